What follows belongs to an exercise in optimizing a design on an open flow for small area and few clock cycles per item; a production flow would make more cautious choices.
At most, simulation tests tie the RTL to the original design; equivalence was not proved.
Runs are listed by start time; runs that overlapped did not see each other's results, and the first one shown may already differ from the original design.
Not every run is shown, and edits may drop behaviour that the tests do not exercise.
Function not checked in runs 3 to 7: the RTL went through the layout flow alone.

**run.sh**
```bash
#!/bin/bash
# synth_recipe.tcl (not shown) runs the flow's synth.tcl, then flattens the netlist and writes it again
# the make line also repeats each setting of config.mk as NAME=value (left out here)
make -C /OpenROAD-flow-scripts/flow DESIGN_CONFIG=/design/flow/config.mk WORK_HOME=/design/flow/orfs CLKGATE_MAP_FILE= SYNTH_SCRIPT=/design/flow/synth_recipe.tcl finish
```
**config.mk**
```make
export PLATFORM = sky130hd
export DESIGN_NAME = barrier_basket_payoff
export DESIGN_NICKNAME = barrier_basket_payoff
export VERILOG_FILES = /design/flow/design.v
export SDC_FILE = /design/flow/constraint.sdc
export NUM_CORES = 4
export LEC_CHECK = 0
export CAP_MARGIN = 20
export CORE_MARGIN = 2
export CORE_UTILIZATION = 40
export SLEW_MARGIN = 20
```
**constraint.sdc**
```tcl
create_clock -name core_clock -period 10.0 [get_ports {clk_i}]
set_input_delay 2.0000 -clock core_clock [delete_from_list [all_inputs] [get_ports {clk_i}]]
set_output_delay 2.0000 -clock core_clock [all_outputs]
set_load 0.01 [all_outputs]
```
**design.v**
```verilog
`default_nettype none
package bbp_pkg;
  localparam int unsigned MaxAssetsDefault = 16;
  localparam int unsigned MaxStepsDefault  = 1024;
  localparam int unsigned AssetW  = 4;
  localparam int unsigned StepW   = 10;
  localparam int unsigned PriceW  = 32;
  localparam int unsigned WeightW = 16;
  localparam int unsigned StrikeW = 16;
  localparam int unsigned TStepsW = 11;
  localparam int unsigned ACountW = 5;
  localparam int unsigned CfgIdxW = 2;
  localparam int unsigned CfgW    = 16;
  localparam int unsigned SumW    = 64;
  localparam int unsigned ProdW   = PriceW + 1 + WeightW;
  localparam int unsigned FracDrop = 12;
  localparam int unsigned StrikeShift = 28;
  localparam int unsigned InDataW = 128;
  localparam logic [CfgIdxW-1:0] CFG_STRIKE = 2'd0;
  localparam logic [CfgIdxW-1:0] CFG_TSTEPS = 2'd1;
  localparam logic [CfgIdxW-1:0] CFG_ACOUNT = 2'd2;
  localparam logic CMD_LOAD   = 1'b0;
  localparam logic CMD_SAMPLE = 1'b1;
  typedef struct packed {
    logic [WeightW-1:0] weight;
    logic [PriceW-1:0]  lower;
    logic [PriceW-1:0]  upper;
  } bbp_entry_t;
endpackage
`default_nettype wire
`default_nettype none
module bbp_tables #(
  parameter int unsigned MAX_ASSETS = bbp_pkg::MaxAssetsDefault
) (
  input  wire                                          clk_i,
  input  wire                                          we_i,
  input  wire  [(MAX_ASSETS > 1 ? $clog2(MAX_ASSETS) : 1)-1:0] waddr_i,
  input  bbp_pkg::bbp_entry_t                          wdata_i,
  input  wire                                          re_i,
  input  wire  [(MAX_ASSETS > 1 ? $clog2(MAX_ASSETS) : 1)-1:0] raddr_i,
  output bbp_pkg::bbp_entry_t                          rdata_o
);
  logic [bbp_pkg::WeightW+2*bbp_pkg::PriceW-1:0] mem_q [MAX_ASSETS];
  logic [bbp_pkg::WeightW+2*bbp_pkg::PriceW-1:0] rdata_q;
  always_ff @(posedge clk_i) begin
    if (we_i) begin
      mem_q[waddr_i] <= wdata_i;
    end
  end
  always_ff @(posedge clk_i) begin
    if (re_i) begin
      rdata_q <= mem_q[raddr_i];
    end
  end
  assign rdata_o = rdata_q;
endmodule
`default_nettype wire
`default_nettype none
module barrier_basket_payoff #(
  parameter int unsigned MAX_ASSETS = bbp_pkg::MaxAssetsDefault,
  parameter int unsigned MAX_STEPS  = bbp_pkg::MaxStepsDefault
) (
  input  wire                                clk_i,
  input  wire                                rst_ni,
  input  wire                                cfg_we_i,
  input  wire  [bbp_pkg::CfgIdxW-1:0]        cfg_idx_i,
  input  wire  [bbp_pkg::CfgW-1:0]           cfg_data_i,
  input  wire                                s_axis_tvalid,
  output logic                               s_axis_tready,
  input  wire  [bbp_pkg::InDataW-1:0]        s_axis_tdata,
  input  wire                                s_axis_tuser,
  input  wire                                s_axis_tlast,
  output logic                               m_axis_tvalid,
  input  wire                                m_axis_tready,
  output logic [bbp_pkg::PriceW-1:0]         m_axis_tdata,
  output logic                               m_axis_tuser
);
  localparam int unsigned AW  = (MAX_ASSETS > 1) ? $clog2(MAX_ASSETS) : 1;
  localparam int unsigned IW  = 7;
  localparam int unsigned MSW = $clog2(MAX_STEPS + 1);
  localparam int unsigned SW  = (MSW > bbp_pkg::TStepsW) ? MSW : bbp_pkg::TStepsW;
  localparam logic [SW-1:0]  MaxStepsC  = SW'(MAX_STEPS);
  localparam logic [IW-1:0]  MaxAssetsC = IW'(MAX_ASSETS);
  localparam int unsigned SW64 = bbp_pkg::SumW;
  logic [bbp_pkg::StrikeW-1:0] strike_q;
  logic [bbp_pkg::TStepsW-1:0] tsteps_q;
  logic [bbp_pkg::ACountW-1:0] acount_q;
  always_ff @(posedge clk_i or negedge rst_ni) begin
    if (!rst_ni) begin
      strike_q <= '0;
      tsteps_q <= bbp_pkg::TStepsW'(1);
      acount_q <= bbp_pkg::ACountW'(1);
    end else if (cfg_we_i) begin
      unique case (cfg_idx_i)
        bbp_pkg::CFG_STRIKE: strike_q <= cfg_data_i[bbp_pkg::StrikeW-1:0];
        bbp_pkg::CFG_TSTEPS: tsteps_q <= cfg_data_i[bbp_pkg::TStepsW-1:0];
        bbp_pkg::CFG_ACOUNT: acount_q <= cfg_data_i[bbp_pkg::ACountW-1:0];
        default: ;
      endcase
    end
  end
  logic [bbp_pkg::AssetW-1:0]  in_asset;
  logic [bbp_pkg::StepW-1:0]   in_step;
  logic [bbp_pkg::PriceW-1:0]  in_price;
  bbp_pkg::bbp_entry_t         in_entry;
  assign in_asset        = s_axis_tdata[3:0];
  assign in_step         = s_axis_tdata[13:4];
  assign in_price        = s_axis_tdata[45:14];
  assign in_entry.weight = s_axis_tdata[61:46];
  assign in_entry.lower  = s_axis_tdata[93:62];
  assign in_entry.upper  = s_axis_tdata[125:94];
  logic            in_take;
  logic [IW-1:0]   asset_ext;
  logic            asset_in_tbl;
  logic            asset_used;
  logic [SW-1:0]   steps_eff;
  logic [SW-1:0]   step_ext;
  logic            step_ok;
  logic            step_final;
  logic            load_we;
  logic            sample_go;
  assign in_take      = s_axis_tvalid && s_axis_tready;
  assign asset_ext    = IW'(in_asset);
  assign asset_in_tbl = asset_ext < MaxAssetsC;
  assign asset_used   = asset_in_tbl && (asset_ext < IW'(acount_q));
  assign steps_eff    = (SW'(tsteps_q) < MaxStepsC) ? SW'(tsteps_q) : MaxStepsC;
  assign step_ext     = SW'(in_step);
  assign step_ok      = step_ext < steps_eff;
  assign step_final   = (step_ext + SW'(1)) == steps_eff;
  assign load_we      = in_take && (s_axis_tuser == bbp_pkg::CMD_LOAD) && asset_in_tbl;
  assign sample_go    = in_take && (s_axis_tuser == bbp_pkg::CMD_SAMPLE) && asset_used;
  bbp_pkg::bbp_entry_t tbl_rd;
  bbp_tables #(
    .MAX_ASSETS (MAX_ASSETS)
  ) u_tables (
    .clk_i   (clk_i),
    .we_i    (load_we),
    .waddr_i (asset_ext[AW-1:0]),
    .wdata_i (in_entry),
    .re_i    (sample_go),
    .raddr_i (asset_ext[AW-1:0]),
    .rdata_o (tbl_rd)
  );
  logic s1_v_q, s2_v_q, s3_v_q, out_v_q;
  logic s1_ok_q, s1_fin_q, s1_last_q;
  logic [bbp_pkg::PriceW-1:0] s1_price_q;
  logic s2_acc_q, s2_brk_q, s2_last_q;
  logic signed [bbp_pkg::ProdW-1:0] s2_prod_q;
  logic out_free, s3_free, s2_adv, s2_free, s1_adv, s1_free;
  assign out_free = !out_v_q || m_axis_tready;
  assign s3_free  = !s3_v_q || out_free;
  assign s2_adv   = s2_v_q && (!s2_last_q || s3_free);
  assign s2_free  = !s2_v_q || s2_adv;
  assign s1_adv   = s1_v_q && s2_free;
  assign s1_free  = !s1_v_q || s1_adv;
  assign s_axis_tready = s1_free;
  always_ff @(posedge clk_i or negedge rst_ni) begin
    if (!rst_ni) begin
      s1_v_q <= 1'b0;
    end else if (s1_free) begin
      s1_v_q <= sample_go;
    end
  end
  always_ff @(posedge clk_i) begin
    if (sample_go) begin
      s1_ok_q    <= step_ok;
      s1_fin_q   <= step_ok && step_final;
      s1_last_q  <= s_axis_tlast;
      s1_price_q <= in_price;
    end
  end
  logic signed [bbp_pkg::ProdW-1:0] prod;
  logic                             breach;
  assign prod   = $signed({1'b0, s1_price_q}) * $signed(tbl_rd.weight);
  assign breach = s1_ok_q && ((s1_price_q < tbl_rd.lower) || (s1_price_q > tbl_rd.upper));
  always_ff @(posedge clk_i or negedge rst_ni) begin
    if (!rst_ni) begin
      s2_v_q <= 1'b0;
    end else if (s2_free) begin
      s2_v_q <= s1_adv;
    end
  end
  always_ff @(posedge clk_i) begin
    if (s1_adv) begin
      s2_prod_q <= prod;
      s2_acc_q  <= s1_fin_q;
      s2_brk_q  <= breach;
      s2_last_q <= s1_last_q;
    end
  end
  logic [SW64-1:0] sum_q;
  logic            brk_q;
  logic [SW64-1:0] sum_d;
  logic            brk_d;
  logic [SW64-1:0] res_sum_q;
  logic            res_brk_q;
  assign sum_d = sum_q + (s2_acc_q ? SW64'(s2_prod_q) : '0);
  assign brk_d = brk_q || s2_brk_q;
  always_ff @(posedge clk_i or negedge rst_ni) begin
    if (!rst_ni) begin
      sum_q  <= '0;
      brk_q  <= 1'b0;
      s3_v_q <= 1'b0;
    end else begin
      if (s2_adv) begin
        if (s2_last_q) begin
          sum_q <= '0;
          brk_q <= 1'b0;
        end else begin
          sum_q <= sum_d;
          brk_q <= brk_d;
        end
      end
      if (s2_adv && s2_last_q) begin
        s3_v_q <= 1'b1;
      end else if (out_free) begin
        s3_v_q <= 1'b0;
      end
    end
  end
  always_ff @(posedge clk_i) begin
    if (s2_adv && s2_last_q) begin
      res_sum_q <= sum_d;
      res_brk_q <= brk_d;
    end
  end
  logic [SW64-1:0]             diff;
  logic                        in_money;
  logic                        sat;
  logic [bbp_pkg::PriceW-1:0]  payoff;
  logic [bbp_pkg::PriceW-1:0]  out_data_q;
  logic                        out_ko_q;
  assign diff     = res_sum_q - (SW64'(strike_q) << bbp_pkg::StrikeShift);
  assign in_money = !res_brk_q && (diff != '0) && !diff[SW64-1];
  assign sat      = |diff[SW64-2:bbp_pkg::PriceW+bbp_pkg::FracDrop];
  assign payoff   = !in_money ? '0 :
                    sat ? '1 : diff[bbp_pkg::PriceW+bbp_pkg::FracDrop-1:bbp_pkg::FracDrop];
  always_ff @(posedge clk_i or negedge rst_ni) begin
    if (!rst_ni) begin
      out_v_q <= 1'b0;
    end else if (out_free) begin
      out_v_q <= s3_v_q;
    end
  end
  always_ff @(posedge clk_i) begin
    if (out_free && s3_v_q) begin
      out_data_q <= payoff;
      out_ko_q   <= res_brk_q;
    end
  end
  assign m_axis_tvalid = out_v_q;
  assign m_axis_tdata  = out_data_q;
  assign m_axis_tuser  = out_ko_q;
endmodule
`default_nettype wire
```
==> flow_summary.yaml, run 1 <==
cells_and_area:
  fillers: 18194
  fin_nets: 6579
  area_growth_pct: 13.3
  layout-drive-gt1-share_pct: 13.5
  final_cells: 8648
  final_util_pct: 45.6
global_route:
  track_usage_pct: 19.2
  grt_pass1_vias: 48591
  gr-usage-met2_pct: 32.3
  grt_util_met1_pct: 25.8
  grt-ovfl-total: 0
  grt_use_met3_pct: 2.91
  grt_pass1_wl_um: 310000
  grt_max_degree: 133
  busiest_layer: "met2"
  antenna_found_initial: 22
critical_path:
  cp_cell_sequence: "buf_4 > nand2_1 > fa_1 > inv_1 > fa_1 > fa_1 > fa_1 > fa_1 > inv_1 > fa_1 > inv_1 > ha_1 > a21o_1 > a31o_2 > a221o_1 > a221oi_1 > o31a_1 > o31a_1 > nand2_1 > a221o_1 > a21oi_1 > xnor2_1"
  cp_num_buf_inv: 4
  cp-end-kind: "flip-flop"
  critical-path-top-delay-family: "adder cells"
  crit_top_cell: "fa_1"
  critPathKind: "reg2reg"
  required_ns: 10.56
  cp.arrival_ns: 8.15
  path_max_fanout: 22
  r2r_cells: 22
  crit_path_max_incr_delay_ns: 0.78
  path_depth: 22
  critPathLaunchType: "flip-flop"
  crit_slowest_cell: "edfxtp_1"
synth:
  async_flop_share_pct: 6.14
  syn_area_per_cell_um2: 15.4
  ys_seq_elements: 1646
  syn_inst: 5486
  synth_enable_flop_cells: 1545
  synthesis.area_um2: 84300
  ys.flop_type: "edfxtp_1"
  yosysSeqAreaShare_pct: 58.0
  yosys_warnings: 2
  synth_cell_type_count: 81
routing:
  drc: 0
  drtAntennaViolNets: 0
  routed_wl_um: 205000
  first_iter_violations: 3876
  vias_per_cell: 5.38
  num_vias: 46532
  wl_per_cell_um: 23.7
  first_pass_iters: 6
placed_design:
  portBuffers: 185
  place_hpwl_um: 123000
  dp_slack_ns: 2.48
  gp_congestion: 0.856
  dp.cells: 8328
cts:
  htree_levels: 4
  clock-sinks: 1646
  cts_made_buffers: 171
  clk_pin_slew_ns: 0.07
  cts_resized: 0
  cts_max_path_buffers: 3
  cts_tree: "built"
  ctsHoldBuffers: 0
  postCtsSetupBuffers: 0
  clock_latency_ns: 0.86
  root_buffer: "clkbuf_16"
floorplanning:
  dieArea_um2: 215000
  die_height_um: 463
  initial_core_util_pct: 40.2
  num_rows: 168
  io_pins: 188
  core-area_um2: 210000
  die_width_um: 463
timing:
  finalHoldViolations: 0
  maxSlewViolCount: 0
  slew-limit-headroom_pct: 20.1
  finalSetupTns_ns: 0
  worst_pin_slew_ns: 1.20
  period_needed_ns: 7.60
  setup_ws_ns: 2.40
  rsz0062_at_grt: "no"
  finalCritPeriodShare_pct: 76.0
  finalSetupViolations: 0
  max_freq_mhz: 132
  fin_worst_skew_ns: 0.0891
worst_hold_path:
  min_path_type: "reg2reg"
  holdPathStages: 0
flow_run:
  cap_violations: 0
run_status:
  status: "no timing/DRC/antenna violations"
## registers in the layout (all words and copies together) (netlist names), 5 cells and up
register          count
strike_q             16
u_tables.rdata_q     80
u_tables.mem_q     1280
sum_q                64
acount_q              5
res_sum_q            64
s1_price_q           32
tsteps_q             11
out_data_q           32
s2_prod_q            49
## final cells by class
cell class / instances / area (um2) / share of cell area (%)
diodes: 5 / 12.5 / 0.0131
clock buffers: 214 / 4460 / 4.67
clock inverters: 101 / 1390 / 1.45
inverters: 633 / 2380 / 2.49
multi-input cells: 2975 / 32300 / 33.8
flip-flops and latches: 1646 / 48900 / 51.2
well taps: 2805 / 3510 / 3.67
repair buffers: 269 / 2630 / 2.75
## kinds of logic (layout without fill, tap and decap cells)
family	count (synthesis)	after routing	share of synthesized area (%)
AO/OA/AOI/OAI	608	608	4.75
XOR/XNOR	131	131	1.36
adder cells (fa/ha/maj)	730	730	14.6
buffers and inverters	865	1217	3.90
flip-flops	1646	1646	58.0
multiplexers	422	422	11.0
other	0	5	0
AND/OR/NAND/NOR	1084	1084	6.43
## layout by cell type (no fill, tap or decap), types with 16 or more instances in the layout
cell	Yosys	routed
nand2_1	402	401
edfxtp_1	1545	1545
nor3_1	27	23
nor2b_1	29	28
buf_4	1	74
and3_1	19	19
dfrtp_1	99	99
mux4_2	400	400
inv_1	632	632
mux2_2	17	17
clkdlybuf4s50_1	0	180
clkbuf_1	197	41
nand4_1	45	45
bufinv_16	0	21
a21oi_1	171	171
xor2_1	41	41
o21a_1	19	19
o211ai_1	17	17
xnor2_1	90	90
ha_1	310	310
nand2b_1	39	39
clkbuf_16	0	171
a22o_1	57	57
fa_1	420	420
and2_1	282	281
clkinv_2	0	22
a31oi_1	18	18
nor4_1	16	16
nand3_1	48	48
o21ai_0	109	109
nor2_1	133	119
clkinv_1	0	33
o21bai_1	21	21
a21o_1	92	92
## routing by layer
layer,wire length [um],up-vias
met5,119,-
met4,5470,18
met3,11200,318
met2,101000,1347
met1,86900,24347
li1,-,20502
## synthesized netlist by cell type, types with 27 or more instances
cell / instances / area [um2]
a22o_1: 57 / 499
nor2b_1: 29 / 181
inv_1: 632 / 2370
dfrtp_1: 99 / 2480
nand3_1: 48 / 240
clkbuf_1: 197 / 739
nor3_1: 27 / 135
fa_1: 420 / 8410
mux4_2: 400 / 9010
nor2_1: 133 / 499
a21oi_1: 171 / 856
a21o_1: 92 / 691
xnor2_1: 90 / 788
nand2_1: 402 / 1510
edfxtp_1: 1545 / 46400
o21ai_0: 109 / 546
ha_1: 310 / 3880
and2_1: 282 / 1760
xor2_1: 41 / 359
nand2b_1: 39 / 244
nand4_1: 45 / 282
## worst paths after layout
| kind | slack, ns | start | end |
|---|---|---|---|
| max | 2.40 | u_tables.rdata_q[74] | s2_prod_q[47] |
| min | 0.44 | s1_last_q | s2_last_q |
| max reg2reg | 2.40 | u_tables.rdata_q[74] | s2_prod_q[47] |
| min reg2reg | 0.44 | s1_last_q | s2_last_q |
| max in group asynchronous | 7.47 | rst_ni | sum_q[36] |
| min in group asynchronous | 1.16 | rst_ni | tsteps_q[9] |
## metrics by stage
stage,hold slack (ns),cell area (um2)
2_1_floorplan,0.400,84300
3_3_place_gp,0.408,89700
3_5_place_dp,0.412,89700
4_1_cts,0.442,95500
5_1_grt,0.454,95600
6_report,0.436,95600
Testbench counts, summed over its fixed seeds: cycles 15,456, items 320.
Power of run 1 is not shown: the default activity estimate is doubtful for this run.
==> run 2: changes to the inputs <==
==> design.v (replaced) <==
`default_nettype none
package bbp_pkg;
  localparam int unsigned MaxAssetsDefault = 16;
  localparam int unsigned MaxStepsDefault  = 1024;
  localparam int unsigned AssetW  = 4;
  localparam int unsigned StepW   = 10;
  localparam int unsigned PriceW  = 32;
  localparam int unsigned WeightW = 16;
  localparam int unsigned StrikeW = 16;
  localparam int unsigned TStepsW = 11;
  localparam int unsigned ACountW = 5;
  localparam int unsigned CfgIdxW = 2;
  localparam int unsigned CfgW    = 16;
  localparam int unsigned SumW    = 64;
  localparam int unsigned ProdW   = PriceW + 1 + WeightW;
  localparam int unsigned FracDrop = 12;
  localparam int unsigned StrikeShift = 28;
  localparam int unsigned InDataW = 128;
  localparam logic [CfgIdxW-1:0] CFG_STRIKE = 2'd0;
  localparam logic [CfgIdxW-1:0] CFG_TSTEPS = 2'd1;
  localparam logic [CfgIdxW-1:0] CFG_ACOUNT = 2'd2;
  localparam logic CMD_LOAD   = 1'b0;
  localparam logic CMD_SAMPLE = 1'b1;
  typedef struct packed {
    logic [WeightW-1:0] weight;
    logic [PriceW-1:0]  lower;
    logic [PriceW-1:0]  upper;
  } bbp_entry_t;
endpackage
`default_nettype wire
`default_nettype none
module bbp_tables #(
  parameter int unsigned MAX_ASSETS = bbp_pkg::MaxAssetsDefault
) (
  input  wire                                          clk_i,
  input  wire                                          we_i,
  input  bbp_pkg::bbp_entry_t                          wdata_i,
  input  wire  [MAX_ASSETS-1:0]                        rsel_i,
  input  wire  [MAX_ASSETS-1:0]                        wsel_i,
  output bbp_pkg::bbp_entry_t                          rdata_o
);
  localparam int unsigned EW = bbp_pkg::WeightW + 2 * bbp_pkg::PriceW;
  localparam int unsigned BW = 2 * bbp_pkg::PriceW;
  logic [MAX_ASSETS*EW-1:0] ring_q;
  logic [EW-1:0]            head;
  assign head = we_i ? EW'(wdata_i) : ring_q[(MAX_ASSETS-1)*EW +: EW];
  always_ff @(posedge clk_i) begin
    ring_q <= {ring_q[(MAX_ASSETS-1)*EW-1:0], head};
  end
  logic [EW-1:0] rd;
  always_comb begin
    rd = '0;
    for (int p = 0; p < MAX_ASSETS; p++) begin
      rd[BW-1:0]  = rd[BW-1:0]  | (ring_q[p*EW +: BW] & {BW{rsel_i[p]}});
      rd[EW-1:BW] = rd[EW-1:BW] | (ring_q[p*EW+BW +: bbp_pkg::WeightW] & {bbp_pkg::WeightW{wsel_i[p]}});
    end
  end
  assign rdata_o = rd;
endmodule
`default_nettype wire
`default_nettype none
module barrier_basket_payoff #(
  parameter int unsigned MAX_ASSETS = bbp_pkg::MaxAssetsDefault,
  parameter int unsigned MAX_STEPS  = bbp_pkg::MaxStepsDefault
) (
  input  wire                                clk_i,
  input  wire                                rst_ni,
  input  wire                                cfg_we_i,
  input  wire  [bbp_pkg::CfgIdxW-1:0]        cfg_idx_i,
  input  wire  [bbp_pkg::CfgW-1:0]           cfg_data_i,
  input  wire                                s_axis_tvalid,
  output logic                               s_axis_tready,
  input  wire  [bbp_pkg::InDataW-1:0]        s_axis_tdata,
  input  wire                                s_axis_tuser,
  input  wire                                s_axis_tlast,
  output logic                               m_axis_tvalid,
  input  wire                                m_axis_tready,
  output logic [bbp_pkg::PriceW-1:0]         m_axis_tdata,
  output logic                               m_axis_tuser
);
  localparam int unsigned AW   = bbp_pkg::AssetW;
  localparam int unsigned SW   = bbp_pkg::StepW;
  localparam int unsigned PW   = bbp_pkg::PriceW;
  localparam int unsigned SW64 = bbp_pkg::SumW;
  logic [bbp_pkg::StrikeW-1:0] strike_q;
  logic [SW-1:0]               elast_q;
  logic                        ezero_q;
  logic [bbp_pkg::ACountW-1:0] acount_q;
  logic [bbp_pkg::TStepsW-1:0] cfg_t;
  assign cfg_t = cfg_data_i[bbp_pkg::TStepsW-1:0];
  always_ff @(posedge clk_i or negedge rst_ni) begin
    if (!rst_ni) begin
      strike_q <= '0;
      elast_q  <= '0;
      ezero_q  <= 1'b0;
      acount_q <= bbp_pkg::ACountW'(1);
    end else if (cfg_we_i) begin
      unique case (cfg_idx_i)
        bbp_pkg::CFG_STRIKE: strike_q <= cfg_data_i[bbp_pkg::StrikeW-1:0];
        bbp_pkg::CFG_TSTEPS: begin
          ezero_q <= (cfg_t == '0);
          elast_q <= cfg_t[bbp_pkg::TStepsW-1] ? '1 : SW'(cfg_t[SW-1:0] - SW'(1));
        end
        bbp_pkg::CFG_ACOUNT: acount_q <= cfg_data_i[bbp_pkg::ACountW-1:0];
        default: ;
      endcase
    end
  end
  logic [AW-1:0] pos_q, pos_d;
  assign pos_d = pos_q + AW'(1);
  always_ff @(posedge clk_i or negedge rst_ni) begin
    if (!rst_ni) pos_q <= '0;
    else         pos_q <= pos_d;
  end
  logic [AW-1:0]  in_asset;
  logic [SW-1:0]  in_step;
  logic [PW-1:0]  in_price;
  bbp_pkg::bbp_entry_t in_entry;
  assign in_asset        = s_axis_tdata[3:0];
  assign in_step         = s_axis_tdata[13:4];
  assign in_price        = s_axis_tdata[45:14];
  assign in_entry.weight = s_axis_tdata[61:46];
  assign in_entry.lower  = s_axis_tdata[93:62];
  assign in_entry.upper  = s_axis_tdata[125:94];
  logic s1_acc_q, s1_chk_q, s1_last_q;    
  logic rv_q;                              
  logic first_q;                           
  logic out_v_q;
  logic asset_used, step_ok, step_fin, load_slot, last_block, in_take, sample_go, load_we;
  assign asset_used = acount_q[AW] || (in_asset < acount_q[AW-1:0]);
  assign step_ok    = !ezero_q && (in_step <= elast_q);
  assign step_fin   = !ezero_q && (in_step == elast_q);
  assign load_slot  = (in_asset == pos_d);
  assign last_block = s1_last_q || rv_q || (out_v_q && !m_axis_tready);
  assign s_axis_tready = (s_axis_tuser == bbp_pkg::CMD_SAMPLE) ? !(s_axis_tlast && last_block)
                                                                : load_slot;
  assign in_take   = s_axis_tvalid && s_axis_tready;
  assign sample_go = in_take && (s_axis_tuser == bbp_pkg::CMD_SAMPLE) && asset_used;
  assign load_we   = in_take && (s_axis_tuser == bbp_pkg::CMD_LOAD);
  logic [PW-1:0] s1_price_q;
  logic [AW-1:0] s1_pos_q;
  always_ff @(posedge clk_i or negedge rst_ni) begin
    if (!rst_ni) begin
      s1_acc_q  <= 1'b0;
      s1_chk_q  <= 1'b0;
      s1_last_q <= 1'b0;
    end else begin
      s1_acc_q  <= sample_go && step_fin;
      s1_chk_q  <= sample_go && step_ok;
      s1_last_q <= sample_go && s_axis_tlast;
    end
  end
  always_ff @(posedge clk_i) begin
    s1_price_q <= in_price;
    s1_pos_q   <= pos_d - in_asset;
  end
  logic [MAX_ASSETS-1:0] rsel, wsel;
  bbp_pkg::bbp_entry_t   tbl_rd;
  always_comb begin
    for (int p = 0; p < MAX_ASSETS; p++) begin
      rsel[p] = (s1_pos_q == AW'(p));
      wsel[p] = rsel[p] && s1_acc_q;
    end
  end
  bbp_tables #(
    .MAX_ASSETS (MAX_ASSETS)
  ) u_tables (
    .clk_i   (clk_i),
    .we_i    (load_we),
    .wdata_i (in_entry),
    .rsel_i  (rsel),
    .wsel_i  (wsel),
    .rdata_o (tbl_rd)
  );
  logic signed [bbp_pkg::ProdW-1:0] prod;
  logic                             breach;
  logic [SW64-1:0]                  sum_q, sum_d;
  logic                             brk_q, brk_d;
  assign prod   = $signed({1'b0, s1_price_q}) * $signed(tbl_rd.weight);
  assign breach = s1_chk_q && ((s1_price_q < tbl_rd.lower) || (s1_price_q > tbl_rd.upper));
  assign sum_d  = (first_q ? '0 : sum_q) + SW64'(prod);
  assign brk_d  = (!first_q && brk_q) || breach;
  always_ff @(posedge clk_i) begin
    sum_q <= sum_d;
    brk_q <= brk_d;
  end
  always_ff @(posedge clk_i or negedge rst_ni) begin
    if (!rst_ni) begin
      rv_q    <= 1'b0;
      first_q <= 1'b1;
    end else begin
      rv_q    <= s1_last_q;
      first_q <= s1_last_q;
    end
  end
  logic [SW64-1:0] diff;
  logic            in_money;
  logic            sat;
  logic [PW-1:0]   payoff;
  logic [PW-1:0]   out_data_q;
  logic            out_ko_q;
  assign diff     = sum_q - (SW64'(strike_q) << bbp_pkg::StrikeShift);
  assign in_money = !brk_q && (diff != '0) && !diff[SW64-1];
  assign sat      = |diff[SW64-2:PW+bbp_pkg::FracDrop];
  assign payoff   = !in_money ? '0 :
                    sat ? '1 : diff[PW+bbp_pkg::FracDrop-1:bbp_pkg::FracDrop];
  always_ff @(posedge clk_i or negedge rst_ni) begin
    if (!rst_ni) out_v_q <= 1'b0;
    else         out_v_q <= rv_q || (out_v_q && !m_axis_tready);
  end
  always_ff @(posedge clk_i) begin
    if (rv_q) begin
      out_data_q <= payoff;
      out_ko_q   <= brk_q;
    end
  end
  assign m_axis_tvalid = out_v_q;
  assign m_axis_tdata  = out_data_q;
  assign m_axis_tuser  = out_ko_q;
endmodule
`default_nettype wire
==> run 2 against run 1 <==
The layout now fails its checks (setup timing). Synthesized cell count is 5.0% higher. Count of clock-buffer cells in the layout shrank 17. Final area shrank 19%. Die area down 25%. Via count down 3.6%. Hold slack got worse by 0.12 ns. Critical path depth increased by 25. Fmax shrank 26%. Critical endpoint is now sum_q[62]. First-iteration DRC count down 19%. Global-route usage is 2.9 points higher. Cell count shrank 1.3%.
==> flow_summary.yaml, run 2 <==
critical_path:
  critPathLaunchType: "flip-flop"
  required_ns: 10.67
  cp-end-kind: "flip-flop"
  critPathKind: "reg2reg"
  cp.arrival_ns: 10.97
  rrSetupSlack_ns: -0.31
  crit_slowest_cell: "fa_1"
  crit_top_cell: "fa_1"
  path_max_fanout: 8
  crit_path_max_incr_delay_ns: 0.59
cells_and_area:
  area_growth_pct: 23.1
  final_common_cell: "dfxtp_1"
  reg_top3: "u_tables.ring_q (1280), sum_q (64)"
  top_register: "u_tables.ring_q"
  fillers: 13928
  multiInputGateArea_um2: 31200
  regArea_um2: 29700
  layout-drive-gt1-share_pct: 17.8
  largest_reg_flops: 1280
  fin_nets: 7243
  final_cell_mix: "dfxtp_1 (1378), inv_1 (577), buf_4 (491)"
  antenna_cells: 0
timing:
  finalHoldViolations: 0
  maxSlewViolCount: 0
  rsz0062_at_grt: "yes"
  finalSetupViolations: 9
  setup_ws_ns: -0.308
  fin_worst_skew_ns: 0.0798
  finalCritPeriodShare_pct: 103
  period_needed_ns: 10.31
  max_freq_mhz: 97.0
  slew-limit-headroom_pct: 33.4
  worst_pin_slew_ns: 0.999
cts:
  root_buffer: "clkbuf_16"
  clk_pin_slew_ns: 0.06
  cts_max_path_buffers: 3
  clock-sinks: 1456
  htree_levels: 4
  cts_made_buffers: 145
  clock_latency_ns: 0.83
  cts_tree: "built"
floorplanning:
  io_pins: 188
  die_width_um: 401
  dieArea_um2: 161000
  initial_core_util_pct: 40.3
  die_height_um: 401
  core-area_um2: 156000
  num_rows: 145
synth:
  synth_enable_flop_cells: 33
  syn_area_per_cell_um2: 10.9
  post-synth-top-count-cell: "dfxtp_1"
  synth_top_area_cell: "dfxtp_1"
  synth_compound_area_share_pct: 13.8
  synthXorXnorAreaFrac_pct: 1.90
  synth_comb_area_leader: "adder cells"
  yosysSeqAreaShare_pct: 47.2
  ys_seq_elements: 1456
  synthTopCellsByCount: "dfxtp_1 (1381), inv_1 (591), fa_1 (421)"
  synthesis.area_um2: 62900
  syn_inst: 5758
  yosys_warnings: 2
  netlist.area_leader.share_pct: 43.9
  synthSimpleGateAreaFrac_pct: 10.7
  synth_fa_ha_area_share_pct: 19.6
  synth_cell_type_count: 84
  ys_top_cells_by_area: "dfxtp_1 (44%), fa_1 (13%), ha_1 (6.1%)"
  ys.flop_type: "dfxtp_1"
  async_flop_share_pct: 2.88
  synth.area.mux_share_pct: 1.55
routing:
  drtAntennaViolNets: 0
  drc: 0
  routed_wl_um: 179000
  first_iter_violations: 3135
  vias_per_cell: 5.26
  num_vias: 44858
  first_pass_iters: 5
  wl_per_cell_um: 21.0
global_route:
  grt_pass1_vias: 46658
  grt_max_degree: 75
  antenna_found_initial: 5
  grt-ovfl-total: 0
  grt_pass1_wl_um: 276000
  track_usage_pct: 22.1
placed_design:
  gp_congestion: 0.887
  portBuffers: 185
  place_hpwl_um: 124000
  dp_slack_ns: -0.873
run_status:
  check-failures: "setup timing"
  status: "complete, but fails checks"
flow_run:
  cap_violations: 0
worst_hold_path:
  min_path_type: "reg2reg"
-- run 2: changes by cell type after synthesis, sizes merged, moves of 61 or more --
cell,before,now
a221oi,5,95
a22o,57,127
a22oi,6,391
and2,282,61
clkbuf,197,258
dfxtp,0,1381
edfxtp,1545,33
mux2,17,84
mux4,400,0
nand2,402,288
nand3,48,129
nor2b,29,317
-- run 2: metal layers --
layer | share of wire [%] | vias up | track usage (%)
li1 | - | 20878 | -
met1 | 45 | 22411 | 29.6
met2 | 47 | 1276 | 36.4
met3 | 5.4 | 293 | 3.37
met4 | 3.0 | 0 | 7.48
met5 | 0 | - | 0
-- run 2: kinds of logic (layout without fill, tap and decap cells) --
family,count (synthesis),in the layout
flops,1456,1456
simple gates,1277,1277
compound gates,1184,1184
buf+inv,892,1610
fa+ha+maj,731,731
xor+xnor,131,131
mux,87,87
-- run 2: worst max-delay path: cells and delay by family (launching register included) --
kind | cells | cell delay, ns
AOI/OAI and AO/OA | 18 | 3.23
xor gates and xnor gates | 2 | 0.33
adders and majority gates | 8 | 3.59
buffers and inverters | 11 | 1.31
DFF | 1 | 0.40
and+or+nand+nor | 8 | 1.31
-- run 2: what timing repair did --
item                                   4_1_cts  5_1_grt
pin swaps                                  105       53
gates cloned                                 8        0
gates resized for setup                    201       96
hold buffers                                 0        0
setup buffers                               76       25
setup endpoints to repair                   25       25
endpoints found under the hold margin        0        0
-- run 2: metrics by stage --
stage / setup TNS (ns) / util (%) / hold slack (ns) / std cells / area (um2)
after floorplan: -0.0164 / - / 0.331 / 5758 / 63500
after global placement: -9.79 / 45.1 / 0.332 / 8172 / 70500
after detailed placement: -10.37 / 45.1 / 0.335 / 8172 / 70500
after CTS: -1.50 / 49.3 / 0.304 / 8516 / 77000
after global routing: -7.87 / 49.6 / 0.311 / 8534 / 77500
final: -1.58 / 49.6 / 0.313 / 8534 / 77500
-- run 2: layout make-up --
type	count	area share (%)
Clock inverter	66	1.23
Clock buffer	197	5.15
Tap cell	2058	3.32
Multi-Input combinational cell	3410	40.3
Sequential cell	1456	38.3
Inverter	593	2.87
Timing Repair Buffer	754	8.79
-- run 2: path summary, 6_finish.rpt --
| kind | start | end | depth (start not counted) |
|---|---|---|---|
| min in group asynchronous | rst_ni | strike_q[5] | 1 |
| worst min-delay path | u_tables.ring_q[312] | u_tables.ring_q[392] | 0 |
| worst max-delay path | s1_pos_q[3] | sum_q[62] | 47 |
| worst max register to register | s1_pos_q[3] | sum_q[62] | 47 |
| worst min register to register | u_tables.ring_q[312] | u_tables.ring_q[392] | 0 |
| max in group asynchronous | rst_ni | acount_q[0] | 1 |
Testbench counts for the RTL of run 2, summed over its fixed seeds: cycles 15,480, items 320.
Power of run 2 is not shown: the default activity estimate is doubtful for this run.
--- run 3: outline of the changes from run 2 ---
design.v: 221 -> 1589 lines; modules unchanged: 0
  bbp_tables: edited, 28 -> 18 lines
  bbp_mac: new, 1320 lines, shown in part
  bbp_resolve: new, 9 lines
  bbp_fa: new, 10 lines
  bbp_ha: new, 9 lines
  bbp_bpp: new, 10 lines
  barrier_basket_payoff: edited, 159 -> 180 lines
  code outside the modules changed too, not shown
==> module bbp_tables as of run 3 <==
module bbp_tables #(
  parameter int unsigned N  = 16,
  parameter int unsigned EW = 80,
  parameter int unsigned BW = 64
) (
  input  wire  [N*EW-1:0] ring_i,
  input  wire  [N-1:0]    rsel_i,
  input  wire  [N-1:0]    wsel_i,
  output logic [EW-1:0]   rdata_o
);
  always_comb begin
    rdata_o = '0;
    for (int p = 0; p < N; p++) begin
      rdata_o[BW-1:0]  = rdata_o[BW-1:0]  | (ring_i[p*EW +: BW] & {BW{rsel_i[p]}});
      rdata_o[EW-1:BW] = rdata_o[EW-1:BW] | (ring_i[p*EW+BW +: EW-BW] & {(EW-BW){wsel_i[p]}});
    end
  end
endmodule
==> module bbp_mac as of run 3, first 36 of 1320 lines <==
module bbp_mac (
  input  wire [31:0] x_i,        
  input  wire [15:0] w_i,        
  input  wire [63:0] acc_i,      
  input  wire [5:0]  cin_i,      
  input  wire        last_i,     
  input  wire [15:0] strike_i,
  output wire [63:0] sum_o,
  output wire [5:0]  cout_o      
);
  wire one0 = w_i[0] ^ 1'b0;
  wire two0 = (w_i[1] & ~w_i[0] & ~1'b0) | (~w_i[1] & w_i[0] & 1'b0);
  wire neg0 = w_i[1];
  wire pp0_0;
  bbp_bpp u_pp0_0 (.one_i(one0), .two_i(two0), .neg_i(neg0), .x_i(x_i[0]), .xm_i(1'b0), .pp_o(pp0_0));
  wire pp0_1;
  bbp_bpp u_pp0_1 (.one_i(one0), .two_i(two0), .neg_i(neg0), .x_i(x_i[1]), .xm_i(x_i[0]), .pp_o(pp0_1));
  wire pp0_2;
  bbp_bpp u_pp0_2 (.one_i(one0), .two_i(two0), .neg_i(neg0), .x_i(x_i[2]), .xm_i(x_i[1]), .pp_o(pp0_2));
  wire pp0_3;
  bbp_bpp u_pp0_3 (.one_i(one0), .two_i(two0), .neg_i(neg0), .x_i(x_i[3]), .xm_i(x_i[2]), .pp_o(pp0_3));
  wire pp0_4;
  bbp_bpp u_pp0_4 (.one_i(one0), .two_i(two0), .neg_i(neg0), .x_i(x_i[4]), .xm_i(x_i[3]), .pp_o(pp0_4));
  wire pp0_5;
  bbp_bpp u_pp0_5 (.one_i(one0), .two_i(two0), .neg_i(neg0), .x_i(x_i[5]), .xm_i(x_i[4]), .pp_o(pp0_5));
  wire pp0_6;
  bbp_bpp u_pp0_6 (.one_i(one0), .two_i(two0), .neg_i(neg0), .x_i(x_i[6]), .xm_i(x_i[5]), .pp_o(pp0_6));
  wire pp0_7;
  bbp_bpp u_pp0_7 (.one_i(one0), .two_i(two0), .neg_i(neg0), .x_i(x_i[7]), .xm_i(x_i[6]), .pp_o(pp0_7));
  wire pp0_8;
  bbp_bpp u_pp0_8 (.one_i(one0), .two_i(two0), .neg_i(neg0), .x_i(x_i[8]), .xm_i(x_i[7]), .pp_o(pp0_8));
  wire pp0_9;
  bbp_bpp u_pp0_9 (.one_i(one0), .two_i(two0), .neg_i(neg0), .x_i(x_i[9]), .xm_i(x_i[8]), .pp_o(pp0_9));
  wire pp0_10;
  bbp_bpp u_pp0_10 (.one_i(one0), .two_i(two0), .neg_i(neg0), .x_i(x_i[10]), .xm_i(x_i[9]), .pp_o(pp0_10));
  wire pp0_11;
==> module bbp_resolve as of run 3 <==
module bbp_resolve (
  input  wire [63:0] sum_i,
  input  wire [5:0]  c_i,
  output wire [63:0] val_o
);
  wire [63:0] cv;
  assign cv = {({63'd0, c_i[0]} << 14) | ({63'd0, c_i[1]} << 23) | ({63'd0, c_i[2]} << 31) | ({63'd0, c_i[3]} << 39) | ({63'd0, c_i[4]} << 48) | ({63'd0, c_i[5]} << 62)};
  assign val_o = sum_i + cv;
endmodule
==> module bbp_fa as of run 3 <==
module bbp_fa (
  input  wire a_i,
  input  wire b_i,
  input  wire c_i,
  output wire s_o,
  output wire c_o
);
  assign s_o = a_i ^ b_i ^ c_i;
  assign c_o = (a_i & b_i) | (a_i & c_i) | (b_i & c_i);
endmodule
==> module bbp_ha as of run 3 <==
module bbp_ha (
  input  wire a_i,
  input  wire b_i,
  output wire s_o,
  output wire c_o
);
  assign s_o = a_i ^ b_i;
  assign c_o = a_i & b_i;
endmodule
==> module bbp_bpp as of run 3 <==
module bbp_bpp (
  input  wire one_i,
  input  wire two_i,
  input  wire neg_i,
  input  wire x_i,
  input  wire xm_i,
  output wire pp_o
);
  assign pp_o = ((one_i & x_i) | (two_i & xm_i)) ^ neg_i;
endmodule
==> module barrier_basket_payoff, changes in run 3 <==
@@ -102,24 +102,41 @@
     end
   end
+  localparam int unsigned EW = bbp_pkg::WeightW + 2 * PW;
+  logic [MAX_ASSETS*EW-1:0] ring_q;
+  logic [EW-1:0]            ring_head;
+  assign ring_head = load_we ? EW'(in_entry) : ring_q[(MAX_ASSETS-1)*EW +: EW];
+  always_ff @(posedge clk_i) begin
+    ring_q <= {ring_q[(MAX_ASSETS-1)*EW-1:0], ring_head};
+  end
   bbp_tables #(
-    .MAX_ASSETS (MAX_ASSETS)
+    .N  (MAX_ASSETS),
+    .EW (EW),
+    .BW (2 * PW)
   ) u_tables (
-    .clk_i   (clk_i),
-    .we_i    (load_we),
-    .wdata_i (in_entry),
+    .ring_i  (ring_q),
     .rsel_i  (rsel),
     .wsel_i  (wsel),
     .rdata_o (tbl_rd)
   );
-  logic signed [bbp_pkg::ProdW-1:0] prod;
+  localparam int unsigned NCUT = 6;
   logic                             breach;
   logic [SW64-1:0]                  sum_q, sum_d;
+  logic [NCUT-1:0]                  cry_q, cry_d;
   logic                             brk_q, brk_d;
-  assign prod   = $signed({1'b0, s1_price_q}) * $signed(tbl_rd.weight);
   assign breach = s1_chk_q && ((s1_price_q < tbl_rd.lower) || (s1_price_q > tbl_rd.upper));
-  assign sum_d  = (first_q ? '0 : sum_q) + SW64'(prod);
   assign brk_d  = (!first_q && brk_q) || breach;
+  bbp_mac u_mac (
+    .x_i      (s1_price_q),
+    .w_i      (tbl_rd.weight),
+    .acc_i    (first_q ? '0 : sum_q),
+    .cin_i    (first_q ? '0 : cry_q),
+    .last_i   (s1_last_q),
+    .strike_i (strike_q),
+    .sum_o    (sum_d),
+    .cout_o   (cry_d)
+  );
   always_ff @(posedge clk_i) begin
     sum_q <= sum_d;
+    cry_q <= cry_d;
     brk_q <= brk_d;
   end
@@ -139,5 +156,9 @@
   logic [PW-1:0]   out_data_q;
   logic            out_ko_q;
-  assign diff     = sum_q - (SW64'(strike_q) << bbp_pkg::StrikeShift);
+  bbp_resolve u_res (
+    .sum_i (sum_q),
+    .c_i   (cry_q),
+    .val_o (diff)
+  );
   assign in_money = !brk_q && (diff != '0) && !diff[SW64-1];
   assign sat      = |diff[SW64-2:PW+bbp_pkg::FracDrop];
--- a/config.mk
+++ b/config.mk
@@ -10,2 +10,4 @@
 export CORE_UTILIZATION = 40
 export SLEW_MARGIN = 20
+export SYNTH_HIERARCHICAL = 1
+export SYNTH_MINIMUM_KEEP_SIZE = 0
==> run 3 against run 2 <==
Now clean on timing, DRC and antenna. Global-route usage decreased by 0.36 points. Critical endpoint is now sum_q[30]. Fmax increased by 9.3%. Sequential share of layout area up 7.1 points. Flip-flop and latch count increased by 6. Synthesized cell count fell by 28%. Via count decreased by 22%. Core utilization decreased by 2.5 points.
==> flow_summary.yaml, run 3 <==
timing:
  whs_ns: 0.312
  slew-limit-headroom_pct: 24.3
  finalSetupViolations: 0
  worst_pin_slew_ns: 1.13
  setup_ws_ns: 0.569
  finalHoldViolations: 0
  max_freq_mhz: 106
  period_needed_ns: 9.43
  finalSetupTns_ns: 0
  rsz0062_at_grt: "no"
  maxSlewViolCount: 0
  finalCritPeriodShare_pct: 94.3
  fin_worst_skew_ns: 0.0541
critical_path:
  path_max_fanout: 18
  rrSetupSlack_ns: 0.57
  crit-reg2reg-launch: "s1_acc_q"
  r2r_cells: 23
  cp.arrival_ns: 10.13
  cp-end-kind: "flip-flop"
  required_ns: 10.70
  worstReg2RegEnd: "sum_q[30]"
  critPathLaunchType: "flip-flop"
  critPathKind: "reg2reg"
floorplanning:
  dieArea_um2: 143000
  die_width_um: 378
  die_height_um: 378
  num_rows: 137
  io_pins: 188
  initial_core_util_pct: 40.2
  core-area_um2: 139000
synth:
  netlist.area_leader.share_pct: 49.5
  synth_cell_type_count: 73
  synth_enable_flop_cells: 33
  syn_area_per_cell_um2: 13.6
  post-synth-top-count-cell: "dfxtp_1"
  yosys_warnings: 8
  synthTopCellsByCount: "dfxtp_1 (1387), a22o_1 (320), fa_1 (320)"
  yosysSeqAreaShare_pct: 53.2
  async_flop_share_pct: 2.87
  ys_seq_elements: 1462
  syn_inst: 4125
  ys_top_cells_by_area: "dfxtp_1 (50%), fa_1 (11%), a22oi_2 (5.9%)"
  ys.flop_type: "dfxtp_1"
  synthesis.area_um2: 56000
  synth_top_area_cell: "dfxtp_1"
cells_and_area:
  top_register: "ring_q"
  area_growth_pct: 17.1
  layout-drive-gt1-share_pct: 18.8
  final_cell_mix: "dfxtp_1 (1383), a22o_1 (320), a221oi_1 (312)"
  fillers: 12361
  fin_nets: 5062
  largest_reg_flops: 1280
  reg_top3: "ring_q (1280), sum_q (64)"
  final_common_cell: "dfxtp_1"
routing:
  first_iter_violations: 2364
  drtAntennaViolNets: 0
  first_pass_iters: 7
  num_vias: 34816
  vias_per_cell: 5.41
  drc: 0
  routed_wl_um: 155000
  wl_per_cell_um: 24.1
cts:
  cts_tree: "built"
  postCtsSetupBuffers: 0
  cts_resized: 0
  cts_made_buffers: 146
  htree_levels: 4
  clock_latency_ns: 0.79
  clock-sinks: 1462
  root_buffer: "clkbuf_16"
  cts_max_path_buffers: 3
  ctsHoldBuffers: 0
  clk_pin_slew_ns: 0.07
global_route:
  grt_pass1_vias: 37006
  grt-ovfl-total: 0
  track_usage_pct: 21.7
  grt_max_degree: 54
  grt_pass1_wl_um: 234000
  antenna_found_initial: 5
worst_hold_path:
  min_path_type: "reg2reg"
  holdPathStages: 0
  min_from: "ring_q[563]"
  min_to: "ring_q[643]"
flow_run:
  cap_violations: 0
placed_design:
  portBuffers: 185
  gp_congestion: 0.849
  dp_slack_ns: 0.502
  place_hpwl_um: 99500
run_status:
  status: "no timing/DRC/antenna violations"
[run 3: worst max path at each step]
stage	start	end	slack [ns]	cells past startpoint
2_1_floorplan	s1_pos_q[3]	cry_q[4]	-2.23	25
3_3_place_gp	s1_acc_q	sum_q[38]	0.59	23
3_5_place_dp	s1_acc_q	sum_q[38]	0.50	23
4_1_cts	s1_acc_q	sum_q[38]	0.46	23
5_1_grt	s1_acc_q	sum_q[30]	0.24	23
6_report	s1_acc_q	sum_q[30]	0.57	23
[run 3: logic make-up after synthesis]
| family | Yosys count | share of synthesized area, % |
|---|---|---|
| XOR/XNOR | 330 | 5.18 |
| multiplexers | 99 | 1.99 |
| AO/OA/AOI/OAI | 1049 | 17.6 |
| AND/OR/NAND/NOR | 424 | 4.28 |
| buffers and inverters | 295 | 3.09 |
| other | 2 | 0.0134 |
| adder cells (fa/ha/maj) | 464 | 14.6 |
| flip-flops | 1462 | 53.2 |
[run 3: metal layers]
layer,share of wire (%),track usage (%)
met4,2.4,6.57
met2,48,36.1
met3,4.9,3.49
met5,0,0
met1,45,29.0
[run 3: Yosys stat by module, one instance, submodules excluded, a selection]
module / cells inside / flip-flops and latches
bbp_resolve: 175 / 0
barrier_basket_payoff: 2120 / 1462
bbp_ha: 1 / 0
bbp_bpp: 2 / 0
bbp_fa: 1 / 0
bbp_mac: 63 / 0
[run 3: through the flow]
stage          utilization [%]  instances  cell area (um2)
5_1_grt                   47.1       6432            65700
3_5_place_dp              43.6       6172            60700
6_report                  47.1       6432            65700
2_1_floorplan                -       4162            56400
3_3_place_gp              43.6       6172            60700
4_1_cts                   47.1       6430            65600
[run 3: final cells by class]
cell class              instances  area [um2]  share of cell area (%)
well taps                    1876        2350                    3.57
clock buffers                 205        4240                    6.46
flip-flops and latches       1462       29800                    45.4
repair buffers                333        3030                    4.61
inverters                      97         364                   0.555
clock inverters                53         676                    1.03
diodes                          1        2.50                 0.00381
multi-input cells            2405       25200                    38.4
[run 3: critical path, cell delays in order (launching register included)]
cell and delay [ns]:
dfrtp_1 0.58, nand3_2 0.17, nor2_1 0.87, buf_4 0.34
a22o_1 0.15, a221oi_1 0.05, nand4_1 0.43, nand2b_1 0.18
o21ai_4 0.78, buf_4 0.32, a22oi_2 0.08, xnor2_1 0.36
fa_1 0.51, fa_1 0.44, fa_1 0.41, fa_1 0.46
fa_2 0.39, fa_2 0.38, fa_2 0.38, fa_2 0.38
fa_2 0.38, fa_2 0.38, fa_2 0.39, fa_2 0.52
Power of run 3 is not shown: the default activity estimate is doubtful for this run.
==> run 4: changes to the inputs <==
--- a/config.mk
+++ b/config.mk
@@ -9,4 +9,5 @@
 export CORE_MARGIN = 2
 export CORE_UTILIZATION = 40
+export CTS_BUF_LIST = sky130_fd_sc_hd__clkbuf_4 sky130_fd_sc_hd__clkbuf_8
 export SLEW_MARGIN = 20
 export SYNTH_HIERARCHICAL = 1
==> run 4 against run 3 <==
Setup slack better by 0.027 ns. Critical endpoint is now sum_q[38]. Register-to-register slack improved by 0.03 ns. Synthesized cell count unchanged. Hold slack improved by 0.013 ns. Final area decreased by 0.19%. Critical path type unchanged. Core utilization shrank 0.088 points. First-iteration DRC count down 8.0%.
==> flow_summary.yaml, run 4 <==
critical_path:
  r2r_cells: 23
  path_max_fanout: 18
  cp_cell_sequence: "nand3_2 > nor2_1 > buf_4 > a22o_1 > a221oi_1 > nand4_1 > nand2b_1 > o21ai_4 > buf_4 > a22oi_2 > xnor2_1 > fa_1 > fa_1 > fa_1 > fa_1 > fa_2 > fa_2 > fa_2 > fa_2 > fa_2 > fa_2 > fa_2 > fa_2"
  worstReg2RegEnd: "sum_q[38]"
  cp_num_buf_inv: 2
  crit_slowest_cell: "nor2_1"
  critPathKind: "reg2reg"
  path_depth: 23
  cp.arrival_ns: 10.25
  critical-path-top-delay-family: "adder cells"
  rrSetupSlack_ns: 0.60
  crit_path_max_incr_delay_ns: 0.87
  critPathLaunchType: "flip-flop"
  required_ns: 10.85
  crit_top_cell: "fa_2"
  cp-end-kind: "flip-flop"
  crit-reg2reg-launch: "s1_acc_q"
synth:
  synthTopCellsByCount: "dfxtp_1 (1387), a22o_1 (320), fa_1 (320)"
  synth_cell_type_count: 73
  synth_enable_flop_cells: 33
  syn_inst: 4125
  yosysSeqAreaShare_pct: 53.2
  syn_area_per_cell_um2: 13.6
  ys_seq_elements: 1462
  netlist.area_leader.share_pct: 49.5
  post-synth-top-count-cell: "dfxtp_1"
  async_flop_share_pct: 2.87
  synthesis.area_um2: 56000
  yosys_warnings: 8
  synth_top_area_cell: "dfxtp_1"
  ys_top_cells_by_area: "dfxtp_1 (50%), fa_1 (11%), a22oi_2 (5.9%)"
  ys.flop_type: "dfxtp_1"
timing:
  maxSlewViolCount: 0
  fin_worst_skew_ns: 0.0540
  worst_pin_slew_ns: 1.12
  slew-limit-headroom_pct: 24.8
  max_freq_mhz: 106
  finalCritPeriodShare_pct: 94.0
  rsz0062_at_grt: "no"
  finalSetupViolations: 0
  whs_ns: 0.325
  finalHoldViolations: 0
  period_needed_ns: 9.40
cells_and_area:
  layout-drive-gt1-share_pct: 21.7
  final_common_cell: "dfxtp_1"
  area_growth_pct: 16.9
  fin_nets: 5136
  final_cell_mix: "dfxtp_1 (1383), a22o_1 (320), a221oi_1 (312)"
  top_register: "ring_q"
  reg_top3: "ring_q (1280), sum_q (64)"
  largest_reg_flops: 1280
global_route:
  grt_max_degree: 54
  track_usage_pct: 21.8
  grt_pass1_vias: 37657
  grt_pass1_wl_um: 235000
  grt-ovfl-total: 0
  antenna_found_initial: 5
routing:
  wl_per_cell_um: 23.7
  drtAntennaViolNets: 0
  first_iter_violations: 2176
  num_vias: 35313
  first_pass_iters: 7
  drc: 0
  routed_wl_um: 156000
  vias_per_cell: 5.38
cts:
  clk_pin_slew_ns: 0.07
  postCtsSetupBuffers: 0
  cts_max_path_buffers: 3
  clock-sinks: 1462
  root_buffer: "clkbuf_8"
  ctsHoldBuffers: 0
  cts_made_buffers: 220
  htree_levels: 4
  clock_latency_ns: 0.94
  cts_resized: 0
  cts_tree: "built"
floorplanning:
  io_pins: 188
  num_rows: 137
  die_width_um: 378
  core-area_um2: 139000
  initial_core_util_pct: 40.2
  die_height_um: 378
  dieArea_um2: 143000
flow_run:
  cap_violations: 0
worst_hold_path:
  holdPathStages: 0
  min_path_type: "reg2reg"
  min_from: "ring_q[377]"
  min_to: "ring_q[457]"
run_status:
  status: "no timing/DRC/antenna violations"
placed_design:
  gp_congestion: 0.849
  place_hpwl_um: 99500
  portBuffers: 185
[run 4: modules after synthesis, one instance, submodules excluded, excerpt]
module,times used,cells,flip-flops and latches
bbp_mac,1,63,0
bbp_fa,319,1,0
bbp_ha,56,1,0
bbp_resolve,1,175,0
bbp_bpp,264,2,0
barrier_basket_payoff,1,2120,1462
[run 4: layer usage]
layer	vias up	global-route usage, %	part of all wire (%)	routed length, um
met4	0	7.67	2.8	4310
met1	17952	29.0	45	69700
met3	236	3.77	5.4	8440
li1	16071	-	-	-
met5	-	0	0	0
met2	1054	35.8	47	73500
[run 4: worst max-delay path by stage]
stage               slack [ns]         to        start
finish                    0.60  sum_q[38]     s1_acc_q
CTS                       0.47  sum_q[38]     s1_acc_q
global placement          0.59  sum_q[38]     s1_acc_q
global route              0.28  sum_q[30]     s1_acc_q
floorplan                -2.23   cry_q[4]  s1_pos_q[3]
detailed placement        0.50  sum_q[38]     s1_acc_q
[run 4: layout make-up]
type	count	area [um2]
multi-input cells	2405	25200
fillers	12432	73800
well taps	1876	2350
flip-flops and latches	1462	29800
clock inverters	37	422
clock buffers	355	4370
repair buffers	333	3030
inverters	97	364
diodes	1	2.50
[run 4: stage by stage]
stage	setup TNS [ns]	instance area [um2]	cells	util, %	setup WS, ns
after floorplan	-37.43	56400	4162	-	-2.23
after global placement	0	60700	6172	43.6	0.586
after detailed placement	0	60700	6172	43.6	0.502
after CTS	0	65500	6564	47.0	0.474
after global routing	0	65500	6566	47.0	0.275
final	0	65500	6566	47.0	0.596
[run 4: logic make-up after synthesis]
group,after synthesis,share of synthesized area (%)
xor gates and xnor gates,330,5.18
muxes,99,1.99
buffers and inverters,295,3.09
and+or+nand+nor,424,4.28
other,2,0.0134
AOI/OAI and AO/OA,1049,17.6
adders and majority gates,464,14.6
DFF,1462,53.2
Power of run 4 is not shown: the default activity estimate is doubtful for this run.
==> run 5: changes to the inputs <==
--- a/config.mk
+++ b/config.mk
@@ -9,5 +9,7 @@
 export CORE_MARGIN = 2
 export CORE_UTILIZATION = 40
-export CTS_BUF_LIST = sky130_fd_sc_hd__clkbuf_4 sky130_fd_sc_hd__clkbuf_8
+export CTS_BUF_LIST = sky130_fd_sc_hd__clkbuf_8 sky130_fd_sc_hd__clkbuf_16
+export CTS_CLUSTER_DIAMETER = 100
+export CTS_CLUSTER_SIZE = 30
 export SLEW_MARGIN = 20
 export SYNTH_HIERARCHICAL = 1
==> run 5 against run 4 <==
Largest cell class unchanged. Core utilization decreased by 2.2 points. Count of clock-buffer cells in the layout is 295 lower. Sequential share of layout area increased by 2.2 points. Via count down 3.5%. Hold slack better by 0.0019 ns. Cell count is 4.8% lower. Synthesized area unchanged. Fmax is 0.60% lower.
==> flow_summary.yaml, run 5 <==
run_status:
  status: "no timing/DRC/antenna violations"
cts:
  clk_pin_slew_ns: 0.11
  ctsHoldBuffers: 0
  postCtsSetupBuffers: 0
  clock-sinks: 1462
  cts_made_buffers: 60
  clock_latency_ns: 0.73
  cts_tree: "built"
  cts_max_path_buffers: 3
  cts_resized: 0
  htree_levels: 2
  root_buffer: "clkbuf_16"
global_route:
  grt-ovfl-total: 0
  grt_pass1_vias: 35898
  antenna_found_initial: 5
  grt_max_degree: 54
  track_usage_pct: 21.2
  grt_pass1_wl_um: 229000
floorplanning:
  num_rows: 137
  io_pins: 188
  initial_core_util_pct: 40.2
  die_width_um: 378
  die_height_um: 378
  dieArea_um2: 143000
  core-area_um2: 139000
worst_hold_path:
  min_path_type: "reg2reg"
synth:
  synth_cell_type_count: 73
  synth_enable_flop_cells: 33
  netlist.area_leader.share_pct: 49.5
  post-synth-top-count-cell: "dfxtp_1"
  syn_inst: 4125
  ys.flop_type: "dfxtp_1"
  yosys_warnings: 8
  async_flop_share_pct: 2.87
  ys_top_cells_by_area: "dfxtp_1 (50%), fa_1 (11%), a22oi_2 (5.9%)"
  yosysSeqAreaShare_pct: 53.2
  synth_top_area_cell: "dfxtp_1"
  synthTopCellsByCount: "dfxtp_1 (1387), a22o_1 (320), fa_1 (320)"
  ys_seq_elements: 1462
  syn_area_per_cell_um2: 13.6
  synthesis.area_um2: 56000
cells_and_area:
  final_common_cell: "dfxtp_1"
  final_cell_mix: "dfxtp_1 (1383), a22o_1 (320), a221oi_1 (312)"
  final_cells: 6250
  fin_nets: 4976
  layout-drive-gt1-share_pct: 16.1
  largest_reg_flops: 1280
  reg_top3: "ring_q (1280), sum_q (64)"
  top_register: "ring_q"
  area_growth_pct: 11.5
routing:
  first_pass_iters: 8
  routed_wl_um: 152000
  wl_per_cell_um: 24.4
  top_layer: "met4"
  drc: 0
  num_vias: 34086
  wl_met2_um: 72500
  vias_per_cell: 5.45
  m1WireLength_um: 69600
  first_iter_violations: 2281
  drtAntennaViolNets: 0
  wl_met3_um: 6690
placed_design:
  place_hpwl_um: 99500
  gp_congestion: 0.849
  dp.cells: 6172
  portBuffers: 185
  dp_slack_ns: 0.502
timing:
  max_freq_mhz: 106
  worst_pin_slew_ns: 1.12
  whs_ns: 0.327
  slew-limit-headroom_pct: 25.3
  finalCritPeriodShare_pct: 94.6
  maxSlewViolCount: 0
  period_needed_ns: 9.46
  fin_worst_skew_ns: 0.0545
  setup_ws_ns: 0.540
  rsz0062_at_grt: "no"
  finalHoldViolations: 0
  finalSetupTns_ns: 0
  finalSetupViolations: 0
critical_path:
  crit-reg2reg-launch: "s1_acc_q"
  cp_cell_sequence: "nand3_2 > nor2_1 > buf_4 > a22o_1 > a221oi_1 > nand4_1 > nand2b_1 > o21ai_4 > buf_4 > a22oi_2 > xnor2_1 > fa_1 > fa_1 > fa_1 > fa_1 > fa_2 > fa_2 > fa_2 > fa_2 > fa_2 > fa_2 > fa_2 > fa_2"
  path_depth: 23
  crit_slowest_cell: "nor2_1"
  critPathLaunchType: "flip-flop"
  cp-endpoint: "sum_q[38]"
  rrSetupSlack_ns: 0.54
  cp-end-kind: "flip-flop"
  path_max_fanout: 18
  crit_top_cell: "fa_2"
  cp_num_buf_inv: 2
  required_ns: 10.63
  crit_path_max_incr_delay_ns: 0.87
  critical-path-top-delay-family: "adder cells"
  critPathKind: "reg2reg"
  r2r_cells: 23
  cp.arrival_ns: 10.09
  startpoint: "s1_acc_q"
  worstReg2RegEnd: "sum_q[38]"
flow_run:
  cap_violations: 0
[run 5: metrics by stage]
stage	instance area (um2)	utilization (%)
CTS	62500	44.8
finish	62500	44.9
floorplan	56400	-
detailed placement	60700	43.6
global placement	60700	43.6
global route	62500	44.9
[run 5: worst min path at each step]
stage                       from           end  cells past startpoint
global placement     ring_q[367]   ring_q[447]                      0
CTS                 ring_q[1175]  ring_q[1255]                      0
finish              ring_q[1175]  ring_q[1255]                      0
global route         ring_q[617]   ring_q[697]                      0
detailed placement   ring_q[264]   ring_q[344]                      0
floorplan            ring_q[160]   ring_q[240]                      0
[run 5: cell type report]
type | instances | area, um2
Antenna cell | 1 | 2.50
Clock buffer | 60 | 1500
Clock inverter | 16 | 273
Fill cell | 12650 | 76800
Inverter | 97 | 364
Multi-Input combinational cell | 2405 | 25200
Sequential cell | 1462 | 29800
Tap cell | 1876 | 2350
Timing Repair Buffer | 333 | 3030
[run 5: Yosys stat by module, one instance, submodules excluded, a selection]
module                 flip-flops and latches  cells inside  cell area, um2
barrier_basket_payoff                    1462          2120           34600
bbp_resolve                                 0           175            1250
bbp_mac                                     0            63             354
bbp_bpp                                     0             2            21.3
bbp_fa                                      0             1            20.0
bbp_ha                                      0             1            12.5
[run 5: kinds of logic (layout without fill, tap and decap cells)]
kind of cell / count (synthesis) / after routing / synth area share, %
compound gates: 1049 / 1049 / 17.6
simple gates: 424 / 424 / 4.28
xor+xnor: 330 / 330 / 5.18
mux: 99 / 99 / 1.99
buf+inv: 295 / 506 / 3.09
fa+ha+maj: 464 / 464 / 14.6
flops: 1462 / 1462 / 53.2
other cells: 2 / 40 / 0.0134
[run 5: per-layer routing]
layer  up-vias  GRT usage, %
li1      15591             -
met1     17546          29.1
met2       784          35.3
met3       165          2.51
met4         0          5.43
met5         -             0
Power of run 5 is not shown: the default activity estimate is doubtful for this run.
==> run 6: changes to the inputs <==
--- a/design.v
+++ b/design.v
@@ -40,12 +40,41 @@
   output logic [EW-1:0]   rdata_o
 );
-  always_comb begin
-    rdata_o = '0;
-    for (int p = 0; p < N; p++) begin
-      rdata_o[BW-1:0]  = rdata_o[BW-1:0]  | (ring_i[p*EW +: BW] & {BW{rsel_i[p]}});
-      rdata_o[EW-1:BW] = rdata_o[EW-1:BW] | (ring_i[p*EW+BW +: EW-BW] & {(EW-BW){wsel_i[p]}});
+  for (genvar b = 0; b < EW; b++) begin : g_bit
+    logic [N-1:0] sel, d;
+    assign sel = (b < BW) ? rsel_i : wsel_i;
+    for (genvar p = 0; p < N; p++) begin : g_pos
+      assign d[p] = ring_i[p*EW + b];
     end
+    bbp_mux16 u_mux (.d_i(d), .s_i(sel), .y_o(rdata_o[b]));
   end
 endmodule
+module bbp_mux16 (
+  input  wire [15:0] d_i,
+  input  wire [15:0] s_i,
+  output wire        y_o
+);
+  wire [5:0] g;
+  for (genvar k = 0; k < 5; k++) begin : g_aoi
+    bbp_aoi222 u_aoi (
+      .a1_i (d_i[3*k]),   .a2_i (s_i[3*k]),
+      .b1_i (d_i[3*k+1]), .b2_i (s_i[3*k+1]),
+      .c1_i (d_i[3*k+2]), .c2_i (s_i[3*k+2]),
+      .y_o  (g[k])
+    );
+  end
+  assign g[5] = ~(d_i[15] & s_i[15]);
+  assign y_o = ~(g[0] & g[1] & g[2]) | ~(g[3] & g[4] & g[5]);
+endmodule
+module bbp_aoi222 (
+  input  wire a1_i,
+  input  wire a2_i,
+  input  wire b1_i,
+  input  wire b2_i,
+  input  wire c1_i,
+  input  wire c2_i,
+  output wire y_o
+);
+  assign y_o = ~((a1_i & a2_i) | (b1_i & b2_i) | (c1_i & c2_i));
+endmodule
 module bbp_mac (
   input  wire [31:0] x_i,        
@@ -62,5 +91,5 @@
   wire neg0 = w_i[1];
   wire pp0_0;
-  bbp_bpp u_pp0_0 (.one_i(one0), .two_i(two0), .neg_i(neg0), .x_i(x_i[0]), .xm_i(1'b0), .pp_o(pp0_0));
+  assign pp0_0 = (one0 & x_i[0]) ^ neg0;
   wire pp0_1;
   bbp_bpp u_pp0_1 (.one_i(one0), .two_i(two0), .neg_i(neg0), .x_i(x_i[1]), .xm_i(x_i[0]), .pp_o(pp0_1));
@@ -126,10 +155,10 @@
   bbp_bpp u_pp0_31 (.one_i(one0), .two_i(two0), .neg_i(neg0), .x_i(x_i[31]), .xm_i(x_i[30]), .pp_o(pp0_31));
   wire pp0_32;
-  bbp_bpp u_pp0_32 (.one_i(one0), .two_i(two0), .neg_i(neg0), .x_i(1'b0), .xm_i(x_i[31]), .pp_o(pp0_32));
+  assign pp0_32 = (two0 & x_i[31]) ^ neg0;
   wire one1 = w_i[2] ^ w_i[1];
   wire two1 = (w_i[3] & ~w_i[2] & ~w_i[1]) | (~w_i[3] & w_i[2] & w_i[1]);
   wire neg1 = w_i[3];
   wire pp1_0;
-  bbp_bpp u_pp1_0 (.one_i(one1), .two_i(two1), .neg_i(neg1), .x_i(x_i[0]), .xm_i(1'b0), .pp_o(pp1_0));
+  assign pp1_0 = (one1 & x_i[0]) ^ neg1;
   wire pp1_1;
   bbp_bpp u_pp1_1 (.one_i(one1), .two_i(two1), .neg_i(neg1), .x_i(x_i[1]), .xm_i(x_i[0]), .pp_o(pp1_1));
@@ -195,10 +224,10 @@
   bbp_bpp u_pp1_31 (.one_i(one1), .two_i(two1), .neg_i(neg1), .x_i(x_i[31]), .xm_i(x_i[30]), .pp_o(pp1_31));
   wire pp1_32;
-  bbp_bpp u_pp1_32 (.one_i(one1), .two_i(two1), .neg_i(neg1), .x_i(1'b0), .xm_i(x_i[31]), .pp_o(pp1_32));
+  assign pp1_32 = (two1 & x_i[31]) ^ neg1;
   wire one2 = w_i[4] ^ w_i[3];
   wire two2 = (w_i[5] & ~w_i[4] & ~w_i[3]) | (~w_i[5] & w_i[4] & w_i[3]);
   wire neg2 = w_i[5];
   wire pp2_0;
-  bbp_bpp u_pp2_0 (.one_i(one2), .two_i(two2), .neg_i(neg2), .x_i(x_i[0]), .xm_i(1'b0), .pp_o(pp2_0));
+  assign pp2_0 = (one2 & x_i[0]) ^ neg2;
   wire pp2_1;
   bbp_bpp u_pp2_1 (.one_i(one2), .two_i(two2), .neg_i(neg2), .x_i(x_i[1]), .xm_i(x_i[0]), .pp_o(pp2_1));
@@ -264,10 +293,10 @@
   bbp_bpp u_pp2_31 (.one_i(one2), .two_i(two2), .neg_i(neg2), .x_i(x_i[31]), .xm_i(x_i[30]), .pp_o(pp2_31));
   wire pp2_32;
-  bbp_bpp u_pp2_32 (.one_i(one2), .two_i(two2), .neg_i(neg2), .x_i(1'b0), .xm_i(x_i[31]), .pp_o(pp2_32));
+  assign pp2_32 = (two2 & x_i[31]) ^ neg2;
   wire one3 = w_i[6] ^ w_i[5];
   wire two3 = (w_i[7] & ~w_i[6] & ~w_i[5]) | (~w_i[7] & w_i[6] & w_i[5]);
   wire neg3 = w_i[7];
   wire pp3_0;
-  bbp_bpp u_pp3_0 (.one_i(one3), .two_i(two3), .neg_i(neg3), .x_i(x_i[0]), .xm_i(1'b0), .pp_o(pp3_0));
+  assign pp3_0 = (one3 & x_i[0]) ^ neg3;
   wire pp3_1;
   bbp_bpp u_pp3_1 (.one_i(one3), .two_i(two3), .neg_i(neg3), .x_i(x_i[1]), .xm_i(x_i[0]), .pp_o(pp3_1));
@@ -333,10 +362,10 @@
   bbp_bpp u_pp3_31 (.one_i(one3), .two_i(two3), .neg_i(neg3), .x_i(x_i[31]), .xm_i(x_i[30]), .pp_o(pp3_31));
   wire pp3_32;
-  bbp_bpp u_pp3_32 (.one_i(one3), .two_i(two3), .neg_i(neg3), .x_i(1'b0), .xm_i(x_i[31]), .pp_o(pp3_32));
+  assign pp3_32 = (two3 & x_i[31]) ^ neg3;
   wire one4 = w_i[8] ^ w_i[7];
   wire two4 = (w_i[9] & ~w_i[8] & ~w_i[7]) | (~w_i[9] & w_i[8] & w_i[7]);
   wire neg4 = w_i[9];
   wire pp4_0;
-  bbp_bpp u_pp4_0 (.one_i(one4), .two_i(two4), .neg_i(neg4), .x_i(x_i[0]), .xm_i(1'b0), .pp_o(pp4_0));
+  assign pp4_0 = (one4 & x_i[0]) ^ neg4;
   wire pp4_1;
   bbp_bpp u_pp4_1 (.one_i(one4), .two_i(two4), .neg_i(neg4), .x_i(x_i[1]), .xm_i(x_i[0]), .pp_o(pp4_1));
@@ -402,10 +431,10 @@
   bbp_bpp u_pp4_31 (.one_i(one4), .two_i(two4), .neg_i(neg4), .x_i(x_i[31]), .xm_i(x_i[30]), .pp_o(pp4_31));
   wire pp4_32;
-  bbp_bpp u_pp4_32 (.one_i(one4), .two_i(two4), .neg_i(neg4), .x_i(1'b0), .xm_i(x_i[31]), .pp_o(pp4_32));
+  assign pp4_32 = (two4 & x_i[31]) ^ neg4;
   wire one5 = w_i[10] ^ w_i[9];
   wire two5 = (w_i[11] & ~w_i[10] & ~w_i[9]) | (~w_i[11] & w_i[10] & w_i[9]);
   wire neg5 = w_i[11];
   wire pp5_0;
-  bbp_bpp u_pp5_0 (.one_i(one5), .two_i(two5), .neg_i(neg5), .x_i(x_i[0]), .xm_i(1'b0), .pp_o(pp5_0));
+  assign pp5_0 = (one5 & x_i[0]) ^ neg5;
   wire pp5_1;
   bbp_bpp u_pp5_1 (.one_i(one5), .two_i(two5), .neg_i(neg5), .x_i(x_i[1]), .xm_i(x_i[0]), .pp_o(pp5_1));
@@ -471,10 +500,10 @@
   bbp_bpp u_pp5_31 (.one_i(one5), .two_i(two5), .neg_i(neg5), .x_i(x_i[31]), .xm_i(x_i[30]), .pp_o(pp5_31));
   wire pp5_32;
-  bbp_bpp u_pp5_32 (.one_i(one5), .two_i(two5), .neg_i(neg5), .x_i(1'b0), .xm_i(x_i[31]), .pp_o(pp5_32));
+  assign pp5_32 = (two5 & x_i[31]) ^ neg5;
   wire one6 = w_i[12] ^ w_i[11];
   wire two6 = (w_i[13] & ~w_i[12] & ~w_i[11]) | (~w_i[13] & w_i[12] & w_i[11]);
   wire neg6 = w_i[13];
   wire pp6_0;
-  bbp_bpp u_pp6_0 (.one_i(one6), .two_i(two6), .neg_i(neg6), .x_i(x_i[0]), .xm_i(1'b0), .pp_o(pp6_0));
+  assign pp6_0 = (one6 & x_i[0]) ^ neg6;
   wire pp6_1;
   bbp_bpp u_pp6_1 (.one_i(one6), .two_i(two6), .neg_i(neg6), .x_i(x_i[1]), .xm_i(x_i[0]), .pp_o(pp6_1));
@@ -540,10 +569,10 @@
   bbp_bpp u_pp6_31 (.one_i(one6), .two_i(two6), .neg_i(neg6), .x_i(x_i[31]), .xm_i(x_i[30]), .pp_o(pp6_31));
   wire pp6_32;
-  bbp_bpp u_pp6_32 (.one_i(one6), .two_i(two6), .neg_i(neg6), .x_i(1'b0), .xm_i(x_i[31]), .pp_o(pp6_32));
+  assign pp6_32 = (two6 & x_i[31]) ^ neg6;
   wire one7 = w_i[14] ^ w_i[13];
   wire two7 = (w_i[15] & ~w_i[14] & ~w_i[13]) | (~w_i[15] & w_i[14] & w_i[13]);
   wire neg7 = w_i[15];
   wire pp7_0;
-  bbp_bpp u_pp7_0 (.one_i(one7), .two_i(two7), .neg_i(neg7), .x_i(x_i[0]), .xm_i(1'b0), .pp_o(pp7_0));
+  assign pp7_0 = (one7 & x_i[0]) ^ neg7;
   wire pp7_1;
   bbp_bpp u_pp7_1 (.one_i(one7), .two_i(two7), .neg_i(neg7), .x_i(x_i[1]), .xm_i(x_i[0]), .pp_o(pp7_1));
@@ -609,5 +638,5 @@
   bbp_bpp u_pp7_31 (.one_i(one7), .two_i(two7), .neg_i(neg7), .x_i(x_i[31]), .xm_i(x_i[30]), .pp_o(pp7_31));
   wire pp7_32;
-  bbp_bpp u_pp7_32 (.one_i(one7), .two_i(two7), .neg_i(neg7), .x_i(1'b0), .xm_i(x_i[31]), .pp_o(pp7_32));
+  assign pp7_32 = (two7 & x_i[31]) ^ neg7;
   wire [15:0] nstk = {16{last_i}} & ~strike_i;
   wire s1, k2;
@@ -660,9 +689,11 @@
   bbp_ha u_k48 (.a_i(pp1_30), .b_i(pp2_28), .s_o(s47), .c_o(k48));
   wire s49, k50;
-  bbp_fa u_k50 (.a_i(1'b1), .b_i(nstk[5]), .c_i(acc_i[33]), .s_o(s49), .c_o(k50));
+  assign s49 = ~(nstk[5] ^ acc_i[33]);
+  assign k50 = nstk[5] | acc_i[33];
   wire s51, k52;
   bbp_fa u_k52 (.a_i(~neg0), .b_i(pp1_31), .c_i(pp2_29), .s_o(s51), .c_o(k52));
   wire s53, k54;
-  bbp_fa u_k54 (.a_i(1'b1), .b_i(nstk[6]), .c_i(acc_i[34]), .s_o(s53), .c_o(k54));
+  assign s53 = ~(nstk[6] ^ acc_i[34]);
+  assign k54 = nstk[6] | acc_i[34];
   wire s55, k56;
   bbp_ha u_k56 (.a_i(pp1_32), .b_i(pp2_30), .s_o(s55), .c_o(k56));
@@ -670,5 +701,6 @@
   bbp_fa u_k58 (.a_i(nstk[7]), .b_i(acc_i[35]), .c_i(~neg1), .s_o(s57), .c_o(k58));
   wire s59, k60;
-  bbp_ha u_k60 (.a_i(1'b1), .b_i(nstk[8]), .s_o(s59), .c_o(k60));
+  assign s59 = ~nstk[8];
+  assign k60 = nstk[8];
   wire s61, k62;
   bbp_ha u_k62 (.a_i(acc_i[8]), .b_i(neg4), .s_o(s61), .c_o(k62));
@@ -840,5 +872,6 @@
   bbp_fa u_k228 (.a_i(pp5_27), .b_i(pp6_25), .c_i(pp7_23), .s_o(s227), .c_o(k228));
   wire s229, k230;
-  bbp_fa u_k230 (.a_i(1'b1), .b_i(nstk[10]), .c_i(acc_i[38]), .s_o(s229), .c_o(k230));
+  assign s229 = ~(nstk[10] ^ acc_i[38]);
+  assign k230 = nstk[10] | acc_i[38];
   wire s231, k232;
   bbp_fa u_k232 (.a_i(pp3_32), .b_i(pp4_30), .c_i(pp5_28), .s_o(s231), .c_o(k232));
@@ -850,5 +883,6 @@
   bbp_fa u_k238 (.a_i(pp4_31), .b_i(pp5_29), .c_i(pp6_27), .s_o(s237), .c_o(k238));
   wire s239, k240;
-  bbp_fa u_k240 (.a_i(1'b1), .b_i(nstk[12]), .c_i(acc_i[40]), .s_o(s239), .c_o(k240));
+  assign s239 = ~(nstk[12] ^ acc_i[40]);
+  assign k240 = nstk[12] | acc_i[40];
   wire s241, k242;
   bbp_ha u_k242 (.a_i(pp4_32), .b_i(pp5_30), .s_o(s241), .c_o(k242));
@@ -856,5 +890,6 @@
   bbp_fa u_k244 (.a_i(nstk[13]), .b_i(acc_i[41]), .c_i(~neg4), .s_o(s243), .c_o(k244));
   wire s245, k246;
-  bbp_ha u_k246 (.a_i(1'b1), .b_i(nstk[14]), .s_o(s245), .c_o(k246));
+  assign s245 = ~nstk[14];
+  assign k246 = nstk[14];
   wire s247, k248;
   bbp_ha u_k248 (.a_i(acc_i[4]), .b_i(neg2), .s_o(s247), .c_o(k248));
@@ -1104,5 +1139,6 @@
   bbp_fa u_k492 (.a_i(acc_i[45]), .b_i(~neg6), .c_i(pp7_31), .s_o(s491), .c_o(k492));
   wire s493, k494;
-  bbp_ha u_k494 (.a_i(1'b1), .b_i(acc_i[46]), .s_o(s493), .c_o(k494));
+  assign s493 = ~acc_i[46];
+  assign k494 = acc_i[46];
   wire s495, k496;
   bbp_ha u_k496 (.a_i(acc_i[0]), .b_i(neg0), .s_o(s495), .c_o(k496));
@@ -1202,35 +1238,51 @@
   bbp_fa u_k590 (.a_i(acc_i[47]), .b_i(k494), .c_i(~neg7), .s_o(s589), .c_o(k590));
   wire s591, k592;
-  bbp_ha u_k592 (.a_i(1'b1), .b_i(acc_i[48]), .s_o(s591), .c_o(k592));
+  assign s591 = ~acc_i[48];
+  assign k592 = acc_i[48];
   wire s593, k594;
-  bbp_ha u_k594 (.a_i(1'b1), .b_i(acc_i[49]), .s_o(s593), .c_o(k594));
+  assign s593 = ~acc_i[49];
+  assign k594 = acc_i[49];
   wire s595, k596;
-  bbp_ha u_k596 (.a_i(1'b1), .b_i(acc_i[50]), .s_o(s595), .c_o(k596));
+  assign s595 = ~acc_i[50];
+  assign k596 = acc_i[50];
   wire s597, k598;
-  bbp_ha u_k598 (.a_i(1'b1), .b_i(acc_i[51]), .s_o(s597), .c_o(k598));
+  assign s597 = ~acc_i[51];
+  assign k598 = acc_i[51];
   wire s599, k600;
-  bbp_ha u_k600 (.a_i(1'b1), .b_i(acc_i[52]), .s_o(s599), .c_o(k600));
+  assign s599 = ~acc_i[52];
+  assign k600 = acc_i[52];
   wire s601, k602;
-  bbp_ha u_k602 (.a_i(1'b1), .b_i(acc_i[53]), .s_o(s601), .c_o(k602));
+  assign s601 = ~acc_i[53];
+  assign k602 = acc_i[53];
   wire s603, k604;
-  bbp_ha u_k604 (.a_i(1'b1), .b_i(acc_i[54]), .s_o(s603), .c_o(k604));
+  assign s603 = ~acc_i[54];
+  assign k604 = acc_i[54];
   wire s605, k606;
-  bbp_ha u_k606 (.a_i(1'b1), .b_i(acc_i[55]), .s_o(s605), .c_o(k606));
+  assign s605 = ~acc_i[55];
+  assign k606 = acc_i[55];
   wire s607, k608;
-  bbp_ha u_k608 (.a_i(1'b1), .b_i(acc_i[56]), .s_o(s607), .c_o(k608));
+  assign s607 = ~acc_i[56];
+  assign k608 = acc_i[56];
   wire s609, k610;
-  bbp_ha u_k610 (.a_i(1'b1), .b_i(acc_i[57]), .s_o(s609), .c_o(k610));
+  assign s609 = ~acc_i[57];
+  assign k610 = acc_i[57];
   wire s611, k612;
-  bbp_ha u_k612 (.a_i(1'b1), .b_i(acc_i[58]), .s_o(s611), .c_o(k612));
+  assign s611 = ~acc_i[58];
+  assign k612 = acc_i[58];
   wire s613, k614;
-  bbp_ha u_k614 (.a_i(1'b1), .b_i(acc_i[59]), .s_o(s613), .c_o(k614));
+  assign s613 = ~acc_i[59];
+  assign k614 = acc_i[59];
   wire s615, k616;
-  bbp_ha u_k616 (.a_i(1'b1), .b_i(acc_i[60]), .s_o(s615), .c_o(k616));
+  assign s615 = ~acc_i[60];
+  assign k616 = acc_i[60];
   wire s617, k618;
-  bbp_ha u_k618 (.a_i(1'b1), .b_i(acc_i[61]), .s_o(s617), .c_o(k618));
+  assign s617 = ~acc_i[61];
+  assign k618 = acc_i[61];
   wire s619, k620;
-  bbp_ha u_k620 (.a_i(1'b1), .b_i(acc_i[62]), .s_o(s619), .c_o(k620));
+  assign s619 = ~acc_i[62];
+  assign k620 = acc_i[62];
   wire s621, k622;
-  bbp_ha u_k622 (.a_i(1'b1), .b_i(acc_i[63]), .s_o(s621), .c_o(k622));
+  assign s621 = ~acc_i[63];
+  assign k622 = acc_i[63];
   wire r623;
   bbp_ha u_r623 (.a_i(s495), .b_i(pp0_0), .s_o(sum_o[0]), .c_o(r623));
==> flow/run.sh (new file) <==
#!/bin/bash
set -euo pipefail
export RECOVER_POWER=100
export BUFFER_PORTS_ARGS="-buffer_cell sky130_fd_sc_hd__buf_1"
bash standard.sh > make_finish.log 2>&1
==> standard.sh (new file) <==
#!/bin/bash
# synth_recipe.tcl (not shown) runs the flow's synth.tcl, then flattens the netlist and writes it again
# the make line also repeats each setting of config.mk as NAME=value (left out here)
make -C /OpenROAD-flow-scripts/flow DESIGN_CONFIG=/design/flow/config.mk WORK_HOME=/design/flow/orfs CLKGATE_MAP_FILE= SYNTH_SCRIPT=/design/flow/synth_recipe.tcl "${@:-finish}"
removed: run.sh
==> run 6 against run 5 <==
Hold slack worse by 0.0054 ns. Fmax decreased by 0.39%. Die area decreased by 3.0%. Setup slack got worse by 0.037 ns. Critical path depth unchanged. Now fails the layout checks on capacitance limit, slew limit.
==> flow_summary.yaml, run 6 <==
timing:
  maxSlewViolCount: 283
  rsz0062_at_grt: "no"
  slew-limit-headroom_pct: -149
  finalCritPeriodShare_pct: 95.0
  fin_worst_skew_ns: 0.0755
  finalSetupViolations: 0
  finalHoldViolations: 0
  max_freq_mhz: 105
  period_needed_ns: 9.50
  worst_pin_slew_ns: 3.73
synth:
  synth_cell_type_count: 69
  synth_fa_ha_area_share_pct: 14.6
  ys_top_cells_by_area: "dfxtp_1 (51%), fa_1 (12%), a222oi_1 (7.4%)"
  synth_top_area_cell: "dfxtp_1"
  synth_comb_area_leader: "compound AO/OA/AOI/OAI gates"
  synth_enable_flop_cells: 33
  synth.area.mux_share_pct: 2.05
  syn_inst: 3988
  netlist.area_leader.share_pct: 51.1
  synthXorXnorAreaFrac_pct: 5.05
  yosysSeqAreaShare_pct: 54.8
  yosys_warnings: 7
  synthTopCellsByCount: "dfxtp_1 (1387), a222oi_1 (400), fa_1 (316)"
  post-synth-top-count-cell: "dfxtp_1"
  syn_area_per_cell_um2: 13.6
  ys_seq_elements: 1462
  ys.flop_type: "dfxtp_1"
  synthesis.area_um2: 54400
  async_flop_share_pct: 2.87
  synthSimpleGateAreaFrac_pct: 6.47
  synth_compound_area_share_pct: 15.4
routing:
  routed_wl_um: 151000
  first_pass_iters: 10
  first_iter_violations: 3949
  vias_per_cell: 5.73
  wl_per_cell_um: 24.9
  drtAntennaViolNets: 0
  drc: 0
  num_vias: 34819
critical_path:
  critical-path-top-delay-family: "adder cells"
  crit_path_max_incr_delay_ns: 0.95
  critPathLaunchType: "flip-flop"
  cp-end-kind: "flip-flop"
  cp_cell_sequence: "nand2b_1 > nor2_2 > a222oi_1 > and3_1 > nand4_1 > inv_1 > nor2_4 > buf_4 > a22oi_1 > xnor2_1 > fa_1 > fa_1 > fa_1 > fa_1 > fa_2 > fa_2 > fa_2 > fa_2 > fa_2 > fa_2 > fa_2 > fa_2 > fa_2"
  crit-reg2reg-launch: "s1_pos_q[0]"
  crit_top_cell: "fa_2"
  cp_num_buf_inv: 2
  cp.arrival_ns: 10.16
  startpoint: "s1_pos_q[0]"
  required_ns: 10.67
  crit_slowest_cell: "nor2_2"
  critPathKind: "reg2reg"
  path_max_fanout: 16
cells_and_area:
  multiInputGateArea_um2: 24100
  reg_top3: "ring_q (1280), sum_q (64)"
  layout-drive-gt1-share_pct: 14.3
  final_common_cell: "dfxtp_1"
  final_cell_mix: "dfxtp_1 (1386), a222oi_1 (400), xnor2_1 (282)"
  area_growth_pct: 10.5
  fin_nets: 4874
  fillers: 12457
  largest_reg_flops: 1280
  regArea_um2: 29800
  fin_area_um2: 60100
  top_register: "ring_q"
floorplanning:
  io_pins: 188
  core-area_um2: 135000
  die_width_um: 373
  num_rows: 135
  die_height_um: 373
  initial_core_util_pct: 40.2
  dieArea_um2: 139000
cts:
  postCtsSetupBuffers: 0
  cts_max_path_buffers: 3
  htree_levels: 2
  clock_latency_ns: 0.76
  clk_pin_slew_ns: 0.11
  cts_made_buffers: 61
  ctsHoldBuffers: 0
  clock-sinks: 1462
  cts_resized: 0
  cts_tree: "built"
  root_buffer: "clkbuf_16"
global_route:
  track_usage_pct: 21.2
  grt_use_met3_pct: 3.41
  gr-usage-met2_pct: 34.3
  grt_pass1_wl_um: 225000
  grt-ovfl-total: 0
  busiest_layer: "met2"
  grt_pass1_vias: 35393
  grt_max_degree: 65
  grt_util_met1_pct: 29.2
  antenna_found_initial: 7
run_status:
  status: "complete, but fails checks"
  check-failures: "capacitance limit, slew limit"
worst_hold_path:
  min_path_type: "reg2reg"
  min_from: "ring_q[829]"
placed_design:
  portBuffers: 185
  post_dp_cell_area_um2: 58300
  gp_congestion: 0.843
  place_hpwl_um: 98600
flow_run:
  cap_violations: 8
==> run 6: worst reg2reg max path, stage by stage (launching register included) <==
cell and delay [ns]:
dfxtp_1 0.34, nand2b_1 0.42, nor2_2 0.95, a222oi_1 0.22, and3_1 0.25, nand4_1 0.42
inv_1 0.26, nor2_4 0.55, buf_4 0.32, a22oi_1 0.10, xnor2_1 0.28, fa_1 0.48
fa_1 0.43, fa_1 0.41, fa_1 0.44, fa_2 0.39, fa_2 0.38, fa_2 0.38
fa_2 0.38, fa_2 0.38, fa_2 0.37, fa_2 0.38, fa_2 0.37, fa_2 0.52
==> run 6: path summary, 6_finish.rpt <==
check                      depth (start not counted)           end  slack [ns]
setup / recovery                                  23     sum_q[13]        0.50
hold / removal                                     0   ring_q[909]        0.32
setup reg to reg                                  23     sum_q[13]        0.50
hold reg to reg                                    0   ring_q[909]        0.32
max in group asynchronous                          1  strike_q[13]        6.73
min in group asynchronous                          1    elast_q[2]        1.93
==> run 6: area by class of cell <==
type / instances / share of cell area (%)
Inverter: 129 / 0.806
Clock buffer: 62 / 2.58
Clock inverter: 16 / 0.583
Timing Repair Buffer: 296 / 2.65
Antenna cell: 1 / 0.00416
Tap cell: 1781 / 3.71
Multi-Input combinational cell: 2326 / 40.0
Sequential cell: 1462 / 49.6
==> run 6: metrics by stage <==
stage          TNS (ns)  setup WS [ns]  hold slack, ns  std cells  utilization, %
2_1_floorplan    -31.56          -2.02           0.330       3988               -
3_3_place_gp          0          0.668           0.332       5994            43.1
3_5_place_dp          0          0.595           0.334       5994            43.1
4_1_cts               0          0.565           0.313       6072            44.5
5_1_grt               0         0.0945           0.317       6072            44.5
6_report              0          0.503           0.322       6073            44.5
==> run 6: metal layers <==
layer	wire, um	vias to the layer above	part of all wire (%)
li1	-	15573	-
met1	66500	17803	44
met2	69600	1221	46
met3	10800	210	7.1
met4	4210	12	2.8
met5	73	-	0.048
==> run 6: logic make-up (layout without fill, tap and decap cells) <==
kind of cell    Yosys count  count (layout)
flops                  1462            1462
compound gates          832             832
simple gates            638             638
fa+ha+maj               445             445
xor+xnor                312             312
buf+inv                 200             503
mux                      99              99
other cells               0               1
==> run 6: per-module statistics from Yosys, one instance, submodules excluded, a selection <==
module | cell area (um2) | copies in the design | cells
barrier_basket_payoff | 34600 | 1 | 2116
bbp_aoi222 | 10.0 | 400 | 1
bbp_bpp | 21.3 | 248 | 2
bbp_fa | 20.0 | 315 | 1
bbp_ha | 12.5 | 37 | 1
bbp_mac | 791 | 1 | 143
bbp_mux16 | 16.3 | 80 | 3
bbp_resolve | 1660 | 1 | 241
Power of run 6 is not shown: the default activity estimate is doubtful for this run.
==> run 7: changes to the inputs <==
==> run.sh (new file) <==
#!/bin/bash
# synth_recipe.tcl (not shown) runs the flow's synth.tcl, then flattens the netlist and writes it again
# the make line also repeats each setting of config.mk as NAME=value (left out here)
make -C /OpenROAD-flow-scripts/flow DESIGN_CONFIG=/design/flow/config.mk WORK_HOME=/design/flow/orfs CLKGATE_MAP_FILE= SYNTH_SCRIPT=/design/flow/synth_recipe.tcl finish
removed: flow/run.sh
removed: standard.sh
==> run 7 against run 6 <==
Critical path depth is 1 lower. Die area unchanged. Count of clock-buffer cells in the layout decreased by 1. Critical endpoint is now sum_q[47]. Largest cell class unchanged. Now clean on timing, DRC and antenna. Synthesized area unchanged. Fmax rose by 1.1%. Core utilization increased by 0.84 points. Clock skew is 0.017 ns higher. Final area is 1.9% higher.
==> flow_summary.yaml, run 7 <==
run_status:
  status: "no timing/DRC/antenna violations"
cts:
  clock-sinks: 1462
  clk_pin_slew_ns: 0.11
  postCtsSetupBuffers: 0
  cts_made_buffers: 60
  root_buffer: "clkbuf_16"
  clock_latency_ns: 0.74
  cts_tree: "built"
  cts_max_path_buffers: 3
  cts_resized: 0
  htree_levels: 2
  ctsHoldBuffers: 0
timing:
  finalSetupViolations: 0
  rsz0062_at_grt: "no"
  finalHoldViolations: 0
  slew-limit-headroom_pct: 28.5
  worst_pin_slew_ns: 1.07
  max_freq_mhz: 106
  finalCritPeriodShare_pct: 93.9
  maxSlewViolCount: 0
  period_needed_ns: 9.39
  fin_worst_skew_ns: 0.0928
critical_path:
  crit_slowest_cell: "nor2_2"
  startpoint: "s1_pos_q[0]"
  cp_cell_sequence: "nand2b_1 > nor2_2 > a222oi_1 > and3_1 > nand4_1 > nand2b_1 > o21ai_4 > buf_4 > a22oi_2 > xnor2_1 > fa_1 > fa_1 > fa_1 > fa_1 > fa_1 > fa_1 > fa_1 > fa_1 > fa_1 > fa_1 > fa_1 > fa_1"
  required_ns: 10.55
  crit_path_max_incr_delay_ns: 0.93
  path_max_fanout: 22
  critical-path-top-delay-family: "adder cells"
  cp.arrival_ns: 9.94
  critPathLaunchType: "flip-flop"
  rrSetupSlack_ns: 0.61
  crit_top_cell: "fa_1"
  cp_num_buf_inv: 1
  critPathKind: "reg2reg"
  cp-end-kind: "flip-flop"
  crit-reg2reg-launch: "s1_pos_q[0]"
routing:
  first_iter_violations: 4360
  routed_wl_um: 152000
  num_vias: 34834
  wl_per_cell_um: 25.0
  drc: 0
  first_pass_iters: 10
  drtAntennaViolNets: 0
  vias_per_cell: 5.74
cells_and_area:
  fin_nets: 4872
  area_growth_pct: 12.6
  largest_reg_flops: 1280
  final_cells: 6069
  final_common_cell: "dfxtp_1"
  top_register: "ring_q"
  reg_top3: "ring_q (1280), sum_q (64)"
  final_util_pct: 45.3
  final_cell_mix: "dfxtp_1 (1386), a222oi_1 (400), xnor2_1 (281)"
  layout-drive-gt1-share_pct: 14.7
global_route:
  grt-ovfl-total: 0
  grt_pass1_vias: 35400
  antenna_found_initial: 3
  grt_pass1_wl_um: 228000
  grt_max_degree: 65
  track_usage_pct: 21.4
synth:
  synth_top_area_cell: "dfxtp_1"
  async_flop_share_pct: 2.87
  syn_inst: 3988
  yosys_warnings: 7
  ys_seq_elements: 1462
  syn_area_per_cell_um2: 13.6
  post-synth-top-count-cell: "dfxtp_1"
  ys_top_cells_by_area: "dfxtp_1 (51%), fa_1 (12%), a222oi_1 (7.4%)"
  ys.flop_type: "dfxtp_1"
  synthesis.area_um2: 54400
  synthTopCellsByCount: "dfxtp_1 (1387), a222oi_1 (400), fa_1 (316)"
  yosysSeqAreaShare_pct: 54.8
  netlist.area_leader.share_pct: 51.1
  synth_cell_type_count: 69
  synth_enable_flop_cells: 33
placed_design:
  gp_congestion: 0.827
  portBuffers: 185
  place_hpwl_um: 98400
  dp.cells: 5993
floorplanning:
  dieArea_um2: 139000
  initial_core_util_pct: 40.2
  num_rows: 135
  io_pins: 188
  die_height_um: 373
  die_width_um: 373
  core-area_um2: 135000
worst_hold_path:
  min_path_type: "reg2reg"
  min_from: "ring_q[146]"
flow_run:
  cap_violations: 0
## run 7: cell counts after synthesis
No cell type changed its count.
## run 7: worst paths after layout
| check | end | depth (start not counted) |
|---|---|---|
| worst max-delay path | sum_q[47] | 22 |
| worst min-delay path | ring_q[226] | 0 |
| worst max register to register | sum_q[47] | 22 |
| worst min register to register | ring_q[226] | 0 |
| max in group asynchronous | strike_q[13] | 1 |
| min in group asynchronous | elast_q[4] | 1 |
## run 7: metal layers
metal	global-route usage (%)	vias up	routed length, um
met5	0	-	0
met4	4.67	0	2930
met3	2.73	143	10200
met2	34.5	1259	70100
met1	30.5	17868	68800
li1	-	15564	-
## run 7: per-stage QoR
stage | hold slack [ns] | area, um2 | TNS [ns] | setup WS [ns]
after floorplan | 0.330 | 54700 | -31.56 | -2.02
after global placement | 0.332 | 59400 | 0 | 0.768
after detailed placement | 0.334 | 59400 | 0 | 0.717
after CTS | 0.331 | 61200 | 0 | 0.617
after global routing | 0.337 | 61200 | 0 | 0.191
final | 0.332 | 61200 | 0 | 0.610
## run 7: cells by family (layout without fill, tap and decap cells)
logic type | count (synthesis) | after routing | share of synthesized area, %
buf+inv | 200 | 499 | 1.64
compound gates | 832 | 832 | 15.4
flops | 1462 | 1462 | 54.8
simple gates | 638 | 638 | 6.47
mux | 99 | 99 | 2.05
fa+ha+maj | 445 | 445 | 14.6
other cells | 0 | 1 | 0
xor+xnor | 312 | 312 | 5.05
## run 7: final cells by class
class                   count  area [um2]
diodes                      1        2.50
clock buffers              61        1530
clock inverters            14         268
fillers                 12341       73900
inverters                 129         484
multi-input cells        2326       24100
flip-flops and latches   1462       29800
well taps                1781        2230
repair buffers            295        2750
## run 7: Yosys stat by module, one instance, submodules excluded, excerpt
module	times used	cell area [um2]	flops+latches
bbp_aoi222	400	10.0	0
bbp_ha	37	12.5	0
bbp_resolve	1	1660	0
bbp_fa	315	20.0	0
barrier_basket_payoff	1	34600	1462
bbp_mac	1	791	0
bbp_mux16	80	16.3	0
bbp_bpp	248	21.3	0
Power of run 7 is not shown: the default activity estimate is doubtful for this run.
==> run 8: changes to the inputs <==
--- a/design.v
+++ b/design.v
@@ -1425,7 +1425,118 @@
   output wire [63:0] val_o
 );
-  wire [63:0] cv;
-  assign cv = {({63'd0, c_i[0]} << 14) | ({63'd0, c_i[1]} << 23) | ({63'd0, c_i[2]} << 31) | ({63'd0, c_i[3]} << 39) | ({63'd0, c_i[4]} << 48) | ({63'd0, c_i[5]} << 62)};
-  assign val_o = sum_i + cv;
+  assign val_o[0] = sum_i[0];
+  assign val_o[1] = sum_i[1];
+  assign val_o[2] = sum_i[2];
+  assign val_o[3] = sum_i[3];
+  assign val_o[4] = sum_i[4];
+  assign val_o[5] = sum_i[5];
+  assign val_o[6] = sum_i[6];
+  assign val_o[7] = sum_i[7];
+  assign val_o[8] = sum_i[8];
+  assign val_o[9] = sum_i[9];
+  assign val_o[10] = sum_i[10];
+  assign val_o[11] = sum_i[11];
+  assign val_o[12] = sum_i[12];
+  assign val_o[13] = sum_i[13];
+  assign val_o[14] = sum_i[14] ^ c_i[0];
+  wire t14 = sum_i[14] & c_i[0];
+  assign val_o[15] = sum_i[15] ^ t14;
+  wire t15 = sum_i[15] & t14;
+  assign val_o[16] = sum_i[16] ^ t15;
+  wire t16 = sum_i[16] & t15;
+  assign val_o[17] = sum_i[17] ^ t16;
+  wire t17 = sum_i[17] & t16;
+  assign val_o[18] = sum_i[18] ^ t17;
+  wire t18 = sum_i[18] & t17;
+  assign val_o[19] = sum_i[19] ^ t18;
+  wire t19 = sum_i[19] & t18;
+  assign val_o[20] = sum_i[20] ^ t19;
+  wire t20 = sum_i[20] & t19;
+  assign val_o[21] = sum_i[21] ^ t20;
+  wire t21 = sum_i[21] & t20;
+  assign val_o[22] = sum_i[22] ^ t21;
+  wire t22 = sum_i[22] & t21;
+  assign val_o[23] = sum_i[23] ^ c_i[1] ^ t22;
+  wire t23 = (sum_i[23] & c_i[1]) | (sum_i[23] & t22) | (c_i[1] & t22);
+  assign val_o[24] = sum_i[24] ^ t23;
+  wire t24 = sum_i[24] & t23;
+  assign val_o[25] = sum_i[25] ^ t24;
+  wire t25 = sum_i[25] & t24;
+  assign val_o[26] = sum_i[26] ^ t25;
+  wire t26 = sum_i[26] & t25;
+  assign val_o[27] = sum_i[27] ^ t26;
+  wire t27 = sum_i[27] & t26;
+  assign val_o[28] = sum_i[28] ^ t27;
+  wire t28 = sum_i[28] & t27;
+  assign val_o[29] = sum_i[29] ^ t28;
+  wire t29 = sum_i[29] & t28;
+  assign val_o[30] = sum_i[30] ^ t29;
+  wire t30 = sum_i[30] & t29;
+  assign val_o[31] = sum_i[31] ^ c_i[2] ^ t30;
+  wire t31 = (sum_i[31] & c_i[2]) | (sum_i[31] & t30) | (c_i[2] & t30);
+  assign val_o[32] = sum_i[32] ^ t31;
+  wire t32 = sum_i[32] & t31;
+  assign val_o[33] = sum_i[33] ^ t32;
+  wire t33 = sum_i[33] & t32;
+  assign val_o[34] = sum_i[34] ^ t33;
+  wire t34 = sum_i[34] & t33;
+  assign val_o[35] = sum_i[35] ^ t34;
+  wire t35 = sum_i[35] & t34;
+  assign val_o[36] = sum_i[36] ^ t35;
+  wire t36 = sum_i[36] & t35;
+  assign val_o[37] = sum_i[37] ^ t36;
+  wire t37 = sum_i[37] & t36;
+  assign val_o[38] = sum_i[38] ^ t37;
+  wire t38 = sum_i[38] & t37;
+  assign val_o[39] = sum_i[39] ^ c_i[3] ^ t38;
+  wire t39 = (sum_i[39] & c_i[3]) | (sum_i[39] & t38) | (c_i[3] & t38);
+  assign val_o[40] = sum_i[40] ^ t39;
+  wire t40 = sum_i[40] & t39;
+  assign val_o[41] = sum_i[41] ^ t40;
+  wire t41 = sum_i[41] & t40;
+  assign val_o[42] = sum_i[42] ^ t41;
+  wire t42 = sum_i[42] & t41;
+  assign val_o[43] = sum_i[43] ^ t42;
+  wire t43 = sum_i[43] & t42;
+  assign val_o[44] = sum_i[44] ^ t43;
+  wire t44 = sum_i[44] & t43;
+  assign val_o[45] = sum_i[45] ^ t44;
+  wire t45 = sum_i[45] & t44;
+  assign val_o[46] = sum_i[46] ^ t45;
+  wire t46 = sum_i[46] & t45;
+  assign val_o[47] = sum_i[47] ^ t46;
+  wire t47 = sum_i[47] & t46;
+  assign val_o[48] = sum_i[48] ^ c_i[4] ^ t47;
+  wire t48 = (sum_i[48] & c_i[4]) | (sum_i[48] & t47) | (c_i[4] & t47);
+  assign val_o[49] = sum_i[49] ^ t48;
+  wire t49 = sum_i[49] & t48;
+  assign val_o[50] = sum_i[50] ^ t49;
+  wire t50 = sum_i[50] & t49;
+  assign val_o[51] = sum_i[51] ^ t50;
+  wire t51 = sum_i[51] & t50;
+  assign val_o[52] = sum_i[52] ^ t51;
+  wire t52 = sum_i[52] & t51;
+  assign val_o[53] = sum_i[53] ^ t52;
+  wire t53 = sum_i[53] & t52;
+  assign val_o[54] = sum_i[54] ^ t53;
+  wire t54 = sum_i[54] & t53;
+  assign val_o[55] = sum_i[55] ^ t54;
+  wire t55 = sum_i[55] & t54;
+  assign val_o[56] = sum_i[56] ^ t55;
+  wire t56 = sum_i[56] & t55;
+  assign val_o[57] = sum_i[57] ^ t56;
+  wire t57 = sum_i[57] & t56;
+  assign val_o[58] = sum_i[58] ^ t57;
+  wire t58 = sum_i[58] & t57;
+  assign val_o[59] = sum_i[59] ^ t58;
+  wire t59 = sum_i[59] & t58;
+  assign val_o[60] = sum_i[60] ^ t59;
+  wire t60 = sum_i[60] & t59;
+  assign val_o[61] = sum_i[61] ^ t60;
+  wire t61 = sum_i[61] & t60;
+  assign val_o[62] = sum_i[62] ^ c_i[5] ^ t61;
+  wire t62 = (sum_i[62] & c_i[5]) | (sum_i[62] & t61) | (c_i[5] & t61);
+  assign val_o[63] = sum_i[63] ^ t62;
+  wire t63 = sum_i[63] & t62;
 endmodule
 module bbp_fa (
==> run 8 against run 7 <==
Now fails the layout checks on setup timing. Clock skew shrank 0.015 ns. Fmax shrank 9.1%. Non-clock buffer count up 3. Sequential share of layout area hardly changed. Die area shrank 1.6%. Synthesized area decreased by 1.6%. Setup slack worse by 0.94 ns. Cell count shrank 2.7%. Count of clock-buffer cells in the layout is 1 higher. Final area hardly changed. Global-route usage rose by 0.28 points.
==> flow_summary.yaml, run 8 <==
timing:
  finalCritPeriodShare_pct: 103
  worst_pin_slew_ns: 1.09
  finalSetupTns_ns: -9.39
  max_freq_mhz: 96.8
  period_needed_ns: 10.33
  setup_ws_ns: -0.333
  finalSetupViolations: 32
  maxSlewViolCount: 0
  fin_worst_skew_ns: 0.0779
  slew-limit-headroom_pct: 27.3
  rsz0062_at_grt: "yes"
  finalHoldViolations: 0
global_route:
  grt_pass1_wl_um: 224000
  grt_pass1_vias: 34608
  grt_max_degree: 65
  antenna_found_initial: 2
  grt-ovfl-total: 0
  track_usage_pct: 21.6
floorplanning:
  initial_core_util_pct: 40.2
  die_height_um: 370
  core-area_um2: 133000
  dieArea_um2: 137000
  num_rows: 134
  die_width_um: 370
  io_pins: 188
cts:
  root_buffer: "clkbuf_16"
  htree_levels: 2
  clock_latency_ns: 0.75
  ctsHoldBuffers: 0
  clk_pin_slew_ns: 0.10
  cts_tree: "built"
  clock-sinks: 1462
  cts_made_buffers: 61
  cts_max_path_buffers: 3
critical_path:
  crit-reg2reg-launch: "cry_q[0]"
  crit_slowest_cell: "or4_4"
  startpoint: "cry_q[0]"
  worstReg2RegEnd: "out_data_q[2]"
  crit_top_cell: "ha_4"
  cp-end-kind: "flip-flop"
  rrSetupSlack_ns: -0.33
  path_max_fanout: 27
  r2r_cells: 57
  cp-endpoint: "out_data_q[2]"
  cp.arrival_ns: 10.78
  crit_path_max_incr_delay_ns: 0.48
  required_ns: 10.45
  critPathLaunchType: "flip-flop"
  critPathKind: "reg2reg"
synth:
  synthesis.area_um2: 53500
  yosysSeqAreaShare_pct: 55.7
  synth_enable_flop_cells: 33
  syn_inst: 3815
  ys_seq_elements: 1462
  synthTopCellsByCount: "dfxtp_1 (1387), a222oi_1 (400), fa_1 (321)"
  synth_top_area_cell: "dfxtp_1"
  async_flop_share_pct: 2.87
  synth_cell_type_count: 51
  syn_area_per_cell_um2: 14.0
  ys_top_cells_by_area: "dfxtp_1 (52%), fa_1 (12%), a222oi_1 (7.5%)"
  post-synth-top-count-cell: "dfxtp_1"
  ys.flop_type: "dfxtp_1"
  yosys_warnings: 7
  netlist.area_leader.share_pct: 51.9
cells_and_area:
  largest_reg_flops: 1280
  multiInputGateArea_um2: 23900
  reg_top3: "ring_q (1280), sum_q (64)"
  final_util_pct: 46.0
  fillers: 11882
  regArea_um2: 29800
  area_growth_pct: 14.5
  top_register: "ring_q"
  layout-drive-gt1-share_pct: 16.5
  final_cell_mix: "dfxtp_1 (1384), a222oi_1 (400), fa_1 (278)"
  fin_nets: 4760
  final_common_cell: "dfxtp_1"
  antenna_cells: 0
placed_design:
  place_hpwl_um: 93300
  portBuffers: 185
  gp_congestion: 0.814
routing:
  first_pass_iters: 10
  routed_wl_um: 150000
  wl_per_cell_um: 25.4
  num_vias: 33670
  first_iter_violations: 4068
  vias_per_cell: 5.70
  drtAntennaViolNets: 0
  drc: 0
worst_hold_path:
  min_path_type: "reg2reg"
flow_run:
  cap_violations: 0
run_status:
  status: "complete, but fails checks"
  check-failures: "setup timing"
[run 8: timing repair]
action / in CTS / in global routing
cloned: 2 / 1
setup buffers: 1 / 2
endpoints found under the hold margin: 0 / 0
resized for setup: 4 / 4
pin swaps: 5 / 3
endpoints found under the setup margin: 32 / 32
[run 8: stage by stage]
stage	hold WS (ns)	worst slack, ns	instance area (um2)	instances
6_report	0.325	-0.333	61200	5904
5_1_grt	0.330	-0.611	61200	5904
4_1_cts	0.327	-0.411	61200	5900
3_5_place_dp	0.335	-0.717	59300	5818
3_3_place_gp	0.332	-0.636	59300	5818
2_1_floorplan	0.330	-2.02	54400	3815
[run 8: kinds of logic after synthesis]
logic type,Yosys count,synth area share (%)
flops,1462,55.7
compound gates,779,14.9
simple gates,521,5.29
fa+ha+maj,487,15.9
xor+xnor,276,4.55
buf+inv,191,1.59
mux,99,2.08
[run 8: Yosys stat by module (local to each module, per instance), excerpt]
module / times used / cells
barrier_basket_payoff: 1 / 2116
bbp_aoi222: 400 / 1
bbp_mac: 1 / 143
bbp_fa: 315 / 1
bbp_ha: 37 / 1
bbp_bpp: 248 / 2
bbp_resolve: 1 / 68
bbp_mux16: 80 / 3
[run 8: layout make-up]
class,count,area share [%]
sequential,1462,48.7
multi-input combinational,2165,39.1
timing repair buffer,298,4.77
clock inverter,17,0.525
inverter,132,0.809
tap,1768,3.61
clock buffer,62,2.52
[run 8: layer usage]
metal / share of wire (%) / track usage, % / wire (um) / vias to the layer above
met5: 0 / 0 / 0 / -
li1: - / - / - / 14942
met1: 46 / 31.3 / 68500 / 17330
met3: 6.7 / 3.11 / 10100 / 156
met2: 45 / 34.0 / 67900 / 1242
met4: 2.2 / 5.30 / 3340 / 0
[run 8: worst max-delay path, delay by kind of cell, from the launching register on]
kind	cells	cell delay (ns)
adder cells (fa/ha/maj)	49	8.34
buffers and inverters	4	0.42
flip-flops	1	0.34
AO/OA/AOI/OAI	1	0.19
AND/OR/NAND/NOR	3	0.71
[run 8: how the worst min path moves through the flow]
stage          cells past startpoint  slack (ns)           end         start
2_1_floorplan                      0        0.33   ring_q[865]   ring_q[785]
3_5_place_dp                       0        0.34   ring_q[842]   ring_q[762]
3_3_place_gp                       0        0.33   ring_q[634]   ring_q[554]
5_1_grt                            0        0.33  ring_q[1201]  ring_q[1121]
4_1_cts                            0        0.33  ring_q[1125]  ring_q[1045]
6_report                           0        0.32   ring_q[564]   ring_q[484]
Testbench counts for the RTL of run 8, summed over its fixed seeds: cycles 15,480, items 320.
Power of run 8 is not shown: the default activity estimate is doubtful for this run.
==> run 9: changes to the inputs <==
==> flow/run.sh (new file) <==
#!/bin/bash
set -euo pipefail
export BUFFER_PORTS_ARGS="-buffer_cell sky130_fd_sc_hd__buf_1"
bash standard.sh > make_finish.log 2>&1
==> standard.sh (new file) <==
#!/bin/bash
# synth_recipe.tcl (not shown) runs the flow's synth.tcl, then flattens the netlist and writes it again
# the make line also repeats each setting of config.mk as NAME=value (left out here)
make -C /OpenROAD-flow-scripts/flow DESIGN_CONFIG=/design/flow/config.mk WORK_HOME=/design/flow/orfs CLKGATE_MAP_FILE= SYNTH_SCRIPT=/design/flow/synth_recipe.tcl "${@:-finish}"
removed: run.sh
==> run 9 against run 8 <==
The layout still fails its checks (setup timing). Sequential share of layout area grew 1.1 points. Synthesized cell count is the same. Critical endpoint is now out_data_q[1]. Critical path depth is the same. Register-to-register slack is essentially flat. Synthesized area is the same. Fmax is essentially flat. Global-route usage shrank 0.22 points. Die area is the same.
==> flow_summary.yaml, run 9 <==
run_status:
  status: "complete, but fails checks"
  check-failures: "setup timing"
cells_and_area:
  fin_area_um2: 59900
  multiInputGateArea_um2: 23900
  fillers: 12096
  final_common_cell: "dfxtp_1"
  reg_top3: "ring_q (1280), sum_q (64)"
  top_register: "ring_q"
  area_growth_pct: 12.0
  regArea_um2: 29800
  antenna_cells: 0
  largest_reg_flops: 1280
  fin_nets: 4774
  layout-drive-gt1-share_pct: 16.8
  final_util_pct: 45.0
  final_cell_mix: "dfxtp_1 (1383), a222oi_1 (400), fa_1 (278)"
timing:
  finalSetupViolations: 32
  whs_ns: 0.309
  finalHoldViolations: 0
  rsz0062_at_grt: "yes"
  fin_worst_skew_ns: 0.0723
  period_needed_ns: 10.33
  maxSlewViolCount: 0
  setup_ws_ns: -0.328
  slew-limit-headroom_pct: 27.2
  finalSetupTns_ns: -9.29
  finalCritPeriodShare_pct: 103
  worst_pin_slew_ns: 1.09
  max_freq_mhz: 96.8
global_route:
  grt_pass1_wl_um: 222000
  track_usage_pct: 21.4
  grt_pass1_vias: 34327
  antenna_found_initial: 1
  grt_max_degree: 49
  grt-ovfl-total: 0
synth:
  netlist.area_leader.share_pct: 51.9
  syn_inst: 3815
  synthesis.area_um2: 53500
  post-synth-top-count-cell: "dfxtp_1"
  yosys_warnings: 7
  synthTopCellsByCount: "dfxtp_1 (1387), a222oi_1 (400), fa_1 (321)"
  yosysSeqAreaShare_pct: 55.7
  ys_seq_elements: 1462
  synth_enable_flop_cells: 33
  ys.flop_type: "dfxtp_1"
  synth_top_area_cell: "dfxtp_1"
  syn_area_per_cell_um2: 14.0
  async_flop_share_pct: 2.87
  ys_top_cells_by_area: "dfxtp_1 (52%), fa_1 (12%), a222oi_1 (7.5%)"
  synth_cell_type_count: 51
routing:
  drc: 0
  first_pass_iters: 10
  first_iter_violations: 4212
  num_vias: 33533
  wl_per_cell_um: 25.2
  drtAntennaViolNets: 0
  vias_per_cell: 5.67
  routed_wl_um: 149000
critical_path:
  cp-end-kind: "flip-flop"
  crit-reg2reg-launch: "cry_q[0]"
  worstReg2RegEnd: "out_data_q[1]"
  crit_top_cell: "ha_4"
  rrSetupSlack_ns: -0.33
  critPathLaunchType: "flip-flop"
  required_ns: 10.44
  path_max_fanout: 7
  r2r_cells: 57
  crit_slowest_cell: "or4_4"
  critPathKind: "reg2reg"
  crit_path_max_incr_delay_ns: 0.49
  cp.arrival_ns: 10.76
floorplanning:
  die_width_um: 370
  core-area_um2: 133000
  die_height_um: 370
  io_pins: 188
  dieArea_um2: 137000
  num_rows: 134
  initial_core_util_pct: 40.2
cts:
  cts_made_buffers: 59
  cts_max_path_buffers: 3
  htree_levels: 2
  cts_tree: "built"
  clock-sinks: 1462
  root_buffer: "clkbuf_16"
  clock_latency_ns: 0.74
  clk_pin_slew_ns: 0.11
placed_design:
  place_hpwl_um: 97600
  post_dp_cell_area_um2: 58100
  portBuffers: 185
  gp_congestion: 0.818
worst_hold_path:
  holdPathStages: 0
  min_path_type: "reg2reg"
  min_from: "ring_q[322]"
  min_to: "ring_q[402]"
flow_run:
  cap_violations: 0
run 9: critical path: cells and delay by family, from the launching register on:
kind            cells  cell delay [ns]
fa+ha+maj          49             8.37
simple gates        4             0.92
flops               1             0.34
compound gates      2             0.29
buf+inv             2             0.09
run 9: cell type report:
class	instances	share of cell area, %
Clock inverter	16	0.503
Inverter	132	0.827
Clock buffer	59	2.46
Tap cell	1768	3.69
Timing Repair Buffer	314	2.80
Multi-Input combinational cell	2165	39.9
Sequential cell	1462	49.8
run 9: Yosys stat by module, one instance, submodules excluded, excerpt:
module / cells / flops+latches
bbp_aoi222: 1 / 0
bbp_mac: 143 / 0
barrier_basket_payoff: 2116 / 1462
bbp_fa: 1 / 0
bbp_ha: 1 / 0
bbp_bpp: 2 / 0
bbp_resolve: 68 / 0
bbp_mux16: 3 / 0
run 9: how the worst max path moves through the flow:
stage,slack [ns],start,depth (start not counted),endpoint
finish,-0.33,cry_q[0],57,out_data_q[1]
global route,-0.59,cry_q[0],57,out_data_q[5]
CTS,-0.45,cry_q[0],57,out_data_q[8]
detailed placement,-0.71,cry_q[0],57,out_data_q[8]
global placement,-0.60,cry_q[0],57,out_data_q[2]
floorplan,-2.02,s1_pos_q[2],23,cry_q[1]
run 9: cells by family after synthesis:
logic type      share of synthesized area, %
simple gates                            5.29
compound gates                          14.9
buf+inv                                 1.59
mux                                     2.08
flops                                   55.7
fa+ha+maj                               15.9
xor+xnor                                4.55
run 9: per-layer routing:
| layer | share of wire [%] | global-route usage, % | vias to the layer above | wire [um] |
|---|---|---|---|---|
| li1 | - | - | 14953 | - |
| met5 | 0 | 0 | - | 0 |
| met3 | 6.7 | 3.04 | 176 | 10000 |
| met1 | 46 | 30.7 | 17170 | 68000 |
| met2 | 45 | 33.9 | 1234 | 67500 |
| met4 | 2.4 | 5.34 | 0 | 3510 |
run 9: per-stage QoR:
step | instances | setup slack (ns)
floorplan | 3815 | -2.02
global placement | 5837 | -0.604
detailed placement | 5837 | -0.707
CTS | 5915 | -0.447
global route | 5916 | -0.591
finish | 5916 | -0.328
run 9: repair_timing:
item,4_1_cts,5_1_grt
pin swaps,13,1
gates resized for setup,3,2
hold buffers,0,0
endpoints found under the setup margin,32,32
setup buffers,0,1
gates cloned,3,0
Power of run 9 is not shown: the default activity estimate is doubtful for this run.
==> run 10: changes to the inputs <==
--- a/design.v
+++ b/design.v
@@ -1425,118 +1425,117 @@
   output wire [63:0] val_o
 );
-  assign val_o[0] = sum_i[0];
-  assign val_o[1] = sum_i[1];
-  assign val_o[2] = sum_i[2];
-  assign val_o[3] = sum_i[3];
-  assign val_o[4] = sum_i[4];
-  assign val_o[5] = sum_i[5];
-  assign val_o[6] = sum_i[6];
-  assign val_o[7] = sum_i[7];
-  assign val_o[8] = sum_i[8];
-  assign val_o[9] = sum_i[9];
-  assign val_o[10] = sum_i[10];
-  assign val_o[11] = sum_i[11];
-  assign val_o[12] = sum_i[12];
-  assign val_o[13] = sum_i[13];
+  assign val_o[13:0] = sum_i[13:0];
   assign val_o[14] = sum_i[14] ^ c_i[0];
   wire t14 = sum_i[14] & c_i[0];
   assign val_o[15] = sum_i[15] ^ t14;
-  wire t15 = sum_i[15] & t14;
-  assign val_o[16] = sum_i[16] ^ t15;
-  wire t16 = sum_i[16] & t15;
-  assign val_o[17] = sum_i[17] ^ t16;
-  wire t17 = sum_i[17] & t16;
-  assign val_o[18] = sum_i[18] ^ t17;
-  wire t18 = sum_i[18] & t17;
-  assign val_o[19] = sum_i[19] ^ t18;
-  wire t19 = sum_i[19] & t18;
-  assign val_o[20] = sum_i[20] ^ t19;
-  wire t20 = sum_i[20] & t19;
-  assign val_o[21] = sum_i[21] ^ t20;
-  wire t21 = sum_i[21] & t20;
-  assign val_o[22] = sum_i[22] ^ t21;
-  wire t22 = sum_i[22] & t21;
-  assign val_o[23] = sum_i[23] ^ c_i[1] ^ t22;
-  wire t23 = (sum_i[23] & c_i[1]) | (sum_i[23] & t22) | (c_i[1] & t22);
+  wire a15 = t14 & sum_i[15];
+  assign val_o[16] = sum_i[16] ^ a15;
+  wire a16 = a15 & sum_i[16];
+  assign val_o[17] = sum_i[17] ^ a16;
+  wire a17 = a16 & sum_i[17];
+  assign val_o[18] = sum_i[18] ^ a17;
+  wire a18 = a17 & sum_i[18];
+  assign val_o[19] = sum_i[19] ^ a18;
+  wire a19 = a18 & sum_i[19];
+  assign val_o[20] = sum_i[20] ^ a19;
+  wire a20 = a19 & sum_i[20];
+  assign val_o[21] = sum_i[21] ^ a20;
+  wire a21 = a20 & sum_i[21];
+  assign val_o[22] = sum_i[22] ^ a21;
+  wire k23;
+  bbp_andw #(.N(9)) u_k23 (.a_i({sum_i[22:15], t14}), .y_o(k23));
+  assign val_o[23] = sum_i[23] ^ c_i[1] ^ k23;
+  wire t23 = (sum_i[23] & c_i[1]) | (sum_i[23] & k23) | (c_i[1] & k23);
   assign val_o[24] = sum_i[24] ^ t23;
-  wire t24 = sum_i[24] & t23;
-  assign val_o[25] = sum_i[25] ^ t24;
-  wire t25 = sum_i[25] & t24;
-  assign val_o[26] = sum_i[26] ^ t25;
-  wire t26 = sum_i[26] & t25;
-  assign val_o[27] = sum_i[27] ^ t26;
-  wire t27 = sum_i[27] & t26;
-  assign val_o[28] = sum_i[28] ^ t27;
-  wire t28 = sum_i[28] & t27;
-  assign val_o[29] = sum_i[29] ^ t28;
-  wire t29 = sum_i[29] & t28;
-  assign val_o[30] = sum_i[30] ^ t29;
-  wire t30 = sum_i[30] & t29;
-  assign val_o[31] = sum_i[31] ^ c_i[2] ^ t30;
-  wire t31 = (sum_i[31] & c_i[2]) | (sum_i[31] & t30) | (c_i[2] & t30);
+  wire a24 = t23 & sum_i[24];
+  assign val_o[25] = sum_i[25] ^ a24;
+  wire a25 = a24 & sum_i[25];
+  assign val_o[26] = sum_i[26] ^ a25;
+  wire a26 = a25 & sum_i[26];
+  assign val_o[27] = sum_i[27] ^ a26;
+  wire a27 = a26 & sum_i[27];
+  assign val_o[28] = sum_i[28] ^ a27;
+  wire a28 = a27 & sum_i[28];
+  assign val_o[29] = sum_i[29] ^ a28;
+  wire a29 = a28 & sum_i[29];
+  assign val_o[30] = sum_i[30] ^ a29;
+  wire k31;
+  bbp_andw #(.N(8)) u_k31 (.a_i({sum_i[30:24], t23}), .y_o(k31));
+  assign val_o[31] = sum_i[31] ^ c_i[2] ^ k31;
+  wire t31 = (sum_i[31] & c_i[2]) | (sum_i[31] & k31) | (c_i[2] & k31);
   assign val_o[32] = sum_i[32] ^ t31;
-  wire t32 = sum_i[32] & t31;
-  assign val_o[33] = sum_i[33] ^ t32;
-  wire t33 = sum_i[33] & t32;
-  assign val_o[34] = sum_i[34] ^ t33;
-  wire t34 = sum_i[34] & t33;
-  assign val_o[35] = sum_i[35] ^ t34;
-  wire t35 = sum_i[35] & t34;
-  assign val_o[36] = sum_i[36] ^ t35;
-  wire t36 = sum_i[36] & t35;
-  assign val_o[37] = sum_i[37] ^ t36;
-  wire t37 = sum_i[37] & t36;
-  assign val_o[38] = sum_i[38] ^ t37;
-  wire t38 = sum_i[38] & t37;
-  assign val_o[39] = sum_i[39] ^ c_i[3] ^ t38;
-  wire t39 = (sum_i[39] & c_i[3]) | (sum_i[39] & t38) | (c_i[3] & t38);
+  wire a32 = t31 & sum_i[32];
+  assign val_o[33] = sum_i[33] ^ a32;
+  wire a33 = a32 & sum_i[33];
+  assign val_o[34] = sum_i[34] ^ a33;
+  wire a34 = a33 & sum_i[34];
+  assign val_o[35] = sum_i[35] ^ a34;
+  wire a35 = a34 & sum_i[35];
+  assign val_o[36] = sum_i[36] ^ a35;
+  wire a36 = a35 & sum_i[36];
+  assign val_o[37] = sum_i[37] ^ a36;
+  wire a37 = a36 & sum_i[37];
+  assign val_o[38] = sum_i[38] ^ a37;
+  wire k39;
+  bbp_andw #(.N(8)) u_k39 (.a_i({sum_i[38:32], t31}), .y_o(k39));
+  assign val_o[39] = sum_i[39] ^ c_i[3] ^ k39;
+  wire t39 = (sum_i[39] & c_i[3]) | (sum_i[39] & k39) | (c_i[3] & k39);
   assign val_o[40] = sum_i[40] ^ t39;
-  wire t40 = sum_i[40] & t39;
-  assign val_o[41] = sum_i[41] ^ t40;
-  wire t41 = sum_i[41] & t40;
-  assign val_o[42] = sum_i[42] ^ t41;
-  wire t42 = sum_i[42] & t41;
-  assign val_o[43] = sum_i[43] ^ t42;
-  wire t43 = sum_i[43] & t42;
-  assign val_o[44] = sum_i[44] ^ t43;
-  wire t44 = sum_i[44] & t43;
-  assign val_o[45] = sum_i[45] ^ t44;
-  wire t45 = sum_i[45] & t44;
-  assign val_o[46] = sum_i[46] ^ t45;
-  wire t46 = sum_i[46] & t45;
-  assign val_o[47] = sum_i[47] ^ t46;
-  wire t47 = sum_i[47] & t46;
-  assign val_o[48] = sum_i[48] ^ c_i[4] ^ t47;
-  wire t48 = (sum_i[48] & c_i[4]) | (sum_i[48] & t47) | (c_i[4] & t47);
+  wire a40 = t39 & sum_i[40];
+  assign val_o[41] = sum_i[41] ^ a40;
+  wire a41 = a40 & sum_i[41];
+  assign val_o[42] = sum_i[42] ^ a41;
+  wire a42 = a41 & sum_i[42];
+  assign val_o[43] = sum_i[43] ^ a42;
+  wire a43 = a42 & sum_i[43];
+  assign val_o[44] = sum_i[44] ^ a43;
+  wire a44 = a43 & sum_i[44];
+  assign val_o[45] = sum_i[45] ^ a44;
+  wire a45 = a44 & sum_i[45];
+  assign val_o[46] = sum_i[46] ^ a45;
+  wire a46 = a45 & sum_i[46];
+  assign val_o[47] = sum_i[47] ^ a46;
+  wire k48;
+  bbp_andw #(.N(9)) u_k48 (.a_i({sum_i[47:40], t39}), .y_o(k48));
+  assign val_o[48] = sum_i[48] ^ c_i[4] ^ k48;
+  wire t48 = (sum_i[48] & c_i[4]) | (sum_i[48] & k48) | (c_i[4] & k48);
   assign val_o[49] = sum_i[49] ^ t48;
-  wire t49 = sum_i[49] & t48;
-  assign val_o[50] = sum_i[50] ^ t49;
-  wire t50 = sum_i[50] & t49;
-  assign val_o[51] = sum_i[51] ^ t50;
-  wire t51 = sum_i[51] & t50;
-  assign val_o[52] = sum_i[52] ^ t51;
-  wire t52 = sum_i[52] & t51;
-  assign val_o[53] = sum_i[53] ^ t52;
-  wire t53 = sum_i[53] & t52;
-  assign val_o[54] = sum_i[54] ^ t53;
-  wire t54 = sum_i[54] & t53;
-  assign val_o[55] = sum_i[55] ^ t54;
-  wire t55 = sum_i[55] & t54;
-  assign val_o[56] = sum_i[56] ^ t55;
-  wire t56 = sum_i[56] & t55;
-  assign val_o[57] = sum_i[57] ^ t56;
-  wire t57 = sum_i[57] & t56;
-  assign val_o[58] = sum_i[58] ^ t57;
-  wire t58 = sum_i[58] & t57;
-  assign val_o[59] = sum_i[59] ^ t58;
-  wire t59 = sum_i[59] & t58;
-  assign val_o[60] = sum_i[60] ^ t59;
-  wire t60 = sum_i[60] & t59;
-  assign val_o[61] = sum_i[61] ^ t60;
-  wire t61 = sum_i[61] & t60;
-  assign val_o[62] = sum_i[62] ^ c_i[5] ^ t61;
-  wire t62 = (sum_i[62] & c_i[5]) | (sum_i[62] & t61) | (c_i[5] & t61);
+  wire a49 = t48 & sum_i[49];
+  assign val_o[50] = sum_i[50] ^ a49;
+  wire a50 = a49 & sum_i[50];
+  assign val_o[51] = sum_i[51] ^ a50;
+  wire a51 = a50 & sum_i[51];
+  assign val_o[52] = sum_i[52] ^ a51;
+  wire a52 = a51 & sum_i[52];
+  assign val_o[53] = sum_i[53] ^ a52;
+  wire a53 = a52 & sum_i[53];
+  assign val_o[54] = sum_i[54] ^ a53;
+  wire a54 = a53 & sum_i[54];
+  assign val_o[55] = sum_i[55] ^ a54;
+  wire a55 = a54 & sum_i[55];
+  assign val_o[56] = sum_i[56] ^ a55;
+  wire a56 = a55 & sum_i[56];
+  assign val_o[57] = sum_i[57] ^ a56;
+  wire a57 = a56 & sum_i[57];
+  assign val_o[58] = sum_i[58] ^ a57;
+  wire a58 = a57 & sum_i[58];
+  assign val_o[59] = sum_i[59] ^ a58;
+  wire a59 = a58 & sum_i[59];
+  assign val_o[60] = sum_i[60] ^ a59;
+  wire a60 = a59 & sum_i[60];
+  assign val_o[61] = sum_i[61] ^ a60;
+  wire k62;
+  bbp_andw #(.N(14)) u_k62 (.a_i({sum_i[61:49], t48}), .y_o(k62));
+  assign val_o[62] = sum_i[62] ^ c_i[5] ^ k62;
+  wire t62 = (sum_i[62] & c_i[5]) | (sum_i[62] & k62) | (c_i[5] & k62);
   assign val_o[63] = sum_i[63] ^ t62;
-  wire t63 = sum_i[63] & t62;
+endmodule
+module bbp_andw #(
+  parameter int N = 2
+) (
+  input  wire [N-1:0] a_i,
+  output wire         y_o
+);
+  assign y_o = &a_i;
 endmodule
 module bbp_fa (
==> run.sh (new file) <==
#!/bin/bash
# synth_recipe.tcl (not shown) runs the flow's synth.tcl, then flattens the netlist and writes it again
# the make line also repeats each setting of config.mk as NAME=value (left out here)
make -C /OpenROAD-flow-scripts/flow DESIGN_CONFIG=/design/flow/config.mk WORK_HOME=/design/flow/orfs CLKGATE_MAP_FILE= SYNTH_SCRIPT=/design/flow/synth_recipe.tcl finish
removed: flow/run.sh
removed: standard.sh
==> run 10 against run 9 <==
The run now finishes clean. Wire length down 0.18%. Flip-flop and latch count did not move. Non-clock buffer count is 15 lower. Setup slack better by 0.94 ns. Synthesized area increased by 0.30%. Count of clock-buffer cells in the layout increased by 3. Register-to-register slack better by 0.94 ns. Core utilization increased by 0.45 points. First-iteration DRC count shrank 3.2%. Global-route usage is essentially flat. Critical path depth decreased by 34. Clock skew is 0.053 ns higher. Critical endpoint is now sum_q[47]. Largest cell class unchanged.
==> flow_summary.yaml, run 10 <==
critical_path:
  cp_cell_sequence: "nand3b_1 > nor2_2 > a222oi_1 > and3_1 > nand4_1 > inv_1 > nand3_1 > o21ai_4 > a22oi_2 > xnor2_1 > fa_1 > fa_1 > fa_1 > fa_1 > fa_1 > fa_1 > fa_1 > fa_1 > fa_1 > fa_1 > fa_1 > fa_1 > fa_1"
  crit_path_max_incr_delay_ns: 0.93
  critPathKind: "reg2reg"
  cp_num_buf_inv: 1
  crit_top_cell: "fa_1"
  cp-end-kind: "flip-flop"
  crit_slowest_cell: "nor2_2"
  critPathLaunchType: "flip-flop"
  required_ns: 10.63
  cp.arrival_ns: 10.02
  critical-path-top-delay-family: "adder cells"
  path_max_fanout: 16
placed_design:
  gp_congestion: 0.808
  place_hpwl_um: 94600
  post_dp_cell_area_um2: 58800
  portBuffers: 185
  dp.cells: 5862
synth:
  synthSimpleGateAreaFrac_pct: 5.46
  synthesis.area_um2: 53600
  synthXorXnorAreaFrac_pct: 4.62
  synth_comb_area_leader: "adder cells"
  synth_enable_flop_cells: 33
  ys_top_cells_by_area: "dfxtp_1 (52%), fa_1 (12%), a222oi_1 (7.5%)"
  synth_compound_area_share_pct: 14.9
  synthTopCellsByCount: "dfxtp_1 (1387), a222oi_1 (401), fa_1 (321)"
  synth.area.mux_share_pct: 2.08
  yosys_warnings: 7
  netlist.area_leader.share_pct: 51.8
  async_flop_share_pct: 2.87
  syn_inst: 3854
  synth_fa_ha_area_share_pct: 15.7
  synth_top_area_cell: "dfxtp_1"
  syn_area_per_cell_um2: 13.9
  ys_seq_elements: 1462
  yosysSeqAreaShare_pct: 55.6
  ys.flop_type: "dfxtp_1"
  post-synth-top-count-cell: "dfxtp_1"
  synth_cell_type_count: 55
floorplanning:
  io_pins: 188
  num_rows: 134
  die_height_um: 370
  initial_core_util_pct: 40.2
  die_width_um: 370
  dieArea_um2: 137000
  core-area_um2: 133000
timing:
  finalCritPeriodShare_pct: 93.9
  finalHoldViolations: 0
  fin_worst_skew_ns: 0.125
  slew-limit-headroom_pct: 25.5
  worst_pin_slew_ns: 1.12
  finalSetupViolations: 0
  period_needed_ns: 9.39
  rsz0062_at_grt: "no"
  maxSlewViolCount: 0
  max_freq_mhz: 107
cells_and_area:
  final_cells: 5939
  final_cell_mix: "dfxtp_1 (1386), a222oi_1 (401), fa_1 (282)"
  multiInputGateArea_um2: 23400
  reg_top3: "ring_q (1280), sum_q (64)"
  fillers: 12028
  largest_reg_flops: 1280
  regArea_um2: 29800
  final_common_cell: "dfxtp_1"
  area_growth_pct: 12.9
  fin_nets: 4791
  top_register: "ring_q"
  fin_area_um2: 60600
  layout-drive-gt1-share_pct: 15.1
cts:
  clk_pin_slew_ns: 0.12
  postCtsSetupBuffers: 0
  ctsHoldBuffers: 0
  htree_levels: 2
  cts_tree: "built"
  clock_latency_ns: 0.77
  cts_resized: 0
  root_buffer: "clkbuf_16"
  cts_made_buffers: 60
  cts_max_path_buffers: 3
  clock-sinks: 1462
routing:
  routed_wl_um: 149000
  wl_per_cell_um: 25.0
  first_pass_iters: 9
  vias_per_cell: 5.65
  drc: 0
  num_vias: 33567
  first_iter_violations: 4079
  drtAntennaViolNets: 0
worst_hold_path:
  min_path_type: "reg2reg"
global_route:
  grt_max_degree: 57
  grt-ovfl-total: 0
  track_usage_pct: 21.4
  grt_pass1_vias: 34874
  antenna_found_initial: 3
  grt_pass1_wl_um: 223000
flow_run:
  cap_violations: 0
run_status:
  status: "no timing/DRC/antenna violations"
-- run 10: cell families after synthesis --
kind of cell               Yosys count
DFF                               1462
AOI/OAI and AO/OA                  786
and+or+nand+nor                    538
adders and majority gates          482
xor gates and xnor gates           281
buffers and inverters              206
muxes                               99
-- run 10: cell type report --
| class | count | share of cell area (%) |
|---|---|---|
| Antenna cell | 1 | 0.00413 |
| Clock buffer | 62 | 2.52 |
| Clock inverter | 14 | 0.500 |
| Inverter | 147 | 0.911 |
| Multi-Input combinational cell | 2186 | 38.6 |
| Sequential cell | 1462 | 49.2 |
| Tap cell | 1768 | 3.65 |
| Timing Repair Buffer | 299 | 4.57 |
-- run 10: metrics by stage --
step | setup TNS (ns) | util [%] | setup slack [ns] | hold slack [ns]
finish | 0 | 45.5 | 0.611 | 0.248
global route | 0 | 45.5 | 0.286 | 0.257
global placement | 0 | 44.1 | 0.758 | 0.333
CTS | 0 | 45.5 | 0.631 | 0.252
floorplan | -31.56 | - | -2.02 | 0.330
detailed placement | 0 | 44.1 | 0.697 | 0.335
-- run 10: per-layer routing --
layer	vias up	track usage (%)	share of wire, %
li1	15054	-	-
met1	17207	30.5	46
met2	1137	34.5	46
met3	169	2.79	6.6
met4	0	5.10	2.1
met5	-	0	0
-- run 10: modules after synthesis (local to each module, per instance), excerpt --
module	flip-flops and latches	cells	cell area (um2)
bbp_aoi222	0	1	10.0
bbp_resolve	0	84	821
bbp_ha	0	1	12.5
barrier_basket_payoff	1462	2120	34600
bbp_mux16	0	3	16.3
bbp_fa	0	1	20.0
bbp_bpp	0	2	21.3
bbp_mac	0	143	791
-- run 10: final timing paths --
check	end	depth (start not counted)	start	slack, ns
setup / recovery	sum_q[47]	23	s1_pos_q[3]	0.61
hold / removal	ring_q[770]	0	ring_q[690]	0.25
setup reg to reg	sum_q[47]	23	s1_pos_q[3]	0.61
hold reg to reg	ring_q[770]	0	ring_q[690]	0.25
max in group asynchronous	first_q	1	rst_ni	8.31
min in group asynchronous	acount_q[2]	1	rst_ni	1.24
-- run 10: worst register-to-register path: stages, from the launching register on --
cell and delay, ns:
dfxtp_1 0.58, nand3b_1 0.32, nor2_2 0.93, a222oi_1 0.18, and3_1 0.27, nand4_1 0.43, inv_1 0.31, nand3_1 0.22
o21ai_4 0.13, a22oi_2 0.18, xnor2_1 0.17, fa_1 0.48, fa_1 0.46, fa_1 0.47, fa_1 0.45, fa_1 0.45
fa_1 0.42, fa_1 0.42, fa_1 0.40, fa_1 0.40, fa_1 0.40, fa_1 0.40, fa_1 0.39, fa_1 0.42
Testbench counts for the RTL of run 10, summed over its fixed seeds: cycles 15,480, items 320.
Power of run 10 is not shown: the default activity estimate is doubtful for this run.
==> run 11: changes to the inputs <==
==> flow/run.sh (new file) <==
#!/bin/bash
# The standard layout (standard.sh) with two changes:
#  - after the standard synthesis, flow/downsize.tcl swaps the combinational
#    cells that synthesis sized up back to their _1 variants (same function
#    and pins); the layout's own repair steps size up what timing needs;
#  - every input and output port is buffered with buf_1 instead of the
#    default clkdlybuf4s50_1 (BUFFER_PORTS_ARGS).
# Each tool's output goes to a log file of its own in this folder.
set -euo pipefail
export BUFFER_PORTS_ARGS="-buffer_cell sky130_fd_sc_hd__buf_1"
R="orfs/results/${FLOW_PLATFORM}/barrier_basket_payoff/base"
bash standard.sh synth > make_synth.log 2>&1
ODB_IN="$R/1_synth.odb" ODB_OUT="$R/1_synth_small.odb" \
  openroad -no_init -exit flow/downsize.tcl > downsize.log 2>&1
mv "$R/1_synth_small.odb" "$R/1_synth.odb"
bash standard.sh > make_finish.log 2>&1
==> flow/downsize.tcl (new file) <==
# Swap upsized combinational cells of the synthesized netlist to their _1
# variant (same function and pins); the layout's repair steps size them up
# again where timing needs it.
read_db $::env(ODB_IN)
set db [ord::get_db]
set block [[$db getChip] getBlock]
set n 0
foreach inst [$block getInsts] {
  set m [$inst getMaster]
  set name [$m getName]
  if {[regexp {^sky130_fd_sc_hd__(a22oi|a21oi|o21ai|nand2|nor2|xor2|xnor2|a22o|o22ai|a221oi|a211oi|and2|or2|nand3|nor3|and3|inv|buf|nor4|nand4|o21a|a21o)_([2-9]|1[0-9])$} $name -> base size]} {
    set new [$db findMaster sky130_fd_sc_hd__${base}_1]
    if {$new != "NULL"} {
      $inst swapMaster $new
      incr n
    }
  }
}
puts "downsized $n instances"
write_db $::env(ODB_OUT)
==> standard.sh (new file) <==
#!/bin/bash
# synth_recipe.tcl (not shown) runs the flow's synth.tcl, then flattens the netlist and writes it again
# the make line also repeats each setting of config.mk as NAME=value (left out here)
make -C /OpenROAD-flow-scripts/flow DESIGN_CONFIG=/design/flow/config.mk WORK_HOME=/design/flow/orfs CLKGATE_MAP_FILE= SYNTH_SCRIPT=/design/flow/synth_recipe.tcl "${@:-finish}"
removed: run.sh
==> run 11 against run 10 <==
Count of clock-buffer cells in the layout is the same. Global-route usage shrank 0.19 points. Setup slack gained 0.14 ns. Critical endpoint unchanged. Register-to-register slack gained 0.14 ns. Highest routed layer is now met5. Core utilization shrank 0.72 points. Non-clock buffer count shrank 4. Synthesized area shrank 2.7%.
==> flow_summary.yaml, run 11 <==
run_status:
  status: "no timing/DRC/antenna violations"
cells_and_area:
  top_register: "ring_q"
  final_util_pct: 44.7
  multiInputGateArea_um2: 22000
  regArea_um2: 29800
  reg_top3: "ring_q (1280), sum_q (64)"
  area_growth_pct: 10.9
  layout-drive-gt1-share_pct: 8.90
  fillers: 11893
  final_cell_mix: "dfxtp_1 (1386), a222oi_1 (401), fa_1 (282)"
  fin_nets: 4787
  final_common_cell: "dfxtp_1"
  largest_reg_flops: 1280
floorplanning:
  num_rows: 132
  die_height_um: 365
  initial_core_util_pct: 40.3
  io_pins: 188
  core-area_um2: 129000
  dieArea_um2: 133000
  die_width_um: 365
cts:
  htree_levels: 2
  cts_made_buffers: 60
  clock_latency_ns: 0.76
  postCtsSetupBuffers: 0
  cts_max_path_buffers: 3
  cts_resized: 0
  clock-sinks: 1462
  ctsHoldBuffers: 0
  root_buffer: "clkbuf_16"
  cts_tree: "built"
  clk_pin_slew_ns: 0.11
critical_path:
  crit_slowest_cell: "nand2b_1"
  worstReg2RegEnd: "sum_q[47]"
  critPathLaunchType: "flip-flop"
  cp-end-kind: "flip-flop"
  required_ns: 10.59
  path_max_fanout: 29
  critPathKind: "reg2reg"
  r2r_cells: 24
  cp.arrival_ns: 9.83
  crit-reg2reg-launch: "s1_pos_q[1]"
  crit_top_cell: "fa_1"
  cp_cell_sequence: "nand2b_1 > nor2_4 > a222oi_1 > and3_1 > nand4_1 > inv_1 > nand3_1 > o21ai_2 > buf_4 > a22oi_1 > xnor2_1 > fa_1 > fa_1 > fa_1 > fa_1 > fa_1 > fa_1 > fa_1 > fa_1 > fa_1 > fa_1 > fa_1 > fa_1 > fa_1"
  rrSetupSlack_ns: 0.76
  critical-path-top-delay-family: "adder cells"
  crit_path_max_incr_delay_ns: 0.57
  cp_num_buf_inv: 2
routing:
  routed_wl_um: 145000
  vias_per_cell: 5.68
  drc: 0
  first_pass_iters: 10
  wl_per_cell_um: 24.5
  drtAntennaViolNets: 0
  num_vias: 33546
  first_iter_violations: 4474
synth:
  syn_area_per_cell_um2: 13.6
  synthesis.area_um2: 52200
  yosys_warnings: 7
  syn_inst: 3854
timing:
  worst_pin_slew_ns: 1.08
  maxSlewViolCount: 0
  finalHoldViolations: 0
  max_freq_mhz: 108
  slew-limit-headroom_pct: 27.8
  rsz0062_at_grt: "no"
  finalCritPeriodShare_pct: 92.4
  period_needed_ns: 9.24
  finalSetupViolations: 0
  fin_worst_skew_ns: 0.0873
global_route:
  antenna_found_initial: 7
  grt-ovfl-total: 0
  grt_max_degree: 65
  grt_pass1_vias: 33703
  track_usage_pct: 21.2
  grt_pass1_wl_um: 215000
placed_design:
  portBuffers: 185
  place_hpwl_um: 91300
  gp_congestion: 0.833
worst_hold_path:
  min_path_type: "reg2reg"
  min_from: "ring_q[1019]"
  holdPathStages: 0
  min_to: "ring_q[1099]"
flow_run:
  cap_violations: 0
run 11: how the worst max path moves through the flow:
stage / cells past startpoint / to / start
CTS: 24 / sum_q[47] / s1_pos_q[1]
detailed placement: 24 / sum_q[47] / s1_pos_q[0]
global placement: 24 / sum_q[47] / s1_pos_q[0]
floorplan: 23 / cry_q[1] / s1_pos_q[2]
finish: 24 / sum_q[47] / s1_pos_q[1]
global route: 24 / sum_q[47] / s1_pos_q[1]
run 11: layout make-up:
class | count | area share [%]
Tap cell | 1742 | 3.76
Timing Repair Buffer | 295 | 2.67
Inverter | 147 | 0.953
Multi-Input combinational cell | 2186 | 38.0
Sequential cell | 1462 | 51.5
Antenna cell | 1 | 0.00432
Clock buffer | 62 | 2.68
Clock inverter | 16 | 0.508
run 11: metal layers:
layer | track usage, % | wire [um]
met1 | 30.6 | 65300
met2 | 34.0 | 65800
met3 | 3.00 | 10900
met4 | 4.47 | 2580
met5 | 0 | 13
run 11: through the flow:
stage	instance area [um2]	hold slack [ns]	setup TNS [ns]	instances	setup slack, ns
4_1_cts	57900	0.290	0	5910	0.801
3_5_place_dp	56100	0.335	0	5832	0.835
2_1_floorplan	52400	0.330	-4.51	3854	-0.759
5_1_grt	57900	0.283	0	5910	0.337
3_3_place_gp	56100	0.332	0	5832	0.831
6_report	57900	0.295	0	5911	0.756
Power of run 11 is not shown: the default activity estimate is doubtful for this run.
==> run 12: changes to the inputs <==
--- a/config.mk
+++ b/config.mk
@@ -8,8 +8,9 @@
 export CAP_MARGIN = 20
 export CORE_MARGIN = 2
-export CORE_UTILIZATION = 40
+export CORE_UTILIZATION = 55
 export CTS_BUF_LIST = sky130_fd_sc_hd__clkbuf_8 sky130_fd_sc_hd__clkbuf_16
 export CTS_CLUSTER_DIAMETER = 100
 export CTS_CLUSTER_SIZE = 30
+export GPL_TIMING_DRIVEN = 0
 export SLEW_MARGIN = 20
 export SYNTH_HIERARCHICAL = 1
==> run 12 against run 11 <==
Still clean on timing, DRC and antenna. Core utilization is 18 points higher. Setup slack got worse by 0.43 ns. Via count up 2.1%. Cell count shrank 6.2%. Flip-flop and latch count is the same. First-iteration DRC count up 0.18%. Synthesized cell count did not move. Hold slack improved by 0.021 ns. Non-clock buffer count up 112. Clock skew fell by 0.023 ns. Critical path type unchanged. Critical endpoint is now cry_q[4].
==> flow_summary.yaml, run 12 <==
run_status:
  status: "no timing/DRC/antenna violations"
global_route:
  grt_pass1_wl_um: 217000
  track_usage_pct: 29.2
  antenna_found_initial: 1
  grt-ovfl-total: 0
  grt_max_degree: 34
  grt_pass1_vias: 34612
timing:
  finalHoldViolations: 0
  period_needed_ns: 9.67
  fin_worst_skew_ns: 0.0644
  slew-limit-headroom_pct: 14.8
  whs_ns: 0.316
  maxSlewViolCount: 0
  finalCritPeriodShare_pct: 96.7
  worst_pin_slew_ns: 1.28
  finalSetupViolations: 0
  rsz0062_at_grt: "no"
  max_freq_mhz: 103
synth:
  syn_inst: 3854
  yosys_warnings: 7
  syn_area_per_cell_um2: 13.6
  synthesis.area_um2: 52200
cts:
  clk_pin_slew_ns: 0.11
  cts_max_path_buffers: 3
  clock_latency_ns: 0.74
  cts_tree: "built"
  clock-sinks: 1462
  cts_made_buffers: 58
  htree_levels: 2
  root_buffer: "clkbuf_16"
critical_path:
  crit_path_max_incr_delay_ns: 0.62
  path_max_fanout: 18
  rrSetupSlack_ns: 0.33
  critPathKind: "reg2reg"
  crit_top_cell: "fa_1"
  required_ns: 10.61
  crit_slowest_cell: "xor2_4"
  cp-end-kind: "flip-flop"
  critPathLaunchType: "flip-flop"
  cp.arrival_ns: 10.28
floorplanning:
  initial_core_util_pct: 55.2
  core-area_um2: 94600
  num_rows: 113
  die_height_um: 312
  die_width_um: 312
  dieArea_um2: 97400
  io_pins: 188
cells_and_area:
  reg_top3: "ring_q (1280), sum_q (64)"
  area_growth_pct: 13.4
  fin_nets: 4897
  layout-drive-gt1-share_pct: 10.3
  top_register: "ring_q"
  fillers: 7426
  largest_reg_flops: 1280
  final_cell_mix: "dfxtp_1 (1374), a222oi_1 (401), fa_1 (282)"
  final_common_cell: "dfxtp_1"
routing:
  num_vias: 34245
  first_iter_violations: 4482
  vias_per_cell: 6.18
  drtAntennaViolNets: 0
  drc: 0
  first_pass_iters: 12
  routed_wl_um: 144000
  wl_per_cell_um: 26.0
placed_design:
  place_hpwl_um: 99600
  portBuffers: 185
  gp_congestion: 0.832
flow_run:
  cap_violations: 0
worst_hold_path:
  min_path_type: "reg2reg"
[run 12: cell types whose count changed in the layout (fill, tap and decap cells not counted), moves of 13 or more]
cell,delta
buf_1,+38
buf_6,+39
buf_12,+22
buf_4,-54
buf_8,+13
buf_16,+34
[run 12: metal layers]
layer  vias to the layer above  routed length, um  global-route usage (%)
li1                      15268                  -                       -
met1                     17452              62800                    40.7
met2                      1335              67500                    47.5
met3                       190              10200                    4.76
met4                         0               3620                    7.97
met5                         -                  0                       0
[run 12: worst paths after layout]
path / start / to / cells after the start
max: s1_pos_q[3] / cry_q[4] / 28
min: ring_q[373] / ring_q[453] / 0
max reg2reg: s1_pos_q[3] / cry_q[4] / 28
min reg2reg: ring_q[373] / ring_q[453] / 0
max in group asynchronous: rst_ni / acount_q[0] / 2
min in group asynchronous: rst_ni / strike_q[15] / 1
[run 12: per-stage QoR]
step	util (%)	setup WS, ns	TNS, ns	area (um2)	cells
4_1_cts	62.5	0.0473	0	59100	5535
6_report	62.6	0.329	0	59200	5542
5_1_grt	62.6	0.0509	0	59200	5541
2_1_floorplan	-	-0.759	-4.51	52400	3854
3_5_place_dp	60.5	-0.244	-0.475	57200	5439
3_3_place_gp	57.8	-4.71	-149.92	54700	5304
[run 12: final cells by class]
class	count	area (um2)	share of cell area, %
flip-flops and latches	1462	29800	50.4
multi-input cells	2186	22200	37.4
repair buffers	349	3150	5.32
well taps	1265	1580	2.67
clock buffers	58	1450	2.45
inverters	147	552	0.932
plain buffers	58	238	0.402
clock inverters	16	236	0.399
diodes	1	2.50	0.00423
[run 12: worst max-delay path: cells and delay by family, from the launching register on]
kind	cells	cell delay [ns]
AND/OR/NAND/NOR	4	1.05
XOR/XNOR	2	0.84
AO/OA/AOI/OAI	2	0.21
buffers and inverters	7	1.66
flip-flops	1	0.37
adder cells (fa/ha/maj)	13	5.37
[run 12: what timing repair did]
action                     CTS  global route
hold buffers                 0             0
resized for setup            8             5
setup buffers               22             7
setup endpoints to repair    2             2
pin swaps                    5             2
Power of run 12 is not shown: the default activity estimate is doubtful for this run.
==> run 13: changes to the inputs <==
--- a/config.mk
+++ b/config.mk
@@ -8,9 +8,8 @@
 export CAP_MARGIN = 20
 export CORE_MARGIN = 2
-export CORE_UTILIZATION = 55
-export CTS_BUF_LIST = sky130_fd_sc_hd__clkbuf_8 sky130_fd_sc_hd__clkbuf_16
-export CTS_CLUSTER_DIAMETER = 100
-export CTS_CLUSTER_SIZE = 30
-export GPL_TIMING_DRIVEN = 0
+export CORE_UTILIZATION = 40
+export CTS_BUF_LIST = sky130_fd_sc_hd__clkbuf_8
+export CTS_CLUSTER_DIAMETER = 70
+export CTS_CLUSTER_SIZE = 20
 export SLEW_MARGIN = 20
 export SYNTH_HIERARCHICAL = 1
==> run 13 against run 12 <==
Critical path depth decreased by 4. Hold slack improved by 0.018 ns. Register-to-register slack improved by 0.41 ns. Highest routed layer is now met5. Sequential share of layout area increased by 1.1 points. Critical path type unchanged.
==> flow_summary.yaml, run 13 <==
cells_and_area:
  reg_top3: "ring_q (1280), sum_q (64)"
  largest_reg_flops: 1280
  fin_nets: 4822
  final_common_cell: "dfxtp_1"
  layout-drive-gt1-share_pct: 9.98
  area_growth_pct: 10.8
  final_cell_mix: "dfxtp_1 (1386), a222oi_1 (401), fa_1 (282)"
  fin_area_um2: 57900
  top_register: "ring_q"
worst_hold_path:
  min_from: "ring_q[964]"
  min_to: "ring_q[1044]"
  holdPathStages: 0
  min_path_type: "reg2reg"
timing:
  rsz0062_at_grt: "no"
  fin_worst_skew_ns: 0.0506
  finalSetupViolations: 0
  maxSlewViolCount: 0
  max_freq_mhz: 108
  slew-limit-headroom_pct: 29.3
  finalHoldViolations: 0
  finalCritPeriodShare_pct: 92.6
  worst_pin_slew_ns: 1.06
  period_needed_ns: 9.26
routing:
  drtAntennaViolNets: 0
  wl_per_cell_um: 24.3
  vias_per_cell: 5.63
  routed_wl_um: 145000
  drc: 0
  num_vias: 33558
  first_pass_iters: 10
  first_iter_violations: 4532
critical_path:
  startpoint: "s1_pos_q[1]"
  cp.arrival_ns: 9.97
  r2r_cells: 24
  critPathLaunchType: "flip-flop"
  critPathKind: "reg2reg"
  crit_path_max_incr_delay_ns: 0.58
  path_max_fanout: 29
  cp-end-kind: "flip-flop"
  crit_top_cell: "fa_1"
  cp_cell_sequence: "nand2b_1 > nor2_4 > a222oi_1 > and3_1 > nand4_1 > inv_1 > nand3_1 > o21ai_2 > buf_4 > a22oi_1 > xnor2_1 > fa_1 > fa_1 > fa_1 > fa_1 > fa_1 > fa_1 > fa_1 > fa_1 > fa_1 > fa_1 > fa_1 > fa_1 > fa_1"
  required_ns: 10.71
  crit-reg2reg-launch: "s1_pos_q[1]"
  crit_slowest_cell: "nand2b_1"
  cp_num_buf_inv: 2
  critical-path-top-delay-family: "adder cells"
  rrSetupSlack_ns: 0.74
  worstReg2RegEnd: "sum_q[47]"
floorplanning:
  core-area_um2: 129000
  dieArea_um2: 133000
  die_height_um: 365
  num_rows: 132
  initial_core_util_pct: 40.3
  die_width_um: 365
  io_pins: 188
synth:
  syn_inst: 3854
  synthesis.area_um2: 52200
  syn_area_per_cell_um2: 13.6
  yosys_warnings: 7
global_route:
  antenna_found_initial: 9
  grt_pass1_wl_um: 216000
  grt-ovfl-total: 0
  track_usage_pct: 21.5
  grt_pass1_vias: 34054
  grt_max_degree: 65
cts:
  cts_resized: 0
  clk_pin_slew_ns: 0.12
  clock_latency_ns: 0.87
  clock-sinks: 1462
  cts_tree: "built"
  root_buffer: "clkbuf_8"
  ctsHoldBuffers: 0
  cts_max_path_buffers: 3
  htree_levels: 3
  cts_made_buffers: 95
  postCtsSetupBuffers: 0
flow_run:
  cap_violations: 0
placed_design:
  place_hpwl_um: 91300
  post_dp_cell_area_um2: 56100
  portBuffers: 185
  gp_congestion: 0.833
run_status:
  status: "no timing/DRC/antenna violations"
==> run 13: stage by stage <==
stage          hold WS, ns  std cells  util, %  TNS (ns)  setup slack [ns]
2_1_floorplan        0.330       3854        -     -4.51            -0.759
3_3_place_gp         0.332       5832     43.3         0             0.831
3_5_place_dp         0.335       5832     43.3         0             0.835
4_1_cts              0.322       5960     44.7         0             0.804
5_1_grt              0.330       5961     44.7         0             0.340
6_report             0.334       5962     44.7         0             0.742
==> run 13: how the worst max path moves through the flow <==
stage	end	slack [ns]	cells after the start
after floorplan	cry_q[1]	-0.76	23
after detailed placement	sum_q[47]	0.84	24
after CTS	sum_q[47]	0.80	24
final	sum_q[47]	0.74	24
after global routing	sum_q[47]	0.34	24
after global placement	sum_q[47]	0.83	24
==> run 13: worst reg2reg max path, stage by stage, from the launching register on <==
cell      delay, ns
dfxtp_1        0.39
nand2b_1       0.58
nor2_4         0.28
a222oi_1       0.42
and3_1         0.22
nand4_1        0.38
inv_1          0.40
nand3_1        0.14
o21ai_2        0.13
buf_4          0.41
a22oi_1        0.15
xnor2_1        0.22
fa_1           0.43
fa_1           0.45
fa_1           0.46
fa_1           0.43
fa_1           0.45
fa_1           0.40
fa_1           0.39
fa_1           0.40
fa_1           0.40
fa_1           0.39
fa_1           0.38
fa_1           0.39
fa_1           0.43
==> run 13: metal layers <==
layer  wire (um)  track usage, %  part of all wire [%]
met5          13               0                0.0090
met4        2920            5.15                   2.0
met3       10800            3.67                   7.4
met2       65700            34.1                    45
met1       65700            30.5                    45
==> run 13: layout make-up <==
class                           instances  area (um2)
Antenna cell                            2        5.00
Tap cell                             1742        2180
Clock buffer                           98        1350
Clock inverter                         30         433
Sequential cell                      1462       29800
Timing Repair Buffer                  295        1550
Fill cell                           11931       71600
Inverter                              147         552
Multi-Input combinational cell       2186       22000
Power of run 13 is not shown: the default activity estimate is doubtful for this run.
==> run 14: changes to the inputs <==
==> config.mk (replaced) <==
export PLATFORM = sky130hd
export DESIGN_NAME = barrier_basket_payoff
export DESIGN_NICKNAME = barrier_basket_payoff
export VERILOG_FILES = /design/flow/design.v
export SDC_FILE = /design/flow/constraint.sdc
export NUM_CORES = 4
export LEC_CHECK = 0
export CAP_MARGIN = 0
export CORE_MARGIN = 2
export CORE_UTILIZATION = 50
export CTS_BUF_LIST = sky130_fd_sc_hd__clkbuf_8 sky130_fd_sc_hd__clkbuf_16
export CTS_CLUSTER_DIAMETER = 100
export CTS_CLUSTER_SIZE = 30
export SLEW_MARGIN = 0
export SYNTH_HIERARCHICAL = 1
export SYNTH_MINIMUM_KEEP_SIZE = 0
==> run 14 against run 13 <==
Via count rose by 0.44%. Count of clock-buffer cells in the layout fell by 36. Die area fell by 20%. Fmax rose by 1.0%. Hold slack got worse by 0.011 ns. Sequential share of layout area rose by 0.45 points. Critical path type unchanged.
==> flow_summary.yaml, run 14 <==
run_status:
  status: "no timing/DRC/antenna violations"
cells_and_area:
  fin_nets: 4784
  fin_area_um2: 57400
  top_register: "ring_q"
  fillers: 8754
  final_cell_mix: "dfxtp_1 (1386), a222oi_1 (401), fa_1 (282)"
  layout-drive-gt1-share_pct: 8.67
  largest_reg_flops: 1280
  final_common_cell: "dfxtp_1"
  area_growth_pct: 9.84
  reg_top3: "ring_q (1280), sum_q (64)"
  antenna_cells: 0
worst_hold_path:
  min_from: "ring_q[374]"
  min_path_type: "reg2reg"
floorplanning:
  die_width_um: 327
  initial_core_util_pct: 50.5
  io_pins: 188
  die_height_um: 327
  num_rows: 118
  dieArea_um2: 107000
  core-area_um2: 103000
placed_design:
  place_hpwl_um: 89600
  post_dp_cell_area_um2: 55600
  gp_congestion: 0.869
  portBuffers: 185
critical_path:
  rrSetupSlack_ns: 0.84
  startpoint: "s1_pos_q[0]"
  cp.arrival_ns: 9.75
  required_ns: 10.59
  path_max_fanout: 12
  crit-reg2reg-launch: "s1_pos_q[0]"
  critPathKind: "reg2reg"
  cp-end-kind: "flip-flop"
  critPathLaunchType: "flip-flop"
cts:
  htree_levels: 2
  cts_made_buffers: 59
  root_buffer: "clkbuf_16"
  clock-sinks: 1462
  cts_tree: "built"
  cts_resized: 0
  postCtsSetupBuffers: 0
  clock_latency_ns: 0.74
  ctsHoldBuffers: 0
  cts_max_path_buffers: 3
  clk_pin_slew_ns: 0.11
timing:
  period_needed_ns: 9.16
  rsz0062_at_grt: "no"
  finalSetupTns_ns: 0
  finalSetupViolations: 0
  maxSlewViolCount: 0
  slew-limit-headroom_pct: 20.8
  finalCritPeriodShare_pct: 91.6
  finalHoldViolations: 0
  max_freq_mhz: 109
  fin_worst_skew_ns: 0.0589
  worst_pin_slew_ns: 1.18
flow_run:
  cap_violations: 0
global_route:
  grt-ovfl-total: 0
  antenna_found_initial: 1
  track_usage_pct: 26.5
  grt_max_degree: 44
  grt_pass1_vias: 34204
  grt_pass1_wl_um: 215000
synth:
  yosys_warnings: 7
  syn_inst: 3854
  synthesis.area_um2: 52200
  syn_area_per_cell_um2: 13.6
routing:
  num_vias: 33707
  drtAntennaViolNets: 0
  first_iter_violations: 4363
  wl_per_cell_um: 25.8
  drc: 0
  routed_wl_um: 143000
  vias_per_cell: 6.08
  first_pass_iters: 9
==> run 14: changes by cell type in the layout (fill, tap and decap cells not counted), moves of 3 or more <==
cell	before	now
inv_6	6	2
clkbuf_16	0	62
clkbuf_8	98	0
nor2_1	30	34
clkinv_8	5	1
clkinv_16	0	5
inv_8	4	1
inv_16	4	1
nor2_2	14	10
inv_12	6	0
==> run 14: final cells by class <==
class | count | area [um2] | share of cell area, %
clock buffer | 62 | 1550 | 2.70
clock inverter | 14 | 235 | 0.410
inverter | 147 | 552 | 0.962
multi-input combinational | 2186 | 22000 | 38.3
sequential | 1462 | 29800 | 52.0
tap | 1380 | 1730 | 3.01
timing repair buffer | 293 | 1510 | 2.63
==> run 14: worst paths after layout <==
| path | cells past startpoint | end |
|---|---|---|
| max in group asynchronous | 1 | pos_q[2] |
| worst min-delay path | 0 | ring_q[454] |
| worst max register to register | 23 | sum_q[47] |
| worst max-delay path | 23 | sum_q[47] |
| worst min register to register | 0 | ring_q[454] |
| min in group asynchronous | 1 | strike_q[13] |
==> run 14: worst max-delay path, stage by stage, from the launching register on <==
cell and delay (ns):
dfxtp_1 0.38, or2_1 0.47, nor2_2 0.25, buf_4 0.27
a222oi_1 0.34, and3_1 0.20, nand4_1 0.37, nand2b_1 0.30
o21ai_2 0.50, a22oi_1 0.17, xnor2_1 0.22, fa_1 0.47
fa_1 0.43, fa_1 0.48, fa_1 0.46, fa_1 0.45
fa_1 0.42, fa_1 0.41, fa_1 0.43, fa_1 0.39
fa_1 0.39, fa_1 0.39, fa_1 0.40, fa_1 0.43
==> run 14: through the flow <==
stage | hold slack (ns) | setup WS (ns) | std cells | util [%]
floorplan | 0.330 | -0.759 | 3854 | -
global placement | 0.331 | 1.01 | 5468 | 53.7
detailed placement | 0.336 | 0.957 | 5468 | 53.7
CTS | 0.315 | 0.873 | 5544 | 55.4
global route | 0.329 | 0.368 | 5544 | 55.4
finish | 0.324 | 0.838 | 5544 | 55.4
==> run 14: metal layers <==
layer	track usage (%)	share of wire [%]	vias up
li1	-	-	15045
met1	38.2	45	17148
met2	41.9	45	1349
met3	4.02	7.4	163
met4	6.70	2.2	2
met5	0	0.0091	-
Power of run 14 is not shown: the default activity estimate is doubtful for this run.
==> run 15: changes to the inputs <==
--- a/config.mk
+++ b/config.mk
@@ -6,5 +6,5 @@
 export NUM_CORES = 4
 export LEC_CHECK = 0
-export CAP_MARGIN = 0
+export CAP_MARGIN = 20
 export CORE_MARGIN = 2
 export CORE_UTILIZATION = 50
@@ -12,5 +12,5 @@
 export CTS_CLUSTER_DIAMETER = 100
 export CTS_CLUSTER_SIZE = 30
-export SLEW_MARGIN = 0
+export SLEW_MARGIN = 20
 export SYNTH_HIERARCHICAL = 1
 export SYNTH_MINIMUM_KEEP_SIZE = 0
==> run 15 against run 14 <==
Flip-flop and latch count stayed put. Final area unchanged. Synthesized area is the same. Hold slack worse by 0.0015 ns. Sequential share of layout area unchanged. Synthesized cell count did not move. Clock skew increased by 0.0015 ns. Core utilization unchanged. First-iteration DRC count is the same. Still clean on timing, DRC and antenna. Register-to-register slack barely moved. Highest routed layer unchanged. Count of clock-buffer cells in the layout unchanged.
==> flow_summary.yaml, run 15 <==
cells_and_area:
  fin_nets: 4784
  top_register: "ring_q"
  antenna_cells: 0
  largest_reg_flops: 1280
  layout-drive-gt1-share_pct: 8.67
  area_growth_pct: 9.84
  final_cell_mix: "dfxtp_1 (1386), a222oi_1 (401), fa_1 (282)"
  reg_top3: "ring_q (1280), sum_q (64)"
  final_common_cell: "dfxtp_1"
global_route:
  grt_pass1_wl_um: 215000
  antenna_found_initial: 1
  track_usage_pct: 26.5
  grt_max_degree: 44
  grt_pass1_vias: 34204
  grt-ovfl-total: 0
placed_design:
  place_hpwl_um: 89600
  portBuffers: 185
  gp_congestion: 0.869
timing:
  maxSlewViolCount: 0
  max_freq_mhz: 109
  rsz0062_at_grt: "no"
  fin_worst_skew_ns: 0.0603
  whs_ns: 0.322
  finalHoldViolations: 0
  worst_pin_slew_ns: 1.17
  period_needed_ns: 9.17
  slew-limit-headroom_pct: 21.6
  finalSetupViolations: 0
  finalCritPeriodShare_pct: 91.7
worst_hold_path:
  min_path_type: "reg2reg"
floorplanning:
  num_rows: 118
  initial_core_util_pct: 50.5
  die_width_um: 327
  dieArea_um2: 107000
  die_height_um: 327
  io_pins: 188
  core-area_um2: 103000
routing:
  wl_met3_um: 10800
  wl_met2_um: 65000
  m1WireLength_um: 64300
  vias_per_cell: 6.08
  wl_per_cell_um: 25.8
  num_vias: 33735
  drtAntennaViolNets: 0
  routed_wl_um: 143000
  first_iter_violations: 4363
  drc: 0
  top_layer: "met5"
  first_pass_iters: 10
cts:
  clock-sinks: 1462
  cts_made_buffers: 59
  root_buffer: "clkbuf_16"
  cts_max_path_buffers: 3
  htree_levels: 2
  clock_latency_ns: 0.74
  cts_resized: 0
  clk_pin_slew_ns: 0.11
  postCtsSetupBuffers: 0
  ctsHoldBuffers: 0
  cts_tree: "built"
run_status:
  status: "no timing/DRC/antenna violations"
synth:
  syn_area_per_cell_um2: 13.6
  syn_inst: 3854
  yosys_warnings: 7
  synthesis.area_um2: 52200
critical_path:
  required_ns: 10.59
  r2r_cells: 23
  startpoint: "s1_pos_q[3]"
  critPathLaunchType: "flip-flop"
  worstReg2RegEnd: "sum_q[47]"
  rrSetupSlack_ns: 0.83
  cp-end-kind: "flip-flop"
  crit-reg2reg-launch: "s1_pos_q[3]"
  critPathKind: "reg2reg"
  cp.arrival_ns: 9.76
  path_max_fanout: 16
  cp-endpoint: "sum_q[47]"
flow_run:
  cap_violations: 0
[run 15: routing by layer]
layer	GRT usage, %	vias up
met1	38.2	17139
met2	41.9	1386
met4	6.70	2
met3	4.02	165
met5	0	-
li1	-	15043
[run 15: critical path, cell delays in order (launching register included)]
cell and delay (ns):
dfxtp_1 0.59, nand3_1 0.27, nor2_2 0.87, a222oi_1 0.20, and3_1 0.24, nand4_1 0.40
inv_1 0.23, nand3_1 0.15, o21ai_2 0.14, a22oi_1 0.22, xnor2_1 0.12, fa_1 0.57
fa_1 0.46, fa_1 0.42, fa_1 0.43, fa_1 0.45, fa_1 0.42, fa_1 0.41
fa_1 0.43, fa_1 0.39, fa_1 0.39, fa_1 0.39, fa_1 0.40, fa_1 0.43
[run 15: worst min-delay path by stage]
| stage | from | to | slack, ns | depth (start not counted) |
|---|---|---|---|---|
| after floorplan | ring_q[785] | ring_q[865] | 0.33 | 0 |
| after global routing | ring_q[953] | ring_q[1033] | 0.33 | 0 |
| after detailed placement | ring_q[756] | ring_q[836] | 0.34 | 0 |
| final | ring_q[374] | ring_q[454] | 0.32 | 0 |
| after global placement | ring_q[514] | ring_q[594] | 0.33 | 0 |
| after CTS | ring_q[851] | ring_q[931] | 0.31 | 0 |
[run 15: final cells by class]
type / instances / area, um2
fill: 8754 / 46100
clock buffer: 62 / 1550
sequential: 1462 / 29800
inverter: 147 / 552
multi-input combinational: 2186 / 22000
timing repair buffer: 293 / 1510
clock inverter: 14 / 235
tap: 1380 / 1730
[run 15: metrics by stage]
| step | instances | setup slack [ns] | util [%] | cell area [um2] | setup TNS [ns] |
|---|---|---|---|---|---|
| 2_1_floorplan | 3854 | -0.759 | - | 52400 | -4.51 |
| 3_3_place_gp | 5468 | 1.01 | 53.7 | 55600 | 0 |
| 3_5_place_dp | 5468 | 0.957 | 53.7 | 55600 | 0 |
| 4_1_cts | 5544 | 0.873 | 55.4 | 57400 | 0 |
| 5_1_grt | 5544 | 0.368 | 55.4 | 57400 | 0 |
| 6_report | 5544 | 0.827 | 55.4 | 57400 | 0 |
Power of run 15 is not shown: the default activity estimate is doubtful for this run.

-- re-timing with driven ports --
In the flow no input, the clock included, has a driving cell. The finished layouts below were timed again as built, in two steps. Step 1 sets driving cells, clkbuf_16 on the clock port and buf_2 on the other inputs (assumed; they add their load-dependent delay and slew). Step 2 moves the port delays by t, midway between the first and last clock arrival at a register: inputs arrive t later, outputs are due t later. That takes back most of the time a late clock gives input paths. a / b / c = ideal ports / drivers / drivers and shift; a / b = the first two.
run | t (ns) | setup WS [ns] | worst setup path at the end | worst register clock-pin slew, ns | worst data-port slew with drivers (ns)
run 1 | 0.911 | 2.404 / 2.404 / 2.404 | register to register | 0.07 / 0.07 | 0.17
run 2 | 0.867 | -0.308 / -0.308 / -0.308 | register to register | 0.07 / 0.07 | 0.07
run 3 | 0.841 | 0.569 / 0.569 / 0.569 | register to register | 0.07 / 0.07 | 0.06
run 4 | 0.986 | 0.596 / 0.596 / 0.596 | register to register | 0.07 / 0.07 | 0.06
run 5 | 0.774 | 0.540 / 0.540 / 0.540 | register to register | 0.12 / 0.12 | 0.06
run 6 | 0.797 | 0.503 / 0.503 / 0.503 | register to register | 0.11 / 0.11 | 0.09
run 7 | 0.774 | 0.610 / 0.610 / 0.610 | register to register | 0.11 / 0.11 | 0.07
run 8 | 0.791 | -0.333 / -0.333 / -0.333 | register to register | 0.11 / 0.11 | 0.08
run 9 | 0.788 | -0.328 / -0.328 / -0.328 | register to register | 0.11 / 0.11 | 0.11
run 10 | 0.792 | 0.611 / 0.611 / 0.611 | register to register | 0.12 / 0.12 | 0.08
run 11 | 0.786 | 0.756 / 0.756 / 0.756 | register to register | 0.11 / 0.11 | 0.15
run 12 | 0.784 | 0.329 / 0.329 / 0.329 | register to register | 0.12 / 0.12 | 0.09
run 13 | 0.916 | 0.742 / 0.742 / 0.742 | register to register | 0.12 / 0.12 | 0.14
run 14 | 0.782 | 0.838 / 0.838 / 0.838 | register to register | 0.12 / 0.12 | 0.09
run 15 | 0.783 | 0.827 / 0.827 / 0.827 | register to register | 0.12 / 0.12 | 0.09
